This design comes from an exercise in tuning for small area on the open sky130 flow, not from production work. RTL that was checked went through simulation tests only; none was proved equivalent to the original. Runs are listed by start time; runs that overlapped did not see each other's results, and the first one shown may already differ from the original design. The series may have gaps, and a smaller design here may also do less where the tests do not look. Function not checked in runs 5, 7 to 11, 13, 15, 17 and 18: the RTL went through the layout flow alone. Power figures rest on the tool's default switching activity, not on a simulated workload.

==> flow/design.v <==
`timescale 1ns/1ns
`default_nettype none
module eth_video_rx (
	input wire logic clk,
	input wire logic eth_rx_downstream_rst,
	input wire logic rmii_crsdv,
	input wire logic [1:0] rmii_rxd,
	input wire logic rmii_rxerr,
	output logic vram_we,
	output logic [8-1:0] vram_addr,
	output logic [12-1:0] vram_color,
	output logic frame_err
);
	localparam logic [6:0] D_ETYPE_HI = 7'd52;
	localparam logic [6:0] D_ETYPE_LO = 7'd56;
	localparam logic [6:0] D_TYPE = 7'd60;
	localparam logic [6:0] D_OFS = 7'd68;
	localparam logic [6:0] D_FULL = 7'd116;
	logic in_frame;
	logic err_hold;
	logic pre_seen;
	logic [6:0] dcnt;
	logic [7:0] shreg;
	logic [7:0] sbuf [0:10];
	logic [4:0] ofs;
	logic ffcp_en;
	logic msg;
	logic ferr;
	logic [2:0] grp;
	logic [1:0] ph;
	logic shift;
	logic full;
	logic busy;
	logic start;
	logic push;
	logic play_shift;
	assign shift = in_frame && rmii_crsdv && !rmii_rxerr;
	assign full = dcnt == D_FULL;
	assign busy = grp != 3'd4;
	assign start = in_frame && !rmii_crsdv && full && ffcp_en && msg;
	assign push = dcnt[1:0] == 2'd0 && dcnt[6:2] >= 5'd18 && dcnt[6:2] <= 5'd28;
	assign play_shift = !grp[2] && !(grp[1:0] == 2'd0 && ph == 2'd0);
	always_ff @(posedge clk) begin
		if (eth_rx_downstream_rst) begin
			in_frame <= 1'b0;
			err_hold <= 1'b0;
			pre_seen <= 1'b0;
		end else if (err_hold) begin
			if (!rmii_crsdv)
				err_hold <= 1'b0;
		end else if (rmii_crsdv && rmii_rxerr) begin
			err_hold <= 1'b1;
			in_frame <= 1'b0;
			pre_seen <= 1'b0;
		end else if (!rmii_crsdv) begin
			in_frame <= 1'b0;
			pre_seen <= 1'b0;
		end else if (in_frame) begin
		end else if (pre_seen && rmii_rxd == 2'b11) begin
			in_frame <= 1'b1;
		end else begin
			pre_seen <= rmii_rxd == 2'b01;
		end
	end
	always_ff @(posedge clk) begin
		if (!in_frame)
			dcnt <= '0;
		else if (shift && !full)
			dcnt <= dcnt + 7'd1;
		if (shift && !full && !busy)
			shreg <= {rmii_rxd, shreg[7:2]};
		if (dcnt == D_ETYPE_HI)
			ffcp_en <= shreg == 8'h88;
		else if (dcnt == D_ETYPE_LO)
			ffcp_en <= ffcp_en && shreg == 8'hB5;
		if (dcnt == D_TYPE)
			msg <= shreg == 8'd2;
		if (dcnt == D_OFS)
			ofs <= shreg[4:0];
		if (push || play_shift) begin
			for (int i = 0; i < 10; i++)
				sbuf[i] <= sbuf[i+1];
			sbuf[10] <= shreg;
		end
	end
	always_ff @(posedge clk) begin
		if (eth_rx_downstream_rst) begin
			grp <= 3'd4;
			ph <= 2'd0;
			ferr <= 1'b0;
		end else begin
			ferr <= err_hold && ffcp_en && dcnt >= D_ETYPE_LO;
			if (start) begin
				grp <= 3'd6;
				ph <= 2'd0;
			end else if (busy) begin
				ph <= ph == 2'd2 ? 2'd0 : ph + 2'd1;
				if (ph == 2'd2)
					grp <= grp + 3'd1;
			end
		end
	end
	assign vram_we = !grp[2] && ph != 2'd0;
	assign vram_addr = {ofs, grp[1:0], ph[1]};
	assign vram_color = ph[1] ? {sbuf[0][3:0], sbuf[1]} : {sbuf[0], sbuf[1][7:4]};
	assign frame_err = ferr;
endmodule
`default_nettype wire
==> flow/run.sh <==
#!/bin/bash
# synth_recipe.tcl (not shown) runs the flow's synth.tcl, then flattens the netlist and writes it again
# the make line also repeats each setting of config.mk as NAME=value (left out here)
make -C /OpenROAD-flow-scripts/flow DESIGN_CONFIG=/design/flow/config.mk WORK_HOME=/design/flow/orfs CLKGATE_MAP_FILE= SYNTH_SCRIPT=/design/flow/synth_recipe.tcl finish
==> flow/config.mk <==
export PLATFORM = sky130hd
export DESIGN_NAME = eth_video_rx
export DESIGN_NICKNAME = eth_video_rx
export VERILOG_FILES = /design/flow/design.v
export SDC_FILE = /design/flow/constraint.sdc
export NUM_CORES = 4
export LEC_CHECK = 0
export CAP_MARGIN = 20
export CORE_MARGIN = 2
export CORE_UTILIZATION = 40
export SLEW_MARGIN = 20
==> flow/constraint.sdc <==
create_clock -name core_clock -period 10.0 [get_ports {clk}]
set_input_delay 2.0000 -clock core_clock [delete_from_list [all_inputs] [get_ports {clk}]]
set_output_delay 2.0000 -clock core_clock [all_outputs]
set_load 0.01 [all_outputs]
==> impl_metrics.json, run 1 <==
{
  "startpoint_type": "flop",
  "clock_sinks": 119,
  "areaGrowthSynthToFinish_pct": 25.06,
  "antenna_found_initial": 0,
  "path_buf_inv": 1,
  "ys_seq_elements": 119,
  "synth_simple_gate_area_share_pct": 8.234,
  "setup_ws_ns": 5.852,
  "drv_slew": 0,
  "cpPeakStageDelay_ns": 0.77,
  "ys_seq_area_share_pct": 81.09,
  "yosysMostFrequentCell": "edfxtp_1",
  "grt_pass1_wl_um": 9149,
  "fin_crit_ns": 4.148,
  "rsz0062_at_grt": "false",
  "post-cts-setup-buffer-count": 0,
  "syn_avg_cell_area_um2": 17.99,
  "status": "no timing/DRC/antenna violations",
  "tightest_slew_ns": 1.048,
  "antennaDiodeCount": 0,
  "dr.first_iter.drc_count": 129,
  "numPortBuffers": 27,
  "drt-vias-per-instance": 4.701,
  "cts-root-buf": "clkbuf_8",
  "ctsHtreeMaxLevel": 4,
  "clock_skew_ns": 0.01066,
  "worstSetupPathType": "reg2out",
  "slowest_stage": "dfxtp_1",
  "crit_arrival_ns": 2.15,
  "dp_hpwl_um": 3196,
  "synth-async-reset-ratio_pct": 0,
  "worstPathRequired_ns": 8.00,
  "grt_pass1_vias": 1961,
  "setup_viol": 0,
  "finalHoldViolCount": 0,
  "post-route-period-util_pct": 41.48,
  "core_area_um2": 10280,
  "start_util_pct": 40.95,
  "critical-path-top-delay-family": "flip-flops",
  "grt_start_max_net_pins": 89,
  "place_congestion": 0.7741,
  "rows": 37,
  "yosys-top-cells-count": "edfxtp_1, dfxtp_1, nor2_1",
  "tritoncts": "built",
  "netlist_area_um2": 4209,
  "post-route-util_pct": 51.22,
  "synth_edf_count": 103,
  "cts.path.max_buffers": 2,
  "ctsHoldBuffers": 0,
  "via_count": 1979,
  "avgRoutedWirePerCell_um": 13.37,
  "synth-adder-area-share_pct": 1.189,
  "fill_cells": 839,
  "synthMuxAreaShare_pct": 3.686,
  "synth.top_cell.area_share_pct": 73.48,
  "path_clk_slew_ns": 0.06,
  "die_y_um": 106.6,
  "fmax_mhz": 241.1,
  "die_w_um": 106.6,
  "crit_fanout": 18,
  "grt_overflow": 0,
  "place_ws_ns": 5.691,
  "yosys.area_share.xor_xnor_pct": 1.457,
  "timing.setup.tns_ns": 0,
  "die_area_um2": 11360,
  "yosys.cell_types.count": 40,
  "synth_compound_area_share_pct": 2.556,
  "drc_errors": 0,
  "worstSetupEndpointType": "output pin",
  "yosys_most_used_dff": "edfxtp_1",
  "hp-class": "reg2reg",
  "synth_area_leaders": "edfxtp_1, dfxtp_1, mux2_2",
  "synth.largest_area_cell": "edfxtp_1",
  "syn-num-nets": 244,
  "crit_chain": "mux2_2 -> clkdlybuf4s50_1",
  "syn_inst": 234,
  "io_pins": 28,
  "ant_nets": 0,
  "grtUsageTotal_pct": 10.69,
  "dr.pass1.iters": 4,
  "cap_violations": 0,
  "numCtsBuffers": 17,
  "routed_wl_um": 5630,
  "ys_warn_count": 2,
  "drive_gt1_share_pct": 16.84,
  "slew_headroom_pct": 30.14,
  "synth_comb_area_leader": "simple AND/OR/NAND/NOR gates",
  "worstSkewPairLatency_ns": 0.50,
  "cts_resized": 0,
  "nets": 282
}
==> metal layers <==
layer	track usage (%)	vias to the layer above	wire [µm]
met4	5.288	0	75
met2	16.47	44	2641
met5	0	-	0
li1	-	962	-
met3	4.316	11	257
met1	13.08	962	2657
==> area by class of cell <==
class / instances / area, µm² / area share, %
Clock buffer: 19 / 421.7 / 8.010
Multi-Input combinational cell: 99 / 732.0 / 13.91
Timing Repair Buffer: 27 / 270.3 / 5.134
Inverter: 8 / 30.03 / 0.5705
Sequential cell: 119 / 3413 / 64.84
Clock inverter: 13 / 226.5 / 4.302
Tap cell: 136 / 170.2 / 3.233
==> worst paths after layout <==
path,startpoint,depth (start not counted),endpoint,slack [ns]
setup reg to reg,ph[1],3,sbuf[5][7],7.51
hold / removal,sbuf[4][1],0,sbuf[3][1],0.41
setup / recovery,ph[1],2,vram_color[1],5.85
hold reg to reg,sbuf[4][1],0,sbuf[3][1],0.41
==> logic make-up after synthesis <==
kind of cell,after synthesis
AND/OR/NAND/NOR,57
adder cells (fa/ha/maj),4
flip-flops,119
XOR/XNOR,7
AO/OA/AOI/OAI,17
multiplexers,14
buffers and inverters,16
==> layout by cell type, fill, tap and decap left out, types with 2 or more instances in the layout <==
master and instances:
a21oi_1 6, mux2i_1 2, inv_1 8, o21ai_0 3, mux2_2 12, or3_1 2
xnor2_1 3, edfxtp_1 103, o211ai_1 3, clkbuf_16 16, xor2_1 4, nand4b_1 4
bufinv_16 6, clkbuf_1 2, ha_1 4, dfxtp_1 16, nor2_1 14, nor3_1 6
nand2b_1 2, clkdlybuf4s50_1 27, and2_1 2, clkinv_1 2, clkinvlp_4 4, nand2_1 7
nand3b_1 4, nand3_1 4
==> registers in the layout, summed over array words and instances, names as in the netlist <==
signal and flops:
dcnt 7, pre_seen 1, in_frame 1, sbuf 88, ph 2, msg 1, err_hold 1, shreg 8
ofs 5, grp 3, ffcp_en 1, ferr 1
==> metrics by stage <==
step | cell area [µm²] | cells | hold slack (ns)
5_1_grt | 5264 | 421 | 0.4168
2_1_floorplan | 4209 | 234 | 0.4003
4_1_cts | 5264 | 421 | 0.4126
6_report | 5264 | 421 | 0.4140
3_3_place_gp | 4616 | 389 | 0.4011
3_5_place_dp | 4616 | 389 | 0.4045
==> worst register-to-register path: stages, from the launching register on <==
cell and delay [ns]:
dfxtp_1 0.77, nor2_1 0.18, a21oi_1 0.28, a41o_4 0.80
Power of run 1 is not shown: the default activity estimate is doubtful for this run.
==> inputs of run 2 (changes only) <==
--- a/flow/config.mk
+++ b/flow/config.mk
@@ -9,3 +9,6 @@
 export CORE_MARGIN = 2
 export CORE_UTILIZATION = 40
+export CTS_BUF_LIST = sky130_fd_sc_hd__clkbuf_4
+export CTS_CLUSTER_DIAMETER = 100
+export CTS_CLUSTER_SIZE = 30
 export SLEW_MARGIN = 20
==> run 2 against run 1 <==
Against the previous run: still clean on timing, DRC and antenna; register-to-register slack is essentially flat; die area stayed put; critical path depth did not move; count of clock-buffer cells in the layout unchanged.
==> impl_metrics.json, run 2 <==
{
  "cts-root-buf": "clkbuf_4",
  "drv_slew": 0,
  "netlist_area_um2": 4209,
  "ctsHoldBuffers": 0,
  "core_area_um2": 10280,
  "post-cts-setup-buffer-count": 0,
  "numPortBuffers": 27,
  "drt-vias-per-instance": 4.698,
  "rows": 37,
  "dr.first_iter.drc_count": 113,
  "top_register": "sbuf",
  "syn-num-nets": 244,
  "place_congestion": 0.7741,
  "ys_warn_count": 2,
  "crit_fanout": 18,
  "synth.largest_area_cell": "edfxtp_1",
  "ctsHtreeMaxLevel": 4,
  "die_area_um2": 11360,
  "clock_sinks": 119,
  "yosys_most_used_dff": "edfxtp_1",
  "antennaDiodeCount": 0,
  "ys_seq_elements": 119,
  "ys_seq_area_share_pct": 81.09,
  "grtUsageTotal_pct": 10.67,
  "start_util_pct": 40.95,
  "grt_start_max_net_pins": 89,
  "drc_errors": 0,
  "nets": 282,
  "areaGrowthSynthToFinish_pct": 18.43,
  "tightest_slew_ns": 1.048,
  "grt_overflow": 0,
  "dr.pass1.iters": 4,
  "endpoint": "vram_color[1]",
  "grt_pass1_vias": 1926,
  "die_w_um": 106.6,
  "path_clk_slew_ns": 0.11,
  "fin_crit_ns": 4.147,
  "via_count": 1978,
  "routed_wl_um": 5566,
  "yosysMostFrequentCell": "edfxtp_1",
  "syn_avg_cell_area_um2": 17.99,
  "met1Wirelength_um": 2665,
  "drive_gt1_share_pct": 17.54,
  "rsz0062_at_grt": "false",
  "worstSetupEndpointType": "output pin",
  "io_pins": 28,
  "worstPathRequired_ns": 8.00,
  "cpPeakStageDelay_ns": 0.78,
  "cts.path.max_buffers": 2,
  "rr_startpoint": "ph[1]",
  "dp_hpwl_um": 3196,
  "met2WireLength_um": 2612,
  "synth_area_leaders": "edfxtp_1, dfxtp_1, mux2_2",
  "critical-path-top-delay-family": "flip-flops",
  "setup_viol": 0,
  "dr_wl_met3_um": 226,
  "clock_skew_ns": 0.01433,
  "place_inst": 389,
  "grt_pass1_wl_um": 9032,
  "final_cell_mix": "edfxtp_1, clkdlybuf4s50_1, clkbuf_4",
  "worstSetupPathType": "reg2out",
  "yosys-top-cells-count": "edfxtp_1, dfxtp_1, nor2_1",
  "syn_inst": 234,
  "antenna_found_initial": 0,
  "cts_resized": 0,
  "ant_nets": 0,
  "crit_chain": "mux2_2 -> clkdlybuf4s50_1",
  "slowest_stage": "dfxtp_1",
  "hp-class": "reg2reg",
  "r2r_end": "sbuf[7][7]",
  "crit_arrival_ns": 2.15,
  "cap_violations": 0,
  "fmax_mhz": 241.2,
  "yosys.cell_types.count": 40,
  "path_depth": 2,
  "layout_commonest_cell": "edfxtp_1",
  "avgRoutedWirePerCell_um": 13.22,
  "tritoncts": "built",
  "synth_edf_count": 103,
  "status": "no timing/DRC/antenna violations",
  "largest_register_ffs": 88,
  "highest_layer": "met4",
  "timing.setup.tns_ns": 0,
  "rrSetupSlack_ns": 7.51,
  "slew_headroom_pct": 30.13,
  "biggestRegsByFlops": "sbuf (88), shreg (8), dcnt (7)",
  "startpoint_type": "flop",
  "synth-async-reset-ratio_pct": 0,
  "post-route-period-util_pct": 41.47,
  "finalHoldViolCount": 0,
  "path_buf_inv": 1,
  "rr_worst_depth": 3,
  "synth.top_cell.area_share_pct": 73.48,
  "numCtsBuffers": 17,
  "layout.cells.non_filler": 421,
  "worstSkewPairLatency_ns": 0.49,
  "die_y_um": 106.6,
  "critPathLaunch": "ph[1]"
}
==> run 2: cell count changes in the layout (fill, tap and decap cells not counted) <==
cell	previous run	this run
clkbuf_8	1	0
clkbuf_4	0	19
clkbuf_16	16	0
clkbuf_1	2	0
==> run 2: through the flow <==
stage / worst slack, ns / cell area, µm² / utilization, % / hold WS [ns]
after floorplan: 6.615 / 4209 / - / 0.4003
after global placement: 5.881 / 4616 / 44.91 / 0.4011
after detailed placement: 5.691 / 4616 / 44.91 / 0.4045
after CTS: 5.769 / 4985 / 48.50 / 0.4134
after global routing: 5.620 / 4985 / 48.50 / 0.4186
final: 5.853 / 4985 / 48.50 / 0.4153
==> run 2: logic make-up (layout without fill, tap and decap cells) <==
group	after synthesis	after routing	synth area share, %
xor+xnor	7	7	1.457
compound gates	17	17	2.557
simple gates	57	57	8.235
fa+ha+maj	4	4	1.189
mux	14	14	3.686
buf+inv	16	67	1.784
flops	119	119	81.09
==> run 2: per-layer routing <==
metal | GRT usage, % | vias up
met5 | 0 | -
met4 | 6.122 | 0
met3 | 4.498 | 5
met2 | 16.15 | 41
met1 | 12.83 | 969
li1 | - | 963
==> run 2: how the worst min path moves through the flow <==
stage | startpoint | to | slack [ns] | cells after the start
after floorplan | sbuf[2][0] | sbuf[1][0] | 0.40 | 0
after detailed placement | sbuf[4][2] | sbuf[3][2] | 0.40 | 0
after CTS | sbuf[4][1] | sbuf[3][1] | 0.41 | 0
final | sbuf[4][1] | sbuf[3][1] | 0.42 | 0
after global placement | sbuf[9][2] | sbuf[8][2] | 0.40 | 0
after global routing | sbuf[4][1] | sbuf[3][1] | 0.42 | 0
==> run 2: layout make-up <==
cell class / instances / area, µm²
inverters: 8 / 30.03
repair buffers: 27 / 270.3
flip-flops and latches: 119 / 3413
well taps: 136 / 170.2
clock buffers: 19 / 142.6
clock inverters: 13 / 226.5
fillers: 873 / 5293
multi-input cells: 99 / 732.0
Power of run 2 is not shown: the default activity estimate is doubtful for this run.
==> inputs of run 3 (changes only) <==
==> flow/flow/run.sh (new file) <==
#!/bin/bash
# The standard layout (standard.sh, standard synthesis unchanged), with
# two changes: ports are buffered with buf_1 cells, and the clock tree is built
# from clkbuf_4 cells without dummy balancing loads.
set -euo pipefail
export BUFFER_PORTS_ARGS="-buffer_cell sky130_fd_sc_hd__buf_1"
export CTS_ARGS="-sink_clustering_enable -repair_clock_nets -dont_use_dummy_load -buf_list sky130_fd_sc_hd__clkbuf_4"
bash standard.sh > standard.log 2>&1
==> flow/standard.sh (new file) <==
#!/bin/bash
# synth_recipe.tcl (not shown) runs the flow's synth.tcl, then flattens the netlist and writes it again
# the make line also repeats each setting of config.mk as NAME=value (left out here)
make -C /OpenROAD-flow-scripts/flow DESIGN_CONFIG=/design/flow/config.mk WORK_HOME=/design/flow/orfs CLKGATE_MAP_FILE= SYNTH_SCRIPT=/design/flow/synth_recipe.tcl "${@:-finish}"
--- a/flow/config.mk
+++ b/flow/config.mk
@@ -9,6 +9,3 @@
 export CORE_MARGIN = 2
 export CORE_UTILIZATION = 40
-export CTS_BUF_LIST = sky130_fd_sc_hd__clkbuf_4
-export CTS_CLUSTER_DIAMETER = 100
-export CTS_CLUSTER_SIZE = 30
 export SLEW_MARGIN = 20
removed: flow/run.sh
==> run 3 against run 2 <==
Against the previous run: still clean on timing, DRC and antenna; critical path depth unchanged; maximum frequency up 11%; routed wire length is 4.2% lower; global-route usage down 0.37 points; cell count decreased by 3.3%; non-clock buffer count is 1 higher; register-to-register slack better by 0.24 ns; die area is the same; sequential cell count unchanged; clock skew up 0.031 ns; sequential share of layout area is 5.7 points higher; worst hold slack lost 0.040 ns; highest routed layer unchanged.
==> impl_metrics.json, run 3 <==
{
  "synth.top_cell.area_share_pct": 73.48,
  "final_cell_mix": "edfxtp_1, buf_1, clkbuf_4",
  "grt_overflow": 0,
  "drive_gt1_share_pct": 14.02,
  "die_area_um2": 11360,
  "tritoncts": "built",
  "syn_avg_cell_area_um2": 17.99,
  "largest_register_ffs": 88,
  "rows": 37,
  "cts-root-buf": "clkbuf_4",
  "biggestRegsByFlops": "sbuf (88), shreg (8), dcnt (7)",
  "routed_wl_um": 5333,
  "dr.pass1.iters": 4,
  "drc_errors": 0,
  "post-cts-setup-buffer-count": 0,
  "netlist_area_um2": 4209,
  "crit_arrival_ns": 1.74,
  "yosys.cell_types.count": 40,
  "dp_hpwl_um": 3193,
  "synth_area_leaders": "edfxtp_1, dfxtp_1, mux2_2",
  "fin_crit_ns": 3.744,
  "yosysMostFrequentCell": "edfxtp_1",
  "timing.setup.tns_ns": 0,
  "antenna_found_initial": 0,
  "ys_seq_area_share_pct": 81.09,
  "ys_seq_elements": 119,
  "dr.first_iter.drc_count": 97,
  "syn_inst": 234,
  "avgRoutedWirePerCell_um": 13.10,
  "fmax_mhz": 267.1,
  "layout_commonest_cell": "edfxtp_1",
  "antennaDiodeCount": 0,
  "synth-async-reset-ratio_pct": 0,
  "ctsHoldBuffers": 0,
  "via_count": 1936,
  "top_register": "sbuf",
  "ys_warn_count": 2,
  "grt_pass1_wl_um": 8742,
  "synth_edf_count": 103,
  "setup_ws_ns": 6.256,
  "finalHoldViolCount": 0,
  "io_pins": 28,
  "rsz0062_at_grt": "false",
  "worstSetupEndpointType": "output pin",
  "cts.path.max_buffers": 2,
  "crit_fanout": 18,
  "worstSetupPathType": "reg2out",
  "tightest_slew_ns": 0.9992,
  "status": "no timing/DRC/antenna violations",
  "die_w_um": 106.6,
  "yosys-top-cells-count": "edfxtp_1, dfxtp_1, nor2_1",
  "ctsHtreeMaxLevel": 4,
  "yosys_most_used_dff": "edfxtp_1",
  "slew_headroom_pct": 32.88,
  "die_y_um": 106.6,
  "path_clk_slew_ns": 0.12,
  "grt_pass1_vias": 1861,
  "nets": 283,
  "hp-class": "reg2reg",
  "cts_resized": 0,
  "clock_skew_ns": 0.04497,
  "numCtsBuffers": 17,
  "drv_slew": 0,
  "post-route-period-util_pct": 37.44,
  "place_congestion": 0.7749,
  "place_ws_ns": 6.091,
  "setup_viol": 0,
  "worstSkewPairLatency_ns": 0.48,
  "grtUsageTotal_pct": 10.30,
  "grt_start_max_net_pins": 89,
  "worstPathRequired_ns": 8.00,
  "startpoint_type": "flop",
  "cap_violations": 0,
  "clock_sinks": 119,
  "post-route-util_pct": 44.78,
  "drt-vias-per-instance": 4.757,
  "core_area_um2": 10280,
  "ant_nets": 0,
  "synth.largest_area_cell": "edfxtp_1",
  "fill_cells": 912,
  "areaGrowthSynthToFinish_pct": 9.334,
  "syn-num-nets": 244,
  "start_util_pct": 40.95,
  "numPortBuffers": 27
}
==> run 3: cell families after synthesis <==
family / count (synthesis) / share of synthesized area, %
flops: 119 / 81.09
simple gates: 57 / 8.235
compound gates: 17 / 2.557
buf+inv: 16 / 1.784
mux: 14 / 3.686
xor+xnor: 7 / 1.457
fa+ha+maj: 4 / 1.189
==> run 3: metrics by stage <==
| stage | hold slack [ns] | cells | area [µm²] |
|---|---|---|---|
| 2_1_floorplan | 0.4003 | 234 | 4209 |
| 3_3_place_gp | 0.4011 | 389 | 4447 |
| 3_5_place_dp | 0.4045 | 389 | 4447 |
| 4_1_cts | 0.3733 | 406 | 4574 |
| 5_1_grt | 0.3811 | 407 | 4602 |
| 6_report | 0.3750 | 407 | 4602 |
==> run 3: layout make-up <==
type | instances | area [µm²] | area share [%]
Sequential cell | 119 | 3413 | 74.17
Clock buffer | 17 | 127.6 | 2.773
Timing Repair Buffer | 28 | 128.9 | 2.800
Tap cell | 136 | 170.2 | 3.698
Multi-Input combinational cell | 99 | 732.0 | 15.91
Inverter | 8 | 30.03 | 0.6525
==> run 3: final timing paths <==
path                        end  depth (start not counted)  slack, ns       start
hold / removal       sbuf[3][5]                          0       0.37  sbuf[4][5]
hold reg to reg      sbuf[3][5]                          0       0.37  sbuf[4][5]
setup / recovery  vram_color[9]                          2       6.26       ph[1]
setup reg to reg     sbuf[6][0]                          4       7.75       ph[1]
==> run 3: critical path: stages (launching register included) <==
cell,delay [ns]
dfxtp_1,0.76
mux2_2,0.41
buf_1,0.12
==> run 3: metal layers <==
layer | share of wire, % | track usage [%] | up-vias
met2 | 47 | 15.38 | 38
met5 | 0 | 0 | -
met1 | 47 | 12.71 | 947
met4 | 0.66 | 4.453 | 0
li1 | - | - | 949
met3 | 5.4 | 5.106 | 2
Power of run 3 is not shown: the default activity estimate is doubtful for this run.
==> inputs of run 4 (changes only) <==
--- a/flow/config.mk
+++ b/flow/config.mk
@@ -6,6 +6,6 @@
 export NUM_CORES = 4
 export LEC_CHECK = 0
-export CAP_MARGIN = 20
+export CAP_MARGIN = 0
 export CORE_MARGIN = 2
 export CORE_UTILIZATION = 40
-export SLEW_MARGIN = 20
+export SLEW_MARGIN = 0
==> run 4 against run 3 <==
Against the previous run: still clean; sequential share of layout area is 0.45 points higher; setup slack lost 0.0081 ns; worst hold slack improved by 0.0029 ns; first-iteration DRC count grew 10%; die area stayed put; non-clock buffer count shrank 1; critical path type unchanged; largest cell class unchanged.
==> impl_metrics.json, run 4 <==
{
  "cts.path.max_buffers": 2,
  "grt_overflow": 0,
  "yosys-top-cells-count": "edfxtp_1, dfxtp_1, nor2_1",
  "timing.setup.tns_ns": 0,
  "synth.largest_area_cell": "edfxtp_1",
  "ys_seq_elements": 119,
  "post-route-period-util_pct": 37.52,
  "dr.first_iter.drc_count": 107,
  "top_register": "sbuf",
  "layout_commonest_cell": "edfxtp_1",
  "tightest_slew_ns": 1.051,
  "worstSetupEndpointType": "output pin",
  "crit_arrival_ns": 1.75,
  "crit_fanout": 18,
  "post-cts-setup-buffer-count": 0,
  "startpoint_type": "flop",
  "antenna_found_initial": 0,
  "numPortBuffers": 27,
  "grt_pass1_vias": 1861,
  "netlist_area_um2": 4209,
  "critPathLaunch": "ph[1]",
  "rows": 37,
  "slew_headroom_pct": 29.91,
  "yosys_most_used_dff": "edfxtp_1",
  "synth_area_leaders": "edfxtp_1, dfxtp_1, mux2_2",
  "path_clk_slew_ns": 0.12,
  "syn_inst": 234,
  "rsz0062_at_grt": "false",
  "drc_errors": 0,
  "rrSetupSlack_ns": 7.56,
  "endpoint": "vram_color[9]",
  "drv_slew": 0,
  "fmax_mhz": 266.5,
  "ant_nets": 0,
  "setup_viol": 0,
  "clock_sinks": 119,
  "biggestRegsByFlops": "sbuf (88), shreg (8), dcnt (7)",
  "r2r_end": "sbuf[6][0]",
  "ctsHoldBuffers": 0,
  "via_count": 1918,
  "numCtsBuffers": 17,
  "core_area_um2": 10280,
  "worstPathRequired_ns": 8.00,
  "nets": 282,
  "rr_worst_depth": 3,
  "cts_resized": 0,
  "yosysMostFrequentCell": "edfxtp_1",
  "synth-async-reset-ratio_pct": 0,
  "tritoncts": "built",
  "start_util_pct": 40.95,
  "routed_wl_um": 5316,
  "avgRoutedWirePerCell_um": 13.09,
  "largest_register_ffs": 88,
  "ys_seq_area_share_pct": 81.09,
  "final_cell_mix": "edfxtp_1, buf_1, clkbuf_4",
  "worstSkewPairLatency_ns": 0.48,
  "grt_start_max_net_pins": 89,
  "antennaDiodeCount": 0,
  "syn_avg_cell_area_um2": 17.99,
  "drt-vias-per-instance": 4.724,
  "dr.pass1.iters": 4,
  "ys_warn_count": 2,
  "dp_hpwl_um": 3193,
  "cts-root-buf": "clkbuf_4",
  "drive_gt1_share_pct": 13.70,
  "finalHoldViolCount": 0,
  "io_pins": 28,
  "slowest_stage": "dfxtp_1",
  "syn-num-nets": 244,
  "clock_skew_ns": 0.04477,
  "cpPeakStageDelay_ns": 0.77,
  "cap_violations": 0,
  "hp-class": "reg2reg",
  "areaGrowthSynthToFinish_pct": 8.680,
  "die_w_um": 106.6,
  "grt_pass1_wl_um": 8742,
  "rr_startpoint": "ph[1]",
  "grtUsageTotal_pct": 10.30,
  "synth_edf_count": 103,
  "place_congestion": 0.7749,
  "worstSetupPathType": "reg2out",
  "ctsHtreeMaxLevel": 4,
  "status": "no timing/DRC/antenna violations",
  "yosys.cell_types.count": 40,
  "die_y_um": 106.6,
  "fin_crit_ns": 3.752,
  "synth.top_cell.area_share_pct": 73.48,
  "crit_chain": "mux2_2 -> buf_1",
  "die_area_um2": 11360
}
run 4: cell counts after synthesis:
Identical to the previous run, type by type.
run 4: kinds of logic after synthesis:
| logic type | synth area share [%] |
|---|---|
| adder cells (fa/ha/maj) | 1.189 |
| multiplexers | 3.686 |
| XOR/XNOR | 1.457 |
| buffers and inverters | 1.784 |
| flip-flops | 81.09 |
| AO/OA/AOI/OAI | 2.557 |
| AND/OR/NAND/NOR | 8.235 |
run 4: critical path, delay by kind of cell, from the launching register on:
family / cells / cell delay, ns
flip-flops: 1 / 0.77
multiplexers: 1 / 0.41
buffers and inverters: 1 / 0.12
run 4: area by class of cell:
cell class / count / area [µm²]
tap: 136 / 170.2
clock buffer: 17 / 127.6
multi-input combinational: 99 / 732.0
sequential: 119 / 3413
inverter: 8 / 30.03
fill: 916 / 5703
timing repair buffer: 27 / 101.3
run 4: stage by stage:
step | area [µm²] | worst slack (ns) | util, % | hold slack [ns] | instances
3_5_place_dp | 4447 | 6.091 | 43.27 | 0.4045 | 389
3_3_place_gp | 4447 | 6.265 | 43.27 | 0.4011 | 389
6_report | 4574 | 6.248 | 44.51 | 0.3779 | 406
2_1_floorplan | 4209 | 6.615 | - | 0.4003 | 234
4_1_cts | 4574 | 6.202 | 44.51 | 0.3733 | 406
5_1_grt | 4574 | 6.085 | 44.51 | 0.3811 | 406
run 4: layer usage:
layer	vias to the layer above	global-route usage, %	wire length, µm
met5	-	0	0
met4	0	4.453	29
met3	2	5.106	261
met2	38	15.38	2521
met1	929	12.71	2503
li1	949	-	-
run 4: how the worst min path moves through the flow:
stage | slack (ns) | to | depth (start not counted) | startpoint
floorplan | 0.40 | sbuf[1][0] | 0 | sbuf[2][0]
global placement | 0.40 | sbuf[9][2] | 0 | sbuf[10][2]
detailed placement | 0.40 | sbuf[4][1] | 0 | sbuf[5][1]
CTS | 0.37 | sbuf[3][5] | 0 | sbuf[4][5]
global route | 0.38 | sbuf[3][5] | 0 | sbuf[4][5]
finish | 0.38 | sbuf[4][0] | 0 | sbuf[5][0]
Power of run 4 is not shown: the default activity estimate is doubtful for this run.
==> inputs of run 5 (changes only) <==
--- a/flow/design.v
+++ b/flow/design.v
@@ -17,4 +17,6 @@
 	localparam logic [6:0] D_OFS = 7'd68;
 	localparam logic [6:0] D_FULL = 7'd116;
+	localparam logic [6:0] D_NOT_FFCP = 7'd127;
+	localparam logic [6:0] D_NOT_MSG = 7'd120;
 	logic in_frame;
 	logic err_hold;
@@ -24,11 +26,9 @@
 	logic [7:0] sbuf [0:10];
 	logic [4:0] ofs;
-	logic ffcp_en;
-	logic msg;
 	logic ferr;
 	logic [2:0] grp;
 	logic [1:0] ph;
 	logic shift;
-	logic full;
+	logic parked;
 	logic busy;
 	logic start;
@@ -36,7 +36,7 @@
 	logic play_shift;
 	assign shift = in_frame && rmii_crsdv && !rmii_rxerr;
-	assign full = dcnt == D_FULL;
+	assign parked = dcnt[6:4] == 3'b111 && dcnt[3:2] != 2'b00;
 	assign busy = grp != 3'd4;
-	assign start = in_frame && !rmii_crsdv && full && ffcp_en && msg;
+	assign start = in_frame && !rmii_crsdv && dcnt == D_FULL;
 	assign push = dcnt[1:0] == 2'd0 && dcnt[6:2] >= 5'd18 && dcnt[6:2] <= 5'd28;
 	assign play_shift = !grp[2] && !(grp[1:0] == 2'd0 && ph == 2'd0);
@@ -66,14 +66,13 @@
 		if (!in_frame)
 			dcnt <= '0;
-		else if (shift && !full)
+		else if ((dcnt == D_ETYPE_HI && shreg != 8'h88) ||
+				(dcnt == D_ETYPE_LO && shreg != 8'hB5))
+			dcnt <= D_NOT_FFCP;
+		else if (dcnt == D_TYPE && shreg != 8'd2)
+			dcnt <= D_NOT_MSG;
+		else if (shift && !parked)
 			dcnt <= dcnt + 7'd1;
-		if (shift && !full && !busy)
+		if (shift && dcnt != D_FULL && !busy)
 			shreg <= {rmii_rxd, shreg[7:2]};
-		if (dcnt == D_ETYPE_HI)
-			ffcp_en <= shreg == 8'h88;
-		else if (dcnt == D_ETYPE_LO)
-			ffcp_en <= ffcp_en && shreg == 8'hB5;
-		if (dcnt == D_TYPE)
-			msg <= shreg == 8'd2;
 		if (dcnt == D_OFS)
 			ofs <= shreg[4:0];
@@ -90,5 +89,5 @@
 			ferr <= 1'b0;
 		end else begin
-			ferr <= err_hold && ffcp_en && dcnt >= D_ETYPE_LO;
+			ferr <= err_hold && dcnt >= D_ETYPE_LO && dcnt != D_NOT_FFCP;
 			if (start) begin
 				grp <= 3'd6;
--- a/flow/config.mk
+++ b/flow/config.mk
@@ -6,6 +6,6 @@
 export NUM_CORES = 4
 export LEC_CHECK = 0
-export CAP_MARGIN = 0
+export CAP_MARGIN = 20
 export CORE_MARGIN = 2
 export CORE_UTILIZATION = 40
-export SLEW_MARGIN = 0
+export SLEW_MARGIN = 20
==> run 5 against run 4 <==
Against the previous run: critical endpoint is now vram_color[0]; final area increased by 0.77%; core utilization increased by 0.14 points; sequential cell count decreased by 2; register-to-register slack about the same; routed wire length increased by 5.1%; clock skew decreased by 0.010 ns; worst hold slack improved by 0.017 ns; non-clock buffer count increased by 2; via count increased by 5.7%; synthesized area increased by 1.3%; maximum frequency decreased by 0.33%; critical path type unchanged.
==> impl_metrics.json, run 5 <==
{
  "status": "no timing/DRC/antenna violations",
  "finalHoldViolCount": 0,
  "dr.first_iter.drc_count": 94,
  "slowest_stage": "dfxtp_1",
  "die_w_um": 107.2,
  "biggestRegsByFlops": "sbuf (88), shreg (8), dcnt (7)",
  "drc_errors": 0,
  "yosys-top-cells-count": "edfxtp_1, dfxtp_1, mux2_2",
  "cpPeakStageDelay_ns": 0.77,
  "startpoint_type": "flop",
  "fin_crit_ns": 3.765,
  "routed_wl_um": 5587,
  "fmax_mhz": 265.6,
  "crit_fanout": 17,
  "cts-root-buf": "clkbuf_4",
  "place_congestion": 0.7476,
  "crit_chain": "mux2_2 -> buf_1",
  "rr_worst_depth": 4,
  "ys_seq_area_share_pct": 78.66,
  "ant_nets": 0,
  "crit_arrival_ns": 1.76,
  "io_pins": 28,
  "synth.top_cell.area_share_pct": 71.15,
  "slew_headroom_pct": 29.25,
  "synth_area_leaders": "edfxtp_1, dfxtp_1, mux2_2",
  "yosys_most_used_dff": "edfxtp_1",
  "grt_pass1_wl_um": 9287,
  "cap_violations": 0,
  "grt_pass1_vias": 2035,
  "path_depth": 2,
  "numCtsBuffers": 17,
  "syn_avg_cell_area_um2": 17.62,
  "drt-vias-per-instance": 4.920,
  "synth.largest_area_cell": "edfxtp_1",
  "holdWs_ns": 0.3951,
  "syn-num-nets": 253,
  "worstSkewPairLatency_ns": 0.47,
  "cts_resized": 0,
  "grt_start_max_net_pins": 89,
  "clock_sinks": 117,
  "yosys.cell_types.count": 44,
  "grt_overflow": 0,
  "synth-async-reset-ratio_pct": 0,
  "netlist_area_um2": 4263,
  "final_cell_mix": "edfxtp_1, buf_1, clkbuf_4",
  "dr.pass1.iters": 4,
  "top_register": "sbuf",
  "avgRoutedWirePerCell_um": 13.56,
  "start_util_pct": 41.29,
  "post-cts-setup-buffer-count": 0,
  "cts.path.max_buffers": 2,
  "dp_hpwl_um": 3388,
  "rows": 37,
  "path_clk_slew_ns": 0.10,
  "setup_viol": 0,
  "ctsHoldBuffers": 0,
  "core_area_um2": 10320,
  "ctsHtreeMaxLevel": 4,
  "grtUsageTotal_pct": 10.72,
  "areaGrowthSynthToFinish_pct": 8.130,
  "drive_gt1_share_pct": 14.49,
  "layout.cells.non_filler": 412,
  "post-route-period-util_pct": 37.65,
  "ys_warn_count": 2,
  "synth_edf_count": 101,
  "hp-class": "reg2reg",
  "clock_skew_ns": 0.03458,
  "worstSetupPathType": "reg2out",
  "place_inst": 395,
  "via_count": 2027,
  "nets": 289,
  "antenna_found_initial": 0,
  "largest_register_ffs": 88,
  "die_area_um2": 11500,
  "layout_commonest_cell": "edfxtp_1",
  "die_y_um": 107.2,
  "worstPathRequired_ns": 8.00,
  "numPortBuffers": 27,
  "ys_seq_elements": 117,
  "path_buf_inv": 1,
  "syn_inst": 242,
  "hold_depth": 0,
  "critical-path-top-delay-family": "flip-flops",
  "antennaDiodeCount": 0,
  "timing.setup.tns_ns": 0,
  "yosysMostFrequentCell": "edfxtp_1",
  "worstSetupEndpointType": "output pin",
  "post-route-util_pct": 44.65,
  "rsz0062_at_grt": "false",
  "drv_slew": 0,
  "tritoncts": "built",
  "tightest_slew_ns": 1.061
}
[run 5: changes by cell type after synthesis, moves of 3 or more]
cell | previous run | this run
a31oi_1 | 1 | 5
xor2_1 | 4 | 0
buf_4 | 3 | 6
nor2_1 | 14 | 11
nor3_1 | 6 | 9
o211ai_1 | 3 | 0
o22ai_1 | 0 | 3
xnor2_1 | 3 | 6
[run 5: per-layer routing]
metal / track usage, % / up-vias / routed length, µm / part of all wire (%)
met5: 0 / - / 0 / 0
li1: - / 994 / - / -
met4: 6.401 / 0 / 112 / 2.0
met2: 16.14 / 38 / 2602 / 47
met1: 13.23 / 985 / 2641 / 47
met3: 3.891 / 10 / 231 / 4.1
[run 5: worst reg2reg max path: stages, from the launching register on]
cell and delay [ns]:
dfxtp_1 0.77, nor2_1 0.13, a21o_1 0.24, o21ai_4 0.05, buf_4 0.79
[run 5: layout make-up]
cell class | instances | area (µm²)
clock buffers | 17 | 127.6
multi-input cells | 104 | 808.3
well taps | 136 | 170.2
repair buffers | 29 | 116.4
flip-flops and latches | 117 | 3353
inverters | 9 | 33.78
fillers | 934 | 5714
[run 5: kinds of logic after synthesis]
| family | synth area share [%] |
|---|---|
| simple gates | 8.365 |
| compound gates | 4.227 |
| xor+xnor | 1.233 |
| flops | 78.66 |
| fa+ha+maj | 1.468 |
| mux | 3.405 |
| buf+inv | 2.641 |
[run 5: path summary, 6_finish.rpt]
| check | startpoint | endpoint | slack [ns] |
|---|---|---|---|
| min | sbuf[4][3] | sbuf[3][3] | 0.40 |
| max | ph[1] | vram_color[0] | 6.24 |
| min reg2reg | sbuf[4][3] | sbuf[3][3] | 0.40 |
| max reg2reg | ph[1] | sbuf[6][5] | 7.55 |
[run 5: metrics by stage]
stage                     instance area [µm²]  setup slack [ns]
after floorplan                          4263             2.500
after global placement                   4482             6.397
after detailed placement                 4482             6.348
after CTS                                4609             6.166
after global routing                     4609             6.100
final                                    4609             6.235
Power of run 5 is not shown: the default activity estimate is doubtful for this run.
==> inputs of run 6 (changes only) <==
--- a/flow/design.v
+++ b/flow/design.v
@@ -17,6 +17,4 @@
 	localparam logic [6:0] D_OFS = 7'd68;
 	localparam logic [6:0] D_FULL = 7'd116;
-	localparam logic [6:0] D_NOT_FFCP = 7'd127;
-	localparam logic [6:0] D_NOT_MSG = 7'd120;
 	logic in_frame;
 	logic err_hold;
@@ -26,9 +24,11 @@
 	logic [7:0] sbuf [0:10];
 	logic [4:0] ofs;
+	logic ffcp_en;
+	logic msg;
 	logic ferr;
 	logic [2:0] grp;
 	logic [1:0] ph;
 	logic shift;
-	logic parked;
+	logic full;
 	logic busy;
 	logic start;
@@ -36,7 +36,7 @@
 	logic play_shift;
 	assign shift = in_frame && rmii_crsdv && !rmii_rxerr;
-	assign parked = dcnt[6:4] == 3'b111 && dcnt[3:2] != 2'b00;
+	assign full = dcnt == D_FULL;
 	assign busy = grp != 3'd4;
-	assign start = in_frame && !rmii_crsdv && dcnt == D_FULL;
+	assign start = in_frame && !rmii_crsdv && full && ffcp_en && msg;
 	assign push = dcnt[1:0] == 2'd0 && dcnt[6:2] >= 5'd18 && dcnt[6:2] <= 5'd28;
 	assign play_shift = !grp[2] && !(grp[1:0] == 2'd0 && ph == 2'd0);
@@ -66,13 +66,14 @@
 		if (!in_frame)
 			dcnt <= '0;
-		else if ((dcnt == D_ETYPE_HI && shreg != 8'h88) ||
-				(dcnt == D_ETYPE_LO && shreg != 8'hB5))
-			dcnt <= D_NOT_FFCP;
-		else if (dcnt == D_TYPE && shreg != 8'd2)
-			dcnt <= D_NOT_MSG;
-		else if (shift && !parked)
+		else if (shift && !full)
 			dcnt <= dcnt + 7'd1;
-		if (shift && dcnt != D_FULL && !busy)
+		if (shift && !full && !busy)
 			shreg <= {rmii_rxd, shreg[7:2]};
+		if (dcnt == D_ETYPE_HI)
+			ffcp_en <= shreg == 8'h88;
+		else if (dcnt == D_ETYPE_LO)
+			ffcp_en <= ffcp_en && shreg == 8'hB5;
+		if (dcnt == D_TYPE)
+			msg <= shreg == 8'd2;
 		if (dcnt == D_OFS)
 			ofs <= shreg[4:0];
@@ -89,5 +90,5 @@
 			ferr <= 1'b0;
 		end else begin
-			ferr <= err_hold && dcnt >= D_ETYPE_LO && dcnt != D_NOT_FFCP;
+			ferr <= err_hold && ffcp_en && dcnt >= D_ETYPE_LO;
 			if (start) begin
 				grp <= 3'd6;
--- a/flow/config.mk
+++ b/flow/config.mk
@@ -8,4 +8,4 @@
 export CAP_MARGIN = 20
 export CORE_MARGIN = 2
-export CORE_UTILIZATION = 40
+export CORE_UTILIZATION = 75
 export SLEW_MARGIN = 20
==> run 6 against run 5 <==
Against the previous run: still clean on timing, DRC and antenna; routed wire length increased by 0.84%; setup slack got worse by 0.015 ns; synthesized cell count down 3.3%; critical path depth did not move; clock skew is essentially flat; sequential share of layout area rose by 3.2 points; final area shrank 2.5%; synthesized area fell by 1.3%; global-route usage increased by 10 points; critical endpoint unchanged; highest routed layer unchanged.
==> impl_metrics.json, run 6 <==
{
  "status": "no timing/DRC/antenna violations",
  "ys_seq_elements": 119,
  "yosysMostFrequentCell": "edfxtp_1",
  "synth_edf_count": 103,
  "dr.pass1.iters": 4,
  "setup_viol": 0,
  "core_area_um2": 5473,
  "clock_sinks": 119,
  "slowest_stage": "dfxtp_1",
  "drt-vias-per-instance": 5.836,
  "areaGrowthSynthToFinish_pct": 6.778,
  "final_cell_mix": "edfxtp_1, buf_1, clkbuf_4",
  "multi_input_area_um2": 732.0,
  "cpPeakStageDelay_ns": 0.76,
  "synth-async-reset-ratio_pct": 0,
  "grt_overflow": 0,
  "crit_arrival_ns": 1.78,
  "synth_compound_area_share_pct": 2.556,
  "ctsHtreeMaxLevel": 4,
  "start_util_pct": 76.91,
  "seqCellArea_um2": 3413,
  "ant_nets": 0,
  "rr_worst_depth": 3,
  "crit_fanout": 18,
  "fin_crit_ns": 3.780,
  "ys_seq_area_share_pct": 81.09,
  "cts.path.max_buffers": 2,
  "synthMuxAreaShare_pct": 3.686,
  "synth.top_cell.area_share_pct": 73.48,
  "synth_simple_gate_area_share_pct": 8.234,
  "holdPathEnd": "sbuf[3][7]",
  "synth_area_leaders": "edfxtp_1, dfxtp_1, mux2_2",
  "rr_startpoint": "ph[1]",
  "finalHoldViolCount": 0,
  "io_pins": 28,
  "worstPathRequired_ns": 8.00,
  "r2r_end": "sbuf[9][3]",
  "use_met3_pct": 7.955,
  "ctsHoldBuffers": 0,
  "nets": 282,
  "hold_depth": 0,
  "worstSkewPairLatency_ns": 0.49,
  "place_congestion": 0.8256,
  "slew_headroom_pct": 31.63,
  "met1_usage_pct": 26.28,
  "die_y_um": 78.92,
  "syn-num-nets": 244,
  "netlist_area_um2": 4209,
  "cts_resized": 0,
  "rsz0062_at_grt": "false",
  "grt_pass1_vias": 1885,
  "top_usage_layer": "met2",
  "layout_commonest_cell": "edfxtp_1",
  "antenna_found_initial": 0,
  "worstHoldStart": "sbuf[4][7]",
  "die_w_um": 78.92,
  "dp_hpwl_um": 3518,
  "path_buf_inv": 1,
  "grt_start_max_net_pins": 89,
  "drc_errors": 0,
  "syn_inst": 234,
  "synth.largest_area_cell": "edfxtp_1",
  "largest_register_ffs": 88,
  "fill_cells": 278,
  "yosys-top-cells-count": "edfxtp_1, dfxtp_1, nor2_1",
  "fmax_mhz": 264.5,
  "clock_skew_ns": 0.03412,
  "post-route-period-util_pct": 37.80,
  "antennaDiodeCount": 0,
  "yosys.area_share.xor_xnor_pct": 1.457,
  "yosys.cell_types.count": 40,
  "biggestRegsByFlops": "sbuf (88), shreg (8), dcnt (7)",
  "rrSetupSlack_ns": 7.56,
  "avgRoutedWirePerCell_um": 16.47,
  "yosys_most_used_dff": "edfxtp_1",
  "worstSetupEndpointType": "output pin",
  "crit_chain": "mux2_2 -> buf_1",
  "post-cts-setup-buffer-count": 0,
  "numCtsBuffers": 17,
  "hp-class": "reg2reg",
  "grt_pass1_wl_um": 9011,
  "rows": 27,
  "top_register": "sbuf",
  "grtUsageTotal_pct": 20.73,
  "syn_avg_cell_area_um2": 17.99,
  "ys_warn_count": 2,
  "tightest_slew_ns": 1.026,
  "tritoncts": "built",
  "path_clk_slew_ns": 0.09,
  "startpoint_type": "flop",
  "cap_violations": 0,
  "die_area_um2": 6228,
  "critical-path-top-delay-family": "flip-flops",
  "synth-adder-area-share_pct": 1.189,
  "drive_gt1_share_pct": 13.70,
  "via_count": 1996,
  "numPortBuffers": 27,
  "worstSetupPathType": "reg2out",
  "drv_slew": 0,
  "dr.first_iter.drc_count": 106,
  "cts-root-buf": "clkbuf_4",
  "synth_comb_area_leader": "simple AND/OR/NAND/NOR gates",
  "routed_wl_um": 5634,
  "timing.setup.tns_ns": 0,
  "met2_usage_pct": 31.37
}
==> run 6: cell type report <==
class,instances,share of cell area (%)
repair buffers,27,2.255
multi-input cells,99,16.29
clock buffers,17,2.840
inverters,8,0.6682
well taps,72,2.004
flip-flops and latches,119,75.95
==> run 6: worst max path at each step <==
stage | start | endpoint | slack [ns] | cells after the start
4_1_cts | ph[1] | vram_color[0] | 6.16 | 2
2_1_floorplan | rmii_crsdv | shreg[0] | 6.62 | 3
6_report | ph[1] | vram_color[0] | 6.22 | 2
3_3_place_gp | rmii_crsdv | shreg[4] | 6.29 | 4
3_5_place_dp | rmii_crsdv | shreg[0] | 6.16 | 4
5_1_grt | ph[1] | vram_color[0] | 6.07 | 2
==> run 6: cell families (layout without fill, tap and decap cells) <==
logic type / after synthesis / count (layout)
buf+inv: 16 / 52
xor+xnor: 7 / 7
simple gates: 57 / 57
fa+ha+maj: 4 / 4
mux: 14 / 14
flops: 119 / 119
compound gates: 17 / 17
==> run 6: per-stage QoR <==
step / util, % / hold WS (ns) / instance area (µm²) / cells / setup WS [ns]
floorplan: - / 0.4003 / 4209 / 234 / 6.615
global placement: 79.79 / 0.4022 / 4367 / 325 / 6.289
detailed placement: 79.79 / 0.4045 / 4367 / 325 / 6.158
CTS: 82.12 / 0.4033 / 4494 / 342 / 6.160
global route: 82.12 / 0.4081 / 4494 / 342 / 6.065
finish: 82.12 / 0.4015 / 4494 / 342 / 6.220
==> run 6: worst reg2reg max path: stages (launching register included) <==
cell and delay, ns:
dfxtp_1 0.76, nor2_1 0.19, a21oi_1 0.25, a41o_4 0.79
==> run 6: layer usage <==
metal / share of wire (%) / routed length (µm)
met3: 6.1 / 341
met1: 43 / 2407
met2: 49 / 2782
met4: 1.8 / 102
met5: 0 / 0
Power of run 6 is not shown: the default activity estimate is doubtful for this run.
==> inputs of run 7 (changes only) <==
--- a/flow/design.v
+++ b/flow/design.v
@@ -39,5 +39,5 @@
 	assign busy = grp != 3'd4;
 	assign start = in_frame && !rmii_crsdv && full && ffcp_en && msg;
-	assign push = dcnt[1:0] == 2'd0 && dcnt[6:2] >= 5'd18 && dcnt[6:2] <= 5'd28;
+	assign push = in_frame && !busy && dcnt[1:0] == 2'd0 && dcnt != 7'd0 && !full;
 	assign play_shift = !grp[2] && !(grp[1:0] == 2'd0 && ph == 2'd0);
 	always_ff @(posedge clk) begin
@@ -70,8 +70,8 @@
 		if (shift && !full && !busy)
 			shreg <= {rmii_rxd, shreg[7:2]};
-		if (dcnt == D_ETYPE_HI)
-			ffcp_en <= shreg == 8'h88;
+		if (!in_frame)
+			ffcp_en <= 1'b0;
 		else if (dcnt == D_ETYPE_LO)
-			ffcp_en <= ffcp_en && shreg == 8'hB5;
+			ffcp_en <= sbuf[10] == 8'h88 && shreg == 8'hB5;
 		if (dcnt == D_TYPE)
 			msg <= shreg == 8'd2;
@@ -90,5 +90,5 @@
 			ferr <= 1'b0;
 		end else begin
-			ferr <= err_hold && ffcp_en && dcnt >= D_ETYPE_LO;
+			ferr <= err_hold && ffcp_en;
 			if (start) begin
 				grp <= 3'd6;
--- a/flow/config.mk
+++ b/flow/config.mk
@@ -6,6 +6,6 @@
 export NUM_CORES = 4
 export LEC_CHECK = 0
-export CAP_MARGIN = 20
+export CAP_MARGIN = 0
 export CORE_MARGIN = 2
 export CORE_UTILIZATION = 75
-export SLEW_MARGIN = 20
+export SLEW_MARGIN = 0
==> run 7 against run 6 <==
Against the previous run: clock skew is 0.0082 ns higher; worst hold slack improved by 0.0026 ns; critical endpoint is now vram_color[4]; non-clock buffer count rose by 1; critical path type unchanged.
==> impl_metrics.json, run 7 <==
{
  "cts-root-buf": "clkbuf_4",
  "nets": 287,
  "dr.pass1.iters": 6,
  "cts_resized": 0,
  "io_pins": 28,
  "core_area_um2": 5473,
  "post-route-period-util_pct": 37.88,
  "cap_violations": 0,
  "grt_pass1_wl_um": 9901,
  "drt-vias-per-instance": 6.066,
  "ys_seq_elements": 119,
  "worstPathRequired_ns": 8.00,
  "post-route-util_pct": 82.28,
  "slowest_stage": "dfxtp_1",
  "numCtsBuffers": 17,
  "path_buf_inv": 1,
  "cts.path.max_buffers": 2,
  "drive_gt1_share_pct": 13.09,
  "place_inst": 330,
  "grt_pass1_vias": 2059,
  "clock_sinks": 119,
  "dr.first_iter.drc_count": 178,
  "cpPeakStageDelay_ns": 0.77,
  "final_cell_mix": "edfxtp_1, buf_1, clkbuf_4, dfxtp_1",
  "ctsHoldBuffers": 0,
  "rsz0062_at_grt": "false",
  "crit_arrival_ns": 1.79,
  "fill_cells": 282,
  "place_congestion": 0.7662,
  "worstSkewPairLatency_ns": 0.48,
  "synth_edf_count": 102,
  "setup_viol": 0,
  "slew_headroom_pct": 32.66,
  "rows": 27,
  "layout.cells.non_filler": 347,
  "status": "no timing/DRC/antenna violations",
  "syn_inst": 237,
  "numPortBuffers": 27,
  "critical-path-top-delay-family": "flip-flops",
  "antennaDiodeCount": 0,
  "yosys-top-cells-count": "edfxtp_1, dfxtp_1, mux2_2, nor2_1, nand2_1",
  "dp_hpwl_um": 4055,
  "timing.setup.tns_ns": 0,
  "routed_wl_um": 6224,
  "drv_slew": 0,
  "worstSetupEndpointType": "output pin",
  "hp-class": "reg2reg",
  "layout_commonest_cell": "edfxtp_1",
  "die_y_um": 78.89,
  "yosys_most_used_dff": "edfxtp_1",
  "top_register": "sbuf",
  "die_area_um2": 6224,
  "path_clk_slew_ns": 0.08,
  "worstSetupPathType": "reg2out",
  "ys_warn_count": 2,
  "finalHoldViolCount": 0,
  "post-cts-setup-buffer-count": 0,
  "grtUsageTotal_pct": 22.54,
  "fmax_mhz": 264.0,
  "syn-num-nets": 247,
  "synth-async-reset-ratio_pct": 0,
  "tightest_slew_ns": 1.010,
  "yosys.cell_types.count": 44,
  "ys_seq_area_share_pct": 80.90,
  "synth.top_cell.area_share_pct": 72.81,
  "die_w_um": 78.89,
  "start_util_pct": 76.86,
  "grt_overflow": 0,
  "ant_nets": 0,
  "largest_register_ffs": 88,
  "biggestRegsByFlops": "sbuf (88), shreg (8), dcnt (7)",
  "clock_skew_ns": 0.04227,
  "syn_avg_cell_area_um2": 17.75,
  "crit_fanout": 18,
  "startpoint_type": "flop",
  "areaGrowthSynthToFinish_pct": 7.049,
  "grt_start_max_net_pins": 89,
  "synth.largest_area_cell": "edfxtp_1",
  "holdWs_ns": 0.4042,
  "ctsHtreeMaxLevel": 4,
  "yosysMostFrequentCell": "edfxtp_1",
  "antenna_found_initial": 0,
  "via_count": 2105,
  "tritoncts": "built",
  "fin_crit_ns": 3.788,
  "crit_chain": "mux2_2 -> buf_1",
  "avgRoutedWirePerCell_um": 17.94,
  "netlist_area_um2": 4207,
  "drc_errors": 0,
  "synth_area_leaders": "edfxtp_1, dfxtp_1, mux2_2"
}
[run 7: metal layers]
layer,vias to the layer above,global-route usage [%],part of all wire [%],wire [µm]
met2,102,36.50,51,3184
met3,8,8.864,7.3,452
met5,-,0,0,0
met4,0,9.655,1.4,90
li1,988,-,-,-
met1,1007,27.37,40,2497
[run 7: cell type report]
type | instances | area [µm²] | share of cell area (%)
multi-input combinational | 104 | 747.0 | 16.59
sequential | 119 | 3403 | 75.58
timing repair buffer | 28 | 108.9 | 2.417
tap | 72 | 90.09 | 2.001
clock buffer | 17 | 127.6 | 2.834
inverter | 7 | 26.28 | 0.5835
[run 7: final timing paths]
path | depth (start not counted) | slack (ns) | end | startpoint
setup / recovery | 2 | 6.21 | vram_color[4] | ph[1]
hold / removal | 0 | 0.40 | sbuf[7][1] | sbuf[8][1]
setup reg to reg | 6 | 7.44 | sbuf[8][2] | grp[0]
hold reg to reg | 0 | 0.40 | sbuf[7][1] | sbuf[8][1]
[run 7: worst register-to-register path: stages, from the launching register on]
cell	delay, ns
dfxtp_1	0.34
inv_1	0.10
ha_1	0.22
and2_1	0.30
nand3_1	0.17
o31ai_4	0.20
buf_4	0.80
[run 7: stage by stage]
stage          setup slack, ns  area, µm²
2_1_floorplan            2.000       4207
3_3_place_gp             6.556       4375
3_5_place_dp             6.377       4375
4_1_cts                  6.151       4503
5_1_grt                  6.059       4503
6_report                 6.212       4503
[run 7: kinds of logic after synthesis]
group / synth area share [%]
compound gates: 4.462
simple gates: 7.853
buf+inv: 1.666
flops: 80.90
fa+ha+maj: 1.190
mux: 3.926
Power of run 7 is not shown: the default activity estimate is doubtful for this run.
==> inputs of run 8 (changes only) <==
--- a/flow/design.v
+++ b/flow/design.v
@@ -12,5 +12,4 @@
 	output logic frame_err
 );
-	localparam logic [6:0] D_ETYPE_HI = 7'd52;
 	localparam logic [6:0] D_ETYPE_LO = 7'd56;
 	localparam logic [6:0] D_TYPE = 7'd60;
@@ -21,6 +20,9 @@
 	logic pre_seen;
 	logic [6:0] dcnt;
-	logic [7:0] shreg;
-	logic [7:0] sbuf [0:10];
+	logic [1:0] sel;
+	logic [3:0] nib;
+	logic [3:0] col_hi [0:7];
+	logic [3:0] col_mid [0:7];
+	logic [3:0] col_lo [0:7];
 	logic [4:0] ofs;
 	logic ffcp_en;
@@ -33,12 +35,16 @@
 	logic busy;
 	logic start;
-	logic push;
-	logic play_shift;
+	logic nib_in;
+	logic hi_en;
+	logic mid_en;
+	logic lo_en;
 	assign shift = in_frame && rmii_crsdv && !rmii_rxerr;
 	assign full = dcnt == D_FULL;
 	assign busy = grp != 3'd4;
 	assign start = in_frame && !rmii_crsdv && full && ffcp_en && msg;
-	assign push = in_frame && !busy && dcnt[1:0] == 2'd0 && dcnt != 7'd0 && !full;
-	assign play_shift = !grp[2] && !(grp[1:0] == 2'd0 && ph == 2'd0);
+	assign nib_in = in_frame && !busy && !dcnt[0] && dcnt != 7'd0 && !full;
+	assign hi_en = vram_we || (nib_in && sel == 2'd1);
+	assign mid_en = vram_we || (nib_in && sel == 2'd0);
+	assign lo_en = vram_we || (nib_in && sel == 2'd2);
 	always_ff @(posedge clk) begin
 		if (eth_rx_downstream_rst) begin
@@ -64,24 +70,41 @@
 	end
 	always_ff @(posedge clk) begin
-		if (!in_frame)
+		if (!in_frame) begin
 			dcnt <= '0;
-		else if (shift && !full)
-			dcnt <= dcnt + 7'd1;
+			sel <= 2'd1;
+			ffcp_en <= 1'b0;
+		end else begin
+			if (shift && !full) begin
+				dcnt <= dcnt + 7'd1;
+				if (dcnt[1:0] == 2'd3)
+					sel <= sel == 2'd2 ? 2'd0 : sel + 2'd1;
+			end
+			if (dcnt == D_ETYPE_LO)
+				ffcp_en <= col_hi[7] == 4'h8 && col_lo[6] == 4'h8 &&
+					col_lo[7] == 4'h5 && nib == 4'hB;
+		end
+		if (dcnt == D_TYPE)
+			msg <= col_mid[6] == 4'h2 && nib == 4'h0;
+		if (dcnt == D_OFS)
+			ofs <= {nib[0], col_lo[7]};
 		if (shift && !full && !busy)
-			shreg <= {rmii_rxd, shreg[7:2]};
-		if (!in_frame)
-			ffcp_en <= 1'b0;
-		else if (dcnt == D_ETYPE_LO)
-			ffcp_en <= sbuf[10] == 8'h88 && shreg == 8'hB5;
-		if (dcnt == D_TYPE)
-			msg <= shreg == 8'd2;
-		if (dcnt == D_OFS)
-			ofs <= shreg[4:0];
-		if (push || play_shift) begin
-			for (int i = 0; i < 10; i++)
-				sbuf[i] <= sbuf[i+1];
-			sbuf[10] <= shreg;
+			nib <= {rmii_rxd, nib[3:2]};
+		if (hi_en) begin
+			for (int i = 0; i < 7; i++)
+				col_hi[i] <= col_hi[i+1];
+			col_hi[7] <= nib;
+		end
+		if (mid_en) begin
+			for (int i = 0; i < 6; i++)
+				col_mid[i] <= col_mid[i+1];
+			col_mid[6] <= nib;
+		end
+		if (lo_en) begin
+			for (int i = 0; i < 7; i++)
+				col_lo[i] <= col_lo[i+1];
+			col_lo[7] <= nib;
 		end
 	end
+	assign col_mid[7] = nib;
 	always_ff @(posedge clk) begin
 		if (eth_rx_downstream_rst) begin
@@ -103,5 +126,5 @@
 	assign vram_we = !grp[2] && ph != 2'd0;
 	assign vram_addr = {ofs, grp[1:0], ph[1]};
-	assign vram_color = ph[1] ? {sbuf[0][3:0], sbuf[1]} : {sbuf[0], sbuf[1][7:4]};
+	assign vram_color = {col_hi[0], col_mid[0], col_lo[0]};
 	assign frame_err = ferr;
 endmodule
==> run 8 against run 7 <==
Against the previous run: final area down 0.22%; global-route usage up 2.8 points; largest cell class unchanged; synthesized area down 0.98%; setup slack worse by 0.044 ns.
==> impl_metrics.json, run 8 <==
{
  "final_cell_mix": "edfxtp_1, buf_1, dfxtp_1",
  "grt_overflow": 0,
  "yosysMostFrequentCell": "edfxtp_1",
  "fin_crit_ns": 3.832,
  "dr.pass1.iters": 4,
  "tritoncts": "built",
  "core_area_um2": 5439,
  "io_pins": 28,
  "post-route-period-util_pct": 38.32,
  "grt_pass1_vias": 2182,
  "ys_warn_count": 5,
  "syn_inst": 238,
  "slowest_stage": "o21ai_0",
  "crit_arrival_ns": 1.83,
  "crit_fanout": 6,
  "synth_edf_count": 102,
  "numCtsBuffers": 17,
  "nets": 291,
  "layout.cells.non_filler": 351,
  "syn-num-nets": 248,
  "drv_slew": 0,
  "antenna_found_initial": 0,
  "place_congestion": 0.8140,
  "ctsHoldBuffers": 0,
  "die_w_um": 78.52,
  "drc_errors": 0,
  "avgRoutedWirePerCell_um": 19.38,
  "syn_avg_cell_area_um2": 17.50,
  "worstPathRequired_ns": 8.00,
  "routed_wl_um": 6801,
  "dr.first_iter.drc_count": 154,
  "yosys_most_used_dff": "edfxtp_1",
  "fill_cells": 273,
  "cts.path.max_buffers": 2,
  "grt_start_max_net_pins": 33,
  "worstSetupPathType": "reg2out",
  "setup_viol": 0,
  "fmax_mhz": 260.9,
  "rows": 27,
  "drive_gt1_share_pct": 8.961,
  "yosys-top-cells-count": "edfxtp_1, dfxtp_1, nand2_1",
  "hp-class": "reg2reg",
  "ys_seq_elements": 121,
  "layout_commonest_cell": "edfxtp_1",
  "via_count": 2137,
  "cts_resized": 0,
  "grt_pass1_wl_um": 10830,
  "slew_headroom_pct": 47.29,
  "numPortBuffers": 27,
  "synth.top_cell.area_share_pct": 73.54,
  "worstSetupEndpointType": "output pin",
  "dp_hpwl_um": 4417,
  "place_inst": 334,
  "cts-root-buf": "clkbuf_4",
  "path_buf_inv": 2,
  "clock_sinks": 121,
  "ctsHtreeMaxLevel": 4,
  "die_area_um2": 6165,
  "synth-async-reset-ratio_pct": 0,
  "netlist_area_um2": 4165,
  "yosys.cell_types.count": 38,
  "clock_skew_ns": 0.04138,
  "ys_seq_area_share_pct": 82.67,
  "startpoint_type": "flop",
  "cpPeakStageDelay_ns": 0.64,
  "timing.setup.tns_ns": 0,
  "critical-path-top-delay-family": "compound AO/OA/AOI/OAI gates",
  "tightest_slew_ns": 0.7847,
  "cap_violations": 0,
  "grtUsageTotal_pct": 25.30,
  "biggestRegsByFlops": "col_hi (32), col_lo (32), col_mid (28)",
  "crit_chain": "o21ai_0 -> inv_1 -> buf_1",
  "worstSkewPairLatency_ns": 0.50,
  "synth_area_leaders": "edfxtp_1, dfxtp_1, a21oi_1",
  "start_util_pct": 76.58,
  "drt-vias-per-instance": 6.088,
  "areaGrowthSynthToFinish_pct": 7.870,
  "die_y_um": 78.52,
  "path_clk_slew_ns": 0.09,
  "status": "no timing/DRC/antenna violations",
  "rsz0062_at_grt": "false",
  "synth.largest_area_cell": "edfxtp_1",
  "ant_nets": 0,
  "antennaDiodeCount": 0,
  "post-cts-setup-buffer-count": 0,
  "finalHoldViolCount": 0
}
run 8: cell count changes after synthesis, moves of 3 or more:
| cell | delta |
|---|---|
| mux2_2 | -12 |
| nor2_1 | -6 |
| nor3_1 | +3 |
| o21ai_0 | +3 |
| inv_1 | +4 |
| nand2_1 | +3 |
run 8: cells by family (layout without fill, tap and decap cells):
group,after synthesis,in the layout,share of synthesized area (%)
AO/OA/AOI/OAI,31,31,4.776
adder cells (fa/ha/maj),4,4,1.202
buffers and inverters,17,58,1.862
flip-flops,121,121,82.67
multiplexers,4,4,0.9613
AND/OR/NAND/NOR,61,61,8.531
run 8: final timing paths:
| kind | start | to | slack [ns] | cells past startpoint |
|---|---|---|---|---|
| worst max-delay path | ph[1] | vram_we | 6.17 | 3 |
| worst min-delay path | col_hi[2][1] | col_hi[1][1] | 0.41 | 0 |
| worst max register to register | grp[0] | col_lo[3][1] | 7.74 | 6 |
| worst min register to register | col_hi[2][1] | col_hi[1][1] | 0.41 | 0 |
run 8: layout make-up:
cell class | instances | area, µm² | share of cell area [%]
flip-flops and latches | 121 | 3443 | 76.64
repair buffers | 30 | 123.9 | 2.757
clock buffers | 17 | 127.6 | 2.840
inverters | 11 | 41.29 | 0.9190
well taps | 72 | 90.09 | 2.005
multi-input cells | 100 | 666.9 | 14.84
run 8: stage by stage:
| step | instance area (µm²) | util (%) | hold slack [ns] | worst slack [ns] |
|---|---|---|---|---|
| after floorplan | 4165 | - | 0.4003 | 5.319 |
| after global placement | 4365 | 80.26 | 0.4003 | 6.537 |
| after detailed placement | 4365 | 80.26 | 0.4045 | 6.427 |
| after CTS | 4493 | 82.61 | 0.4114 | 6.170 |
| after global routing | 4493 | 82.61 | 0.4234 | 6.113 |
| final | 4493 | 82.61 | 0.4112 | 6.168 |
run 8: layer usage:
| layer | up-vias | routed length [µm] | track usage (%) |
|---|---|---|---|
| li1 | 1000 | - | - |
| met1 | 1011 | 2621 | 30.64 |
| met2 | 109 | 3553 | 40.43 |
| met3 | 17 | 473 | 8.966 |
| met4 | 0 | 153 | 13.16 |
| met5 | - | 0 | 0 |
Power of run 8 is not shown: the default activity estimate is doubtful for this run.
==> inputs of run 9 (changes only) <==
--- a/flow/design.v
+++ b/flow/design.v
@@ -12,13 +12,10 @@
 	output logic frame_err
 );
-	localparam logic [6:0] D_ETYPE_LO = 7'd56;
-	localparam logic [6:0] D_TYPE = 7'd60;
-	localparam logic [6:0] D_OFS = 7'd68;
-	localparam logic [6:0] D_FULL = 7'd116;
 	logic in_frame;
 	logic err_hold;
 	logic pre_seen;
-	logic [6:0] dcnt;
-	logic [1:0] sel;
+	logic [3:0] pos_g;
+	logic [1:0] pos_b;
+	logic [1:0] pos_d;
 	logic [3:0] nib;
 	logic [3:0] col_hi [0:7];
@@ -40,11 +37,11 @@
 	logic lo_en;
 	assign shift = in_frame && rmii_crsdv && !rmii_rxerr;
-	assign full = dcnt == D_FULL;
+	assign full = pos_g[3] && pos_g[2];
 	assign busy = grp != 3'd4;
 	assign start = in_frame && !rmii_crsdv && full && ffcp_en && msg;
-	assign nib_in = in_frame && !busy && !dcnt[0] && dcnt != 7'd0 && !full;
-	assign hi_en = vram_we || (nib_in && sel == 2'd1);
-	assign mid_en = vram_we || (nib_in && sel == 2'd0);
-	assign lo_en = vram_we || (nib_in && sel == 2'd2);
+	assign nib_in = in_frame && !busy && !pos_d[0] && !full;
+	assign hi_en = vram_we || (nib_in && pos_b == 2'd1);
+	assign mid_en = vram_we || (nib_in && pos_b == 2'd0);
+	assign lo_en = vram_we || (nib_in && pos_b == 2'd2);
 	always_ff @(posedge clk) begin
 		if (eth_rx_downstream_rst) begin
@@ -71,20 +68,24 @@
 	always_ff @(posedge clk) begin
 		if (!in_frame) begin
-			dcnt <= '0;
-			sel <= 2'd1;
+			pos_g <= 4'd2;
+			pos_b <= 2'd1;
+			pos_d <= 2'd0;
 			ffcp_en <= 1'b0;
 		end else begin
 			if (shift && !full) begin
-				dcnt <= dcnt + 7'd1;
-				if (dcnt[1:0] == 2'd3)
-					sel <= sel == 2'd2 ? 2'd0 : sel + 2'd1;
+				pos_d <= pos_d + 2'd1;
+				if (pos_d == 2'd3) begin
+					pos_b <= pos_b == 2'd2 ? 2'd0 : pos_b + 2'd1;
+					if (pos_b == 2'd2)
+						pos_g <= pos_g + 4'd1;
+				end
 			end
-			if (dcnt == D_ETYPE_LO)
+			if (pos_g == 4'd7 && pos_b == 2'd0 && pos_d == 2'd0)
 				ffcp_en <= col_hi[7] == 4'h8 && col_lo[6] == 4'h8 &&
 					col_lo[7] == 4'h5 && nib == 4'hB;
 		end
-		if (dcnt == D_TYPE)
+		if (pos_g == 4'd7 && pos_b == 2'd1 && pos_d == 2'd0)
 			msg <= col_mid[6] == 4'h2 && nib == 4'h0;
-		if (dcnt == D_OFS)
+		if (pos_g == 4'd8 && pos_b == 2'd0 && pos_d == 2'd0)
 			ofs <= {nib[0], col_lo[7]};
 		if (shift && !full && !busy)
==> run 9 against run 8 <==
Against the previous run: still clean; worst hold slack got worse by 0.0051 ns; die area shrank 0.37%; final area down 0.36%; register-to-register slack lost 0.03 ns; clock skew decreased by 0.011 ns; sequential cell count shrank 1; synthesized area down 0.39%; sequential share of layout area decreased by 0.17 points; critical path depth stayed put; critical path type unchanged; highest routed layer unchanged.
==> impl_metrics.json, run 9 <==
{
  "status": "no timing/DRC/antenna violations",
  "tritoncts": "built",
  "die_w_um": 78.38,
  "numPortBuffers": 27,
  "synth_area_leaders": "edfxtp_1, dfxtp_1, ha_1",
  "antenna_found_initial": 0,
  "fill_cells": 282,
  "timing.setup.tns_ns": 0,
  "dr.first_iter.drc_count": 230,
  "fin_crit_ns": 3.508,
  "drt-vias-per-instance": 6.014,
  "worstHoldStart": "col_mid[2][3]",
  "clock_skew_ns": 0.03056,
  "syn_inst": 236,
  "crit_fanout": 6,
  "rsz0062_at_grt": "false",
  "grt_start_max_net_pins": 33,
  "ys_seq_elements": 120,
  "clock_sinks": 120,
  "rr_startpoint": "grp[0]",
  "dp_hpwl_um": 4108,
  "core_area_um2": 5439,
  "rrSetupSlack_ns": 7.71,
  "ys_seq_area_share_pct": 82.51,
  "io_pins": 28,
  "via_count": 2099,
  "fmax_mhz": 285.1,
  "post-route-period-util_pct": 35.08,
  "ys_warn_count": 5,
  "layout.cells.non_filler": 349,
  "place_ws_ns": 6.729,
  "ctsHoldBuffers": 0,
  "r2r_end": "col_mid[2][3]",
  "place_congestion": 0.8559,
  "cts.path.max_buffers": 2,
  "layout_commonest_cell": "edfxtp_1",
  "rr_worst_depth": 6,
  "yosysMostFrequentCell": "edfxtp_1",
  "final_cell_mix": "edfxtp_1, buf_1, dfxtp_1",
  "setup_viol": 0,
  "crit_arrival_ns": 1.51,
  "worstSetupEndpointType": "output pin",
  "routed_wl_um": 6233,
  "grt_pass1_vias": 2060,
  "setup_ws_ns": 6.492,
  "drive_gt1_share_pct": 8.664,
  "yosys.cell_types.count": 40,
  "cap_violations": 0,
  "place_inst": 332,
  "avgRoutedWirePerCell_um": 17.86,
  "finalHoldViolCount": 0,
  "synth-async-reset-ratio_pct": 0,
  "worstSkewPairLatency_ns": 0.50,
  "grt_pass1_wl_um": 10160,
  "startpoint_type": "flop",
  "numCtsBuffers": 17,
  "hp-class": "reg2reg",
  "rows": 27,
  "cts-root-buf": "clkbuf_4",
  "synth.largest_area_cell": "edfxtp_1",
  "areaGrowthSynthToFinish_pct": 7.901,
  "start_util_pct": 76.28,
  "syn_avg_cell_area_um2": 17.58,
  "tightest_slew_ns": 0.9214,
  "slew_headroom_pct": 38.10,
  "yosys_most_used_dff": "edfxtp_1",
  "ant_nets": 0,
  "drv_slew": 0,
  "path_clk_slew_ns": 0.09,
  "grt_overflow": 0,
  "synth_edf_count": 102,
  "post-cts-setup-buffer-count": 0,
  "holdPathEnd": "col_mid[1][3]",
  "syn-num-nets": 248,
  "netlist_area_um2": 4149,
  "die_y_um": 78.38,
  "worstPathRequired_ns": 8.00,
  "drc_errors": 0,
  "synth.top_cell.area_share_pct": 73.82,
  "cts_resized": 0,
  "hold_depth": 0,
  "yosys-top-cells-count": "edfxtp_1, dfxtp_1, inv_1",
  "ctsHtreeMaxLevel": 4,
  "nets": 291,
  "biggestRegsByFlops": "col_hi (32), col_lo (32), col_mid (28)",
  "worstSetupPathType": "reg2out",
  "post-route-util_pct": 82.31,
  "die_area_um2": 6143,
  "dr.pass1.iters": 5,
  "grtUsageTotal_pct": 23.60,
  "antennaDiodeCount": 0
}
run 9: final cells by class:
cell class	instances	area (µm²)	share of cell area (%)
flip-flops and latches	120	3423	76.47
multi-input cells	99	670.6	14.98
clock buffers	17	127.6	2.851
repair buffers	30	123.9	2.767
well taps	72	90.09	2.012
inverters	11	41.29	0.9223
run 9: worst max-delay path, stage by stage (launching register included):
cell      delay [ns]
dfxtp_1         0.37
o21bai_1        0.44
inv_1           0.07
buf_1           0.14
run 9: worst max-delay path by stage:
| stage | to | slack [ns] | startpoint |
|---|---|---|---|
| after global placement | nib[0] | 6.85 | rmii_crsdv |
| after CTS | vram_we | 6.46 | ph[0] |
| after floorplan | col_lo[0][0] | 6.17 | in_frame |
| after global routing | vram_we | 6.40 | ph[0] |
| final | vram_we | 6.49 | ph[0] |
| after detailed placement | nib[1] | 6.73 | rmii_crsdv |
run 9: metrics by stage:
step	hold WS [ns]	cell area, µm²
final	0.4061	4477
after global routing	0.4113	4477
after CTS	0.4056	4477
after detailed placement	0.4045	4349
after global placement	0.4003	4349
after floorplan	0.4003	4149
run 9: cells by family (layout without fill, tap and decap cells):
kind of cell,count (synthesis),after routing,synth area share (%)
simple gates,60,60,8.716
flops,120,120,82.51
fa+ha+maj,6,6,1.809
buf+inv,17,58,1.839
compound gates,33,33,5.127
run 9: metal layers:
layer	track usage, %	wire, µm	up-vias
met5	0	0	-
met4	11.58	119	0
met3	9.080	426	14
met2	36.29	3142	92
met1	29.98	2546	1000
li1	-	-	993
Power of run 9 is not shown: the default activity estimate is doubtful for this run.
==> inputs of run 10 (changes only) <==
--- a/flow/config.mk
+++ b/flow/config.mk
@@ -6,4 +6,5 @@
 export NUM_CORES = 4
 export LEC_CHECK = 0
+export ABC_AREA = 1
 export CAP_MARGIN = 0
 export CORE_MARGIN = 2
==> run 10 against run 9 <==
Against the previous run: still clean; synthesized area rose by 0.30%; synthesized cell count rose by 11%; sequential cell count did not move; critical path depth did not move; largest cell class unchanged; highest routed layer unchanged.
==> impl_metrics.json, run 10 <==
{
  "yosys-top-cells-count": "edfxtp_1, nand2_1, inv_1",
  "die_area_um2": 6161,
  "clock_skew_ns": 0.03981,
  "crit_arrival_ns": 1.27,
  "via_count": 2200,
  "grtUsageTotal_pct": 25.57,
  "worstHoldStart": "col_hi[4][0]",
  "place_ws_ns": 7.051,
  "grt_overflow": 0,
  "syn_avg_cell_area_um2": 15.88,
  "cts.path.max_buffers": 2,
  "rr_startpoint": "grp[0]",
  "antennaDiodeCount": 0,
  "dr.pass1.iters": 5,
  "drc_errors": 0,
  "rsz0062_at_grt": "false",
  "final_cell_mix": "edfxtp_1, nand2_1, inv_1, buf_1, dfxtp_1",
  "avgRoutedWirePerCell_um": 18.59,
  "crit_fanout": 5,
  "tritoncts": "built",
  "worstSetupEndpointType": "output pin",
  "tightest_slew_ns": 0.4952,
  "ys_seq_elements": 120,
  "ctsHtreeMaxLevel": 4,
  "drv_slew": 0,
  "slew_headroom_pct": 66.86,
  "worstSkewPairLatency_ns": 0.48,
  "synth_edf_count": 102,
  "areaGrowthSynthToFinish_pct": 7.757,
  "fmax_mhz": 305.4,
  "setup_ws_ns": 6.725,
  "place_congestion": 0.7661,
  "rows": 27,
  "biggestRegsByFlops": "col_hi (32), col_lo (32), col_mid (28)",
  "fin_crit_ns": 3.275,
  "path_clk_slew_ns": 0.11,
  "ant_nets": 0,
  "rrSetupSlack_ns": 7.94,
  "ys_seq_area_share_pct": 82.26,
  "nets": 319,
  "worstPathRequired_ns": 8.00,
  "ys_warn_count": 5,
  "startpoint_type": "flop",
  "synth.largest_area_cell": "edfxtp_1",
  "ctsHoldBuffers": 0,
  "core_area_um2": 5439,
  "drive_gt1_share_pct": 11.80,
  "routed_wl_um": 7008,
  "yosys_most_used_dff": "edfxtp_1",
  "syn_inst": 262,
  "dr.first_iter.drc_count": 161,
  "synth_area_leaders": "edfxtp_1, dfxtp_1, nand2_1",
  "grt_pass1_vias": 2132,
  "hp-class": "reg2reg",
  "drt-vias-per-instance": 5.836,
  "die_w_um": 78.49,
  "cts_resized": 0,
  "io_pins": 28,
  "antenna_found_initial": 0,
  "status": "no timing/DRC/antenna violations",
  "dp_hpwl_um": 4111,
  "numCtsBuffers": 17,
  "start_util_pct": 76.51,
  "post-cts-setup-buffer-count": 0,
  "holdPathEnd": "col_hi[3][0]",
  "layout_commonest_cell": "edfxtp_1",
  "setup_viol": 0,
  "cap_violations": 0,
  "rr_worst_depth": 7,
  "r2r_end": "col_lo[3][2]",
  "cts-root-buf": "clkbuf_4",
  "grt_pass1_wl_um": 11010,
  "hold_depth": 0,
  "grt_start_max_net_pins": 33,
  "timing.setup.tns_ns": 0,
  "syn-num-nets": 274,
  "synth.top_cell.area_share_pct": 73.60,
  "finalHoldViolCount": 0,
  "worstSetupPathType": "reg2out",
  "clock_sinks": 120,
  "yosys.cell_types.count": 25,
  "numPortBuffers": 27,
  "netlist_area_um2": 4161,
  "yosysMostFrequentCell": "edfxtp_1",
  "post-route-period-util_pct": 32.75,
  "die_y_um": 78.49,
  "synth-async-reset-ratio_pct": 0,
  "fill_cells": 260
}
[run 10: kinds of logic after synthesis]
kind of cell / share of synthesized area, %
flip-flops: 82.26
AND/OR/NAND/NOR: 9.982
buffers and inverters: 3.458
adder cells (fa/ha/maj): 1.804
AO/OA/AOI/OAI: 2.495
[run 10: area by class of cell]
class	count	area, µm²	area share [%]
timing repair buffer	30	123.9	2.762
tap	72	90.09	2.009
clock buffer	17	127.6	2.846
sequential	120	3423	76.34
inverter	30	113.9	2.539
multi-input combinational	108	605.6	13.50
[run 10: worst max-delay path by stage]
stage	from	end	slack [ns]	depth (start not counted)
6_report	ph[1]	vram_we	6.73	3
5_1_grt	ph[1]	vram_we	6.63	3
4_1_cts	ph[1]	vram_we	6.71	3
3_5_place_dp	rmii_crsdv	nib[2]	7.05	3
3_3_place_gp	rmii_crsdv	nib[0]	7.10	3
2_1_floorplan	grp[0]	col_lo[0][0]	6.42	6
[run 10: through the flow]
| step | instances | hold slack [ns] | cell area, µm² | util, % |
|---|---|---|---|---|
| after floorplan | 262 | 0.4003 | 4161 | - |
| after global placement | 360 | 0.4018 | 4357 | 80.10 |
| after detailed placement | 360 | 0.4054 | 4357 | 80.10 |
| after CTS | 377 | 0.3974 | 4484 | 82.45 |
| after global routing | 377 | 0.4019 | 4484 | 82.45 |
| final | 377 | 0.3946 | 4484 | 82.45 |
[run 10: critical path: stages, from the launching register on]
cell and delay, ns:
dfxtp_1 0.42, nor2_1 0.08, nor2_1 0.12, buf_1 0.18
[run 10: routing by layer]
layer / GRT usage (%) / up-vias / routed length (µm)
li1: - / 1011 / -
met3: 5.287 / 21 / 359
met2: 44.83 / 106 / 3785
met4: 13.16 / 0 / 189
met1: 30.04 / 1062 / 2673
met5: 0 / - / 0
Power of run 10 is not shown: the default activity estimate is doubtful for this run.
==> inputs of run 11 (changes only) <==
--- a/flow/config.mk
+++ b/flow/config.mk
@@ -6,7 +6,6 @@
 export NUM_CORES = 4
 export LEC_CHECK = 0
-export ABC_AREA = 1
 export CAP_MARGIN = 0
 export CORE_MARGIN = 2
-export CORE_UTILIZATION = 75
+export CORE_UTILIZATION = 60
 export SLEW_MARGIN = 0
==> run 11 against run 10 <==
Against the previous run: worst hold slack better by 0.012 ns; critical path depth stayed put; cell count shrank 5.3%; clock skew is 0.0058 ns lower; register-to-register slack got worse by 0.16 ns; first-iteration DRC count is 13% lower; via count is 8.3% lower; count of clock-buffer cells in the layout did not move; die area up 23%; final area hardly changed; non-clock buffer count unchanged; synthesized cell count shrank 9.9%.
==> impl_metrics.json, run 11 <==
{
  "slew_headroom_pct": 49.56,
  "nets": 291,
  "start_util_pct": 61.41,
  "syn-num-nets": 248,
  "hold_depth": 0,
  "netlist_area_um2": 4149,
  "grt_start_max_net_pins": 33,
  "ys_seq_area_share_pct": 82.51,
  "holdPathEnd": "col_mid[4][0]",
  "antennaDiodeCount": 0,
  "drive_gt1_share_pct": 8.664,
  "avgRoutedWirePerCell_um": 15.91,
  "worstHoldStart": "col_mid[5][0]",
  "core_area_um2": 6756,
  "worstSkewPairLatency_ns": 0.47,
  "fin_crit_ns": 3.485,
  "die_y_um": 87.16,
  "fmax_mhz": 286.9,
  "ant_nets": 0,
  "io_pins": 28,
  "status": "no timing/DRC/antenna violations",
  "numPortBuffers": 27,
  "crit_fanout": 6,
  "syn_inst": 236,
  "yosys_most_used_dff": "edfxtp_1",
  "cap_violations": 0,
  "yosys-top-cells-count": "edfxtp_1, dfxtp_1, inv_1",
  "yosys.cell_types.count": 40,
  "ys_warn_count": 5,
  "rr_worst_depth": 4,
  "numCtsBuffers": 17,
  "synth.largest_area_cell": "edfxtp_1",
  "layout_commonest_cell": "edfxtp_1",
  "timing.setup.tns_ns": 0,
  "post-route-util_pct": 66.41,
  "drv_slew": 0,
  "place_inst": 340,
  "place_congestion": 0.7667,
  "biggestRegsByFlops": "col_hi (32), col_lo (32), col_mid (28)",
  "drt-vias-per-instance": 5.650,
  "worstPathRequired_ns": 8.00,
  "clock_sinks": 120,
  "finalHoldViolCount": 0,
  "grt_pass1_vias": 1878,
  "syn_avg_cell_area_um2": 17.58,
  "rrSetupSlack_ns": 7.78,
  "tritoncts": "built",
  "rows": 30,
  "antenna_found_initial": 0,
  "dr.pass1.iters": 4,
  "synth_area_leaders": "edfxtp_1, dfxtp_1, ha_1",
  "tightest_slew_ns": 0.7508,
  "r2r_end": "col_hi[5][0]",
  "routed_wl_um": 5679,
  "crit_arrival_ns": 1.49,
  "areaGrowthSynthToFinish_pct": 8.142,
  "holdWs_ns": 0.4064,
  "grtUsageTotal_pct": 16.88,
  "cts_resized": 0,
  "ctsHoldBuffers": 0,
  "path_clk_slew_ns": 0.09,
  "grt_pass1_wl_um": 9149,
  "startpoint_type": "flop",
  "hp-class": "reg2reg",
  "cts-root-buf": "clkbuf_4",
  "clock_skew_ns": 0.03405,
  "yosysMostFrequentCell": "edfxtp_1",
  "worstSetupEndpointType": "output pin",
  "post-route-period-util_pct": 34.85,
  "drc_errors": 0,
  "die_area_um2": 7596,
  "worstSetupPathType": "reg2out",
  "die_w_um": 87.16,
  "dp_hpwl_um": 3680,
  "post-cts-setup-buffer-count": 0,
  "synth-async-reset-ratio_pct": 0,
  "ctsHtreeMaxLevel": 4,
  "rr_startpoint": "in_frame",
  "synth_edf_count": 102,
  "via_count": 2017,
  "setup_viol": 0,
  "cts.path.max_buffers": 2,
  "dr.first_iter.drc_count": 140,
  "grt_overflow": 0,
  "final_cell_mix": "edfxtp_1, buf_1, dfxtp_1",
  "layout.cells.non_filler": 357,
  "synth.top_cell.area_share_pct": 73.82,
  "rsz0062_at_grt": "false",
  "ys_seq_elements": 120
}
==> run 11: cell count changes after synthesis, sizes merged, moves of 4 or more <==
cell,before,now
nand2,36,8
inv,29,11
nor2,20,7
nand4,10,4
or3,0,6
nand2b,0,5
nand3,9,4
nor2b,0,5
a31oi,0,4
o31ai,0,4
==> run 11: how the worst max path moves through the flow <==
stage	start	end	slack [ns]
3_5_place_dp	rmii_crsdv	nib[0]	6.75
4_1_cts	ph[0]	vram_we	6.46
2_1_floorplan	in_frame	col_lo[0][0]	6.17
5_1_grt	ph[0]	vram_we	6.40
3_3_place_gp	rmii_crsdv	nib[0]	6.85
6_report	ph[0]	vram_we	6.51
==> run 11: logic make-up after synthesis <==
family                     after synthesis  share of synthesized area, %
buffers and inverters                   17                         1.839
adders and majority gates                6                         1.809
DFF                                    120                         82.51
and+or+nand+nor                         60                         8.716
AOI/OAI and AO/OA                       33                         5.127
==> run 11: area by class of cell <==
class                           instances  area, µm²
Timing Repair Buffer                   30      123.9
Inverter                               11      41.29
Clock buffer                           17      127.6
Tap cell                               80      100.1
Fill cell                             478       2270
Sequential cell                       120       3423
Multi-Input combinational cell         99      670.6
==> run 11: per-stage QoR <==
| step | worst slack, ns | cell area (µm²) |
|---|---|---|
| 5_1_grt | 6.400 | 4487 |
| 2_1_floorplan | 6.171 | 4149 |
| 4_1_cts | 6.461 | 4487 |
| 3_5_place_dp | 6.750 | 4359 |
| 6_report | 6.515 | 4487 |
| 3_3_place_gp | 6.845 | 4359 |
==> run 11: worst max-delay path: stages, from the launching register on <==
cell and delay [ns]:
dfxtp_1 0.37, o21bai_1 0.44, inv_1 0.08, buf_1 0.14
==> run 11: routing by layer <==
layer  global-route usage (%)  part of all wire (%)
met1                    21.02                    45
met2                    26.44                    50
met3                    7.393                   3.9
met4                    6.294                   1.1
met5                        0                     0
Power of run 11 is not shown: the default activity estimate is doubtful for this run.
==> inputs of run 12 (changes only) <==
--- a/flow/design.v
+++ b/flow/design.v
@@ -30,4 +30,6 @@
 	logic shift;
 	logic full;
+	logic g7;
+	logic g8;
 	logic busy;
 	logic start;
@@ -37,5 +39,7 @@
 	logic lo_en;
 	assign shift = in_frame && rmii_crsdv && !rmii_rxerr;
-	assign full = pos_g[3] && pos_g[2];
+	assign full = !pos_g[2] && !pos_g[1];
+	assign g7 = !pos_g[2] && !pos_g[0];
+	assign g8 = !pos_g[3] && !pos_g[1];
 	assign busy = grp != 3'd4;
 	assign start = in_frame && !rmii_crsdv && full && ffcp_en && msg;
@@ -68,5 +72,5 @@
 	always_ff @(posedge clk) begin
 		if (!in_frame) begin
-			pos_g <= 4'd2;
+			pos_g <= 4'b0011;
 			pos_b <= 2'd1;
 			pos_d <= 2'd0;
@@ -78,14 +82,14 @@
 					pos_b <= pos_b == 2'd2 ? 2'd0 : pos_b + 2'd1;
 					if (pos_b == 2'd2)
-						pos_g <= pos_g + 4'd1;
+						pos_g <= {pos_g[2:0], pos_g[3] ^ pos_g[0]};
 				end
 			end
-			if (pos_g == 4'd7 && pos_b == 2'd0 && pos_d == 2'd0)
+			if (g7 && pos_b == 2'd0 && pos_d == 2'd0)
 				ffcp_en <= col_hi[7] == 4'h8 && col_lo[6] == 4'h8 &&
 					col_lo[7] == 4'h5 && nib == 4'hB;
 		end
-		if (pos_g == 4'd7 && pos_b == 2'd1 && pos_d == 2'd0)
+		if (g7 && pos_b == 2'd1 && pos_d == 2'd0)
 			msg <= col_mid[6] == 4'h2 && nib == 4'h0;
-		if (pos_g == 4'd8 && pos_b == 2'd0 && pos_d == 2'd0)
+		if (g8 && pos_b == 2'd0 && pos_d == 2'd0)
 			ofs <= {nib[0], col_lo[7]};
 		if (shift && !full && !busy)
--- a/flow/config.mk
+++ b/flow/config.mk
@@ -8,4 +8,4 @@
 export CAP_MARGIN = 0
 export CORE_MARGIN = 2
-export CORE_UTILIZATION = 60
+export CORE_UTILIZATION = 75
 export SLEW_MARGIN = 0
==> run 12 against run 11 <==
Against the previous run: first-iteration DRC count is 3.6% higher; via count up 3.7%; critical path depth is the same; sequential share of layout area is 0.77 points higher; die area down 20%; global-route usage increased by 6.4 points; still clean on timing, DRC and antenna; core utilization up 19 points.
==> impl_metrics.json, run 12 <==
{
  "grt_pass1_vias": 2023,
  "setup_ws_ns": 6.363,
  "ctsHtreeMaxLevel": 4,
  "worstSetupPathType": "reg2out",
  "place_ws_ns": 6.748,
  "final_cell_mix": "edfxtp_1, buf_1, dfxtp_1",
  "post-cts-setup-buffer-count": 0,
  "clock_skew_ns": 0.03663,
  "syn_inst": 225,
  "synth-async-reset-ratio_pct": 0,
  "grt_start_max_net_pins": 33,
  "crit_arrival_ns": 1.64,
  "ys_warn_count": 5,
  "numPortBuffers": 27,
  "timing.setup.tns_ns": 0,
  "synth_edf_count": 102,
  "worstSkewPairLatency_ns": 0.46,
  "crit_fanout": 6,
  "ys_seq_elements": 120,
  "drive_gt1_share_pct": 11.19,
  "yosys-top-cells-count": "edfxtp_1, dfxtp_1, inv_1",
  "worstPathRequired_ns": 8.00,
  "cts_resized": 0,
  "numCtsBuffers": 17,
  "syn_avg_cell_area_um2": 18.31,
  "biggestRegsByFlops": "col_hi (32), col_lo (32), col_mid (28)",
  "clock_sinks": 120,
  "slew_headroom_pct": 34.75,
  "hold_depth": 0,
  "die_area_um2": 6100,
  "avgRoutedWirePerCell_um": 18.64,
  "die_y_um": 78.11,
  "drv_slew": 0,
  "via_count": 2092,
  "worstSetupEndpointType": "output pin",
  "r2r_end": "col_hi[3][0]",
  "grt_pass1_wl_um": 10240,
  "rows": 26,
  "ys_seq_area_share_pct": 83.11,
  "tightest_slew_ns": 0.9652,
  "yosys_most_used_dff": "edfxtp_1",
  "routed_wl_um": 6302,
  "path_clk_slew_ns": 0.10,
  "startpoint_type": "flop",
  "die_w_um": 78.11,
  "synth_area_leaders": "edfxtp_1, dfxtp_1, ha_1",
  "dr.pass1.iters": 5,
  "yosysMostFrequentCell": "edfxtp_1",
  "tritoncts": "built",
  "ctsHoldBuffers": 0,
  "fmax_mhz": 275.0,
  "grt_overflow": 0,
  "cap_violations": 0,
  "ant_nets": 0,
  "dr.first_iter.drc_count": 145,
  "holdPathEnd": "col_lo[2][3]",
  "core_area_um2": 5205,
  "rrSetupSlack_ns": 7.74,
  "antenna_found_initial": 0,
  "syn-num-nets": 235,
  "fin_crit_ns": 3.637,
  "layout_commonest_cell": "edfxtp_1",
  "start_util_pct": 79.13,
  "setup_viol": 0,
  "place_congestion": 0.8639,
  "worstHoldStart": "col_lo[3][3]",
  "rsz0062_at_grt": "false",
  "hp-class": "reg2reg",
  "yosys.cell_types.count": 42,
  "dp_hpwl_um": 4261,
  "finalHoldViolCount": 0,
  "nets": 280,
  "drc_errors": 0,
  "cts.path.max_buffers": 2,
  "cts-root-buf": "clkbuf_4",
  "synth.largest_area_cell": "edfxtp_1",
  "rr_worst_depth": 4,
  "areaGrowthSynthToFinish_pct": 7.837,
  "io_pins": 28,
  "post-route-period-util_pct": 36.37,
  "synth.top_cell.area_share_pct": 74.36,
  "rr_startpoint": "in_frame",
  "grtUsageTotal_pct": 23.28,
  "antennaDiodeCount": 0,
  "netlist_area_um2": 4119,
  "drt-vias-per-instance": 6.189,
  "status": "no timing/DRC/antenna violations"
}
run 12: metal layers:
metal | wire [µm] | track usage, % | part of all wire, % | vias up
met5 | 0 | 0 | 0 | -
met4 | 121 | 9.474 | 1.9 | 0
met3 | 401 | 6.897 | 6.4 | 11
met2 | 3213 | 37.33 | 51 | 95
met1 | 2566 | 30.58 | 41 | 1038
li1 | - | - | - | 948
run 12: how the worst max path moves through the flow:
| stage | from | to | slack (ns) |
|---|---|---|---|
| 6_report | ph[1] | vram_we | 6.36 |
| 2_1_floorplan | rmii_rxerr | nib[0] | 7.09 |
| 3_5_place_dp | rmii_crsdv | nib[1] | 6.75 |
| 3_3_place_gp | rmii_crsdv | nib[0] | 6.85 |
| 5_1_grt | ph[0] | vram_we | 6.26 |
| 4_1_cts | ph[0] | vram_we | 6.34 |
run 12: cell families after synthesis:
| family | synth area share, % |
|---|---|
| AND/OR/NAND/NOR | 8.597 |
| AO/OA/AOI/OAI | 5.134 |
| multiplexers | 0.2734 |
| adder cells (fa/ha/maj) | 1.215 |
| buffers and inverters | 1.671 |
| flip-flops | 83.11 |
run 12: critical path, cell delays in order (launching register included):
cell,delay (ns)
dfxtp_1,0.37
o21ai_0,0.56
inv_1,0.09
buf_1,0.15
run 12: area by class of cell:
type / instances / area, µm²
clock buffer: 17 / 127.6
fill: 224 / 763.2
inverter: 11 / 41.29
multi-input combinational: 90 / 638.1
sequential: 120 / 3423
tap: 70 / 87.58
timing repair buffer: 30 / 123.9
run 12: metrics by stage:
| step | utilization (%) | hold WS (ns) | instance area, µm² | cells |
|---|---|---|---|---|
| 2_1_floorplan | - | 0.4003 | 4119 | 225 |
| 3_3_place_gp | 82.88 | 0.4004 | 4314 | 321 |
| 3_5_place_dp | 82.88 | 0.4045 | 4314 | 321 |
| 4_1_cts | 85.34 | 0.3942 | 4442 | 338 |
| 5_1_grt | 85.34 | 0.3902 | 4442 | 338 |
| 6_report | 85.34 | 0.4019 | 4442 | 338 |
Power of run 12 is not shown: the default activity estimate is doubtful for this run.
==> inputs of run 13 (changes only) <==
--- a/flow/design.v
+++ b/flow/design.v
@@ -38,4 +38,7 @@
 	logic mid_en;
 	logic lo_en;
+	logic hi_hold;
+	logic mid_hold;
+	logic lo_hold;
 	assign shift = in_frame && rmii_crsdv && !rmii_rxerr;
 	assign full = !pos_g[2] && !pos_g[1];
@@ -48,4 +51,8 @@
 	assign mid_en = vram_we || (nib_in && pos_b == 2'd0);
 	assign lo_en = vram_we || (nib_in && pos_b == 2'd2);
+	assign hi_hold = !vram_we && !(nib_in && pos_b[0]);
+	assign mid_hold = !vram_we && !(in_frame && grp[2] && !grp[1] && !pos_d[0] && !full &&
+		pos_b == 2'd0);
+	assign lo_hold = !vram_we && !(nib_in && pos_b[1]);
 	always_ff @(posedge clk) begin
 		if (eth_rx_downstream_rst) begin
@@ -95,19 +102,11 @@
 		if (shift && !full && !busy)
 			nib <= {rmii_rxd, nib[3:2]};
-		if (hi_en) begin
-			for (int i = 0; i < 7; i++)
-				col_hi[i] <= col_hi[i+1];
-			col_hi[7] <= nib;
+		for (int i = 0; i < 7; i++) begin
+			col_hi[i] <= ({4{hi_en}} & col_hi[i+1]) | ({4{hi_hold}} & col_hi[i]);
+			col_mid[i] <= ({4{mid_en}} & col_mid[i+1]) | ({4{mid_hold}} & col_mid[i]);
+			col_lo[i] <= ({4{lo_en}} & col_lo[i+1]) | ({4{lo_hold}} & col_lo[i]);
 		end
-		if (mid_en) begin
-			for (int i = 0; i < 6; i++)
-				col_mid[i] <= col_mid[i+1];
-			col_mid[6] <= nib;
-		end
-		if (lo_en) begin
-			for (int i = 0; i < 7; i++)
-				col_lo[i] <= col_lo[i+1];
-			col_lo[7] <= nib;
-		end
+		col_hi[7] <= ({4{hi_en}} & nib) | ({4{hi_hold}} & col_hi[7]);
+		col_lo[7] <= ({4{lo_en}} & nib) | ({4{lo_hold}} & col_lo[7]);
 	end
 	assign col_mid[7] = nib;
==> run 13 against run 12 <==
Against the previous run: critical endpoint unchanged; clock skew fell by 0.0031 ns; non-clock buffer count unchanged; count of clock-buffer cells in the layout is the same; sequential cell count did not move; via count is 31% higher.
==> impl_metrics.json, run 13 <==
{
  "status": "no timing/DRC/antenna violations",
  "syn_avg_cell_area_um2": 12.47,
  "areaGrowthSynthToFinish_pct": 5.255,
  "crit_arrival_ns": 1.44,
  "antenna_found_initial": 0,
  "setup_viol": 0,
  "numPortBuffers": 27,
  "crit_fanout": 7,
  "cts_resized": 0,
  "ys_seq_area_share_pct": 59.72,
  "layout_commonest_cell": "dfxtp_1",
  "cap_violations": 0,
  "multi_input_area_um2": 1534,
  "ant_nets": 0,
  "fill_cells": 322,
  "antennaDiodeCount": 0,
  "routed_wl_um": 7074,
  "ir_drop_mv": 0.1134,
  "grtUsageTotal_pct": 25.39,
  "hold_depth": 1,
  "ctsHoldBuffers": 0,
  "synth_area_leaders": "dfxtp_1, a22o_1, edfxtp_1",
  "cpPeakStageDelay_ns": 0.50,
  "worstSetupPathType": "reg2out",
  "yosysMostFrequentCell": "dfxtp_1",
  "synth.top_cell.area_share_pct": 52.55,
  "grt_overflow": 0,
  "drt-vias-per-instance": 6.351,
  "grt_pass1_wl_um": 12140,
  "syn-num-nets": 346,
  "ys_seq_elements": 120,
  "startpoint_type": "flop",
  "seqCellArea_um2": 2502,
  "avgRoutedWirePerCell_um": 16.34,
  "worstSkewPairLatency_ns": 0.48,
  "synth.largest_area_cell": "dfxtp_1",
  "holdWs_ns": 0.4313,
  "die_area_um2": 6201,
  "syn_inst": 336,
  "fmax_mhz": 290.8,
  "ctsHtreeMaxLevel": 4,
  "post-cts-setup-buffer-count": 0,
  "dp_hpwl_um": 4585,
  "ys_warn_count": 5,
  "drive_gt1_share_pct": 8.864,
  "netlist_area_um2": 4190,
  "cts-root-buf": "clkbuf_4",
  "clock_sinks": 120,
  "grt_start_max_net_pins": 33,
  "drc_errors": 0,
  "rows": 27,
  "worstPathRequired_ns": 8.00,
  "rsz0062_at_grt": "false",
  "path_clk_slew_ns": 0.10,
  "dr.first_iter.drc_count": 182,
  "post-route-util_pct": 81.09,
  "tightest_slew_ns": 1.158,
  "slowest_stage": "dfxtp_1",
  "place_congestion": 0.8486,
  "rr_worst_depth": 3,
  "crit_chain": "o21bai_4 -> inv_4 -> buf_1",
  "core_area_um2": 5439,
  "clock_skew_ns": 0.03356,
  "yosys.cell_types.count": 50,
  "numCtsBuffers": 17,
  "yosys-top-cells-count": "dfxtp_1, a22o_1, buf_2",
  "nets": 373,
  "finalHoldViolCount": 0,
  "fin_crit_ns": 3.439,
  "start_util_pct": 77.04,
  "layout.cells.non_filler": 433,
  "slew_headroom_pct": 22.80,
  "cts.path.max_buffers": 2,
  "critPathLaunch": "grp[2]",
  "rr_startpoint": "in_frame",
  "via_count": 2750,
  "synth_edf_count": 10,
  "worstSetupEndpointType": "output pin",
  "r2r_end": "col_hi[0][0]",
  "tritoncts": "built",
  "place_inst": 416,
  "yosys_most_used_dff": "dfxtp_1",
  "hp-class": "reg2reg",
  "p_leak_nw": 1.614,
  "drv_slew": 0,
  "grt_pass1_vias": 2646,
  "timing.setup.tns_ns": 0,
  "biggestRegsByFlops": "col_hi (32), col_lo (32), col_mid (28)",
  "rrSetupSlack_ns": 7.68,
  "endpoint": "vram_we",
  "final_cell_mix": "dfxtp_1, a22o_1, buf_1",
  "die_y_um": 78.75,
  "io_pins": 28,
  "dr.pass1.iters": 5,
  "die_w_um": 78.75,
  "synth-async-reset-ratio_pct": 0,
  "post-route-period-util_pct": 34.39,
  "powerDensity_nw_per_um2": 164.9
}
[run 13: changes by cell type in the layout (fill, tap and decap cells not counted), sizes merged, moves of 4 or more]
cell    delta
o31ai      +5
a41oi      +4
a22o      +91
nor4b      -4
dfxtp     +92
edfxtp    -92
[run 13: cells by family (layout without fill, tap and decap cells)]
logic type | after synthesis | after routing | share of synthesized area, %
adders and majority gates | 4 | 4 | 1.194
DFF | 120 | 120 | 59.72
and+or+nand+nor | 51 | 51 | 7.704
buffers and inverters | 30 | 55 | 4.091
muxes | 1 | 1 | 0.2687
AOI/OAI and AO/OA | 130 | 130 | 27.02
[run 13: area by class of cell]
type,count,share of cell area (%)
inverters,8,0.7376
flip-flops and latches,120,56.74
well taps,72,2.043
multi-input cells,186,34.78
repair buffers,30,2.809
clock buffers,17,2.894
[run 13: worst min-delay path by stage]
| stage | startpoint | to |
|---|---|---|
| final | col_hi[4][0] | col_hi[3][0] |
| after global routing | col_hi[5][1] | col_hi[4][1] |
| after CTS | col_hi[3][2] | col_hi[2][2] |
| after detailed placement | col_mid[1][0] | col_mid[0][0] |
| after global placement | col_lo[2][0] | col_lo[1][0] |
| after floorplan | ffcp_en | ferr |
[run 13: worst max-delay path, delay by kind of cell, from the launching register on]
family	cells	cell delay [ns]
compound gates	1	0.26
buf+inv	2	0.23
flops	1	0.50
[run 13: stage by stage]
step / power (mW) / instance area (µm²) / setup slack (ns)
after CTS: 0.7342 / 4410 / 6.530
final: 0.7273 / 4410 / 6.561
after global placement: 0.5249 / 4283 / 6.944
after detailed placement: 0.5257 / 4283 / 6.847
after global routing: 0.7572 / 4410 / 6.467
after floorplan: 0.5204 / 4190 / 7.126
[run 13: where the power goes]
part	internal [mW]	switching [mW]	total (mW)	leakage, nW
Clock	0.0777	0.135	0.213	0.0782
Sequential	0.493	0.00747	0.501	0.982
Combinational	0.00917	0.00494	0.0141	0.554
[run 13: metal layers]
layer | GRT usage, % | vias up | wire, µm
met2 | 38.80 | 58 | 3320
li1 | - | 1351 | -
met4 | 12.11 | 0 | 76
met5 | 0 | - | 0
met1 | 33.10 | 1332 | 3370
met3 | 7.841 | 9 | 306
==> inputs of run 14 (changes only) <==
--- a/flow/design.v
+++ b/flow/design.v
@@ -52,6 +52,5 @@
 	assign lo_en = vram_we || (nib_in && pos_b == 2'd2);
 	assign hi_hold = !vram_we && !(nib_in && pos_b[0]);
-	assign mid_hold = !vram_we && !(in_frame && grp[2] && !grp[1] && !pos_d[0] && !full &&
-		pos_b == 2'd0);
+	assign mid_hold = !vram_we && !(nib_in && pos_b[0] == pos_b[1]);
 	assign lo_hold = !vram_we && !(nib_in && pos_b[1]);
 	always_ff @(posedge clk) begin
==> run 14 against run 13 <==
Against the previous run: register-to-register slack improved by 0.05 ns; sequential cell count did not move; first-iteration DRC count rose by 21%; setup slack improved by 0.077 ns.
==> impl_metrics.json, run 14 <==
{
  "drc_errors": 0,
  "timing.setup.tns_ns": 0,
  "rows": 27,
  "grt_pass1_vias": 2469,
  "synth.top_cell.area_share_pct": 52.37,
  "tightest_slew_ns": 1.030,
  "tritoncts": "built",
  "path_clk_slew_ns": 0.09,
  "core_area_um2": 5473,
  "path_buf_inv": 1,
  "yosysMostFrequentCell": "dfxtp_1",
  "met1_usage_pct": 32.10,
  "worstSetupEndpointType": "output pin",
  "design_area_um2": 4377,
  "ctsHtreeMaxLevel": 4,
  "place_congestion": 0.8375,
  "numCtsBuffers": 17,
  "top_usage_layer": "met2",
  "critical-path-top-delay-family": "flip-flops",
  "met2_usage_pct": 35.21,
  "layout_commonest_cell": "dfxtp_1",
  "die_area_um2": 6222,
  "biggestRegsByFlops": "col_hi (32), col_lo (32), col_mid (28)",
  "drv_slew": 0,
  "place_inst": 418,
  "grt_overflow": 0,
  "setup_viol": 0,
  "final_cell_mix": "dfxtp_1, a22o_1, buf_1",
  "yosys-top-cells-count": "dfxtp_1, a22o_1, buf_2",
  "dpl_cell_area_um2": 4249,
  "slowest_stage": "dfxtp_1",
  "status": "no timing/DRC/antenna violations",
  "slew_headroom_pct": 31.36,
  "cap_violations": 0,
  "fin_crit_ns": 3.362,
  "finalHoldViolCount": 0,
  "numPortBuffers": 27,
  "worstSkewPairLatency_ns": 0.49,
  "ant_nets": 0,
  "syn_inst": 342,
  "grt_start_max_net_pins": 33,
  "die_y_um": 78.88,
  "avgRoutedWirePerCell_um": 15.68,
  "cts_resized": 0,
  "crit_arrival_ns": 1.36,
  "synth-async-reset-ratio_pct": 0,
  "grtUsageTotal_pct": 23.70,
  "synth.largest_area_cell": "dfxtp_1",
  "dr.first_iter.drc_count": 220,
  "post-route-period-util_pct": 33.62,
  "hp-class": "reg2reg",
  "crit_fanout": 7,
  "ys_seq_elements": 120,
  "routed_wl_um": 6820,
  "post-cts-setup-buffer-count": 0,
  "multi_input_area_um2": 1495,
  "via_count": 2739,
  "use_met3_pct": 6.818,
  "drive_gt1_share_pct": 7.163,
  "fmax_mhz": 297.4,
  "yosys.cell_types.count": 40,
  "clock_skew_ns": 0.02870,
  "antenna_found_initial": 0,
  "fill_cells": 349,
  "antennaDiodeCount": 0,
  "netlist_area_um2": 4205,
  "areaGrowthSynthToFinish_pct": 4.076,
  "syn-num-nets": 357,
  "rrSetupSlack_ns": 7.73,
  "start_util_pct": 76.84,
  "startpoint_type": "flop",
  "syn_avg_cell_area_um2": 12.30,
  "dr.pass1.iters": 5,
  "synth_area_leaders": "dfxtp_1, a22o_1, edfxtp_1",
  "cts.path.max_buffers": 2,
  "crit_chain": "o21ba_2 -> buf_1",
  "ys_warn_count": 5,
  "seqCellArea_um2": 2502,
  "ys_seq_area_share_pct": 59.51,
  "worstPathRequired_ns": 8.00,
  "ctsHoldBuffers": 0,
  "cpPeakStageDelay_ns": 0.41,
  "cts-root-buf": "clkbuf_4",
  "synth_edf_count": 10,
  "grt_pass1_wl_um": 11430,
  "nets": 380,
  "worstSetupPathType": "reg2out",
  "io_pins": 28,
  "drt-vias-per-instance": 6.297,
  "clock_sinks": 120,
  "layout.cells.non_filler": 435,
  "rsz0062_at_grt": "false",
  "dp_hpwl_um": 4412,
  "yosys_most_used_dff": "dfxtp_1",
  "die_w_um": 78.88
}
## run 14: changes by cell type in the layout (fill, tap and decap cells not counted), moves of 3 or more
| cell | change |
|---|---|
| a41o_1 | +3 |
| ha_1 | +5 |
| inv_1 | +5 |
| nand2b_1 | -3 |
| nor4bb_1 | +4 |
| o31ai_4 | -3 |
| or3_1 | +3 |
| or4_1 | -3 |
## run 14: path summary, 6_finish.rpt
check / startpoint / cells past startpoint / endpoint
setup / recovery: ph[1] / 2 / vram_we
hold / removal: col_hi[4][2] / 1 / col_hi[3][2]
setup reg to reg: in_frame / 3 / col_hi[7][1]
hold reg to reg: col_hi[4][2] / 1 / col_hi[3][2]
## run 14: stage by stage
stage / hold slack [ns] / setup slack [ns] / utilization (%)
after CTS: 0.4546 / 6.603 / 79.97
after detailed placement: 0.4574 / 6.829 / 77.64
after global routing: 0.4632 / 6.564 / 79.97
final: 0.4538 / 6.638 / 79.97
after global placement: 0.4512 / 6.888 / 77.64
after floorplan: 0.4426 / 7.081 / -
## run 14: final cells by class
cell class / instances / area share (%)
timing repair buffer: 29 / 2.659
inverter: 12 / 1.029
multi-input combinational: 185 / 34.16
sequential: 120 / 57.18
clock buffer: 17 / 2.916
tap: 72 / 2.058
## run 14: metal layers
metal | share of wire (%) | vias to the layer above | routed length, µm
li1 | - | 1355 | -
met1 | 48 | 1294 | 3269
met2 | 45 | 79 | 3083
met3 | 5.6 | 11 | 382
met4 | 1.2 | 0 | 85
met5 | 0 | - | 0
## run 14: kinds of logic after synthesis
| group | Yosys count | share of synthesized area [%] |
|---|---|---|
| simple gates | 48 | 7.051 |
| compound gates | 126 | 25.35 |
| fa+ha+maj | 9 | 2.678 |
| mux | 2 | 0.4761 |
| flops | 120 | 59.51 |
| buf+inv | 37 | 4.939 |
Power of run 14 is not shown: the default activity estimate is doubtful for this run.
==> inputs of run 15 (changes only) <==
--- a/flow/design.v
+++ b/flow/design.v
@@ -52,5 +52,6 @@
 	assign lo_en = vram_we || (nib_in && pos_b == 2'd2);
 	assign hi_hold = !vram_we && !(nib_in && pos_b[0]);
-	assign mid_hold = !vram_we && !(nib_in && pos_b[0] == pos_b[1]);
+	assign mid_hold = !vram_we && !(in_frame && grp[2] && !grp[1] && !pos_d[0] && !full &&
+		pos_b == 2'd0);
 	assign lo_hold = !vram_we && !(nib_in && pos_b[1]);
 	always_ff @(posedge clk) begin
--- a/flow/config.mk
+++ b/flow/config.mk
@@ -8,4 +8,4 @@
 export CAP_MARGIN = 0
 export CORE_MARGIN = 2
-export CORE_UTILIZATION = 75
+export CORE_UTILIZATION = 50
 export SLEW_MARGIN = 0
==> run 15 against run 14 <==
Against the previous run: setup slack worse by 0.11 ns; worst hold slack worse by 0.012 ns; critical endpoint unchanged; final area up 2.1%; clock skew up 0.0024 ns; routed wire length up 4.7%; maximum frequency down 3.3%; sequential cell count unchanged; count of clock-buffer cells in the layout unchanged; global-route usage down 6.8 points; synthesized cell count down 1.8%.
==> impl_metrics.json, run 15 <==
{
  "status": "no timing/DRC/antenna violations",
  "hp-class": "reg2reg",
  "intPower_uw": 580.2,
  "crit_arrival_ns": 1.48,
  "ys_warn_count": 5,
  "clkPwrFrac_pct": 29.7,
  "post-cts-setup-buffer-count": 0,
  "drc_errors": 0,
  "core_area_um2": 8175,
  "cts.path.max_buffers": 2,
  "grt_pass1_vias": 2341,
  "seqCellArea_um2": 2502,
  "ys_seq_area_share_pct": 59.72,
  "syn-num-nets": 346,
  "tightest_slew_ns": 1.096,
  "worstSetupPathType": "reg2out",
  "rsz0062_at_grt": "false",
  "nets": 375,
  "worstPathRequired_ns": 8.00,
  "grtUsageTotal_pct": 16.90,
  "cts-root-buf": "clkbuf_4",
  "io_pins": 28,
  "slew_headroom_pct": 26.94,
  "ir_drop_mv": 0.08812,
  "ys_seq_elements": 120,
  "comb_power_share_pct": 1.9,
  "place_ws_ns": 6.887,
  "finalHoldViolCount": 0,
  "routed_wl_um": 7141,
  "drive_gt1_share_pct": 9.366,
  "ant_nets": 0,
  "place_congestion": 0.8513,
  "setup_ws_ns": 6.524,
  "power.sequential.fraction_pct": 68.4,
  "synth.top_cell.area_share_pct": 52.55,
  "areaGrowthSynthToFinish_pct": 6.599,
  "grt_pass1_wl_um": 11730,
  "synth-async-reset-ratio_pct": 0,
  "layout_commonest_cell": "dfxtp_1",
  "start_util_pct": 51.25,
  "synth.largest_area_cell": "dfxtp_1",
  "startpoint_type": "flop",
  "antenna_found_initial": 0,
  "via_count": 2693,
  "yosys_most_used_dff": "dfxtp_1",
  "grt_overflow": 0,
  "switching_power_uw": 150.7,
  "syn_inst": 336,
  "drv_slew": 0,
  "rows": 33,
  "post-route-period-util_pct": 34.76,
  "dp_hpwl_um": 4555,
  "yosys-top-cells-count": "dfxtp_1, a22o_1, buf_2",
  "ctsHoldBuffers": 0,
  "numCtsBuffers": 17,
  "clock_sinks": 120,
  "antennaDiodeCount": 0,
  "fmax_mhz": 287.7,
  "dr.first_iter.drc_count": 114,
  "synth_area_leaders": "dfxtp_1, a22o_1, edfxtp_1",
  "yosys.cell_types.count": 50,
  "crit_fanout": 7,
  "avgRoutedWirePerCell_um": 15.26,
  "die_area_um2": 9129,
  "setup_viol": 0,
  "grt_start_max_net_pins": 33,
  "dr.pass1.iters": 4,
  "p_total_uw": 731.0,
  "path_clk_slew_ns": 0.10,
  "ctsHtreeMaxLevel": 4,
  "biggestRegsByFlops": "col_hi (32), col_lo (32), col_mid (28)",
  "numPortBuffers": 27,
  "syn_avg_cell_area_um2": 12.47,
  "synth_edf_count": 10,
  "fill_cells": 759,
  "die_w_um": 95.55,
  "timing.setup.tns_ns": 0,
  "multi_input_area_um2": 1534,
  "yosysMostFrequentCell": "dfxtp_1",
  "cts_resized": 0,
  "die_y_um": 95.55,
  "cap_violations": 0,
  "fin_crit_ns": 3.476,
  "netSwitchingFraction_pct": 20.62,
  "final_cell_mix": "dfxtp_1, a22o_1, buf_1",
  "powerDensity_nw_per_um2": 163.6,
  "p_leak_nw": 1.625,
  "worstSkewPairLatency_ns": 0.48,
  "clock_skew_ns": 0.03111,
  "tritoncts": "built",
  "drt-vias-per-instance": 5.754,
  "netlist_area_um2": 4190,
  "worstSetupEndpointType": "output pin"
}
-- run 15: kinds of logic after synthesis --
family	after synthesis	synth area share, %
compound gates	130	27.02
flops	120	59.72
simple gates	51	7.704
buf+inv	30	4.091
fa+ha+maj	4	1.194
mux	1	0.2687
-- run 15: final timing paths --
path                      from            end  slack [ns]  cells past startpoint
setup reg to reg      in_frame  col_mid[0][3]        7.73                      3
setup / recovery        grp[2]        vram_we        6.52                      3
hold reg to reg   col_hi[4][1]   col_hi[3][1]        0.44                      1
hold / removal    col_hi[4][1]   col_hi[3][1]        0.44                      1
-- run 15: cell type report --
type / instances / share of cell area [%]
tap: 105 / 2.941
multi-input combinational: 186 / 34.34
clock buffer: 17 / 2.857
timing repair buffer: 32 / 3.109
inverter: 8 / 0.7283
sequential: 120 / 56.02
-- run 15: power by group through the flow --
stage	clock network [mW]	registers (mW)	logic, mW
5_1_grt	0.248	0.502	0.0160
2_1_floorplan	0	0.509	0.0113
4_1_cts	0.225	0.501	0.0141
3_5_place_dp	0	0.512	0.0140
3_3_place_gp	0	0.512	0.0137
6_report	0.217	0.500	0.0139
-- run 15: per-stage QoR --
| stage | area [µm²] | util, % | hold slack, ns | cells |
|---|---|---|---|---|
| after floorplan | 4190 | - | 0.4365 | 336 |
| after global placement | 4339 | 53.08 | 0.4510 | 451 |
| after detailed placement | 4339 | 53.08 | 0.4539 | 451 |
| after CTS | 4467 | 54.64 | 0.4354 | 468 |
| after global routing | 4467 | 54.64 | 0.4578 | 468 |
| final | 4467 | 54.64 | 0.4417 | 468 |
-- run 15: metal layers --
layer / part of all wire [%] / global-route usage, %
met1: 52 / 23.86
met2: 42 / 23.43
met3: 4.2 / 6.166
met4: 1.2 / 6.667
met5: 0 / 0
-- run 15: worst max-delay path, cell delays in order, from the launching register on --
cell,delay [ns]
dfxtp_1,0.52
o21bai_4,0.26
inv_4,0.09
buf_1,0.14
==> inputs of run 16 (changes only) <==
--- a/flow/design.v
+++ b/flow/design.v
@@ -52,6 +52,5 @@
 	assign lo_en = vram_we || (nib_in && pos_b == 2'd2);
 	assign hi_hold = !vram_we && !(nib_in && pos_b[0]);
-	assign mid_hold = !vram_we && !(in_frame && grp[2] && !grp[1] && !pos_d[0] && !full &&
-		pos_b == 2'd0);
+	assign mid_hold = !vram_we && !(nib_in && pos_b[0] == pos_b[1]);
 	assign lo_hold = !vram_we && !(nib_in && pos_b[1]);
 	always_ff @(posedge clk) begin
--- a/flow/config.mk
+++ b/flow/config.mk
@@ -8,4 +8,4 @@
 export CAP_MARGIN = 0
 export CORE_MARGIN = 2
-export CORE_UTILIZATION = 50
+export CORE_UTILIZATION = 85
 export SLEW_MARGIN = 0
==> run 16 against run 15 <==
Against the previous run: largest cell class unchanged; maximum frequency grew 0.22%; sequential cell count stayed put; critical path depth is 1 lower; synthesized cell count grew 1.8%; setup slack better by 0.0076 ns.
==> impl_metrics.json, run 16 <==
{
  "status": "no timing/DRC/antenna violations",
  "die_w_um": 74.34,
  "yosys-top-cells-count": "dfxtp_1, a22o_1, buf_2",
  "ctsHoldBuffers": 0,
  "ys_warn_count": 5,
  "synth.top_cell.area_share_pct": 52.37,
  "crit_fanout": 7,
  "die_y_um": 74.34,
  "critical-path-top-delay-family": "flip-flops",
  "worstSetupEndpointType": "output pin",
  "syn_avg_cell_area_um2": 12.30,
  "path_buf_inv": 1,
  "yosys_most_used_dff": "dfxtp_1",
  "antenna_found_initial": 0,
  "routed_wl_um": 9343,
  "areaGrowthSynthToFinish_pct": 3.927,
  "avgRoutedWirePerCell_um": 21.73,
  "path_clk_slew_ns": 0.10,
  "fmax_mhz": 288.3,
  "synth.largest_area_cell": "dfxtp_1",
  "synth-async-reset-ratio_pct": 0,
  "grt_pass1_wl_um": 14530,
  "antennaDiodeCount": 0,
  "synth_area_leaders": "dfxtp_1, a22o_1, edfxtp_1",
  "clock_skew_ns": 0.02331,
  "layout_commonest_cell": "dfxtp_1",
  "syn_inst": 342,
  "cts.path.max_buffers": 2,
  "rsz0062_at_grt": "false",
  "grt_pass1_vias": 2877,
  "ant_nets": 0,
  "dp_hpwl_um": 5395,
  "worstPathRequired_ns": 8.00,
  "numCtsBuffers": 17,
  "post-route-period-util_pct": 34.68,
  "nets": 380,
  "fin_crit_ns": 3.468,
  "fill_cells": 171,
  "drc_errors": 0,
  "cts_resized": 0,
  "setup_viol": 0,
  "crit_arrival_ns": 1.47,
  "cap_violations": 0,
  "grtUsageTotal_pct": 36.42,
  "yosys.cell_types.count": 40,
  "startpoint_type": "flop",
  "rows": 25,
  "dr.first_iter.drc_count": 314,
  "worstSetupPathType": "reg2out",
  "hp-class": "reg2reg",
  "netlist_area_um2": 4205,
  "drv_slew": 0,
  "start_util_pct": 88.45,
  "yosysMostFrequentCell": "dfxtp_1",
  "core_area_um2": 4755,
  "tightest_slew_ns": 1.055,
  "die_area_um2": 5526,
  "place_congestion": 0.9321,
  "grt_overflow": 0,
  "dr.pass1.iters": 5,
  "via_count": 3012,
  "ctsHtreeMaxLevel": 4,
  "cpPeakStageDelay_ns": 0.45,
  "drt-vias-per-instance": 7.005,
  "tritoncts": "built",
  "timing.setup.tns_ns": 0,
  "numPortBuffers": 27,
  "finalHoldViolCount": 0,
  "final_cell_mix": "dfxtp_1, a22o_1, buf_1",
  "crit_chain": "o21ba_2 -> buf_1",
  "cts-root-buf": "clkbuf_4",
  "slew_headroom_pct": 29.64,
  "io_pins": 28,
  "synth_edf_count": 10,
  "clock_sinks": 120,
  "ys_seq_area_share_pct": 59.51,
  "biggestRegsByFlops": "col_hi (32), col_lo (32), col_mid (28)",
  "post-cts-setup-buffer-count": 0,
  "syn-num-nets": 357,
  "slowest_stage": "dfxtp_1",
  "ys_seq_elements": 120,
  "drive_gt1_share_pct": 7.163,
  "grt_start_max_net_pins": 33,
  "worstSkewPairLatency_ns": 0.50
}
run 16: cell types whose count changed after synthesis, sizes merged, moves of 4 or more:
cell	change
inv	+4
o31ai	-5
nor4bb	+4
ha	+5
run 16: routing by layer:
layer	track usage [%]	wire length (µm)	up-vias
li1	-	-	1347
met1	44.05	3570	1432
met2	57.54	4631	189
met3	13.01	826	44
met4	19.25	315	0
met5	0	0	-
run 16: final timing paths:
check | startpoint | to | slack [ns] | cells after the start
max | ph[1] | vram_we | 6.53 | 2
min | col_mid[5][0] | col_mid[4][0] | 0.46 | 1
max reg2reg | in_frame | col_lo[1][1] | 7.55 | 3
min reg2reg | col_mid[5][0] | col_mid[4][0] | 0.46 | 1
run 16: area by class of cell:
cell class / count / area (µm²) / area share, %
inverters: 12 / 45.04 / 1.031
multi-input cells: 185 / 1495 / 34.21
flip-flops and latches: 120 / 2502 / 57.26
clock buffers: 17 / 127.6 / 2.920
well taps: 67 / 83.83 / 1.918
repair buffers: 29 / 116.4 / 2.662
run 16: logic make-up after synthesis:
logic type / count (synthesis) / synth area share (%)
AO/OA/AOI/OAI: 126 / 25.35
adder cells (fa/ha/maj): 9 / 2.678
buffers and inverters: 37 / 4.939
flip-flops: 120 / 59.51
multiplexers: 2 / 0.4761
AND/OR/NAND/NOR: 48 / 7.051
run 16: worst register-to-register path: cells and delay by family, from the launching register on:
kind            cells  cell delay, ns
compound gates      3            1.73
flops               1            0.64
run 16: stage by stage:
stage	area (µm²)	std cells	setup WS [ns]	hold WS [ns]	util (%)
5_1_grt	4370	430	6.511	0.4739	91.92
3_3_place_gp	4243	413	6.891	0.4511	89.24
3_5_place_dp	4243	413	6.814	0.4577	89.24
6_report	4370	430	6.532	0.4582	91.92
2_1_floorplan	4205	342	7.081	0.4426	-
4_1_cts	4370	430	6.554	0.4568	91.92
Power of run 16 is not shown: the default activity estimate is doubtful for this run.
==> inputs of run 17 (changes only) <==
--- a/flow/design.v
+++ b/flow/design.v
@@ -52,5 +52,6 @@
 	assign lo_en = vram_we || (nib_in && pos_b == 2'd2);
 	assign hi_hold = !vram_we && !(nib_in && pos_b[0]);
-	assign mid_hold = !vram_we && !(nib_in && pos_b[0] == pos_b[1]);
+	assign mid_hold = !vram_we && !(in_frame && grp[2] && !grp[1] && !pos_d[0] && !full &&
+		pos_b == 2'd0);
 	assign lo_hold = !vram_we && !(nib_in && pos_b[1]);
 	always_ff @(posedge clk) begin
--- a/flow/config.mk
+++ b/flow/config.mk
@@ -8,4 +8,5 @@
 export CAP_MARGIN = 0
 export CORE_MARGIN = 2
-export CORE_UTILIZATION = 85
+export CORE_UTILIZATION = 75
+export PLACE_DENSITY = 0.85
 export SLEW_MARGIN = 0
==> run 17 against run 16 <==
Against the previous run: still clean; die area rose by 12%; register-to-register slack better by 0.12 ns; via count decreased by 8.2%; synthesized area is 0.36% lower; largest cell class unchanged.
==> impl_metrics.json, run 17 <==
{
  "status": "no timing/DRC/antenna violations",
  "tritoncts": "built",
  "dr.first_iter.drc_count": 200,
  "finalHoldViolCount": 0,
  "tightest_slew_ns": 1.189,
  "drc_errors": 0,
  "clock_skew_ns": 0.03210,
  "timing.setup.tns_ns": 0,
  "die_area_um2": 6201,
  "path_clk_slew_ns": 0.10,
  "synth_area_leaders": "dfxtp_1, a22o_1, edfxtp_1",
  "ir_drop_mv": 0.1419,
  "worstSkewPairLatency_ns": 0.50,
  "post-cts-setup-buffer-count": 0,
  "netlist_area_um2": 4190,
  "worstHoldStart": "col_hi[4][0]",
  "die_w_um": 78.75,
  "cap_violations": 0,
  "worstPathRequired_ns": 8.00,
  "rsz0062_at_grt": "false",
  "cts-root-buf": "clkbuf_4",
  "yosys_most_used_dff": "dfxtp_1",
  "design_area_um2": 4410,
  "antennaDiodeCount": 0,
  "rrSetupSlack_ns": 7.67,
  "post-route-period-util_pct": 34.52,
  "ant_nets": 0,
  "ys_seq_elements": 120,
  "crit_chain": "o21bai_4 -> inv_4 -> buf_1",
  "grt_pass1_vias": 2597,
  "nets": 373,
  "setup_ws_ns": 6.548,
  "place_ws_ns": 6.825,
  "crit_arrival_ns": 1.45,
  "final_cell_mix": "dfxtp_1, a22o_1, buf_1",
  "place_congestion": 0.8558,
  "fmax_mhz": 289.7,
  "die_y_um": 78.75,
  "dpl_cell_area_um2": 4283,
  "ctsHtreeMaxLevel": 4,
  "setup_viol": 0,
  "syn_inst": 336,
  "crit_fanout": 7,
  "place_inst": 416,
  "ys_warn_count": 5,
  "grt_overflow": 0,
  "synth.largest_area_cell": "dfxtp_1",
  "syn_avg_cell_area_um2": 12.47,
  "biggestRegsByFlops": "col_hi (32), col_lo (32), col_mid (28)",
  "slowest_stage": "dfxtp_1",
  "startpoint_type": "flop",
  "grt_pass1_wl_um": 11960,
  "hp-class": "reg2reg",
  "dr.pass1.iters": 6,
  "yosys.cell_types.count": 50,
  "drv_slew": 0,
  "core_area_um2": 5439,
  "antenna_found_initial": 0,
  "path_buf_inv": 2,
  "worstSetupPathType": "reg2out",
  "slew_headroom_pct": 20.75,
  "drive_gt1_share_pct": 8.864,
  "cts.path.max_buffers": 2,
  "io_pins": 28,
  "layout_commonest_cell": "dfxtp_1",
  "critical-path-top-delay-family": "flip-flops",
  "dp_hpwl_um": 4719,
  "yosysMostFrequentCell": "dfxtp_1",
  "grt_start_max_net_pins": 33,
  "cpPeakStageDelay_ns": 0.50,
  "worstSetupEndpointType": "output pin",
  "syn-num-nets": 346,
  "critPathLaunch": "grp[2]",
  "fin_crit_ns": 3.452,
  "synth.top_cell.area_share_pct": 52.55,
  "start_util_pct": 77.04,
  "powerDensity_nw_per_um2": 165.3,
  "via_count": 2764,
  "layout.cells.non_filler": 433,
  "clock_sinks": 120,
  "numCtsBuffers": 17,
  "cts_resized": 0,
  "p_leak_nw": 1.614,
  "grtUsageTotal_pct": 25.26,
  "synth_edf_count": 10,
  "rows": 27,
  "numPortBuffers": 27,
  "rr_startpoint": "in_frame",
  "ys_seq_area_share_pct": 59.72,
  "avgRoutedWirePerCell_um": 16.61,
  "yosys-top-cells-count": "dfxtp_1, a22o_1, buf_2",
  "drt-vias-per-instance": 6.383,
  "routed_wl_um": 7192,
  "ctsHoldBuffers": 0,
  "areaGrowthSynthToFinish_pct": 5.255,
  "synth-async-reset-ratio_pct": 0
}
[run 17: cell families (layout without fill, tap and decap cells)]
group           Yosys count  in the layout  synth area share [%]
compound gates          130            130                 27.02
flops                   120            120                 59.72
simple gates             51             51                 7.704
buf+inv                  30             55                 4.091
fa+ha+maj                 4              4                 1.194
mux                       1              1                0.2687
[run 17: metrics by stage]
stage / hold slack (ns) / power, mW / util (%)
2_1_floorplan: 0.4365 / 0.5204 / -
3_3_place_gp: 0.4522 / 0.5249 / 78.74
3_5_place_dp: 0.4549 / 0.5262 / 78.74
4_1_cts: 0.4508 / 0.7325 / 81.09
5_1_grt: 0.4511 / 0.7571 / 81.09
6_report: 0.4493 / 0.7289 / 81.09
[run 17: area by class of cell]
class                      instances  area, µm²
inverter                           8      32.53
clock buffer                      17      127.6
fill                             339       1028
tap                               72      90.09
multi-input combinational        186       1534
timing repair buffer              30      123.9
sequential                       120       2502
[run 17: worst paths after layout]
check,depth (start not counted),end
worst min register to register,1,col_hi[3][0]
worst max-delay path,3,vram_we
worst min-delay path,1,col_hi[3][0]
worst max register to register,3,col_hi[6][3]
[run 17: where the power goes]
group | total [mW] | switching (mW) | internal [mW]
registers | 0.501 | 0.00788 | 0.493
logic | 0.0143 | 0.00513 | 0.00919
clock network | 0.214 | 0.136 | 0.0776
[run 17: per-layer routing]
metal,routed length (µm),vias up,global-route usage [%]
met3,307,16,9.205
met1,3363,1314,32.49
met4,109,0,10.53
met2,3411,80,38.80
met5,0,-,0
li1,-,1354,-
==> inputs of run 18 (changes only) <==
--- a/flow/config.mk
+++ b/flow/config.mk
@@ -6,7 +6,6 @@
 export NUM_CORES = 4
 export LEC_CHECK = 0
-export CAP_MARGIN = 0
+export CAP_MARGIN = 10
 export CORE_MARGIN = 2
-export CORE_UTILIZATION = 75
-export PLACE_DENSITY = 0.85
-export SLEW_MARGIN = 0
+export CORE_UTILIZATION = 70
+export SLEW_MARGIN = 10
==> run 18 against run 17 <==
Against the previous run: still clean; global-route usage down 1.8 points; count of clock-buffer cells in the layout unchanged; synthesized cell count unchanged; critical endpoint unchanged; highest routed layer unchanged.
==> impl_metrics.json, run 18 <==
{
  "netlist_area_um2": 4190,
  "post-route-period-util_pct": 34.34,
  "routed_wl_um": 6973,
  "ir_drop_mv": 0.1492,
  "timing.setup.tns_ns": 0,
  "yosys-top-cells-count": "dfxtp_1, a22o_1, buf_2",
  "drt-vias-per-instance": 6.232,
  "ctsHoldBuffers": 0,
  "synth.top_cell.area_share_pct": 52.55,
  "startpoint_type": "flop",
  "status": "no timing/DRC/antenna violations",
  "synth.largest_area_cell": "dfxtp_1",
  "place_inst": 419,
  "yosys_most_used_dff": "dfxtp_1",
  "antenna_found_initial": 0,
  "rrSetupSlack_ns": 7.65,
  "tightest_slew_ns": 1.215,
  "worstSetupEndpointType": "output pin",
  "grt_overflow": 0,
  "clock_sinks": 120,
  "syn_avg_cell_area_um2": 12.47,
  "cts.path.max_buffers": 2,
  "fill_cells": 437,
  "drv_slew": 0,
  "drive_gt1_share_pct": 8.864,
  "slowest_stage": "dfxtp_1",
  "layout.cells.non_filler": 436,
  "rows": 28,
  "post-cts-setup-buffer-count": 0,
  "powerDensity_nw_per_um2": 165.0,
  "crit_fanout": 7,
  "ys_warn_count": 5,
  "syn-num-nets": 346,
  "start_util_pct": 71.62,
  "cpPeakStageDelay_ns": 0.50,
  "fmax_mhz": 291.2,
  "path_clk_slew_ns": 0.10,
  "drc_errors": 0,
  "clock_skew_ns": 0.03318,
  "yosys.cell_types.count": 50,
  "numCtsBuffers": 17,
  "rsz0062_at_grt": "false",
  "hp-class": "reg2reg",
  "grt_start_max_net_pins": 33,
  "layout_commonest_cell": "dfxtp_1",
  "die_w_um": 81.37,
  "cap_violations": 0,
  "avgRoutedWirePerCell_um": 15.99,
  "areaGrowthSynthToFinish_pct": 5.345,
  "ys_seq_elements": 120,
  "p_leak_nw": 1.614,
  "fin_crit_ns": 3.434,
  "dr.first_iter.drc_count": 142,
  "worstPathRequired_ns": 8.00,
  "ant_nets": 0,
  "nets": 373,
  "grt_pass1_vias": 2450,
  "final_cell_mix": "dfxtp_1, a22o_1, buf_1",
  "dp_hpwl_um": 4526,
  "synth_area_leaders": "dfxtp_1, a22o_1, edfxtp_1",
  "die_y_um": 81.37,
  "numPortBuffers": 27,
  "yosysMostFrequentCell": "dfxtp_1",
  "grtUsageTotal_pct": 23.42,
  "p_total_uw": 728.1,
  "path_buf_inv": 2,
  "syn_inst": 336,
  "ys_seq_area_share_pct": 59.72,
  "slew_headroom_pct": 18.98,
  "biggestRegsByFlops": "col_hi (32), col_lo (32), col_mid (28)",
  "core_area_um2": 5851,
  "grt_pass1_wl_um": 11580,
  "crit_chain": "o21bai_4 -> inv_4 -> buf_1",
  "via_count": 2717,
  "place_congestion": 0.8284,
  "finalHoldViolCount": 0,
  "synth-async-reset-ratio_pct": 0,
  "critical-path-top-delay-family": "flip-flops",
  "crit_arrival_ns": 1.43,
  "worstSetupPathType": "reg2out",
  "io_pins": 28,
  "die_area_um2": 6621,
  "cts_resized": 0,
  "ctsHtreeMaxLevel": 4,
  "synth_edf_count": 10,
  "setup_viol": 0,
  "tritoncts": "built",
  "cts-root-buf": "clkbuf_4",
  "worstSkewPairLatency_ns": 0.48,
  "antennaDiodeCount": 0,
  "dr.pass1.iters": 4
}
## run 18: cell counts after synthesis
Identical to the previous run, type by type.
## run 18: metal layers
layer	share of wire [%]	global-route usage, %
met2	46	33.77
met3	4.2	7.111
met4	1.5	11.36
met5	0	0
met1	48	32.06
## run 18: report_power, final
part           switching [mW]  total (mW)  leakage (nW)  internal (mW)
sequential            0.00764       0.501         0.982          0.493
combinational         0.00510      0.0143         0.554        0.00920
clock                   0.135       0.213        0.0782         0.0776
## run 18: area by class of cell
cell class,count,area [µm²],share of cell area [%]
flip-flops and latches,120,2502,56.69
multi-input cells,186,1534,34.75
clock buffers,17,127.6,2.891
repair buffers,30,123.9,2.806
well taps,75,93.84,2.126
inverters,8,32.53,0.7370
## run 18: final timing paths
kind | from | endpoint | depth (start not counted)
worst max-delay path | grp[2] | vram_we | 3
worst max register to register | in_frame | col_hi[5][0] | 3
worst min-delay path | col_lo[3][2] | col_lo[2][2] | 1
worst min register to register | col_lo[3][2] | col_lo[2][2] | 1
## run 18: cells by family after synthesis
kind of cell    after synthesis  synth area share (%)
compound gates              130                 27.02
flops                       120                 59.72
simple gates                 51                 7.704
buf+inv                      30                 4.091
fa+ha+maj                     4                 1.194
mux                           1                0.2687
## run 18: stage by stage
step / hold slack, ns / util [%] / instance area (µm²) / setup WS, ns
finish: 0.4431 / 75.45 / 4414 / 6.566
global placement: 0.4526 / 73.27 / 4287 / 6.943
floorplan: 0.4365 / - / 4190 / 7.126
global route: 0.4665 / 75.45 / 4414 / 6.484
CTS: 0.4425 / 75.45 / 4414 / 6.542
detailed placement: 0.4576 / 73.27 / 4287 / 6.880
==> inputs of run 19 (changes only) <==
--- a/flow/design.v
+++ b/flow/design.v
@@ -24,5 +24,4 @@
 	logic [4:0] ofs;
 	logic ffcp_en;
-	logic msg;
 	logic ferr;
 	logic [2:0] grp;
@@ -42,9 +41,9 @@
 	logic lo_hold;
 	assign shift = in_frame && rmii_crsdv && !rmii_rxerr;
-	assign full = !pos_g[2] && !pos_g[1];
-	assign g7 = !pos_g[2] && !pos_g[0];
+	assign full = pos_g[3] && !pos_g[2] && !pos_g[1];
+	assign g7 = pos_g[1] && !pos_g[2] && !pos_g[0];
 	assign g8 = !pos_g[3] && !pos_g[1];
 	assign busy = grp != 3'd4;
-	assign start = in_frame && !rmii_crsdv && full && ffcp_en && msg;
+	assign start = in_frame && !rmii_crsdv && full && ffcp_en;
 	assign nib_in = in_frame && !busy && !pos_d[0] && !full;
 	assign hi_en = vram_we || (nib_in && pos_b == 2'd1);
@@ -83,4 +82,7 @@
 			pos_d <= 2'd0;
 			ffcp_en <= 1'b0;
+		end else if (g7 && pos_b == 2'd1 && pos_d == 2'd0 &&
+				(col_mid[6] != 4'h2 || nib != 4'h0)) begin
+			pos_g <= 4'b0000;
 		end else begin
 			if (shift && !full) begin
@@ -96,6 +98,4 @@
 					col_lo[7] == 4'h5 && nib == 4'hB;
 		end
-		if (g7 && pos_b == 2'd1 && pos_d == 2'd0)
-			msg <= col_mid[6] == 4'h2 && nib == 4'h0;
 		if (g8 && pos_b == 2'd0 && pos_d == 2'd0)
 			ofs <= {nib[0], col_lo[7]};
--- a/flow/config.mk
+++ b/flow/config.mk
@@ -6,6 +6,6 @@
 export NUM_CORES = 4
 export LEC_CHECK = 0
-export CAP_MARGIN = 10
+export CAP_MARGIN = 0
 export CORE_MARGIN = 2
-export CORE_UTILIZATION = 70
-export SLEW_MARGIN = 10
+export CORE_UTILIZATION = 75
+export SLEW_MARGIN = 0
==> run 19 against run 18 <==
Against the previous run: sequential share of layout area grew 0.87 points; global-route usage increased by 1.9 points; count of clock-buffer cells in the layout stayed put; sequential cell count is 1 lower; synthesized cell count down 0.89%; worst hold slack gained 0.013 ns; die area fell by 8.6%; non-clock buffer count shrank 1; synthesized area decreased by 2.6%; clock skew rose by 0.0050 ns; critical path depth rose by 1; critical path type unchanged; critical endpoint unchanged; highest routed layer unchanged.
==> impl_metrics.json, run 19 <==
{
  "finalHoldViolCount": 0,
  "die_y_um": 77.78,
  "cap_violations": 0,
  "hp-class": "reg2reg",
  "ctsHoldBuffers": 0,
  "status": "no timing/DRC/antenna violations",
  "die_w_um": 77.78,
  "dpl_cell_area_um2": 4168,
  "drt-vias-per-instance": 6.277,
  "worstSkewPairLatency_ns": 0.48,
  "crit_fanout": 6,
  "setup_viol": 0,
  "areaGrowthSynthToFinish_pct": 5.210,
  "design_area_um2": 4295,
  "yosys-top-cells-count": "dfxtp_1, a22o_1, nor2_1",
  "slew_headroom_pct": 16.55,
  "ant_nets": 0,
  "grt_pass1_vias": 2485,
  "synth.top_cell.area_share_pct": 53.94,
  "ys_seq_elements": 119,
  "startpoint_type": "flop",
  "worstPathRequired_ns": 8.00,
  "synth.largest_area_cell": "dfxtp_1",
  "routed_wl_um": 6989,
  "dr.pass1.iters": 4,
  "ctsHtreeMaxLevel": 4,
  "cts_resized": 0,
  "multi_input_area_um2": 1458,
  "final_cell_mix": "dfxtp_1, a22o_1, buf_1",
  "clock_sinks": 119,
  "drive_gt1_share_pct": 8.635,
  "tightest_slew_ns": 1.234,
  "synth_edf_count": 9,
  "rows": 26,
  "antennaDiodeCount": 0,
  "fin_crit_ns": 3.692,
  "path_clk_slew_ns": 0.09,
  "dp_hpwl_um": 4678,
  "via_count": 2693,
  "core_area_um2": 5172,
  "cts.path.max_buffers": 2,
  "fill_cells": 311,
  "place_congestion": 0.8041,
  "avgRoutedWirePerCell_um": 16.29,
  "timing.setup.tns_ns": 0,
  "grt_overflow": 0,
  "yosys.cell_types.count": 46,
  "nets": 372,
  "clock_skew_ns": 0.03821,
  "synth-async-reset-ratio_pct": 0,
  "worstSetupPathType": "reg2out",
  "drv_slew": 0,
  "syn-num-nets": 344,
  "antenna_found_initial": 0,
  "rsz0062_at_grt": "false",
  "biggestRegsByFlops": "col_hi (32), col_lo (32), col_mid (28)",
  "drc_errors": 0,
  "seqCellArea_um2": 2472,
  "grtUsageTotal_pct": 25.35,
  "fmax_mhz": 270.9,
  "rrSetupSlack_ns": 7.58,
  "yosys_most_used_dff": "dfxtp_1",
  "place_inst": 412,
  "ys_warn_count": 5,
  "syn_avg_cell_area_um2": 12.26,
  "yosysMostFrequentCell": "dfxtp_1",
  "dr.first_iter.drc_count": 149,
  "layout.cells.non_filler": 429,
  "cts-root-buf": "clkbuf_4",
  "numCtsBuffers": 17,
  "numPortBuffers": 27,
  "syn_inst": 333,
  "post-route-period-util_pct": 36.92,
  "grt_pass1_wl_um": 11760,
  "start_util_pct": 78.93,
  "die_area_um2": 6050,
  "tritoncts": "built",
  "worstSetupEndpointType": "output pin",
  "layout_commonest_cell": "dfxtp_1",
  "ys_seq_area_share_pct": 60.56,
  "netlist_area_um2": 4083,
  "post-cts-setup-buffer-count": 0,
  "grt_start_max_net_pins": 33,
  "crit_arrival_ns": 1.69,
  "io_pins": 28,
  "synth_area_leaders": "dfxtp_1, a22o_1, edfxtp_1"
}
-- run 19: cell families after synthesis --
family	after synthesis	share of synthesized area, %
adders and majority gates	5	1.532
xor gates and xnor gates	2	0.4291
AOI/OAI and AO/OA	111	23.60
muxes	4	0.9807
and+or+nand+nor	63	8.979
buffers and inverters	29	3.922
DFF	119	60.56
-- run 19: final timing paths --
check	depth (start not counted)	end	from
setup reg to reg	4	col_hi[5][3]	in_frame
hold reg to reg	1	col_lo[3][0]	col_lo[4][0]
hold / removal	1	col_lo[3][0]	col_lo[4][0]
setup / recovery	4	vram_we	ph[1]
-- run 19: cell type report --
| type | count | share of cell area, % |
|---|---|---|
| Timing Repair Buffer | 29 | 2.709 |
| Tap cell | 70 | 2.039 |
| Multi-Input combinational cell | 185 | 33.94 |
| Inverter | 9 | 0.7865 |
| Clock buffer | 17 | 2.971 |
| Sequential cell | 119 | 57.56 |
-- run 19: critical path: stages, from the launching register on --
cell,delay (ns)
dfxtp_1,0.40
nor2_1,0.09
or2_2,0.34
inv_1,0.20
buf_1,0.19
-- run 19: stage by stage --
step                util [%]  hold slack (ns)  setup WS (ns)
floorplan                  -           0.4183          7.064
global placement       80.58           0.4527          6.857
detailed placement     80.58           0.4573          6.775
CTS                    83.04           0.4570          6.300
global route           83.04           0.4833          6.174
finish                 83.04           0.4563          6.308
-- run 19: routing by layer --
metal | track usage [%] | wire length [µm]
met5 | 0 | 0
met4 | 11.79 | 115
met3 | 8.721 | 286
met2 | 37.59 | 3259
met1 | 33.46 | 3328
Power of run 19 is not shown: the default activity estimate is doubtful for this run.
==> inputs of run 20 (changes only) <==
--- a/flow/design.v
+++ b/flow/design.v
@@ -41,4 +41,5 @@
 	logic lo_hold;
 	assign shift = in_frame && rmii_crsdv && !rmii_rxerr;
+	assign pre_seen = pos_d[0];
 	assign full = pos_g[3] && !pos_g[2] && !pos_g[1];
 	assign g7 = pos_g[1] && !pos_g[2] && !pos_g[0];
@@ -58,5 +59,4 @@
 			in_frame <= 1'b0;
 			err_hold <= 1'b0;
-			pre_seen <= 1'b0;
 		end else if (err_hold) begin
 			if (!rmii_crsdv)
@@ -65,13 +65,8 @@
 			err_hold <= 1'b1;
 			in_frame <= 1'b0;
-			pre_seen <= 1'b0;
 		end else if (!rmii_crsdv) begin
 			in_frame <= 1'b0;
-			pre_seen <= 1'b0;
-		end else if (in_frame) begin
-		end else if (pre_seen && rmii_rxd == 2'b11) begin
+		end else if (!in_frame && pre_seen && rmii_rxd == 2'b11) begin
 			in_frame <= 1'b1;
-		end else begin
-			pre_seen <= rmii_rxd == 2'b01;
 		end
 	end
@@ -80,5 +75,7 @@
 			pos_g <= 4'b0011;
 			pos_b <= 2'd1;
-			pos_d <= 2'd0;
+			pos_d[1] <= 1'b0;
+			pos_d[0] <= !eth_rx_downstream_rst && !err_hold && rmii_crsdv && !rmii_rxerr &&
+				rmii_rxd == 2'b01;
 			ffcp_en <= 1'b0;
 		end else if (g7 && pos_b == 2'd1 && pos_d == 2'd0 &&
@@ -98,4 +95,6 @@
 					col_lo[7] == 4'h5 && nib == 4'hB;
 		end
+		if (in_frame && (!shift || eth_rx_downstream_rst))
+			pos_d[0] <= 1'b0;
 		if (g8 && pos_b == 2'd0 && pos_d == 2'd0)
 			ofs <= {nib[0], col_lo[7]};
==> run 20 against run 19 <==
Against the previous run: critical endpoint unchanged; first-iteration DRC count grew 47%; highest routed layer unchanged; clock skew down 0.0030 ns; synthesized cell count fell by 0.90%; register-to-register slack better by 0.05 ns; setup slack better by 0.14 ns; still clean; critical path type unchanged; sequential share of layout area down 0.23 points.
==> impl_metrics.json, run 20 <==
{
  "netlist_area_um2": 4031,
  "worstPathRequired_ns": 8.00,
  "slew_headroom_pct": 18.18,
  "ant_nets": 0,
  "ys_seq_elements": 118,
  "dp_hpwl_um": 4474,
  "numCtsBuffers": 17,
  "antennaDiodeCount": 0,
  "grt_start_max_net_pins": 33,
  "start_util_pct": 78.43,
  "grt_overflow": 0,
  "dr.pass1.iters": 4,
  "die_w_um": 77.32,
  "ctsHtreeMaxLevel": 4,
  "rr_worst_depth": 6,
  "synthMuxAreaShare_pct": 0.9932,
  "finalHoldViolCount": 0,
  "worstSetupPathType": "reg2out",
  "numPortBuffers": 27,
  "r2r_end": "col_hi[5][1]",
  "tightest_slew_ns": 1.227,
  "hold_depth": 1,
  "syn_inst": 330,
  "clock_skew_ns": 0.03523,
  "holdPathEnd": "col_lo[4][0]",
  "startpoint_type": "flop",
  "io_pins": 28,
  "rrSetupSlack_ns": 7.63,
  "ys_warn_count": 5,
  "yosys_most_used_dff": "dfxtp_1",
  "drv_slew": 0,
  "synth.largest_area_cell": "dfxtp_1",
  "crit_arrival_ns": 1.56,
  "biggestRegsByFlops": "col_hi (32), col_lo (32), col_mid (28)",
  "final_cell_mix": "dfxtp_1, a22o_1, buf_1",
  "crit_fanout": 6,
  "post-route-period-util_pct": 35.56,
  "cap_violations": 0,
  "clock_sinks": 118,
  "yosys.cell_types.count": 47,
  "ys_seq_area_share_pct": 60.83,
  "path_clk_slew_ns": 0.10,
  "synth_edf_count": 9,
  "rsz0062_at_grt": "false",
  "synth-adder-area-share_pct": 1.552,
  "areaGrowthSynthToFinish_pct": 6.114,
  "drc_errors": 0,
  "dpl_cell_area_um2": 4150,
  "multi_input_area_um2": 1456,
  "nets": 370,
  "yosys-top-cells-count": "dfxtp_1, a22o_1, nor2_1",
  "syn_avg_cell_area_um2": 12.22,
  "tritoncts": "built",
  "rr_startpoint": "grp[1]",
  "avgRoutedWirePerCell_um": 15.68,
  "worstSkewPairLatency_ns": 0.49,
  "syn-num-nets": 341,
  "ctsHoldBuffers": 0,
  "fmax_mhz": 281.2,
  "hp-class": "reg2reg",
  "via_count": 2654,
  "post-cts-setup-buffer-count": 0,
  "drt-vias-per-instance": 6.215,
  "yosysMostFrequentCell": "dfxtp_1",
  "status": "no timing/DRC/antenna violations",
  "synth_area_leaders": "dfxtp_1, a22o_1, edfxtp_1",
  "fin_crit_ns": 3.556,
  "yosys.area_share.xor_xnor_pct": 0.6518,
  "synth-async-reset-ratio_pct": 0,
  "dr.first_iter.drc_count": 219,
  "die_area_um2": 5978,
  "setup_viol": 0,
  "seqCellArea_um2": 2452,
  "antenna_found_initial": 0,
  "worstSetupEndpointType": "output pin",
  "die_y_um": 77.32,
  "holdWs_ns": 0.4584,
  "cts_resized": 0,
  "design_area_um2": 4278,
  "core_area_um2": 5140,
  "drive_gt1_share_pct": 8.964,
  "cts-root-buf": "clkbuf_4",
  "grt_pass1_vias": 2461,
  "synth_comb_area_leader": "compound AO/OA/AOI/OAI gates",
  "cts.path.max_buffers": 2,
  "place_congestion": 0.8041,
  "synth_simple_gate_area_share_pct": 9.156,
  "grtUsageTotal_pct": 24.58,
  "routed_wl_um": 6694,
  "rows": 26,
  "layout_commonest_cell": "dfxtp_1",
  "worstHoldStart": "col_lo[5][0]",
  "synth.top_cell.area_share_pct": 54.13,
  "synth_compound_area_share_pct": 23.59,
  "fill_cells": 312,
  "timing.setup.tns_ns": 0,
  "grt_pass1_wl_um": 11450
}
## run 20: cell type report
type,instances,share of cell area (%)
Sequential cell,118,57.33
Timing Repair Buffer,30,2.896
Clock buffer,17,2.983
Inverter,8,0.7020
Tap cell,70,2.047
Multi-Input combinational cell,184,34.05
## run 20: kinds of logic (layout without fill, tap and decap cells)
| logic type | Yosys count | after routing |
|---|---|---|
| AND/OR/NAND/NOR | 60 | 60 |
| adder cells (fa/ha/maj) | 5 | 5 |
| AO/OA/AOI/OAI | 112 | 112 |
| XOR/XNOR | 3 | 3 |
| buffers and inverters | 28 | 55 |
| flip-flops | 118 | 118 |
| multiplexers | 4 | 4 |
## run 20: metal layers
metal | wire length (µm) | up-vias | global-route usage (%)
met4 | 21 | 0 | 9.643
met2 | 3105 | 66 | 35.83
met5 | 0 | - | 0
li1 | - | 1307 | -
met3 | 270 | 4 | 8.235
met1 | 3297 | 1277 | 34.01
## run 20: critical path: stages, from the launching register on
cell and delay [ns]:
dfxtp_1 0.40, nor2_1 0.08, or2_1 0.29, inv_2 0.14, buf_1 0.17
## run 20: worst max path at each step
stage | startpoint | end | slack (ns) | cells past startpoint
3_5_place_dp | rmii_rxerr | pos_d[0] | 6.61 | 5
5_1_grt | ph[1] | vram_we | 6.31 | 4
6_report | ph[1] | vram_we | 6.44 | 4
2_1_floorplan | rmii_rxerr | pos_d[0] | 6.87 | 4
4_1_cts | ph[1] | vram_we | 6.38 | 4
3_3_place_gp | rmii_rxerr | pos_d[0] | 6.68 | 5
## run 20: stage by stage
stage               std cells  worst slack [ns]  utilization [%]
floorplan                 330             6.869                -
global placement          410             6.681            80.74
detailed placement        410             6.608            80.74
CTS                       427             6.383            83.23
global route              427             6.312            83.23
finish                    427             6.444            83.23
Power of run 20 is not shown: the default activity estimate is doubtful for this run.
==> inputs of run 21 (changes only) <==
--- a/flow/config.mk
+++ b/flow/config.mk
@@ -8,4 +8,4 @@
 export CAP_MARGIN = 0
 export CORE_MARGIN = 2
-export CORE_UTILIZATION = 75
+export CORE_UTILIZATION = 60
 export SLEW_MARGIN = 0
==> run 21 against run 20 <==
Against the previous run: largest cell class unchanged; setup slack got worse by 0.018 ns; sequential cell count unchanged; first-iteration DRC count decreased by 57%; die area increased by 24%; highest routed layer unchanged; global-route usage decreased by 5.7 points; still clean on timing, DRC and antenna; synthesized area unchanged; via count decreased by 1.1%.
==> impl_metrics.json, run 21 <==
{
  "tightest_slew_ns": 1.181,
  "startpoint_type": "flop",
  "numPortBuffers": 27,
  "synth_simple_gate_area_share_pct": 9.156,
  "core_area_um2": 6422,
  "synth.largest_area_cell": "dfxtp_1",
  "grt_overflow": 0,
  "yosys.cell_types.count": 47,
  "final_cell_mix": "dfxtp_1, a22o_1, buf_1",
  "cpPeakStageDelay_ns": 0.41,
  "crit_chain": "nor2_1 -> or2_1 -> inv_2 -> buf_1",
  "r2r_end": "col_hi[5][3]",
  "areaGrowthSynthToFinish_pct": 6.518,
  "rsz0062_at_grt": "false",
  "place_congestion": 0.7829,
  "synth-adder-area-share_pct": 1.552,
  "cts_resized": 0,
  "ctsHoldBuffers": 0,
  "crit_arrival_ns": 1.57,
  "fin_crit_ns": 3.574,
  "synth_comb_area_leader": "compound AO/OA/AOI/OAI gates",
  "path_clk_slew_ns": 0.08,
  "ctsHtreeMaxLevel": 4,
  "ys_seq_elements": 118,
  "hp-class": "reg2reg",
  "layout.cells.non_filler": 435,
  "worstSetupPathType": "reg2out",
  "status": "no timing/DRC/antenna violations",
  "worstSetupEndpointType": "output pin",
  "antenna_found_initial": 0,
  "clock_skew_ns": 0.04561,
  "cap_violations": 0,
  "yosys.area_share.xor_xnor_pct": 0.6518,
  "ys_seq_area_share_pct": 60.83,
  "slowest_stage": "dfxtp_1",
  "dr.first_iter.drc_count": 95,
  "drc_errors": 0,
  "post-route-period-util_pct": 35.74,
  "dr.pass1.iters": 4,
  "dp_hpwl_um": 4153,
  "rows": 29,
  "io_pins": 28,
  "synth_compound_area_share_pct": 23.59,
  "dr_wl_met3_um": 290,
  "drv_slew": 0,
  "endpoint": "vram_we",
  "post-route-util_pct": 66.86,
  "syn_avg_cell_area_um2": 12.22,
  "place_inst": 418,
  "ant_nets": 0,
  "met2WireLength_um": 2762,
  "worstSkewPairLatency_ns": 0.50,
  "critPathLaunch": "ph[1]",
  "netlist_area_um2": 4031,
  "setup_viol": 0,
  "post-cts-setup-buffer-count": 0,
  "drt-vias-per-instance": 6.032,
  "layout_commonest_cell": "dfxtp_1",
  "synth_area_leaders": "dfxtp_1, a22o_1, edfxtp_1",
  "numCtsBuffers": 17,
  "cts.path.max_buffers": 2,
  "start_util_pct": 62.77,
  "rr_startpoint": "grp[1]",
  "highest_layer": "met4",
  "tritoncts": "built",
  "grt_pass1_wl_um": 10790,
  "fmax_mhz": 279.8,
  "hold_depth": 2,
  "slew_headroom_pct": 21.30,
  "met1Wirelength_um": 3345,
  "die_w_um": 85.97,
  "worstPathRequired_ns": 8.00,
  "timing.setup.tns_ns": 0,
  "rrSetupSlack_ns": 7.61,
  "yosys-top-cells-count": "dfxtp_1, a22o_1, nor2_1",
  "grtUsageTotal_pct": 18.84,
  "grt_pass1_vias": 2328,
  "die_area_um2": 7391,
  "rr_worst_depth": 6,
  "yosys_most_used_dff": "dfxtp_1",
  "crit_fanout": 6,
  "via_count": 2624,
  "drive_gt1_share_pct": 9.218,
  "synth.top_cell.area_share_pct": 54.13,
  "nets": 371,
  "synthMuxAreaShare_pct": 0.9932,
  "grt_start_max_net_pins": 33,
  "avgRoutedWirePerCell_um": 14.86,
  "syn-num-nets": 341,
  "cts-root-buf": "clkbuf_4",
  "syn_inst": 330,
  "synth-async-reset-ratio_pct": 0,
  "yosysMostFrequentCell": "dfxtp_1",
  "clock_sinks": 118,
  "routed_wl_um": 6463,
  "antennaDiodeCount": 0,
  "synth_edf_count": 9,
  "finalHoldViolCount": 0,
  "die_y_um": 85.97,
  "biggestRegsByFlops": "col_hi (32), col_lo (32), col_mid (28)",
  "ys_warn_count": 5
}
run 21: cell counts after synthesis:
Identical to the previous run, type by type.
run 21: logic make-up after synthesis:
group	count (synthesis)
mux	4
buf+inv	28
fa+ha+maj	5
compound gates	112
xor+xnor	3
simple gates	60
flops	118
run 21: per-stage QoR:
step           worst slack, ns  instance area, µm²  hold WS [ns]
6_report                 6.426                4294        0.4454
3_3_place_gp             6.672                4167        0.4494
2_1_floorplan            6.869                4031        0.4140
5_1_grt                  6.305                4294        0.4633
4_1_cts                  6.370                4294        0.4499
3_5_place_dp             6.657                4167        0.4558
run 21: final cells by class:
class	count	area [µm²]
clock buffer	17	127.6
sequential	118	2452
timing repair buffer	31	131.4
fill	530	2128
inverter	8	30.03
multi-input combinational	184	1456
tap	77	96.34
run 21: worst max-delay path: cells and delay by family (launching register included):
family,cells,cell delay [ns]
flops,1,0.41
buf+inv,2,0.32
simple gates,2,0.37
run 21: metal layers:
metal | up-vias | GRT usage, %
li1 | 1311 | -
met1 | 1254 | 26.26
met4 | 0 | 9.524
met3 | 8 | 6.833
met5 | - | 0
met2 | 51 | 25.65
run 21: worst min-delay path by stage:
stage,end,slack [ns],start
6_report,ferr,0.45,ffcp_en
5_1_grt,ferr,0.46,ffcp_en
4_1_cts,col_mid[3][1],0.45,col_mid[4][1]
3_5_place_dp,col_lo[5][0],0.46,col_lo[5][0]
3_3_place_gp,col_mid[4][3],0.45,col_mid[5][3]
2_1_floorplan,ferr,0.41,ffcp_en
Power of run 21 is not shown: the default activity estimate is doubtful for this run.
==> inputs of run 22 (changes only) <==
--- a/flow/config.mk
+++ b/flow/config.mk
@@ -8,4 +8,4 @@
 export CAP_MARGIN = 0
 export CORE_MARGIN = 2
-export CORE_UTILIZATION = 60
+export CORE_UTILIZATION = 88
 export SLEW_MARGIN = 0
==> run 22 against run 21 <==
Against the previous run: the flow now stops in global placement without I/O; synthesized cell count unchanged; synthesized area unchanged.
==> impl_metrics.json, run 22 <==
{
  "status": "stopped before the end",
  "lastStage": "global placement without I/O",
  "firstError": "[ERROR GPL-0301] Utilization 101.260 % exceeds 100%.",
  "die_w_um": 71.69,
  "synth_edf_count": 9,
  "yosysMostFrequentCell": "dfxtp_1",
  "ys_seq_elements": 118,
  "syn-num-nets": 341,
  "start_util_pct": 91.95,
  "yosys_most_used_dff": "dfxtp_1",
  "synth_area_leaders": "dfxtp_1, a22o_1, edfxtp_1",
  "ys_warn_count": 5,
  "yosys.cell_types.count": 47,
  "synth.largest_area_cell": "dfxtp_1",
  "die_y_um": 71.69,
  "synth-async-reset-ratio_pct": 0,
  "syn_avg_cell_area_um2": 12.22,
  "rows": 24,
  "yosys-top-cells-count": "dfxtp_1, a22o_1, nor2_1",
  "ys_seq_area_share_pct": 60.83,
  "synth.top_cell.area_share_pct": 54.13,
  "syn_inst": 330,
  "netlist_area_um2": 4031
}
[run 22: kinds of logic after synthesis]
kind of cell,count (synthesis),synth area share (%)
buf+inv,28,3.228
fa+ha+maj,5,1.552
flops,118,60.83
mux,4,0.9932
xor+xnor,3,0.6519
compound gates,112,23.59
simple gates,60,9.156
==> inputs of run 23 (changes only) <==
==> flow/flow/run.sh (replaced) <==
#!/bin/bash
# The standard layout (standard.sh), with three changes:
# - synthesis is the standard one (synth_recipe.tcl and ORFS's synth.tcl) but
#   its ABC mapping script leaves out the delay-driven buffering and gate
#   sizing at the end (flow/abc_map.script); the layout's own repair does that;
# - ports are buffered with buf_1 cells;
# - the clock tree is built from clkbuf_4 cells without dummy balancing loads.
set -euo pipefail
export BUFFER_PORTS_ARGS="-buffer_cell sky130_fd_sc_hd__buf_1"
export CTS_ARGS="-sink_clustering_enable -repair_clock_nets -dont_use_dummy_load -buf_list sky130_fd_sc_hd__clkbuf_4"
rm -rf synth_scripts
cp -r "$FLOW_HOME/scripts" synth_scripts
cp flow/abc_map.script synth_scripts/abc_speed.script
SCRIPTS_DIR="$PWD/synth_scripts" bash standard.sh synth > synth.log 2>&1
bash standard.sh > standard.log 2>&1
==> flow/flow/abc_map.script (new file) <==
&get -n
&st
&dch
&nf
&st
&syn2
&if -g -K 6
&synch2
&nf
&st
&syn2
&if -g -K 6
&synch2
&nf
&st
&syn2
&if -g -K 6
&synch2
&nf
&st
&syn2
&if -g -K 6
&synch2
&nf
&st
&syn2
&if -g -K 6
&synch2
&nf
&put
topo
stime -c
--- a/flow/config.mk
+++ b/flow/config.mk
@@ -8,4 +8,4 @@
 export CAP_MARGIN = 0
 export CORE_MARGIN = 2
-export CORE_UTILIZATION = 88
+export CORE_UTILIZATION = 75
 export SLEW_MARGIN = 0
==> run 23 against run 22 <==
Against the previous run: the run now finishes clean; synthesized cell count fell by 5.2%; synthesized area fell by 2.6%.
==> impl_metrics.json, run 23 <==
{
  "status": "no timing/DRC/antenna violations",
  "crit_arrival_ns": 1.59,
  "seqCellArea_um2": 2452,
  "grt_overflow": 0,
  "start_util_pct": 77.37,
  "grtUsageTotal_pct": 24.84,
  "ys_seq_area_share_pct": 62.46,
  "syn_avg_cell_area_um2": 12.54,
  "yosys.cell_types.count": 39,
  "fill_cells": 307,
  "synth.largest_area_cell": "dfxtp_1",
  "yosysMostFrequentCell": "dfxtp_1",
  "cts_resized": 0,
  "path_buf_inv": 2,
  "grt_pass1_vias": 2449,
  "routed_wl_um": 6873,
  "clock_skew_ns": 0.04137,
  "antenna_found_initial": 0,
  "finalHoldViolCount": 0,
  "tritoncts": "built",
  "biggestRegsByFlops": "col_hi (32), col_lo (32), col_mid (28)",
  "die_area_um2": 5830,
  "areaGrowthSynthToFinish_pct": 8.732,
  "hp-class": "reg2reg",
  "die_y_um": 76.36,
  "synth_area_leaders": "dfxtp_1, a22o_1, edfxtp_1",
  "synth_edf_count": 9,
  "slowest_stage": "dfxtp_1",
  "post-route-period-util_pct": 35.87,
  "fin_crit_ns": 3.587,
  "place_congestion": 0.8234,
  "syn_inst": 313,
  "cts-root-buf": "clkbuf_4",
  "dr.first_iter.drc_count": 202,
  "setup_viol": 0,
  "yosys_most_used_dff": "dfxtp_1",
  "post-cts-setup-buffer-count": 0,
  "timing.setup.tns_ns": 0,
  "via_count": 2668,
  "rsz0062_at_grt": "false",
  "crit_chain": "nor2_1 -> or2_0 -> clkinv_1 -> buf_1",
  "rows": 26,
  "path_clk_slew_ns": 0.09,
  "core_area_um2": 5075,
  "ys_warn_count": 5,
  "fmax_mhz": 278.8,
  "drv_slew": 0,
  "dr.pass1.iters": 4,
  "cts.path.max_buffers": 2,
  "dp_hpwl_um": 4373,
  "synth-async-reset-ratio_pct": 0,
  "numCtsBuffers": 17,
  "grt_start_max_net_pins": 33,
  "syn-num-nets": 324,
  "numPortBuffers": 27,
  "drt-vias-per-instance": 6.234,
  "drc_errors": 0,
  "netlist_area_um2": 3926,
  "die_w_um": 76.36,
  "startpoint_type": "flop",
  "worstSkewPairLatency_ns": 0.50,
  "crit_fanout": 6,
  "nets": 371,
  "tightest_slew_ns": 1.243,
  "io_pins": 28,
  "critical-path-top-delay-family": "buffers and inverters",
  "drive_gt1_share_pct": 6.983,
  "worstSetupEndpointType": "output pin",
  "avgRoutedWirePerCell_um": 16.06,
  "antennaDiodeCount": 0,
  "layout_commonest_cell": "dfxtp_1",
  "cap_violations": 0,
  "grt_pass1_wl_um": 11440,
  "ctsHtreeMaxLevel": 4,
  "worstSetupPathType": "reg2out",
  "slew_headroom_pct": 17.10,
  "multi_input_area_um2": 1440,
  "synth.top_cell.area_share_pct": 55.58,
  "final_cell_mix": "dfxtp_1, a22o_1, buf_1",
  "cpPeakStageDelay_ns": 0.36,
  "ant_nets": 0,
  "clock_sinks": 118,
  "worstPathRequired_ns": 8.00,
  "ctsHoldBuffers": 0,
  "yosys-top-cells-count": "dfxtp_1, a22o_1, nor2_1",
  "ys_seq_elements": 118
}
-- run 23: cell count changes after synthesis, sizes merged --
cell	previous run	this run
buf	11	3
clkinv	0	8
inv	8	0
clkbuf	9	0
-- run 23: kinds of logic after synthesis --
kind of cell	Yosys count	synth area share, %
AO/OA/AOI/OAI	112	23.65
flip-flops	118	62.46
adder cells (fa/ha/maj)	5	1.593
buffers and inverters	11	1.338
XOR/XNOR	3	0.6693
multiplexers	4	1.020
AND/OR/NAND/NOR	60	9.273
-- run 23: worst paths after layout --
path / startpoint / to / slack (ns) / cells after the start
min: col_mid[5][1] / col_mid[4][1] / 0.46 / 1
max reg2reg: in_frame / col_lo[1][0] / 7.45 / 4
max: ph[1] / vram_we / 6.41 / 4
min reg2reg: col_mid[5][1] / col_mid[4][1] / 0.46 / 1
-- run 23: worst register-to-register path, stage by stage, from the launching register on --
cell and delay (ns):
dfxtp_1 0.61, nand2b_1 0.20, or3_1 0.41, o21ai_2 0.97, a22o_1 0.30
-- run 23: stage by stage --
stage	instance area [µm²]	utilization (%)	setup slack, ns	instances	hold slack (ns)
finish	4269	84.12	6.413	428	0.4568
global route	4269	84.12	6.300	428	0.4740
CTS	4269	84.12	6.390	428	0.4516
detailed placement	4141	81.61	6.684	411	0.4545
global placement	4141	81.61	6.731	411	0.4526
floorplan	3926	-	6.869	313	0.4148
-- run 23: area by class of cell --
type | count | share of cell area [%]
Sequential cell | 118 | 57.44
Multi-Input combinational cell | 184 | 33.73
Timing Repair Buffer | 31 | 3.077
Clock buffer | 17 | 2.989
Tap cell | 70 | 2.052
Inverter | 8 | 0.7034
-- run 23: per-layer routing --
layer / routed length (µm) / share of wire, % / vias to the layer above / global-route usage, %
met5: 0 / 0 / - / 0
met4: 88 / 1.3 / 0 / 10.18
met3: 334 / 4.9 / 10 / 7.701
met2: 3166 / 46 / 74 / 36.64
met1: 3284 / 48 / 1283 / 34.34
li1: - / - / 1301 / -
Power of run 23 is not shown: the default activity estimate is doubtful for this run.
==> inputs of run 24 (changes only) <==
==> flow/flow/abc_map.script (replaced) <==
&get -n
&st
&syn2
&dch -f
&nf -R 1000
&st
&syn2
&if -g -K 6
&synch2
&dch -f
&nf -R 1000
&st
&syn2
&if -g -K 6
&synch2
&dch -f
&nf -R 1000
&st
&syn2
&if -g -K 6
&synch2
&dch -f
&nf -R 1000
&put
topo
stime -c
==> run 24 against run 23 <==
Against the previous run: still clean; setup slack gained 0.049 ns; synthesized cell count did not move; count of clock-buffer cells in the layout is the same; maximum frequency increased by 1.4%; final area decreased by 1.6%; first-iteration DRC count decreased by 29%; critical path type unchanged; highest routed layer unchanged.
==> impl_metrics.json, run 24 <==
{
  "holdPathEnd": "col_mid[3][2]",
  "ctsHoldBuffers": 0,
  "worstSetupEndpointType": "output pin",
  "drt-vias-per-instance": 6.107,
  "path_clk_slew_ns": 0.09,
  "synth.largest_area_cell": "dfxtp_1",
  "biggestRegsByFlops": "col_hi (32), col_lo (32), col_mid (28)",
  "die_w_um": 75.58,
  "design_area_um2": 4200,
  "die_area_um2": 5712,
  "dr.pass1.iters": 4,
  "hp-class": "reg2reg",
  "rrSetupSlack_ns": 7.72,
  "rr_worst_depth": 6,
  "syn_inst": 313,
  "met1_usage_pct": 32.61,
  "layout_commonest_cell": "dfxtp_1",
  "syn_avg_cell_area_um2": 12.28,
  "ctsHtreeMaxLevel": 4,
  "drc_errors": 0,
  "rr_startpoint": "grp[0]",
  "fmax_mhz": 282.6,
  "slew_headroom_pct": 29.46,
  "setup_viol": 0,
  "dr.first_iter.drc_count": 144,
  "antennaDiodeCount": 0,
  "numPortBuffers": 27,
  "grt_pass1_wl_um": 10540,
  "drv_slew": 0,
  "synth_area_leaders": "dfxtp_1, a22o_1, edfxtp_1",
  "grt_pass1_vias": 2375,
  "cts.path.max_buffers": 2,
  "use_met3_pct": 11.38,
  "core_area_um2": 5010,
  "place_congestion": 0.8287,
  "grtUsageTotal_pct": 25.23,
  "numCtsBuffers": 17,
  "cap_violations": 0,
  "startpoint_type": "flop",
  "dp_hpwl_um": 4490,
  "netlist_area_um2": 3842,
  "clock_sinks": 118,
  "yosys-top-cells-count": "dfxtp_1, a22o_1, nand2_1",
  "rsz0062_at_grt": "false",
  "nets": 372,
  "cts-root-buf": "clkbuf_4",
  "ys_seq_elements": 118,
  "worstPathRequired_ns": 8.00,
  "ys_seq_area_share_pct": 63.82,
  "antenna_found_initial": 0,
  "grt_start_max_net_pins": 33,
  "rows": 26,
  "synth-async-reset-ratio_pct": 0,
  "hold_depth": 1,
  "holdWs_ns": 0.4502,
  "tritoncts": "built",
  "tightest_slew_ns": 1.058,
  "via_count": 2620,
  "io_pins": 28,
  "timing.setup.tns_ns": 0,
  "r2r_end": "col_lo[4][1]",
  "syn-num-nets": 324,
  "final_cell_mix": "dfxtp_1, a22o_1, buf_1",
  "synth_edf_count": 9,
  "ant_nets": 0,
  "start_util_pct": 76.70,
  "crit_arrival_ns": 1.54,
  "worstHoldStart": "col_mid[4][2]",
  "synth.top_cell.area_share_pct": 56.79,
  "met2_usage_pct": 37.39,
  "status": "no timing/DRC/antenna violations",
  "ys_warn_count": 5,
  "fin_crit_ns": 3.538,
  "worstSkewPairLatency_ns": 0.47,
  "clock_skew_ns": 0.03254,
  "finalHoldViolCount": 0,
  "post-cts-setup-buffer-count": 0,
  "areaGrowthSynthToFinish_pct": 9.313,
  "crit_fanout": 5,
  "yosys_most_used_dff": "dfxtp_1",
  "post-route-period-util_pct": 35.38,
  "top_usage_layer": "met2",
  "routed_wl_um": 6686,
  "worstSetupPathType": "reg2out",
  "cts_resized": 0,
  "avgRoutedWirePerCell_um": 15.59,
  "drive_gt1_share_pct": 7.521,
  "grt_overflow": 0,
  "dpl_cell_area_um2": 4073,
  "yosys.cell_types.count": 30,
  "yosysMostFrequentCell": "dfxtp_1",
  "die_y_um": 75.58
}
## run 24: logic make-up (layout without fill, tap and decap cells)
kind of cell	count (synthesis)	in the layout	synth area share, %
compound gates	121	121	25.24
fa+ha+maj	5	5	1.628
buf+inv	7	53	0.9767
flops	118	118	63.82
mux	2	2	0.5210
simple gates	60	60	7.815
## run 24: metal layers
metal / share of wire, % / vias to the layer above
met2: 48 / 62
met5: 0 / -
met4: 0.91 / 0
met1: 46 / 1239
met3: 4.9 / 9
li1: - / 1310
## run 24: how the worst max path moves through the flow
stage               startpoint       end  slack [ns]  cells past startpoint
floorplan           rmii_rxerr  pos_g[1]        7.07                      5
global placement    rmii_rxerr  pos_g[1]        6.91                      6
detailed placement  rmii_rxerr  pos_g[0]        6.84                      7
CTS                      ph[0]   vram_we        6.44                      3
global route             ph[0]   vram_we        6.34                      3
finish                   ph[0]   vram_we        6.46                      3
## run 24: critical path, cell delays in order, from the launching register on
cell     delay, ns
dfxtp_1       0.40
nor2_1        0.11
nor2_1        0.38
buf_1         0.20
## run 24: area by class of cell
| class | instances | area [µm²] |
|---|---|---|
| clock buffers | 17 | 127.6 |
| multi-input cells | 188 | 1379 |
| repair buffers | 32 | 138.9 |
| fillers | 302 | 809.5 |
| inverters | 4 | 15.01 |
| well taps | 70 | 87.58 |
| flip-flops and latches | 118 | 2452 |
## run 24: metrics by stage
stage | setup WS (ns) | util [%] | instances
after detailed placement | 6.837 | 81.29 | 412
after CTS | 6.444 | 83.84 | 429
after floorplan | 7.072 | - | 313
final | 6.462 | 83.84 | 429
after global routing | 6.337 | 83.84 | 429
after global placement | 6.912 | 81.29 | 412
Power of run 24 is not shown: the default activity estimate is doubtful for this run.
==> inputs of run 25 (changes only) <==
--- a/flow/flow/run.sh
+++ b/flow/flow/run.sh
@@ -1,7 +1,9 @@
 #!/bin/bash
 # The standard layout (standard.sh), with three changes:
-# - synthesis is the standard one (synth_recipe.tcl and ORFS's synth.tcl) but
-#   its ABC mapping script leaves out the delay-driven buffering and gate
-#   sizing at the end (flow/abc_map.script); the layout's own repair does that;
+# - synthesis is the standard one (synth_recipe.tcl and ORFS's synth.tcl,
+#   same registers), but ABC maps the logic with flow/abc_map.script: more
+#   rounds of choice computation (&dch -f) and area recovery (&nf -R 1000),
+#   and no delay-driven buffering or gate sizing at the end, which the
+#   layout's own repair does;
 # - ports are buffered with buf_1 cells;
 # - the clock tree is built from clkbuf_4 cells without dummy balancing loads.
==> run 25 against run 24 <==
Against the previous run: still clean; routed wire length is the same; final area is the same; synthesized area unchanged; die area stayed put; sequential share of layout area is the same; count of clock-buffer cells in the layout did not move; cell count is the same; core utilization unchanged; via count unchanged; sequential cell count unchanged.
==> impl_metrics.json, run 25 <==
{
  "drv_slew": 0,
  "rsz0062_at_grt": "false",
  "worstSetupEndpointType": "output pin",
  "layout.cells.non_filler": 429,
  "layout_commonest_cell": "dfxtp_1",
  "antenna_found_initial": 0,
  "numPortBuffers": 27,
  "cts_resized": 0,
  "grt_start_max_net_pins": 33,
  "crit_chain": "nor2_1 -> nor2_1 -> buf_1",
  "worstSetupPathType": "reg2out",
  "dpl_cell_area_um2": 4073,
  "tightest_slew_ns": 1.058,
  "start_util_pct": 76.70,
  "cts-root-buf": "clkbuf_4",
  "finalHoldViolCount": 0,
  "post-cts-setup-buffer-count": 0,
  "crit_arrival_ns": 1.54,
  "synth-async-reset-ratio_pct": 0,
  "cpPeakStageDelay_ns": 0.40,
  "rows": 26,
  "timing.setup.tns_ns": 0,
  "dr.pass1.iters": 4,
  "areaGrowthSynthToFinish_pct": 9.313,
  "slew_headroom_pct": 29.46,
  "dr.first_iter.drc_count": 144,
  "cts.path.max_buffers": 2,
  "startpoint_type": "flop",
  "tritoncts": "built",
  "syn_inst": 313,
  "ant_nets": 0,
  "biggestRegsByFlops": "col_hi (32), col_lo (32), col_mid (28)",
  "grt_pass1_wl_um": 10540,
  "core_area_um2": 5010,
  "yosys_most_used_dff": "dfxtp_1",
  "ctsHtreeMaxLevel": 4,
  "path_clk_slew_ns": 0.09,
  "die_w_um": 75.58,
  "crit_top_cell": "nor2_1",
  "syn_avg_cell_area_um2": 12.28,
  "hp-class": "reg2reg",
  "fmax_mhz": 282.6,
  "holdWs_ns": 0.4502,
  "clock_sinks": 118,
  "yosys.cell_types.count": 30,
  "status": "no timing/DRC/antenna violations",
  "io_pins": 28,
  "slowest_stage": "dfxtp_1",
  "design_area_um2": 4200,
  "grt_overflow": 0,
  "ys_warn_count": 5,
  "routed_wl_um": 6686,
  "fin_crit_ns": 3.538,
  "drive_gt1_share_pct": 7.521,
  "numCtsBuffers": 17,
  "yosysMostFrequentCell": "dfxtp_1",
  "nets": 372,
  "netlist_area_um2": 3842,
  "post-route-period-util_pct": 35.38,
  "crit_fanout": 5,
  "synth.top_cell.area_share_pct": 56.79,
  "dp_hpwl_um": 4490,
  "die_y_um": 75.58,
  "worstPathRequired_ns": 8.00,
  "worstSkewPairLatency_ns": 0.47,
  "cap_violations": 0,
  "synth_edf_count": 9,
  "place_inst": 412,
  "drc_errors": 0,
  "synth.largest_area_cell": "dfxtp_1",
  "antennaDiodeCount": 0,
  "via_count": 2620,
  "final_cell_mix": "dfxtp_1, a22o_1, buf_1",
  "avgRoutedWirePerCell_um": 15.59,
  "ys_seq_area_share_pct": 63.82,
  "setup_viol": 0,
  "grt_pass1_vias": 2375,
  "yosys-top-cells-count": "dfxtp_1, a22o_1, nand2_1",
  "ctsHoldBuffers": 0,
  "synth_area_leaders": "dfxtp_1, a22o_1, edfxtp_1",
  "clock_skew_ns": 0.03254,
  "place_congestion": 0.8287,
  "drt-vias-per-instance": 6.107,
  "grtUsageTotal_pct": 25.23,
  "syn-num-nets": 324,
  "ys_seq_elements": 118,
  "die_area_um2": 5712
}
run 25: through the flow:
stage               worst slack [ns]  util [%]
floorplan                      7.072         -
global placement               6.912     81.29
detailed placement             6.837     81.29
CTS                            6.444     83.84
global route                   6.337     83.84
finish                         6.462     83.84
run 25: cells by family (layout without fill, tap and decap cells):
kind of cell               Yosys count  after routing  share of synthesized area, %
AOI/OAI and AO/OA                  121            121                         25.24
DFF                                118            118                         63.82
and+or+nand+nor                     60             60                         7.815
buffers and inverters                7             53                        0.9767
adders and majority gates            5              5                         1.628
muxes                                2              2                        0.5210
run 25: worst paths after layout:
| kind | startpoint | to | slack (ns) | depth (start not counted) |
|---|---|---|---|---|
| worst min-delay path | col_mid[4][2] | col_mid[3][2] | 0.45 | 1 |
| worst max register to register | grp[0] | col_lo[4][1] | 7.72 | 6 |
| worst min register to register | col_mid[4][2] | col_mid[3][2] | 0.45 | 1 |
| worst max-delay path | ph[0] | vram_we | 6.46 | 3 |
run 25: routing by layer:
metal  GRT usage (%)  part of all wire (%)  vias to the layer above
met1           32.61                    46                     1239
met5               0                     0                        -
li1                -                     -                     1310
met4           9.942                  0.91                        0
met3           11.38                   4.9                        9
met2           37.39                    48                       62
run 25: final cells by class:
cell class	instances	area (µm²)
Fill cell	302	809.5
Tap cell	70	87.58
Timing Repair Buffer	32	138.9
Multi-Input combinational cell	188	1379
Inverter	4	15.01
Sequential cell	118	2452
Clock buffer	17	127.6
run 25: worst max-delay path, delay by kind of cell, from the launching register on:
family	cells	cell delay, ns
buf+inv	1	0.20
flops	1	0.40
simple gates	2	0.49
Power of run 25 is not shown: the default activity estimate is doubtful for this run.
==> inputs of run 26 (changes only) <==
--- a/flow/flow/run.sh
+++ b/flow/flow/run.sh
@@ -5,5 +5,6 @@
 #   rounds of choice computation (&dch -f) and area recovery (&nf -R 1000),
 #   and no delay-driven buffering or gate sizing at the end, which the
-#   layout's own repair does;
+#   layout's own repair does; and ABC also maps the few adders (no
+#   ADDER_MAP_FILE, so no half-adder cells are extracted first);
 # - ports are buffered with buf_1 cells;
 # - the clock tree is built from clkbuf_4 cells without dummy balancing loads.
@@ -14,4 +15,4 @@
 cp -r "$FLOW_HOME/scripts" synth_scripts
 cp flow/abc_map.script synth_scripts/abc_speed.script
-SCRIPTS_DIR="$PWD/synth_scripts" bash standard.sh synth > synth.log 2>&1
+SCRIPTS_DIR="$PWD/synth_scripts" ADDER_MAP_FILE= bash standard.sh synth > synth.log 2>&1
 bash standard.sh > standard.log 2>&1
==> run 26 against run 25 <==
Against the previous run: still clean; synthesized area is 0.88% lower; setup slack worse by 0.085 ns; cell count down 1.9%; routed wire length is 1.4% higher; via count rose by 1.4%; sequential cell count is the same; synthesized cell count is 0.96% lower; critical path type unchanged.
==> impl_metrics.json, run 26 <==
{
  "worstHoldStart": "col_hi[2][3]",
  "io_pins": 28,
  "dr.pass1.iters": 5,
  "hold_depth": 1,
  "cap_violations": 0,
  "rr_worst_depth": 6,
  "numPortBuffers": 27,
  "multi_input_area_um2": 1341,
  "rr_startpoint": "ph[1]",
  "crit_arrival_ns": 1.62,
  "worstSetupPathType": "reg2out",
  "slew_headroom_pct": 19.92,
  "ctsHtreeMaxLevel": 4,
  "drt-vias-per-instance": 6.309,
  "startpoint_type": "flop",
  "path_clk_slew_ns": 0.10,
  "rrSetupSlack_ns": 7.28,
  "die_y_um": 75.26,
  "antenna_found_initial": 0,
  "biggestRegsByFlops": "col_hi (32), col_lo (32), col_mid (28)",
  "fin_crit_ns": 3.623,
  "start_util_pct": 79.06,
  "netlist_area_um2": 3809,
  "hp-class": "reg2reg",
  "grt_start_max_net_pins": 33,
  "fmax_mhz": 276.0,
  "rows": 25,
  "crit_chain": "nor2_1 -> or2_0 -> clkinv_1 -> buf_1",
  "slowest_stage": "dfxtp_1",
  "clock_skew_ns": 0.03203,
  "rsz0062_at_grt": "false",
  "via_count": 2656,
  "synth.largest_area_cell": "dfxtp_1",
  "grt_pass1_wl_um": 10600,
  "tightest_slew_ns": 1.190,
  "yosys_most_used_dff": "dfxtp_1",
  "post-route-period-util_pct": 36.23,
  "core_area_um2": 4817,
  "synth_area_leaders": "dfxtp_1, a22o_1, edfxtp_1",
  "dp_hpwl_um": 4311,
  "ys_warn_count": 5,
  "ys_seq_elements": 118,
  "layout_commonest_cell": "dfxtp_1",
  "timing.setup.tns_ns": 0,
  "routed_wl_um": 6779,
  "syn_avg_cell_area_um2": 12.29,
  "clock_sinks": 118,
  "yosysMostFrequentCell": "dfxtp_1",
  "synth.top_cell.area_share_pct": 57.29,
  "drc_errors": 0,
  "dr.first_iter.drc_count": 135,
  "cts-root-buf": "clkbuf_4",
  "areaGrowthSynthToFinish_pct": 8.903,
  "tritoncts": "built",
  "worstSetupEndpointType": "output pin",
  "seqCellArea_um2": 2452,
  "setup_viol": 0,
  "finalHoldViolCount": 0,
  "post-cts-setup-buffer-count": 0,
  "yosys-top-cells-count": "dfxtp_1, a22o_1, nand2_1",
  "place_congestion": 0.8693,
  "drv_slew": 0,
  "grt_pass1_vias": 2320,
  "nets": 362,
  "crit_fanout": 6,
  "avgRoutedWirePerCell_um": 16.10,
  "synth-async-reset-ratio_pct": 0,
  "r2r_end": "col_mid[4][0]",
  "synth_edf_count": 9,
  "worstSkewPairLatency_ns": 0.49,
  "ant_nets": 0,
  "die_w_um": 75.26,
  "drive_gt1_share_pct": 7.062,
  "yosys.cell_types.count": 30,
  "numCtsBuffers": 17,
  "syn_inst": 310,
  "fill_cells": 276,
  "worstPathRequired_ns": 8.00,
  "syn-num-nets": 316,
  "final_cell_mix": "dfxtp_1, a22o_1, buf_1",
  "grt_overflow": 0,
  "antennaDiodeCount": 0,
  "ys_seq_area_share_pct": 64.39,
  "die_area_um2": 5664,
  "grtUsageTotal_pct": 25.73,
  "ctsHoldBuffers": 0,
  "cpPeakStageDelay_ns": 0.35,
  "status": "no timing/DRC/antenna violations",
  "holdPathEnd": "col_hi[1][3]",
  "cts_resized": 0,
  "cts.path.max_buffers": 2
}
[run 26: changes by cell type after synthesis, moves of 2 or more]
cell and delta:
a21oi_1 -3, a31oi_1 +2, ha_1 -5, nand4_1 +2, nor2_1 -2, nor4_1 +2
o21ai_0 -4, o22ai_1 -2
[run 26: worst max-delay path by stage]
stage / startpoint / slack (ns) / to
2_1_floorplan: grp[1] / 6.22 / col_lo[0][0]
3_3_place_gp: rmii_rxerr / 6.50 / pos_g[2]
3_5_place_dp: rmii_rxerr / 6.39 / pos_g[3]
4_1_cts: ph[1] / 6.35 / vram_we
5_1_grt: ph[1] / 6.22 / vram_we
6_report: ph[1] / 6.38 / vram_we
[run 26: metal layers]
metal	vias to the layer above	global-route usage, %	wire length, µm
met5	-	0	0
met4	0	9.162	80
met3	8	10.44	390
met2	80	39.96	3229
met1	1271	32.84	3079
li1	1297	-	-
[run 26: logic make-up (layout without fill, tap and decap cells)]
logic type             count (synthesis)  after routing  share of synthesized area, %
AND/OR/NAND/NOR                       69             69                         9.659
multiplexers                           2              2                        0.5256
buffers and inverters                  8             52                         1.084
AO/OA/AOI/OAI                        113            113                         24.34
flip-flops                           118            118                         64.39
[run 26: area by class of cell]
class	count	area share [%]
clock buffers	17	3.077
inverters	5	0.4525
repair buffers	30	2.986
flip-flops and latches	118	59.13
multi-input cells	184	32.34
well taps	67	2.021
[run 26: critical path: cells and delay by family, from the launching register on]
kind                   cells  cell delay, ns
buffers and inverters      2            0.44
flip-flops                 1            0.35
AND/OR/NAND/NOR            2            0.37
[run 26: metrics by stage]
stage / hold WS, ns / setup WS, ns / area (µm²) / utilization, % / cells
floorplan: 0.4388 / 6.224 / 3809 / - / 310
finish: 0.4514 / 6.377 / 4148 / 86.10 / 421
global placement: 0.4508 / 6.505 / 4020 / 83.45 / 404
detailed placement: 0.4546 / 6.386 / 4020 / 83.45 / 404
CTS: 0.4480 / 6.347 / 4148 / 86.10 / 421
global route: 0.4674 / 6.224 / 4148 / 86.10 / 421
Power of run 26 is not shown: the default activity estimate is doubtful for this run.
==> inputs of run 27 (changes only) <==
--- a/flow/design.v
+++ b/flow/design.v
@@ -42,4 +42,5 @@
 	assign shift = in_frame && rmii_crsdv && !rmii_rxerr;
 	assign pre_seen = pos_d[0];
+	assign err_hold = !in_frame && pos_d[1];
 	assign full = pos_g[3] && !pos_g[2] && !pos_g[1];
 	assign g7 = pos_g[1] && !pos_g[2] && !pos_g[0];
@@ -58,10 +59,6 @@
 		if (eth_rx_downstream_rst) begin
 			in_frame <= 1'b0;
-			err_hold <= 1'b0;
 		end else if (err_hold) begin
-			if (!rmii_crsdv)
-				err_hold <= 1'b0;
 		end else if (rmii_crsdv && rmii_rxerr) begin
-			err_hold <= 1'b1;
 			in_frame <= 1'b0;
 		end else if (!rmii_crsdv) begin
@@ -75,5 +72,5 @@
 			pos_g <= 4'b0011;
 			pos_b <= 2'd1;
-			pos_d[1] <= 1'b0;
+			pos_d[1] <= !eth_rx_downstream_rst && rmii_crsdv && (err_hold || rmii_rxerr);
 			pos_d[0] <= !eth_rx_downstream_rst && !err_hold && rmii_crsdv && !rmii_rxerr &&
 				rmii_rxd == 2'b01;
@@ -95,6 +92,8 @@
 					col_lo[7] == 4'h5 && nib == 4'hB;
 		end
-		if (in_frame && (!shift || eth_rx_downstream_rst))
+		if (in_frame && (!shift || eth_rx_downstream_rst)) begin
+			pos_d[1] <= !eth_rx_downstream_rst && rmii_crsdv && rmii_rxerr;
 			pos_d[0] <= 1'b0;
+		end
 		if (g8 && pos_b == 2'd0 && pos_d == 2'd0)
 			ofs <= {nib[0], col_lo[7]};
==> run 27 against run 26 <==
Against the previous run: routed wire length shrank 1.9%; sequential share of layout area grew 0.080 points; first-iteration DRC count shrank 16%; worst hold slack gained 0.0019 ns; register-to-register slack gained 0.15 ns; sequential cell count shrank 1; critical path type unchanged; clock skew grew 0.00063 ns; setup slack gained 0.12 ns; core utilization shrank 0.47 points; still clean on timing, DRC and antenna.
==> impl_metrics.json, run 27 <==
{
  "cpPeakStageDelay_ns": 0.42,
  "crit_chain": "nor2_1 -> or2_0 -> clkinv_1 -> buf_1",
  "rsz0062_at_grt": "false",
  "start_util_pct": 78.88,
  "drv_slew": 0,
  "via_count": 2578,
  "grt_pass1_wl_um": 10710,
  "finalHoldViolCount": 0,
  "worstSkewPairLatency_ns": 0.49,
  "avgRoutedWirePerCell_um": 16.03,
  "dr.first_iter.drc_count": 114,
  "ys_seq_elements": 117,
  "tightest_slew_ns": 1.152,
  "layout.cells.non_filler": 415,
  "worstPathRequired_ns": 8.00,
  "critical-path-top-delay-family": "flip-flops",
  "rr_worst_depth": 4,
  "cts-root-buf": "clkbuf_4",
  "setup_viol": 0,
  "ant_nets": 0,
  "rows": 25,
  "worstSetupEndpointType": "output pin",
  "cts.path.max_buffers": 2,
  "startpoint_type": "flop",
  "crit_fanout": 7,
  "place_inst": 398,
  "timing.setup.tns_ns": 0,
  "ys_seq_area_share_pct": 64.27,
  "core_area_um2": 4817,
  "grt_pass1_vias": 2280,
  "fill_cells": 269,
  "antennaDiodeCount": 0,
  "areaGrowthSynthToFinish_pct": 8.561,
  "place_ws_ns": 6.389,
  "slowest_stage": "dfxtp_1",
  "syn-num-nets": 311,
  "grt_start_max_net_pins": 33,
  "grt_overflow": 0,
  "yosysMostFrequentCell": "dfxtp_1",
  "path_depth": 4,
  "drc_errors": 0,
  "numPortBuffers": 27,
  "synth-async-reset-ratio_pct": 0,
  "path_clk_slew_ns": 0.08,
  "post-route-period-util_pct": 35.00,
  "synth_area_leaders": "dfxtp_1, a22o_1, edfxtp_1",
  "final_cell_mix": "dfxtp_1, a22o_1, buf_1",
  "grtUsageTotal_pct": 25.91,
  "nets": 356,
  "tritoncts": "built",
  "crit_arrival_ns": 1.50,
  "cts_resized": 0,
  "yosys-top-cells-count": "dfxtp_1, a22o_1, nand2_1",
  "antenna_found_initial": 0,
  "die_y_um": 75.18,
  "ctsHoldBuffers": 0,
  "hold_depth": 1,
  "drt-vias-per-instance": 6.212,
  "layout_commonest_cell": "dfxtp_1",
  "synth_edf_count": 10,
  "io_pins": 28,
  "clock_sinks": 117,
  "path_buf_inv": 2,
  "cap_violations": 0,
  "ctsHtreeMaxLevel": 4,
  "numCtsBuffers": 17,
  "fmax_mhz": 285.7,
  "clock_skew_ns": 0.03266,
  "top_usage_layer": "met2",
  "status": "no timing/DRC/antenna violations",
  "yosys_most_used_dff": "dfxtp_1",
  "slew_headroom_pct": 23.17,
  "post-cts-setup-buffer-count": 0,
  "synth.top_cell.area_share_pct": 56.37,
  "place_congestion": 0.8860,
  "routed_wl_um": 6653,
  "dp_hpwl_um": 4249,
  "die_area_um2": 5652,
  "met1_usage_pct": 34.51,
  "die_w_um": 75.18,
  "met2_usage_pct": 38.99,
  "dr.pass1.iters": 4,
  "netlist_area_um2": 3800,
  "synth.largest_area_cell": "dfxtp_1",
  "syn_avg_cell_area_um2": 12.46,
  "worstSetupPathType": "reg2out",
  "setup_ws_ns": 6.500,
  "holdWs_ns": 0.4532,
  "use_met3_pct": 9.371,
  "fin_crit_ns": 3.500,
  "drive_gt1_share_pct": 6.322,
  "hp-class": "reg2reg",
  "ys_warn_count": 5,
  "syn_inst": 305,
  "yosys.cell_types.count": 35,
  "biggestRegsByFlops": "col_hi (32), col_lo (32), col_mid (28)"
}
## run 27: cell types whose count changed after synthesis, sizes merged, moves of 2 or more
cell   before  now
a21oi       9    7
xnor2       0    2
and3        3    1
and4b       0    2
o21ai       5    2
nor2       11   13
a41oi       0    2
and2        3    0
nor3        5    3
dfxtp     109  107
## run 27: layout make-up
type / count / area (µm²) / area share [%]
well taps: 67 / 83.83 / 2.032
clock buffers: 17 / 127.6 / 3.094
flip-flops and latches: 117 / 2442 / 59.21
multi-input cells: 180 / 1336 / 32.39
repair buffers: 29 / 116.4 / 2.821
inverters: 5 / 18.77 / 0.4550
## run 27: metal layers
layer,vias up,part of all wire [%]
met5,-,0
met4,0,1.6
met3,14,4.4
met2,65,48
met1,1218,46
li1,1281,-
## run 27: cell families (layout without fill, tap and decap cells)
family	Yosys count	count (layout)	share of synthesized area, %
DFF	117	117	64.27
AOI/OAI and AO/OA	113	113	24.79
and+or+nand+nor	62	62	8.627
buffers and inverters	8	51	1.087
xor gates and xnor gates	3	3	0.6916
muxes	2	2	0.5269
## run 27: worst register-to-register path, cell delays in order (launching register included)
cell and delay (ns):
dfxtp_1 0.61, nand2b_1 0.13, a21oi_1 0.55, a41oi_2 0.69, a22o_1 0.47
## run 27: path summary, 6_finish.rpt
check	from	endpoint	slack, ns
max reg2reg	in_frame	col_mid[4][1]	7.43
min reg2reg	col_mid[4][3]	col_mid[3][3]	0.45
max	ph[1]	vram_we	6.50
min	col_mid[4][3]	col_mid[3][3]	0.45
## run 27: per-stage QoR
stage / util [%] / instance area [µm²]
CTS: 85.64 / 4125
global route: 85.64 / 4125
finish: 85.64 / 4125
global placement: 82.99 / 3998
floorplan: - / 3800
detailed placement: 82.99 / 3998
Power of run 27 is not shown: the default activity estimate is doubtful for this run.
==> inputs of run 28 (changes only) <==
--- a/flow/design.v
+++ b/flow/design.v
@@ -24,5 +24,4 @@
 	logic [4:0] ofs;
 	logic ffcp_en;
-	logic ferr;
 	logic [2:0] grp;
 	logic [1:0] ph;
@@ -113,7 +112,5 @@
 			grp <= 3'd4;
 			ph <= 2'd0;
-			ferr <= 1'b0;
 		end else begin
-			ferr <= err_hold && ffcp_en;
 			if (start) begin
 				grp <= 3'd6;
@@ -123,4 +120,6 @@
 				if (ph == 2'd2)
 					grp <= grp + 3'd1;
+			end else begin
+				ph <= {1'b0, err_hold && ffcp_en};
 			end
 		end
@@ -129,5 +128,5 @@
 	assign vram_addr = {ofs, grp[1:0], ph[1]};
 	assign vram_color = {col_hi[0], col_mid[0], col_lo[0]};
-	assign frame_err = ferr;
+	assign frame_err = !busy && ph[0];
 endmodule
 `default_nettype wire
==> run 28 against run 27 <==
Against the previous run: sequential cell count down 1; highest routed layer unchanged; first-iteration DRC count up 36%; still clean on timing, DRC and antenna; clock skew up 0.0071 ns.
==> impl_metrics.json, run 28 <==
{
  "status": "no timing/DRC/antenna violations",
  "synth.largest_area_cell": "dfxtp_1",
  "fmax_mhz": 266.1,
  "die_area_um2": 5585,
  "syn-num-nets": 313,
  "clock_sinks": 116,
  "slew_headroom_pct": 21.37,
  "synth-adder-area-share_pct": 0,
  "worstSetupPathType": "reg2out",
  "antenna_found_initial": 0,
  "clock_skew_ns": 0.03979,
  "cap_violations": 0,
  "areaGrowthSynthToFinish_pct": 9.270,
  "crit_arrival_ns": 1.76,
  "synth.top_cell.area_share_pct": 56.55,
  "drive_gt1_share_pct": 7.670,
  "timing.setup.tns_ns": 0,
  "crit_fanout": 5,
  "routed_wl_um": 6728,
  "die_y_um": 74.73,
  "ant_nets": 0,
  "ctsHtreeMaxLevel": 4,
  "grt_pass1_wl_um": 10710,
  "core_area_um2": 4786,
  "rsz0062_at_grt": "false",
  "yosys.cell_types.count": 31,
  "worstSetupEndpointType": "output pin",
  "numPortBuffers": 27,
  "nets": 360,
  "worstPathRequired_ns": 8.00,
  "post-route-period-util_pct": 37.59,
  "ctsHoldBuffers": 0,
  "synth_compound_area_share_pct": 24.84,
  "drv_slew": 0,
  "synthMuxAreaShare_pct": 0.5335,
  "ys_seq_area_share_pct": 64.55,
  "fill_cells": 267,
  "die_w_um": 74.73,
  "grt_pass1_vias": 2372,
  "synth_simple_gate_area_share_pct": 8.269,
  "ys_warn_count": 5,
  "cts_resized": 0,
  "yosys.area_share.xor_xnor_pct": 0.7002,
  "syn_avg_cell_area_um2": 12.22,
  "via_count": 2591,
  "grt_overflow": 0,
  "path_clk_slew_ns": 0.11,
  "finalHoldViolCount": 0,
  "avgRoutedWirePerCell_um": 16.06,
  "cts.path.max_buffers": 2,
  "cts-root-buf": "clkbuf_4",
  "yosys-top-cells-count": "dfxtp_1, a22o_1, nor2_1",
  "tightest_slew_ns": 1.179,
  "biggestRegsByFlops": "col_hi (32), col_lo (32), col_mid (28)",
  "worstSkewPairLatency_ns": 0.51,
  "yosys_most_used_dff": "dfxtp_1",
  "final_cell_mix": "dfxtp_1, a22o_1, buf_1",
  "grt_start_max_net_pins": 34,
  "startpoint_type": "flop",
  "ys_seq_elements": 116,
  "yosysMostFrequentCell": "dfxtp_1",
  "start_util_pct": 78.41,
  "drt-vias-per-instance": 6.184,
  "antennaDiodeCount": 0,
  "place_congestion": 0.9072,
  "setup_viol": 0,
  "rows": 25,
  "io_pins": 28,
  "tritoncts": "built",
  "drc_errors": 0,
  "hp-class": "reg2reg",
  "grtUsageTotal_pct": 26.42,
  "dp_hpwl_um": 4458,
  "dr.pass1.iters": 4,
  "synth_edf_count": 10,
  "syn_inst": 307,
  "numCtsBuffers": 17,
  "synth-async-reset-ratio_pct": 0,
  "dr.first_iter.drc_count": 155,
  "post-cts-setup-buffer-count": 0,
  "synth_area_leaders": "dfxtp_1, a22o_1, edfxtp_1",
  "layout_commonest_cell": "dfxtp_1",
  "synth_comb_area_leader": "compound AO/OA/AOI/OAI gates",
  "fin_crit_ns": 3.759,
  "netlist_area_um2": 3752
}
run 28: worst max-delay path, stage by stage (launching register included):
cell and delay [ns]:
dfxtp_1 0.35, nor2_1 0.14, or2_0 0.34, clkinv_1 0.25
buf_1 0.19
run 28: final timing paths:
check	startpoint	end	slack (ns)	cells after the start
max	ph[1]	vram_we	6.24	4
min reg2reg	col_lo[4][3]	col_lo[3][3]	0.45	1
min	col_lo[4][3]	col_lo[3][3]	0.45	1
max reg2reg	in_frame	col_mid[3][1]	7.06	5
run 28: final cells by class:
class	count	area (µm²)	share of cell area [%]
tap	67	83.83	2.045
multi-input combinational	183	1316	32.10
clock buffer	17	127.6	3.113
inverter	5	18.77	0.4577
sequential	116	2422	59.08
timing repair buffer	31	131.4	3.204
run 28: cell families (layout without fill, tap and decap cells):
| group | Yosys count | in the layout |
|---|---|---|
| AO/OA/AOI/OAI | 113 | 113 |
| XOR/XNOR | 3 | 3 |
| buffers and inverters | 8 | 53 |
| flip-flops | 116 | 116 |
| multiplexers | 2 | 2 |
| AND/OR/NAND/NOR | 65 | 65 |
run 28: metal layers:
metal / vias up / GRT usage, % / part of all wire, %
met2: 68 / 40.51 / 48
met1: 1229 / 31.75 / 45
met4: 0 / 12.30 / 2.3
met3: 20 / 12.45 / 4.5
li1: 1274 / - / -
met5: - / 0 / 0
run 28: stage by stage:
step / hold slack, ns / std cells / util (%) / cell area, µm² / setup slack, ns
floorplan: 0.4428 / 307 / - / 3752 / 6.568
global placement: 0.4512 / 402 / 83.01 / 3973 / 6.385
detailed placement: 0.4576 / 402 / 83.01 / 3973 / 6.240
CTS: 0.4621 / 419 / 85.67 / 4100 / 6.226
global route: 0.4766 / 419 / 85.67 / 4100 / 6.081
finish: 0.4535 / 419 / 85.67 / 4100 / 6.241
Power of run 28 is not shown: the default activity estimate is doubtful for this run.
==> inputs of run 29 (changes only) <==
--- a/flow/config.mk
+++ b/flow/config.mk
@@ -8,4 +8,4 @@
 export CAP_MARGIN = 0
 export CORE_MARGIN = 2
-export CORE_UTILIZATION = 75
+export CORE_UTILIZATION = 80
 export SLEW_MARGIN = 0
==> run 29 against run 28 <==
Against the previous run: cell count fell by 3.6%; register-to-register slack got worse by 0.17 ns; routed wire length rose by 29%; first-iteration DRC count rose by 33%; worst hold slack improved by 0.022 ns; clock skew fell by 0.0042 ns; non-clock buffer count did not move; sequential cell count did not move; critical path type unchanged; largest cell class unchanged; final area fell by 0.46%; setup slack got worse by 0.095 ns; via count rose by 8.6%; highest routed layer unchanged.
==> impl_metrics.json, run 29 <==
{
  "status": "no timing/DRC/antenna violations",
  "rows": 24,
  "rr_startpoint": "in_frame",
  "drt-vias-per-instance": 6.963,
  "worstPathRequired_ns": 8.00,
  "dr.pass1.iters": 7,
  "ctsHoldBuffers": 0,
  "final_cell_mix": "dfxtp_1, a22o_1, buf_1",
  "cap_violations": 0,
  "avgRoutedWirePerCell_um": 21.44,
  "rr_worst_depth": 5,
  "cts.path.max_buffers": 2,
  "grtUsageTotal_pct": 35.39,
  "ant_nets": 0,
  "drive_gt1_share_pct": 7.670,
  "grt_overflow": 0,
  "synth-async-reset-ratio_pct": 0,
  "tritoncts": "built",
  "tightest_slew_ns": 1.260,
  "die_w_um": 72.49,
  "dr.first_iter.drc_count": 206,
  "ys_seq_area_share_pct": 64.55,
  "top_usage_layer": "met2",
  "post-route-period-util_pct": 38.53,
  "layout_commonest_cell": "dfxtp_1",
  "synth_area_leaders": "dfxtp_1, a22o_1, edfxtp_1",
  "ys_warn_count": 5,
  "worstHoldStart": "col_lo[5][0]",
  "antennaDiodeCount": 0,
  "ctsHtreeMaxLevel": 4,
  "grt_pass1_wl_um": 13630,
  "path_clk_slew_ns": 0.09,
  "die_y_um": 72.49,
  "antenna_found_initial": 0,
  "areaGrowthSynthToFinish_pct": 8.769,
  "syn-num-nets": 313,
  "synth.top_cell.area_share_pct": 56.55,
  "met2_usage_pct": 60.14,
  "holdPathEnd": "col_lo[4][0]",
  "clock_skew_ns": 0.03556,
  "layout.cells.non_filler": 404,
  "worstSetupEndpointType": "output pin",
  "yosys.cell_types.count": 31,
  "syn_avg_cell_area_um2": 12.22,
  "start_util_pct": 84.43,
  "place_inst": 387,
  "worstSkewPairLatency_ns": 0.48,
  "use_met3_pct": 10.14,
  "yosysMostFrequentCell": "dfxtp_1",
  "core_area_um2": 4444,
  "numCtsBuffers": 17,
  "rrSetupSlack_ns": 6.89,
  "routed_wl_um": 8660,
  "fin_crit_ns": 3.853,
  "numPortBuffers": 27,
  "crit_fanout": 5,
  "dp_hpwl_um": 5133,
  "synth.largest_area_cell": "dfxtp_1",
  "fmax_mhz": 259.5,
  "biggestRegsByFlops": "col_hi (32), col_lo (32), col_mid (28)",
  "setup_viol": 0,
  "rsz0062_at_grt": "false",
  "crit_arrival_ns": 1.85,
  "drc_errors": 0,
  "hold_depth": 1,
  "place_congestion": 0.8918,
  "slew_headroom_pct": 16.02,
  "r2r_end": "col_mid[0][1]",
  "cts-root-buf": "clkbuf_4",
  "hp-class": "reg2reg",
  "finalHoldViolCount": 0,
  "die_area_um2": 5254,
  "timing.setup.tns_ns": 0,
  "netlist_area_um2": 3752,
  "post-cts-setup-buffer-count": 0,
  "cts_resized": 0,
  "synth_edf_count": 10,
  "io_pins": 28,
  "grt_pass1_vias": 2730,
  "ys_seq_elements": 116,
  "syn_inst": 307,
  "nets": 360,
  "met1_usage_pct": 40.39,
  "yosys-top-cells-count": "dfxtp_1, a22o_1, nor2_1",
  "yosys_most_used_dff": "dfxtp_1",
  "worstSetupPathType": "reg2out",
  "clock_sinks": 116,
  "drv_slew": 0,
  "grt_start_max_net_pins": 34,
  "startpoint_type": "flop",
  "via_count": 2813
}
[run 29: cell counts in the layout (fill, tap and decap cells not counted)]
No cell type changed its count.
[run 29: how the worst max path moves through the flow]
stage	from	to	slack, ns
floorplan	ph[1]	col_hi[0][0]	6.57
global placement	rmii_rxerr	pos_g[0]	6.31
detailed placement	rmii_rxerr	pos_g[0]	6.24
CTS	ph[1]	vram_we	6.15
global route	ph[1]	vram_we	6.02
finish	ph[1]	vram_we	6.15
[run 29: kinds of logic (layout without fill, tap and decap cells)]
family          after synthesis  count (layout)  share of synthesized area (%)
flops                       116             116                          64.56
xor+xnor                      3               3                         0.7004
mux                           2               2                         0.5335
compound gates              113             113                          24.84
buf+inv                       8              53                          1.100
simple gates                 65              65                          8.270
[run 29: area by class of cell]
class | count | area, µm²
repair buffers | 31 | 131.4
multi-input cells | 183 | 1316
inverters | 5 | 18.77
flip-flops and latches | 116 | 2422
clock buffers | 17 | 127.6
fillers | 148 | 362.8
well taps | 52 | 65.06
[run 29: worst max-delay path: stages, from the launching register on]
cell	delay (ns)
dfxtp_1	0.38
nor2_1	0.22
or2_0	0.34
clkinv_1	0.25
buf_1	0.18
[run 29: through the flow]
stage / cell area, µm² / utilization [%] / setup slack (ns) / hold slack (ns)
2_1_floorplan: 3752 / - / 6.568 / 0.4428
3_3_place_gp: 3954 / 88.96 / 6.306 / 0.4479
3_5_place_dp: 3954 / 88.96 / 6.243 / 0.4532
4_1_cts: 4081 / 91.84 / 6.150 / 0.4786
5_1_grt: 4081 / 91.84 / 6.023 / 0.4880
6_report: 4081 / 91.84 / 6.147 / 0.4755
[run 29: layer usage]
metal	vias up	wire length, µm
met5	-	0
met4	0	341
met3	36	490
met2	145	4461
met1	1357	3366
li1	1275	-
Power of run 29 is not shown: the default activity estimate is doubtful for this run.
==> inputs of run 30 (changes only) <==
--- a/flow/config.mk
+++ b/flow/config.mk
@@ -8,4 +8,4 @@
 export CAP_MARGIN = 0
 export CORE_MARGIN = 2
-export CORE_UTILIZATION = 80
+export CORE_UTILIZATION = 70
 export SLEW_MARGIN = 0
==> run 30 against run 29 <==
Against the previous run: still clean; core utilization fell by 12 points; count of clock-buffer cells in the layout did not move; maximum frequency is 4.2% higher; global-route usage down 12 points; final area up 0.55%; clock skew fell by 0.0060 ns; via count shrank 9.7%; sequential cell count did not move; register-to-register slack better by 0.08 ns; critical path depth did not move; cell count rose by 4.5%; first-iteration DRC count down 32%; critical endpoint unchanged; largest cell class unchanged.
==> impl_metrics.json, run 30 <==
{
  "antenna_found_initial": 0,
  "rsz0062_at_grt": "false",
  "post-route-period-util_pct": 36.98,
  "yosysMostFrequentCell": "dfxtp_1",
  "crit_fanout": 5,
  "numPortBuffers": 27,
  "grt_start_max_net_pins": 34,
  "die_area_um2": 5962,
  "clock_sinks": 116,
  "grt_pass1_vias": 2448,
  "ys_warn_count": 5,
  "synth-async-reset-ratio_pct": 0,
  "dr.pass1.iters": 4,
  "grt_overflow": 0,
  "crit_arrival_ns": 1.70,
  "areaGrowthSynthToFinish_pct": 9.370,
  "post-route-util_pct": 79.84,
  "cts-root-buf": "clkbuf_4",
  "finalHoldViolCount": 0,
  "place_congestion": 0.8719,
  "ctsHtreeMaxLevel": 4,
  "grt_pass1_wl_um": 11070,
  "final_cell_mix": "dfxtp_1, a22o_1, buf_1",
  "core_area_um2": 5140,
  "startpoint_type": "flop",
  "dp_hpwl_um": 4102,
  "layout.cells.non_filler": 422,
  "grtUsageTotal_pct": 23.73,
  "synth.top_cell.area_share_pct": 56.55,
  "worstSetupEndpointType": "output pin",
  "cts.path.max_buffers": 2,
  "numCtsBuffers": 17,
  "ys_seq_area_share_pct": 64.55,
  "avgRoutedWirePerCell_um": 15.01,
  "syn_inst": 307,
  "path_clk_slew_ns": 0.09,
  "clock_skew_ns": 0.02958,
  "syn-num-nets": 313,
  "slew_headroom_pct": 19.13,
  "nets": 360,
  "syn_avg_cell_area_um2": 12.22,
  "setup_viol": 0,
  "yosys.cell_types.count": 31,
  "fill_cells": 334,
  "yosys-top-cells-count": "dfxtp_1, a22o_1, nor2_1",
  "drv_slew": 0,
  "antennaDiodeCount": 0,
  "layout_commonest_cell": "dfxtp_1",
  "drt-vias-per-instance": 6.017,
  "worstPathRequired_ns": 8.00,
  "synth_area_leaders": "dfxtp_1, a22o_1, edfxtp_1",
  "yosys_most_used_dff": "dfxtp_1",
  "tightest_slew_ns": 1.213,
  "ctsHoldBuffers": 0,
  "status": "no timing/DRC/antenna violations",
  "ant_nets": 0,
  "worstSetupPathType": "reg2out",
  "synth.largest_area_cell": "dfxtp_1",
  "rows": 26,
  "netlist_area_um2": 3752,
  "tritoncts": "built",
  "drc_errors": 0,
  "die_w_um": 77.22,
  "synth_edf_count": 10,
  "routed_wl_um": 6334,
  "post-cts-setup-buffer-count": 0,
  "timing.setup.tns_ns": 0,
  "hp-class": "reg2reg",
  "via_count": 2539,
  "worstSkewPairLatency_ns": 0.47,
  "drive_gt1_share_pct": 7.670,
  "dr.first_iter.drc_count": 141,
  "place_inst": 405,
  "cts_resized": 0,
  "cap_violations": 0,
  "io_pins": 28,
  "fmax_mhz": 270.4,
  "biggestRegsByFlops": "col_hi (32), col_lo (32), col_mid (28)",
  "start_util_pct": 73.00,
  "ys_seq_elements": 116,
  "die_y_um": 77.22,
  "fin_crit_ns": 3.698
}
## run 30: cell counts after synthesis
No cell type changed its count.
## run 30: path summary, 6_finish.rpt
path / start / endpoint / slack, ns / cells past startpoint
hold / removal: col_lo[2][2] / col_lo[1][2] / 0.45 / 1
setup reg to reg: in_frame / col_mid[5][2] / 6.97 / 5
hold reg to reg: col_lo[2][2] / col_lo[1][2] / 0.45 / 1
setup / recovery: ph[1] / vram_we / 6.30 / 4
## run 30: metrics by stage
step / cell area, µm² / hold slack [ns] / setup slack [ns]
2_1_floorplan: 3752 / 0.4428 / 6.568
3_3_place_gp: 3976 / 0.4516 / 6.393
3_5_place_dp: 3976 / 0.4558 / 6.320
4_1_cts: 4104 / 0.4536 / 6.268
5_1_grt: 4104 / 0.4575 / 6.142
6_report: 4104 / 0.4504 / 6.302
## run 30: cell type report
type / count / area, µm² / area share (%)
clock buffer: 17 / 127.6 / 3.110
inverter: 5 / 18.77 / 0.4573
multi-input combinational: 183 / 1316 / 32.07
sequential: 116 / 2422 / 59.02
tap: 70 / 87.58 / 2.134
timing repair buffer: 31 / 131.4 / 3.201
## run 30: logic make-up after synthesis
family	share of synthesized area, %
compound gates	24.84
xor+xnor	0.7004
buf+inv	1.100
flops	64.56
mux	0.5335
simple gates	8.270
## run 30: metal layers
| metal | track usage [%] | routed length (µm) | share of wire, % |
|---|---|---|---|
| met5 | 0 | 0 | 0 |
| met4 | 9.643 | 53 | 0.84 |
| met3 | 8.706 | 230 | 3.6 |
| met2 | 36.00 | 3024 | 48 |
| met1 | 30.85 | 3026 | 48 |
## run 30: worst max-delay path, stage by stage (launching register included)
cell and delay [ns]:
dfxtp_1 0.35, nor2_1 0.15, or2_0 0.32, clkinv_1 0.24
buf_1 0.19
Power of run 30 is not shown: the default activity estimate is doubtful for this run.

## separate check: timing with driven ports
Ports are ideal in the flow. The routed layouts listed here were re-timed in OpenROAD. Step 1: set_driving_cell puts a clkbuf_16 on clk and a buf_2 on each other input, an assumption about the parent block. Step 2 moves the port delays by t, midway between the first and last clock arrival at a register: inputs arrive t later, outputs are due t later. That takes back most of the time a late clock gives input paths. Three values: no drivers, after step 1, after step 2; two values: the first two.
| run | t (ns) | slack for setup (ns) | worst hold slack (ns) | slew at the worst register clock pin (ns) | cell pins on the clock port's net |
|---|---|---|---|---|---|
| run 1 | 0.522 | 5.852 / 5.823 / 5.724 | 0.414 / 0.414 / 0.414 | 0.06 / 0.06 | 1 |
| run 2 | 0.509 | 5.853 / 5.824 / 5.756 | 0.415 / 0.415 / 0.415 | 0.11 / 0.11 | 1 |
| run 3 | 0.489 | 6.256 / 6.227 / 6.093 | 0.375 / 0.375 / 0.375 | 0.12 / 0.12 | 1 |
| run 4 | 0.485 | 6.248 / 6.219 / 6.095 | 0.378 / 0.378 / 0.378 | 0.12 / 0.12 | 1 |
| run 5 | 0.483 | 6.235 / 6.206 / 6.395 | 0.395 / 0.395 / 0.395 | 0.10 / 0.10 | 1 |
| run 6 | 0.497 | 6.220 / 6.190 / 6.184 | 0.402 / 0.402 / 0.402 | 0.10 / 0.10 | 1 |
| run 7 | 0.486 | 6.212 / 6.185 / 6.313 | 0.404 / 0.404 / 0.404 | 0.10 / 0.10 | 1 |
| run 8 | 0.512 | 6.168 / 6.140 / 6.421 | 0.411 / 0.411 / 0.411 | 0.11 / 0.11 | 1 |
| run 9 | 0.508 | 6.492 / 6.463 / 6.722 | 0.406 / 0.406 / 0.406 | 0.11 / 0.11 | 1 |
| run 10 | 0.492 | 6.725 / 6.697 / 7.012 | 0.395 / 0.395 / 0.395 | 0.11 / 0.11 | 1 |
| run 11 | 0.483 | 6.515 / 6.486 / 6.733 | 0.406 / 0.406 / 0.406 | 0.10 / 0.10 | 1 |
| run 12 | 0.470 | 6.363 / 6.338 / 6.726 | 0.402 / 0.402 / 0.402 | 0.10 / 0.10 | 1 |
| run 13 | 0.497 | 6.561 / 6.531 / 6.843 | 0.431 / 0.431 / 0.431 | 0.10 / 0.10 | 1 |
| run 14 | 0.508 | 6.638 / 6.610 / 6.822 | 0.454 / 0.454 / 0.454 | 0.10 / 0.10 | 1 |
| run 15 | 0.492 | 6.524 / 6.494 / 6.887 | 0.442 / 0.442 / 0.442 | 0.11 / 0.11 | 1 |
| run 16 | 0.522 | 6.532 / 6.501 / 6.789 | 0.458 / 0.458 / 0.458 | 0.10 / 0.10 | 1 |
| run 17 | 0.510 | 6.548 / 6.518 / 6.806 | 0.449 / 0.449 / 0.449 | 0.10 / 0.10 | 1 |
| run 18 | 0.496 | 6.566 / 6.537 / 6.862 | 0.443 / 0.443 / 0.443 | 0.10 / 0.10 | 1 |
| run 19 | 0.489 | 6.308 / 6.282 / 6.740 | 0.456 / 0.456 / 0.456 | 0.09 / 0.09 | 1 |
| run 20 | 0.495 | 6.444 / 6.420 / 6.576 | 0.458 / 0.458 / 0.458 | 0.10 / 0.10 | 1 |
| run 21 | 0.504 | 6.426 / 6.396 / 6.637 | 0.445 / 0.445 / 0.445 | 0.11 / 0.11 | 1 |
| run 23 | 0.508 | 6.413 / 6.387 / 6.671 | 0.457 / 0.457 / 0.457 | 0.11 / 0.11 | 1 |
| run 24 | 0.483 | 6.462 / 6.435 / 6.807 | 0.450 / 0.450 / 0.450 | 0.09 / 0.09 | 1 |
| run 25 | 0.483 | 6.462 / 6.435 / 6.807 | 0.450 / 0.450 / 0.450 | 0.09 / 0.09 | 1 |
| run 26 | 0.498 | 6.377 / 6.348 / 6.386 | 0.451 / 0.451 / 0.451 | 0.10 / 0.10 | 1 |
| run 27 | 0.502 | 6.500 / 6.473 / 6.357 | 0.453 / 0.453 / 0.453 | 0.10 / 0.10 | 1 |
| run 28 | 0.522 | 6.241 / 6.214 / 6.166 | 0.454 / 0.454 / 0.454 | 0.11 / 0.11 | 1 |
| run 29 | 0.492 | 6.147 / 6.117 / 6.173 | 0.476 / 0.476 / 0.476 | 0.09 / 0.09 | 1 |
| run 30 | 0.484 | 6.302 / 6.274 / 6.278 | 0.450 / 0.450 / 0.450 | 0.09 / 0.09 | 1 |
After both steps every run listed still meets setup and hold. For run 3, which loses most, drivers alone change the setup slack by -0.029 ns; drivers and shift together by -0.163 ns.
